From an optimization exercise on the open Yosys and OpenROAD flow, aimed at small area, a short achievable clock period and few clock cycles per item; shortcuts taken in it are not production practice.
Only simulation tests tie the RTL to the original design; equivalence was not proved.
Order is by start time. A run may have started before the one above it ended, and the first run may already hold edits.
Some runs may be left out. An edit can pass the tests and still lose a function that they never use.

### design/flow/config.mk
export PLATFORM = sky130hd
export DESIGN_NAME = julian_day_to_calendar_date
export DESIGN_NICKNAME = julian_day_to_calendar_date
export VERILOG_FILES = /design/flow/design.v
export SDC_FILE = /design/flow/constraint.sdc
export NUM_CORES = 4
export LEC_CHECK = 0
export CAP_MARGIN = 20
export CORE_MARGIN = 2
export CORE_UTILIZATION = 40
export SLEW_MARGIN = 20
### design/flow/constraint.sdc
create_clock -name core_clock -period 10.0 [get_ports {clk}]
set_input_delay 2.0000 -clock core_clock [delete_from_list [all_inputs] [get_ports {clk}]]
set_output_delay 2.0000 -clock core_clock [all_outputs]
set_load 0.01 [all_outputs]
### design/flow/design.v
`default_nettype none
package jdc_pkg;
  localparam int IN_W    = 39;
  localparam int YEAR_W  = 16;
  localparam int MONTH_W = 4;
  localparam int DAY_W   = 5;
  localparam int FO_W    = 16;
  localparam int XW      = 9;
  localparam int EW      = 4;
  localparam int GREG_START  = 2299161;
  localparam int ALPHA_OFS   = 7468865;
  localparam int GREG_CYCLE  = 146097;
  localparam int JUL_CYCLE   = 7305;
  localparam int B_OFS       = 1524;
  localparam int C_OFS       = 2442;
  localparam int DAYS_4Y     = 1461;
  localparam int YEAR_LATE   = 4716;
  localparam int YEAR_EARLY  = 4715;
  localparam int E_WRAP      = 14;
endpackage
`default_nettype wire
`default_nettype none
import jdc_pkg::*;
module jdc_cdiv
#(
  parameter int NW      = 26,
  parameter int DIVISOR = 146097,
  parameter int SW      = 8
) (
  input  logic          clk,
  input  logic          rst,
  input  logic          en,
  input  logic          vin,
  input  logic [NW-1:0] num,
  input  logic [SW-1:0] side_in,
  output logic          vout,
  output logic [NW-1:0] quo,
  output logic [SW-1:0] side_out
);
  localparam int LW  = $clog2(DIVISOR);
  localparam int KW  = NW + LW;
  localparam int MW  = NW + 1;
  localparam int HW  = (MW + 1) / 2;
  localparam int PHW = NW + MW - HW;
  localparam int PLW = NW + HW;
  localparam int PW  = NW + MW;
  localparam logic [MW-1:0] MUL =
    MW'(((longint'(1) << KW) + longint'(DIVISOR) - longint'(1)) / longint'(DIVISOR));
  localparam logic [MW-HW-1:0] MUL_HI = MUL[MW-1:HW];
  localparam logic [HW-1:0]    MUL_LO = MUL[HW-1:0];
  logic [PHW-1:0] ph;
  logic [PLW-1:0] pl;
  logic [SW-1:0]  side_a;
  logic           v_a;
  logic [PW-1:0]  full;
  logic [NW-1:0]  q_b;
  logic [SW-1:0]  side_b;
  logic           v_b;
  always_ff @(posedge clk) begin
    if (rst) begin
      v_a <= 1'b0;
    end else if (en) begin
      v_a <= vin;
    end
  end
  always_ff @(posedge clk) begin
    if (en) begin
      ph     <= PHW'(num) * PHW'(MUL_HI);
      pl     <= PLW'(num) * PLW'(MUL_LO);
      side_a <= side_in;
    end
  end
  assign full = (PW'(ph) << HW) + PW'(pl);
  always_ff @(posedge clk) begin
    if (rst) begin
      v_b <= 1'b0;
    end else if (en) begin
      v_b <= v_a;
    end
  end
  always_ff @(posedge clk) begin
    if (en) begin
      q_b    <= NW'(full[PW-1:KW]);
      side_b <= side_a;
    end
  end
  assign vout     = v_b;
  assign quo      = q_b;
  assign side_out = side_b;
endmodule
`default_nettype wire
`default_nettype none
import jdc_pkg::*;
module julian_day_to_calendar_date
#(
  parameter int FRAC_BITS = 16
) (
  input  logic                     clk,
  input  logic                     rst,
  input  logic                     stamp_valid,
  output logic                     stamp_ready,
  input  logic [IN_W-1:0]          stamp_julian_time,
  output logic                     date_valid,
  input  logic                     date_ready,
  output logic signed [YEAR_W-1:0] date_year,
  output logic [MONTH_W-1:0]       date_month,
  output logic [DAY_W-1:0]         date_day_whole,
  output logic [FO_W-1:0]          date_day_fraction
);
  localparam int ZW    = IN_W + 1 - FRAC_BITS;
  localparam int ZXW   = (ZW > 24) ? ZW : 24;
  localparam int N1W   = ZXW + 2;
  localparam int BW    = ZXW + 1;
  localparam int N2W   = BW + 5;
  localparam int CW    = BW - 7;
  localparam int PW    = CW + 11;
  localparam int S1W   = 1 + ZXW + FO_W;
  localparam int S2W   = BW + FO_W;
  localparam logic [IN_W:0] HALF = (IN_W+1)'(1) << (FRAC_BITS - 1);
  function automatic logic [XW-1:0] month_base(input logic [EW-1:0] e);
    unique case (e)
      4'd0:    month_base = 9'd0;
      4'd1:    month_base = 9'd30;
      4'd2:    month_base = 9'd61;
      4'd3:    month_base = 9'd91;
      4'd4:    month_base = 9'd122;
      4'd5:    month_base = 9'd153;
      4'd6:    month_base = 9'd183;
      4'd7:    month_base = 9'd214;
      4'd8:    month_base = 9'd244;
      4'd9:    month_base = 9'd275;
      4'd10:   month_base = 9'd306;
      4'd11:   month_base = 9'd336;
      4'd12:   month_base = 9'd367;
      4'd13:   month_base = 9'd397;
      4'd14:   month_base = 9'd428;
      4'd15:   month_base = 9'd459;
      default: month_base = 9'd0;
    endcase
  endfunction
  logic adv;
  logic out_v;
  assign adv         = !out_v || date_ready;
  assign stamp_ready = adv;
  logic [IN_W:0]  sum;
  logic [FO_W-1:0] frac_cut;
  logic            s1_v;
  logic [ZW-1:0]   z1;
  logic [FO_W-1:0] f1;
  assign sum = {1'b0, stamp_julian_time} + HALF;
  if (FRAC_BITS >= FO_W) begin : g_frac_cut
    assign frac_cut = sum[FRAC_BITS-1 -: FO_W];
  end else begin : g_frac_pad
    assign frac_cut = {sum[FRAC_BITS-1:0], {(FO_W - FRAC_BITS){1'b0}}};
  end
  always_ff @(posedge clk) begin
    if (rst) begin
      s1_v <= 1'b0;
    end else if (adv) begin
      s1_v <= stamp_valid;
    end
  end
  always_ff @(posedge clk) begin
    if (adv) begin
      z1 <= sum[IN_W:FRAC_BITS];
      f1 <= frac_cut;
    end
  end
  logic [ZXW-1:0]  zx1;
  logic            g_next;
  logic            s2_v;
  logic [N1W-1:0]  n1;
  logic [S1W-1:0]  side1;
  assign zx1    = ZXW'(z1);
  assign g_next = zx1 >= ZXW'(GREG_START);
  always_ff @(posedge clk) begin
    if (rst) begin
      s2_v <= 1'b0;
    end else if (adv) begin
      s2_v <= s1_v;
    end
  end
  always_ff @(posedge clk) begin
    if (adv) begin
      n1    <= g_next ? ({zx1, 2'b00} - N1W'(ALPHA_OFS)) : '0;
      side1 <= {g_next, zx1, f1};
    end
  end
  logic           d1_v;
  logic [N1W-1:0] alpha;
  logic [S1W-1:0] side1_q;
  jdc_cdiv #(
    .NW(N1W), .DIVISOR(GREG_CYCLE), .SW(S1W)
  ) u_div_alpha (
    .clk(clk), .rst(rst), .en(adv), .vin(s2_v), .num(n1), .side_in(side1),
    .vout(d1_v), .quo(alpha), .side_out(side1_q)
  );
  logic [BW-1:0]  alpha_t;
  logic [BW-1:0]  adj;
  logic           s3_v;
  logic [BW-1:0]  b3;
  logic [FO_W-1:0] f3;
  assign alpha_t = alpha[BW-1:0];
  assign adj     = side1_q[S1W-1] ? (alpha_t + BW'(1) - (alpha_t >> 2)) : '0;
  always_ff @(posedge clk) begin
    if (rst) begin
      s3_v <= 1'b0;
    end else if (adv) begin
      s3_v <= d1_v;
    end
  end
  always_ff @(posedge clk) begin
    if (adv) begin
      b3 <= BW'(side1_q[FO_W +: ZXW]) + adj + BW'(B_OFS);
      f3 <= side1_q[FO_W-1:0];
    end
  end
  logic           s4_v;
  logic [N2W-1:0] n2;
  logic [S2W-1:0] side2;
  always_ff @(posedge clk) begin
    if (rst) begin
      s4_v <= 1'b0;
    end else if (adv) begin
      s4_v <= s3_v;
    end
  end
  always_ff @(posedge clk) begin
    if (adv) begin
      n2    <= (N2W'(b3) << 4) + (N2W'(b3) << 2) - N2W'(C_OFS);
      side2 <= {b3, f3};
    end
  end
  logic           d2_v;
  logic [N2W-1:0] cq;
  logic [S2W-1:0] side2_q;
  jdc_cdiv #(
    .NW(N2W), .DIVISOR(JUL_CYCLE), .SW(S2W)
  ) u_div_c (
    .clk(clk), .rst(rst), .en(adv), .vin(s4_v), .num(n2), .side_in(side2),
    .vout(d2_v), .quo(cq), .side_out(side2_q)
  );
  logic [CW-1:0]   c4;
  logic [PW-1:0]   prod;
  logic            s5_v;
  logic [BW-1:0]   d5;
  logic [BW-1:0]   b5;
  logic [YEAR_W-1:0] c5;
  logic [FO_W-1:0] f5;
  assign c4   = cq[CW-1:0];
  assign prod = PW'(c4) * PW'(DAYS_4Y);
  always_ff @(posedge clk) begin
    if (rst) begin
      s5_v <= 1'b0;
    end else if (adv) begin
      s5_v <= d2_v;
    end
  end
  always_ff @(posedge clk) begin
    if (adv) begin
      d5 <= prod[BW+1:2];
      b5 <= side2_q[FO_W +: BW];
      c5 <= c4[YEAR_W-1:0];
      f5 <= side2_q[FO_W-1:0];
    end
  end
  logic [BW-1:0]     diff;
  logic              s6_v;
  logic [XW-1:0]     x6;
  logic [YEAR_W-1:0] c6;
  logic [FO_W-1:0]   f6;
  assign diff = b5 - d5;
  always_ff @(posedge clk) begin
    if (rst) begin
      s6_v <= 1'b0;
    end else if (adv) begin
      s6_v <= s5_v;
    end
  end
  always_ff @(posedge clk) begin
    if (adv) begin
      x6 <= diff[XW-1:0];
      c6 <= c5;
      f6 <= f5;
    end
  end
  logic [EW-1:0]      e7;
  logic [MONTH_W-1:0] month_next;
  logic [DAY_W-1:0]   day_next;
  logic [YEAR_W-1:0]  year_next;
  logic [XW-1:0]      day_wide;
  logic [YEAR_W-1:0]  year_r;
  logic [MONTH_W-1:0] month_r;
  logic [DAY_W-1:0]   day_r;
  logic [FO_W-1:0]    frac_r;
  always_comb begin
    e7 = '0;
    for (int k = 1; k < 16; k++) begin
      if (x6 > month_base(EW'(k))) begin
        e7 = e7 + EW'(1);
      end
    end
    day_wide   = x6 - month_base(e7);
    day_next   = day_wide[DAY_W-1:0];
    month_next = (e7 < EW'(E_WRAP)) ? (e7 - MONTH_W'(1)) : (e7 - MONTH_W'(13));
    year_next  = (month_next > MONTH_W'(2)) ? (c6 - YEAR_W'(YEAR_LATE))
                                            : (c6 - YEAR_W'(YEAR_EARLY));
  end
  always_ff @(posedge clk) begin
    if (rst) begin
      out_v <= 1'b0;
    end else if (adv) begin
      out_v <= s6_v;
    end
  end
  always_ff @(posedge clk) begin
    if (adv) begin
      year_r  <= year_next;
      month_r <= month_next;
      day_r   <= day_next;
      frac_r  <= f6;
    end
  end
  assign date_valid        = out_v;
  assign date_year         = year_r;
  assign date_month        = month_r;
  assign date_day_whole    = day_r;
  assign date_day_fraction = frac_r;
endmodule
`default_nettype wire
### design/flow/run.sh
#!/bin/bash
# synth_recipe.tcl (not shown) runs the flow's synth.tcl, then flattens the netlist and writes it again
# the make line also repeats each setting of config.mk as NAME=value (left out here)
make -C /OpenROAD-flow-scripts/flow DESIGN_CONFIG=/design/flow/config.mk WORK_HOME=/design/flow/orfs CLKGATE_MAP_FILE= SYNTH_SCRIPT=/design/flow/synth_recipe.tcl finish
==> results of run 1 <==
-- area by class of cell --
cell class / instances / area (um2)
clock buffer: 93 / 2010
clock inverter: 47 / 594
fill: 11500 / 69300
inverter: 745 / 2800
multi-input combinational: 2699 / 28800
sequential: 633 / 18900
tap: 1650 / 2060
timing repair buffer: 114 / 1080
-- worst reg2reg max path, delay by kind of cell (launching register included) --
family / cells / cell delay [ps]
XOR/XNOR: 7 / 1120
adder cells (fa/ha/maj): 8 / 2210
AO/OA/AOI/OAI: 18 / 3350
buffers and inverters: 4 / 320
AND/OR/NAND/NOR: 10 / 1380
multiplexers: 2 / 420
flip-flops: 1 / 380
-- final timing paths --
path | start | end | slack (ps) | cells after the start
setup / recovery | x6[7]$_DFFE_PP_ | year_r[15]$_DFFE_PP_ | 550 | 49
hold / removal | u_div_c.side_b[24]$_DFFE_PP_ | b5[8]$_DFFE_PP_ | 400 | 0
setup reg to reg | x6[7]$_DFFE_PP_ | year_r[15]$_DFFE_PP_ | 550 | 49
hold reg to reg | u_div_c.side_b[24]$_DFFE_PP_ | b5[8]$_DFFE_PP_ | 400 | 0
-- routing by layer --
metal  global-route usage  vias up
met1                0.204    14300
met4               0.0458        0
met2                0.280      366
met3               0.0264      135
li1                     -    14300
met5                    0        -
-- through the flow --
stage / std cells / cell area [um2] / hold WS [ps]
global placement: 5837 / 53500 / 400
detailed placement: 5837 / 53500 / 405
global route: 5981 / 56200 / 410
CTS: 5978 / 56100 / 402
finish: 5981 / 56200 / 405
floorplan: 4104 / 50500 / 400
-- cells by family (layout without fill, tap and decap cells) --
kind of cell | count (synthesis) | in the layout | share of synthesized area
buf+inv | 772 | 999 | 0.0584
fa+ha+maj | 1242 | 1242 | 0.383
simple gates | 608 | 608 | 0.0571
flops | 633 | 633 | 0.374
xor+xnor | 307 | 307 | 0.0560
mux | 9 | 9 | 0.00183
compound gates | 533 | 533 | 0.0696
-- cell usage in the layout (no fill, tap or decap), types with 15 or more instances in the layout --
cell type,synthesis,layout
nand4_1,23,23
o21ai_0,89,87
fa_1,509,509
and3_1,24,24
clkdlybuf4s50_1,0,85
xnor2_1,221,219
nand2b_1,25,25
or3_1,17,17
inv_1,745,744
nand2_1,150,150
o21a_1,26,26
a21oi_1,179,179
clkbuf_16,0,78
nor2b_1,29,29
clkbuf_1,13,15
ha_1,733,731
nor2_1,177,177
nand3_1,55,55
buf_4,2,28
edfxtp_1,622,622
nor3_1,52,51
xor2_1,77,77
o21bai_1,20,20
and2_1,20,20
a21o_1,74,74
-- repair_timing --
action,CTS,global route
pin swaps,0,8
resized for setup,0,18
setup endpoints to repair,1,16
setup buffers,1,3
hold buffers,0,0
-- sequential cells by signal, indices dropped and copies added, names as in the netlist, 26 cells and up --
signal / cells
n2: 28
side1: 41
u_div_alpha.ph: 38
u_div_alpha.pl: 26
u_div_alpha.side_a: 41
u_div_alpha.side_b: 41
u_div_c.ph: 41
u_div_c.pl: 28
==> results.json, run 1 <==
{
  "fin_crit_ps": 9450,
  "grt_overflow": 0,
  "place_ws_ps": 9.19,
  "clock_sinks": 633,
  "top_layer_used": "met4",
  "ios": 86,
  "path_clk_slew_ps": 60,
  "cp_num_buf_inv": 4,
  "gp_congestion": 0.890,
  "clock-skew-final_ps": 51.6,
  "drive_gt1_frac": 0.0459,
  "wl_met2_um": 50000,
  "worstPathRequired_ps": 10390,
  "routed_wl_um": 100000,
  "ys_ff_latch": 633,
  "synth-main-ff-cell": "edfxtp_1",
  "synth.cell_area_mm2": 0.0505,
  "n_antenna_cell": 0,
  "postLayoutCoreUtil": 0.448,
  "slew_violations": 0,
  "synth_top_area_share": 0.370,
  "die_h_um": 359,
  "start_util": 0.402,
  "cap_violations": 0,
  "insertion_delay_ps": 690,
  "cts_buffer_depth": 3,
  "yosysTopAreaCell": "edfxtp_1",
  "io_buffers": 85,
  "route.detailed.drc": 0,
  "drtIter0Drc": 1472,
  "worstMarginPinSlew_ps": 1060,
  "hold_violations": 0,
  "ys_warn_count": 3,
  "slew-limit-headroom": 0.297,
  "fin_setup_tns_ps": 0,
  "yosys.cell_count.top_type": "inv_1",
  "fp-row-count": 130,
  "cp-start-kind": "flip-flop",
  "cts_tree": "done",
  "die-area_mm2": 0.129,
  "die_x_um": 359,
  "via_per_inst": 4.87,
  "synth_edf_count": 622,
  "synth_area_leaders": "edfxtp_1, fa_1, ha_1",
  "vias": 29100,
  "outcome": "finished clean",
  "crit_path_max_fanout": 5,
  "critPathKind": "reg -> reg",
  "dp_hpwl_um": 80300,
  "nNetsFinal": 5555,
  "syn-instance-count": 4104,
  "fin_crit_sh": 0.945,
  "track_usage": 0.160,
  "yosysUniqueCellTypes": 90,
  "htreeDepth": 3,
  "antenna_found_initial": 0,
  "synthArstFlopShare": 0,
  "crit_path_end_kind": "flip-flop",
  "post_drt_wl_per_cell_um": 16.7,
  "finalSetupViolCount": 0,
  "setup_ws_ps": 548,
  "postSynthAreaPerCell_um2": 12.3,
  "fmax_mhz": 106,
  "yosys-top-cells-count": "inv_1, ha_1, edfxtp_1",
  "max_stage_delay_ps": 490,
  "dr_wl_met3_um": 3390,
  "critical_path.slowest_cell": "a2111oi_1",
  "crit_arrival_ps": 9840,
  "synth_fp_nets": 5389,
  "grt_max_degree": 192,
  "grt_pass1_wl_um": 164000,
  "yosysSeqAreaShare": 0.374,
  "area_growth_pct": 11.3,
  "hold_class": "reg -> reg",
  "cp_top_family": "compound AO/OA/AOI/OAI gates",
  "dr.pass1.iters": 5,
  "ant_nets": 0,
  "grt_pass1_vias": 31000,
  "wl_met1_um": 44200,
  "cts_root_buf": "clkbuf_16",
  "cts_made_buffers": 77,
  "coreArea_mm2": 0.126
}
Testbench counts, summed over its fixed seeds: cycles 16,088, items 16,000.
Power of run 1 is left out: the tool's default activity adds up to more than one toggle a clock period on the data nets, which glitch-free logic cannot reach.
==> run 2: changes to the inputs <==
==> design/flow/design.v (replaced) <==
`default_nettype none
package jdc_pkg;
  localparam int IN_W    = 39;
  localparam int YEAR_W  = 16;
  localparam int MONTH_W = 4;
  localparam int DAY_W   = 5;
  localparam int FO_W    = 16;
endpackage
`default_nettype wire
`default_nettype none
`default_nettype wire
`default_nettype none
import jdc_pkg::*;
module julian_day_to_calendar_date (
  input  logic                     clk,
  input  logic                     rst,
  input  logic                     stamp_valid,
  output logic                     stamp_ready,
  input  logic [IN_W-1:0]          stamp_julian_time,
  output logic                     date_valid,
  input  logic                     date_ready,
  output logic signed [YEAR_W-1:0] date_year,
  output logic [MONTH_W-1:0]       date_month,
  output logic [DAY_W-1:0]         date_day_whole,
  output logic [FO_W-1:0]          date_day_fraction
);
  logic adv;
  logic v1, v2, v3;
  logic out_v;
  assign adv         = !out_v || date_ready;
  assign stamp_ready = adv;
  always_ff @(posedge clk) begin
    if (rst) begin
      v1    <= 1'b0;
      v2    <= 1'b0;
      v3    <= 1'b0;
      out_v <= 1'b0;
    end else if (adv) begin
      v1    <= stamp_valid;
      v2    <= v1;
      v3    <= v2;
      out_v <= v3;
    end
  end
  logic [23:0] w;
  logic [7:0]  ae;
  logic [7:0]  alpha0;
  assign w      = stamp_julian_time[38:15];
  assign ae     = 8'((16'(w[23:15]) * 16'd57) >> 7);
  assign alpha0 = ae - 8'd51;
  logic        g1;
  logic [23:0] w1;
  logic [7:0]  ae1;
  logic [7:0]  corr01;
  logic [1:0]  a0l1;
  logic [15:0] f1;
  always_ff @(posedge clk) begin
    if (adv) begin
      g1     <= w >= 24'd4598321;
      w1     <= w;
      ae1    <= ae;
      corr01 <= 8'd1 + alpha0 - {2'b00, alpha0[7:2]};
      a0l1   <= alpha0[1:0];
      f1     <= {~stamp_julian_time[15], stamp_julian_time[14:0]};
    end
  end
  logic [18:0] rem;
  logic [1:0]  k2;
  logic [1:0]  delta;
  assign rem   = 19'({w1[17:1], 2'b00}) + 19'({w1[0], 2'b00}) - 19'd17918 - 19'(ae1) * 19'd146097;
  assign k2    = 2'(rem >= 19'd146097) + 2'(rem >= 19'd292194);
  assign delta = k2 - 2'(({1'b0, a0l1} + {1'b0, k2}) >= 3'd4);
  logic [12:0] qe2;
  logic [12:0] zc2;
  logic [1:0]  gd2;
  logic [15:0] f2;
  always_ff @(posedge clk) begin
    if (adv) begin
      qe2 <= 13'((25'(w1[23:11]) * 25'd2871) >> 12);
      zc2 <= w1[13:1] + 13'(w1[0]) + 13'd1401 + (g1 ? 13'(corr01) : 13'd0);
      gd2 <= g1 ? delta : 2'd0;
      f2  <= f1;
    end
  end
  logic [12:0] s2;
  logic [3:0]  yp;
  logic [8:0]  yoff;
  assign s2 = zc2 + 13'(gd2) - qe2 * 13'd1461;
  always_comb begin
    yp = 4'd0;
    if (s2 >= 13'd365)  yp = 4'd1;
    if (s2 >= 13'd730)  yp = 4'd2;
    if (s2 >= 13'd1095) yp = 4'd3;
    if (s2 >= 13'd1461) yp = 4'd4;
    if (s2 >= 13'd1826) yp = 4'd5;
    if (s2 >= 13'd2191) yp = 4'd6;
    if (s2 >= 13'd2556) yp = 4'd7;
    if (s2 >= 13'd2922) yp = 4'd8;
    if (s2 >= 13'd3287) yp = 4'd9;
    if (s2 >= 13'd3652) yp = 4'd10;
    if (s2 >= 13'd4017) yp = 4'd11;
  end
  always_comb begin
    unique case (yp)
      4'd0:    yoff = 9'(0);
      4'd1:    yoff = 9'(365);
      4'd2:    yoff = 9'(730);
      4'd3:    yoff = 9'(1095);
      4'd4:    yoff = 9'(1461);
      4'd5:    yoff = 9'(1826);
      4'd6:    yoff = 9'(2191);
      4'd7:    yoff = 9'(2556);
      4'd8:    yoff = 9'(2922);
      4'd9:    yoff = 9'(3287);
      4'd10:   yoff = 9'(3652);
      default: yoff = 9'(4017);
    endcase
  end
  logic [8:0]  doy3;
  logic [15:0] yb3;
  logic [15:0] f3;
  always_ff @(posedge clk) begin
    if (adv) begin
      doy3 <= s2[8:0] - yoff;
      yb3  <= 16'({qe2, 2'b00}) + 16'(yp) - 16'd4716;
      f3   <= f2;
    end
  end
  logic [3:0]  mp;
  logic [8:0]  mstart;
  always_comb begin
    mp = 4'd0;
    if (doy3 >= 9'd31)  mp = 4'd1;
    if (doy3 >= 9'd61)  mp = 4'd2;
    if (doy3 >= 9'd92)  mp = 4'd3;
    if (doy3 >= 9'd122) mp = 4'd4;
    if (doy3 >= 9'd153) mp = 4'd5;
    if (doy3 >= 9'd184) mp = 4'd6;
    if (doy3 >= 9'd214) mp = 4'd7;
    if (doy3 >= 9'd245) mp = 4'd8;
    if (doy3 >= 9'd275) mp = 4'd9;
    if (doy3 >= 9'd306) mp = 4'd10;
    if (doy3 >= 9'd337) mp = 4'd11;
  end
  always_comb begin
    unique case (mp)
      4'd0:    mstart = 9'd0;
      4'd1:    mstart = 9'd31;
      4'd2:    mstart = 9'd61;
      4'd3:    mstart = 9'd92;
      4'd4:    mstart = 9'd122;
      4'd5:    mstart = 9'd153;
      4'd6:    mstart = 9'd184;
      4'd7:    mstart = 9'd214;
      4'd8:    mstart = 9'd245;
      4'd9:    mstart = 9'd275;
      4'd10:   mstart = 9'd306;
      default: mstart = 9'd337;
    endcase
  end
  logic [15:0] year_r;
  logic [3:0]  month_r;
  logic [4:0]  day_r;
  logic [15:0] frac_r;
  always_ff @(posedge clk) begin
    if (adv) begin
      year_r  <= yb3 + 16'(mp >= 4'd10);
      month_r <= (mp < 4'd10) ? (mp + 4'd3) : (mp - 4'd9);
      day_r   <= 5'(doy3 - mstart) + 5'd1;
      frac_r  <= f3;
    end
  end
  assign date_valid        = out_v;
  assign date_year         = year_r;
  assign date_month        = month_r;
  assign date_day_whole    = day_r;
  assign date_day_fraction = frac_r;
endmodule
`default_nettype wire
==> run 2 against run 1 <==
- register-to-register slack improved by 1400 ps
- first-iteration DRC count decreased by 59%
- clock skew decreased by 43 ps
- maximum frequency increased by 17%
- worst hold slack improved by 13 ps
- via count decreased by 61%
- utilization increased by 0.59 points
- area after synthesis decreased by 65%
- critical endpoint is now doy3[8]$_DFFE_PP_
- routed wire length decreased by 66%
- global-route usage decreased by 0.50 points
- die area decreased by 64%
- still clean on timing, DRC and antenna
- critical path depth decreased by 20
==> results.json, run 2 <==
{
  "path_clk_slew_ps": 80,
  "synth_fa_ha_area_frac": 0.385,
  "synth_compound_area_frac": 0.0892,
  "post_drt_wl_per_cell_um": 14.7,
  "max_stage_delay_ps": 750,
  "fin_setup_tns_ps": 0,
  "cp_num_buf_inv": 3,
  "cp-start-kind": "flip-flop",
  "die_h_um": 215,
  "critical_path.slowest_cell": "a32oi_1",
  "cp_top_family": "adder cells",
  "slew_violations": 0,
  "slew-limit-headroom": 0.367,
  "finalSetupViolCount": 0,
  "cts_root_buf": "clkbuf_16",
  "postSynthAreaPerCell_um2": 10.9,
  "worstPathRequired_ps": 10190,
  "dp_hpwl_um": 28400,
  "grt_max_degree": 74,
  "cts_tree": "done",
  "synth_xor_area_frac": 0.0636,
  "synth.cell_area_mm2": 0.0178,
  "cap_violations": 0,
  "yosysSeqAreaShare": 0.317,
  "yosys.cell_count.top_type": "inv_1",
  "synth.area.mux_share": 0.00288,
  "layout_commonest_cell": "inv_1",
  "vias": 11200,
  "drtIter0Drc": 609,
  "worstMarginPinSlew_ps": 949,
  "syn-instance-count": 1632,
  "nNetsFinal": 2230,
  "final_cell_mix": "inv_1, ha_1, edfxtp_1",
  "die-area_mm2": 0.0462,
  "worstSetupPathDepth": 29,
  "crit_path_end_kind": "flip-flop",
  "coreArea_mm2": 0.0440,
  "crit_path_max_fanout": 11,
  "track_usage": 0.155,
  "critPathMostFrequentCell": "a21oi_1",
  "crit_arrival_ps": 8290,
  "insertion_delay_ps": 440,
  "cts_buffer_depth": 2,
  "hold_path_depth": 0,
  "fp-row-count": 77,
  "ys_warn_count": 1,
  "largest_reg_flops": 24,
  "outcome": "finished clean",
  "grt_overflow": 0,
  "synth_area_leaders": "edfxtp_1, ha_1, fa_1",
  "regMostFlops": "w1",
  "io_buffers": 85,
  "synth_top_area_share": 0.312,
  "yosysTopAreaCell": "edfxtp_1",
  "synth-main-ff-cell": "edfxtp_1",
  "hold_violations": 0,
  "cts_resized": 0,
  "via_per_inst": 4.82,
  "postLayoutCoreUtil": 0.454,
  "cts_setup_buffers": 0,
  "clock-skew-final_ps": 8.24,
  "htreeDepth": 4,
  "area_growth_pct": 12.3,
  "routed_wl_um": 34200,
  "synth_fp_nets": 2138,
  "fin_crit_ps": 8100,
  "dr.pass1.iters": 7,
  "drive_gt1_frac": 0.0340,
  "yosysUniqueCellTypes": 71,
  "clock_sinks": 189,
  "hold_class": "reg -> reg",
  "antenna_found_initial": 1,
  "synthArstFlopShare": 0,
  "synth_edf_count": 185,
  "start_util": 0.404,
  "route.detailed.drc": 0,
  "ff2ff_path_depth": 29,
  "rsz0062_at_grt": "no",
  "gp_congestion": 0.869,
  "synthSimpleGateAreaFrac": 0.0571,
  "ctsHoldBuffers": 0,
  "grt_pass1_vias": 11500,
  "cts_made_buffers": 17,
  "ios": 86,
  "die_x_um": 215,
  "worst_hold_slack_ps": 418,
  "yosys-top-cells-count": "inv_1, ha_1, edfxtp_1",
  "n_antenna_cell": 0,
  "ant_nets": 0,
  "synth_comb_area_leader": "adder cells",
  "critPathKind": "reg -> reg",
  "ys_ff_latch": 189,
  "fin_crit_sh": 0.810,
  "grt_pass1_wl_um": 57400,
  "fmax_mhz": 124
}
==> run 2: per-stage QoR <==
step | setup slack [ps] | instances | cell area (um2)
final | 1900 | 2329 | 20000
after global routing | 1320 | 2329 | 20000
after CTS | 1940 | 2329 | 20000
after detailed placement | 1960 | 2297 | 19300
after global placement | 2180 | 2297 | 19300
after floorplan | 670 | 1632 | 17800
==> run 2: path summary, 6_finish.rpt <==
check	from	slack [ps]	endpoint
worst min register to register	f3[8]$_DFFE_PP_	420	frac_r[8]$_DFFE_PP_
worst max-delay path	qe2[1]$_DFFE_PP_	1900	doy3[8]$_DFFE_PP_
worst min-delay path	f3[8]$_DFFE_PP_	420	frac_r[8]$_DFFE_PP_
worst max register to register	qe2[1]$_DFFE_PP_	1900	doy3[8]$_DFFE_PP_
==> run 2: kinds of logic (layout without fill, tap and decap cells) <==
kind of cell               count (synthesis)  count (layout)
muxes                                      5               5
adders and majority gates                463             463
DFF                                      189             189
AOI/OAI and AO/OA                        233             233
and+or+nand+nor                          213             213
xor gates and xnor gates                 125             125
buffers and inverters                    404             509
==> run 2: routing by layer <==
layer  global-route usage  share of wire  wire length, um
met1                0.211           0.48            16400
met2                0.261           0.48            16400
met3               0.0231          0.028              974
met4               0.0368          0.012              416
met5                    0        0.00035               12
==> run 2: cell type report <==
class	count	area, um2
fillers	4121	24000
clock buffers	19	433
well taps	592	741
repair buffers	87	866
clock inverters	13	204
multi-input cells	1039	10600
inverters	390	1460
flip-flops and latches	189	5640
Testbench counts for the RTL of run 2, summed over its fixed seeds: cycles 16,032, items 16,000.
Power of run 2 is left out for the same reason.
==> run 3: too many edits to list; what changed since run 2 <==
design/flow/design.v: 179 -> 2009 lines; modules unchanged: 0
  julian_day_to_calendar_date: edited, 165 -> 1995 lines, shown in part
==> module julian_day_to_calendar_date, changes in run 3, first 70 of 2023 lines <==
@@ -12,7 +12,7 @@
   output logic [FO_W-1:0]          date_day_fraction
 );
   logic adv;
-  logic v1, v2, v3;
+  logic v1, v2;
   logic out_v;
   assign adv         = !out_v || date_ready;
   assign stamp_ready = adv;
@@ -20,72 +20,1912 @@
     if (rst) begin
       v1    <= 1'b0;
       v2    <= 1'b0;
-      v3    <= 1'b0;
       out_v <= 1'b0;
     end else if (adv) begin
       v1    <= stamp_valid;
       v2    <= v1;
-      v3    <= v2;
-      out_v <= v3;
+      out_v <= v2;
     end
   end
   logic [23:0] w;
+  logic [8:0]  h;
+  logic [12:0] wq;
   logic [7:0]  ae;
-  logic [7:0]  alpha0;
-  assign w      = stamp_julian_time[38:15];
-  assign ae     = 8'((16'(w[23:15]) * 16'd57) >> 7);
-  assign alpha0 = ae - 8'd51;
+  assign w  = stamp_julian_time[38:15];
+  assign h  = w[23:15];
+  assign wq = w[23:11];
+  logic [15:0] aes_a, aes_b;
+  logic aes_t0;
+  logic aes_t1;
+  logic aes_t2;
+  logic aes_t3;
+  logic aes_t4;
+  logic aes_t5;
+  logic aes_t6;
+  logic aes_t7;
+  logic aes_t8;
+  logic aes_t9;
+  logic aes_t10;
+  logic aes_t11;
+  logic aes_t12;
+  logic aes_t13;
+  logic aes_t14;
+  logic aes_t15;
+  logic aes_t16;
+  logic aes_t17;
+  logic aes_t18;
+  logic aes_t19;
+  logic aes_t20;
+  logic aes_t21;
+  logic aes_t22;
+  logic aes_t23;
+  assign aes_t0 = h[3] ^ ~h[0];
+  assign aes_t1 = h[3] & ~h[0];
+  assign aes_t2 = h[4] ^ ~h[1];
+  assign aes_t3 = h[4] & ~h[1];
+  assign aes_t4 = h[5] ^ ~h[2];
+  assign aes_t5 = h[5] & ~h[2];
+  assign aes_t6 = h[6] ^ ~h[3] ^ h[0];
+  assign aes_t7 = (h[6] & ~h[3]) | (h[6] & h[0]) | (~h[3] & h[0]);
+  assign aes_t8 = h[7] ^ ~h[4] ^ h[1];
+  assign aes_t9 = (h[7] & ~h[4]) | (h[7] & h[1]) | (~h[4] & h[1]);
+  assign aes_t10 = h[8] ^ ~h[5] ^ h[2];
==> run 3 against run 2 <==
- still clean
- cell area shrank 23%
- setup slack is essentially flat
- utilization grew 0.89 points
- sequential cell count shrank 45
- via count shrank 22%
- maximum frequency is essentially flat
- routed wire length shrank 23%
==> results.json, run 3 <==
{
  "layout_commonest_cell": "inv_1",
  "finalSetupViolCount": 0,
  "synth_area_leaders": "edfxtp_1, ha_1, fa_1",
  "drive_gt1_frac": 0.0421,
  "yosys-top-cells-count": "inv_1, ha_1, edfxtp_1",
  "crit_path_end_kind": "flip-flop",
  "ys_warn_count": 1,
  "fillers": 3168,
  "path_clk_slew_ps": 70,
  "synth_edf_count": 141,
  "cts_made_buffers": 17,
  "crit_path_max_fanout": 14,
  "cap_violations": 0,
  "outcome": "finished clean",
  "worstMarginPinSlew_ps": 1020,
  "synth-main-ff-cell": "edfxtp_1",
  "setup_ws_ps": 1900,
  "die_x_um": 188,
  "drtIter0Drc": 492,
  "via_per_inst": 4.85,
  "htreeDepth": 4,
  "fmax_mhz": 124,
  "cp-start-kind": "flip-flop",
  "nNetsFinal": 1711,
  "synth_top_area_share": 0.314,
  "cts_buffer_depth": 2,
  "cts_setup_buffers": 0,
  "syn-instance-count": 1246,
  "ys_ff_latch": 144,
  "io_buffers": 85,
  "grt_pass1_wl_um": 45600,
  "antenna_found_initial": 0,
  "route.detailed.drc": 0,
  "gp_congestion": 0.867,
  "synthArstFlopShare": 0,
  "cts_root_buf": "clkbuf_16",
  "hold_violations": 0,
  "yosysUniqueCellTypes": 75,
  "crit_arrival_ps": 8280,
  "slew_violations": 0,
  "critPathMostFrequentCell": "ha_1",
  "start_util": 0.404,
  "ctsHoldBuffers": 0,
  "n_antenna_cell": 0,
  "ios": 86,
  "dp_hpwl_um": 21500,
  "synth.cell_area_mm2": 0.0135,
  "fin_crit_sh": 0.810,
  "ant_nets": 0,
  "yosysSeqAreaShare": 0.318,
  "coreArea_mm2": 0.0334,
  "yosysTopAreaCell": "edfxtp_1",
  "grt_pass1_vias": 9214,
  "dr.pass1.iters": 5,
  "fp-row-count": 67,
  "fin_setup_tns_ps": 0,
  "final_cell_mix": "inv_1, ha_1, edfxtp_1",
  "regMostFlops": "w1",
  "max_stage_delay_ps": 630,
  "grt_overflow": 0,
  "place_ws_ps": 1980,
  "area_growth_pct": 14.4,
  "hold_class": "reg -> reg",
  "fin_crit_ps": 8100,
  "critPathKind": "reg -> reg",
  "insertion_delay_ps": 430,
  "worstPathRequired_ps": 10180,
  "grt_max_degree": 82,
  "largest_reg_flops": 19,
  "clock-skew-final_ps": 9.67,
  "routed_wl_um": 26400,
  "clock_sinks": 144,
  "vias": 8741,
  "rsz0062_at_grt": "no",
  "cts_tree": "done",
  "track_usage": 0.160,
  "critical_path.slowest_cell": "edfxtp_1",
  "synth_fp_nets": 1617,
  "die-area_mm2": 0.0352,
  "slew-limit-headroom": 0.322,
  "die_h_um": 188,
  "post_drt_wl_per_cell_um": 14.7,
  "yosys.cell_count.top_type": "inv_1",
  "postSynthAreaPerCell_um2": 10.8,
  "cts_resized": 0
}
==> run 3: worst paths after layout <==
path | startpoint | to | slack (ps) | cells after the start
setup / recovery | s22[8]$_DFFE_PP_ | day_r[4]$_DFFE_PP_ | 1900 | 32
hold / removal | f1[8]$_DFFE_PP_ | f2[8]$_DFFE_PP_ | 420 | 0
setup reg to reg | s22[8]$_DFFE_PP_ | day_r[4]$_DFFE_PP_ | 1900 | 32
hold reg to reg | f1[8]$_DFFE_PP_ | f2[8]$_DFFE_PP_ | 420 | 0
==> run 3: kinds of logic after synthesis <==
family,Yosys count,synth area share
AOI/OAI and AO/OA,201,0.103
xor gates and xnor gates,89,0.0595
adders and majority gates,328,0.364
buffers and inverters,294,0.0836
DFF,144,0.318
muxes,5,0.00371
and+or+nand+nor,185,0.0673
==> run 3: cell type report <==
type / instances / area [um2] / share of cell area
inverters: 282 / 1060 / 0.0689
clock inverters: 14 / 146 / 0.00948
multi-input cells: 808 / 8070 / 0.523
repair buffers: 87 / 866 / 0.0561
flip-flops and latches: 144 / 4290 / 0.278
clock buffers: 18 / 439 / 0.0285
well taps: 448 / 561 / 0.0363
==> run 3: per-layer routing <==
layer | up-vias | share of wire | track usage
met1 | 4195 | 0.47 | 0.210
met4 | 0 | 0.022 | 0.0527
met2 | 128 | 0.49 | 0.272
met5 | - | 0 | 0
met3 | 41 | 0.024 | 0.0213
li1 | 4377 | - | -
==> run 3: worst max-delay path: cells and delay by family (launching register included) <==
family | cells | cell delay (ps)
compound gates | 13 | 3730
fa+ha+maj | 5 | 1370
simple gates | 5 | 1090
flops | 1 | 630
buf+inv | 4 | 390
xor+xnor | 3 | 390
mux | 2 | 240
==> run 3: through the flow <==
stage / hold slack (ps) / util / std cells / instance area [um2]
floorplan: 400 / - / 1246 / 13500
global placement: 400 / 0.445 / 1769 / 14900
detailed placement: 405 / 0.445 / 1769 / 14900
CTS: 419 / 0.463 / 1801 / 15400
global route: 422 / 0.463 / 1801 / 15400
finish: 415 / 0.463 / 1801 / 15400
Testbench counts for the RTL of run 3, summed over its fixed seeds: cycles 16,024, items 16,000.
Power of run 3 is left out for the same reason.
==> run 4: changes to the inputs <==
--- a/design/flow/design.v
+++ b/design/flow/design.v
@@ -25,7 +25,7 @@
   output logic [FO_W-1:0]          date_day_fraction
 );
   logic adv;
-  logic v1, v2;
+  logic v1, v2, v3;
   logic out_v;
   assign adv         = !out_v || date_ready;
   assign stamp_ready = adv;
@@ -33,20 +33,19 @@
     if (rst) begin
       v1    <= 1'b0;
       v2    <= 1'b0;
+      v3    <= 1'b0;
       out_v <= 1'b0;
     end else if (adv) begin
       v1    <= stamp_valid;
       v2    <= v1;
-      out_v <= v2;
+      v3    <= v2;
+      out_v <= v3;
     end
   end
   logic [23:0] w;
   logic [8:0]  h;
-  logic [12:0] wq;
-  logic [7:0]  ae;
-  assign w  = stamp_julian_time[38:15];
-  assign h  = w[23:15];
-  assign wq = w[23:11];
+  assign w = stamp_julian_time[38:15];
+  assign h = w[23:15];
   logic [15:0] aes_a, aes_b;
   logic aes_t0;
   logic aes_t1;
@@ -243,7 +242,32 @@
   assign aesum[13] = aesum_p[13] ^ aesum_G3_12;
   assign aesum[14] = aesum_p[14] ^ aesum_G3_13;
   assign aesum[15] = aesum_p[15] ^ aesum_G3_14;
-  assign ae     = aesum[14:7];
+  logic        g1;
+  logic [23:0] w1;
+  logic [7:0]  ae1;
+  logic [15:0] f1;
+  always_ff @(posedge clk) begin
+    if (adv) begin
+      g1  <= w >= 24'd4598321;
+      w1  <= w;
+      ae1 <= aesum[14:7];
+      f1  <= {~stamp_julian_time[15], stamp_julian_time[14:0]};
+    end
+  end
+  logic [12:0] wq;
+  logic [7:0]  alpha0;
+  logic [7:0]  corr0;
+  logic [0:0]  w0v;
+  logic [12:0] zl;
+  logic [7:0]  gc;
+  logic [1:0]  k2;
+  logic [1:0]  delta;
+  assign wq     = w1[23:11];
+  assign w0v    = w1[0];
+  assign zl     = w1[13:1];
+  assign alpha0 = ae1 - 8'd51;
+  assign corr0  = 8'd1 + alpha0 - {2'b00, alpha0[7:2]};
+  assign gc     = g1 ? corr0 : 8'd0;
   logic [24:0] qes_a, qes_b;
   logic qes_t24;
   logic qes_t25;
@@ -709,34 +733,6 @@
   assign qesum[22] = qesum_p[22] ^ qesum_G4_21;
   assign qesum[23] = qesum_p[23] ^ qesum_G4_22;
   assign qesum[24] = qesum_p[24] ^ qesum_G4_23;
-  logic        g1;
-  logic [18:0] w1;
-  logic [7:0]  ae1;
-  logic [12:0] qe1;
-  logic [15:0] f1;
-  always_ff @(posedge clk) begin
-    if (adv) begin
-      g1     <= w >= 24'd4598321;
-      w1     <= w[18:0];
-      ae1    <= ae;
-      qe1    <= qesum[24:12];
-      f1     <= {~stamp_julian_time[15], stamp_julian_time[14:0]};
-    end
-  end
-  logic [7:0]  alpha0;
-  logic [7:0]  corr0;
-  logic [0:0]  w0v;
-  logic [12:0] zl;
-  logic [7:0]  gc;
-  logic [1:0]  k2;
-  logic [1:0]  delta;
-  logic [1:0]  gd;
-  logic [12:0] s2_next;
-  assign w0v = w1[0];
-  assign zl  = w1[13:1];
-  assign alpha0 = ae1 - 8'd51;
-  assign corr0  = 8'd1 + alpha0 - {2'b00, alpha0[7:2]};
-  assign gc     = g1 ? corr0 : 8'd0;
   logic [19:0] rms_a, rms_b;
   logic rms_t136;
   logic rms_t137;
@@ -1500,28 +1496,169 @@
   assign rk2sum[19] = rk2sum_p[19] ^ rk2sum_G4_18;
   assign k2    = 2'(!rk1sum[19]) + 2'(!rk2sum[19]);
   assign delta = k2 - 2'(({1'b0, alpha0[1:0]} + {1'b0, k2}) >= 3'd4);
-  assign gd    = g1 ? delta : 2'd0;
+  logic [12:0] xps_a, xps_b;
+  logic xps_t312;
+  logic xps_t313;
+  logic xps_t314;
+  logic xps_t315;
+  logic xps_t316;
+  logic xps_t317;
+  logic xps_t318;
+  logic xps_t319;
+  logic xps_t320;
+  logic xps_t321;
+  logic xps_t322;
+  logic xps_t323;
+  logic xps_t324;
+  logic xps_t325;
+  logic xps_t326;
+  logic xps_t327;
+  logic xps_t328;
+  logic xps_t329;
+  logic xps_t330;
+  logic xps_t331;
+  assign xps_t312 = zl[0] ^ w0v[0];
+  assign xps_t313 = zl[0] & w0v[0];
+  assign xps_t314 = xps_t312 ^ gc[0];
+  assign xps_t315 = xps_t312 & gc[0];
+  assign xps_t316 = xps_t313 ^ zl[1] ^ gc[1];
+  assign xps_t317 = (xps_t313 & zl[1]) | (xps_t313 & gc[1]) | (zl[1] & gc[1]);
+  assign xps_t318 = zl[2] ^ gc[2];
+  assign xps_t319 = zl[2] & gc[2];
+  assign xps_t320 = zl[3] ^ gc[3] ^ 1'b1;
+  assign xps_t321 = (zl[3] & gc[3]) | (zl[3] & 1'b1) | (gc[3] & 1'b1);
+  assign xps_t322 = zl[4] ^ gc[4] ^ 1'b1;
+  assign xps_t323 = (zl[4] & gc[4]) | (zl[4] & 1'b1) | (gc[4] & 1'b1);
+  assign xps_t324 = zl[5] ^ gc[5] ^ 1'b1;
+  assign xps_t325 = (zl[5] & gc[5]) | (zl[5] & 1'b1) | (gc[5] & 1'b1);
+  assign xps_t326 = zl[6] ^ gc[6] ^ 1'b1;
+  assign xps_t327 = (zl[6] & gc[6]) | (zl[6] & 1'b1) | (gc[6] & 1'b1);
+  assign xps_t328 = zl[7] ^ gc[7];
+  assign xps_t329 = zl[7] & gc[7];
+  assign xps_t330 = zl[8] ^ 1'b1;
+  assign xps_t331 = zl[8] & 1'b1;
+  assign xps_a[0] = xps_t314;
+  assign xps_b[0] = 1'b1;
+  assign xps_a[1] = xps_t315;
+  assign xps_b[1] = xps_t316;
+  assign xps_a[2] = xps_t317;
+  assign xps_b[2] = xps_t318;
+  assign xps_a[3] = xps_t319;
+  assign xps_b[3] = xps_t320;
+  assign xps_a[4] = xps_t321;
+  assign xps_b[4] = xps_t322;
+  assign xps_a[5] = xps_t323;
+  assign xps_b[5] = xps_t324;
+  assign xps_a[6] = xps_t325;
+  assign xps_b[6] = xps_t326;
+  assign xps_a[7] = xps_t327;
+  assign xps_b[7] = xps_t328;
+  assign xps_a[8] = xps_t329;
+  assign xps_b[8] = xps_t330;
+  assign xps_a[9] = xps_t331;
+  assign xps_b[9] = zl[9];
+  assign xps_a[10] = zl[10];
+  assign xps_b[10] = 1'b1;
+  assign xps_a[11] = zl[11];
+  assign xps_b[11] = 1'b0;
+  assign xps_a[12] = zl[12];
+  assign xps_b[12] = 1'b0;
+  logic [12:0] xpsum_p, xpsum_g, xpsum;
+  assign xpsum_p = xps_a ^ xps_b;
+  assign xpsum_g = xps_a & xps_b;
+  logic xpsum_G0_1, xpsum_P0_1;
+  assign xpsum_G0_1 = xpsum_g[1] | (xpsum_p[1] & xpsum_g[0]);
+  assign xpsum_P0_1 = xpsum_p[1] & xpsum_p[0];
+  logic xpsum_G0_3, xpsum_P0_3;
+  assign xpsum_G0_3 = xpsum_g[3] | (xpsum_p[3] & xpsum_g[2]);
+  assign xpsum_P0_3 = xpsum_p[3] & xpsum_p[2];
+  logic xpsum_G0_5, xpsum_P0_5;
+  assign xpsum_G0_5 = xpsum_g[5] | (xpsum_p[5] & xpsum_g[4]);
+  assign xpsum_P0_5 = xpsum_p[5] & xpsum_p[4];
+  logic xpsum_G0_7, xpsum_P0_7;
+  assign xpsum_G0_7 = xpsum_g[7] | (xpsum_p[7] & xpsum_g[6]);
+  assign xpsum_P0_7 = xpsum_p[7] & xpsum_p[6];
+  logic xpsum_G0_9, xpsum_P0_9;
+  assign xpsum_G0_9 = xpsum_g[9] | (xpsum_p[9] & xpsum_g[8]);
+  assign xpsum_P0_9 = xpsum_p[9] & xpsum_p[8];
+  logic xpsum_G0_11, xpsum_P0_11;
+  assign xpsum_G0_11 = xpsum_g[11] | (xpsum_p[11] & xpsum_g[10]);
+  assign xpsum_P0_11 = xpsum_p[11] & xpsum_p[10];
+  logic xpsum_G1_2, xpsum_P1_2;
+  assign xpsum_G1_2 = xpsum_g[2] | (xpsum_p[2] & xpsum_G0_1);
+  assign xpsum_P1_2 = xpsum_p[2] & xpsum_P0_1;
+  logic xpsum_G1_3, xpsum_P1_3;
+  assign xpsum_G1_3 = xpsum_G0_3 | (xpsum_P0_3 & xpsum_G0_1);
+  assign xpsum_P1_3 = xpsum_P0_3 & xpsum_P0_1;
+  logic xpsum_G1_6, xpsum_P1_6;
+  assign xpsum_G1_6 = xpsum_g[6] | (xpsum_p[6] & xpsum_G0_5);
+  assign xpsum_P1_6 = xpsum_p[6] & xpsum_P0_5;
+  logic xpsum_G1_7, xpsum_P1_7;
+  assign xpsum_G1_7 = xpsum_G0_7 | (xpsum_P0_7 & xpsum_G0_5);
+  assign xpsum_P1_7 = xpsum_P0_7 & xpsum_P0_5;
+  logic xpsum_G1_10, xpsum_P1_10;
+  assign xpsum_G1_10 = xpsum_g[10] | (xpsum_p[10] & xpsum_G0_9);
+  assign xpsum_P1_10 = xpsum_p[10] & xpsum_P0_9;
+  logic xpsum_G1_11, xpsum_P1_11;
+  assign xpsum_G1_11 = xpsum_G0_11 | (xpsum_P0_11 & xpsum_G0_9);
+  assign xpsum_P1_11 = xpsum_P0_11 & xpsum_P0_9;
+  logic xpsum_G2_4, xpsum_P2_4;
+  assign xpsum_G2_4 = xpsum_g[4] | (xpsum_p[4] & xpsum_G1_3);
+  assign xpsum_P2_4 = xpsum_p[4] & xpsum_P1_3;
+  logic xpsum_G2_5, xpsum_P2_5;
+  assign xpsum_G2_5 = xpsum_G0_5 | (xpsum_P0_5 & xpsum_G1_3);
+  assign xpsum_P2_5 = xpsum_P0_5 & xpsum_P1_3;
+  logic xpsum_G2_6, xpsum_P2_6;
+  assign xpsum_G2_6 = xpsum_G1_6 | (xpsum_P1_6 & xpsum_G1_3);
+  assign xpsum_P2_6 = xpsum_P1_6 & xpsum_P1_3;
+  logic xpsum_G2_7, xpsum_P2_7;
+  assign xpsum_G2_7 = xpsum_G1_7 | (xpsum_P1_7 & xpsum_G1_3);
+  assign xpsum_P2_7 = xpsum_P1_7 & xpsum_P1_3;
+  logic xpsum_G2_12, xpsum_P2_12;
+  assign xpsum_G2_12 = xpsum_g[12] | (xpsum_p[12] & xpsum_G1_11);
+  assign xpsum_P2_12 = xpsum_p[12] & xpsum_P1_11;
+  logic xpsum_G3_8, xpsum_P3_8;
+  assign xpsum_G3_8 = xpsum_g[8] | (xpsum_p[8] & xpsum_G2_7);
+  assign xpsum_P3_8 = xpsum_p[8] & xpsum_P2_7;
+  logic xpsum_G3_9, xpsum_P3_9;
+  assign xpsum_G3_9 = xpsum_G0_9 | (xpsum_P0_9 & xpsum_G2_7);
+  assign xpsum_P3_9 = xpsum_P0_9 & xpsum_P2_7;
+  logic xpsum_G3_10, xpsum_P3_10;
+  assign xpsum_G3_10 = xpsum_G1_10 | (xpsum_P1_10 & xpsum_G2_7);
+  assign xpsum_P3_10 = xpsum_P1_10 & xpsum_P2_7;
+  logic xpsum_G3_11, xpsum_P3_11;
+  assign xpsum_G3_11 = xpsum_G1_11 | (xpsum_P1_11 & xpsum_G2_7);
+  assign xpsum_P3_11 = xpsum_P1_11 & xpsum_P2_7;
+  logic xpsum_G3_12, xpsum_P3_12;
+  assign xpsum_G3_12 = xpsum_G2_12 | (xpsum_P2_12 & xpsum_G2_7);
+  assign xpsum_P3_12 = xpsum_P2_12 & xpsum_P2_7;
+  assign xpsum[0] = xpsum_p[0] ^ 1'b0;
+  assign xpsum[1] = xpsum_p[1] ^ xpsum_g[0];
+  assign xpsum[2] = xpsum_p[2] ^ xpsum_G0_1;
+  assign xpsum[3] = xpsum_p[3] ^ xpsum_G1_2;
+  assign xpsum[4] = xpsum_p[4] ^ xpsum_G1_3;
+  assign xpsum[5] = xpsum_p[5] ^ xpsum_G2_4;
+  assign xpsum[6] = xpsum_p[6] ^ xpsum_G2_5;
+  assign xpsum[7] = xpsum_p[7] ^ xpsum_G2_6;
+  assign xpsum[8] = xpsum_p[8] ^ xpsum_G2_7;
+  assign xpsum[9] = xpsum_p[9] ^ xpsum_G3_8;
+  assign xpsum[10] = xpsum_p[10] ^ xpsum_G3_9;
+  assign xpsum[11] = xpsum_p[11] ^ xpsum_G3_10;
+  assign xpsum[12] = xpsum_p[12] ^ xpsum_G3_11;
+  logic [12:0] qe2;
+  logic [12:0] xp2;
+  logic [1:0]  gd2;
+  logic [15:0] f2;
+  always_ff @(posedge clk) begin
+    if (adv) begin
+      qe2 <= qesum[24:12];
+      xp2 <= xpsum;
+      gd2 <= g1 ? delta : 2'd0;
+      f2  <= f1;
+    end
+  end
+  logic [3:0]  yp;
   logic [12:0] s2s_a, s2s_b;
-  logic s2s_t312;
-  logic s2s_t313;
-  logic s2s_t314;
-  logic s2s_t315;
-  logic s2s_t316;
-  logic s2s_t317;
-  logic s2s_t318;
-  logic s2s_t319;
-  logic s2s_t320;
-  logic s2s_t321;
-  logic s2s_t322;
-  logic s2s_t323;
-  logic s2s_t324;
-  logic s2s_t325;
-  logic s2s_t326;
-  logic s2s_t327;
-  logic s2s_t328;
-  logic s2s_t329;
-  logic s2s_t330;
-  logic s2s_t331;
   logic s2s_t332;
   logic s2s_t333;
   logic s2s_t334;
@@ -1600,236 +1737,113 @@
   logic s2s_t407;
   logic s2s_t408;
   logic s2s_t409;
-  logic s2s_t410;
-  logic s2s_t411;
-  logic s2s_t412;
-  logic s2s_t413;
-  logic s2s_t414;
-  logic s2s_t415;
-  logic s2s_t416;
-  logic s2s_t417;
-  logic s2s_t418;
-  logic s2s_t419;
-  logic s2s_t420;
-  logic s2s_t421;
-  assign s2s_t312 = zl[6] ^ gc[6];
-  assign s2s_t313 = zl[6] & gc[6];
-  assign s2s_t314 = zl[7] ^ gc[7];
-  assign s2s_t315 = zl[7] & gc[7];
-  assign s2s_t316 = zl[8] ^ ~qe1[8];
-  assign s2s_t317 = zl[8] & ~qe1[8];
-  assign s2s_t318 = zl[9] ^ ~qe1[9];
-  assign s2s_t319 = zl[9] & ~qe1[9];
-  assign s2s_t320 = zl[10] ^ ~qe1[10] ^ ~qe1[8];
-  assign s2s_t321 = (zl[10] & ~qe1[10]) | (zl[10] & ~qe1[8]) | (~qe1[10] & ~qe1[8]);
-  assign s2s_t322 = zl[11] ^ ~qe1[11] ^ ~qe1[9];
-  assign s2s_t323 = (zl[11] & ~qe1[11]) | (zl[11] & ~qe1[9]) | (~qe1[11] & ~qe1[9]);
-  assign s2s_t324 = qe1[7] ^ qe1[5];
-  assign s2s_t325 = qe1[7] & qe1[5];
-  assign s2s_t326 = zl[12] ^ ~qe1[12] ^ ~qe1[10];
-  assign s2s_t327 = (zl[12] & ~qe1[12]) | (zl[12] & ~qe1[10]) | (~qe1[12] & ~qe1[10]);
-  assign s2s_t328 = qe1[8] ^ qe1[6];
-  assign s2s_t329 = qe1[8] & qe1[6];
-  assign s2s_t330 = zl[2] ^ gc[2];
-  assign s2s_t331 = zl[2] & gc[2];
-  assign s2s_t332 = zl[3] ^ gc[3] ^ ~qe1[3];
-  assign s2s_t333 = (zl[3] & gc[3]) | (zl[3] & ~qe1[3]) | (gc[3] & ~qe1[3]);
-  assign s2s_t334 = zl[4] ^ gc[4] ^ ~qe1[4];
-  assign s2s_t335 = (zl[4] & gc[4]) | (zl[4] & ~qe1[4]) | (gc[4] & ~qe1[4]);
-  assign s2s_t336 = ~qe1[2] ^ qe1[0];
-  assign s2s_t337 = ~qe1[2] & qe1[0];
-  assign s2s_t338 = zl[5] ^ gc[5] ^ ~qe1[5];
-  assign s2s_t339 = (zl[5] & gc[5]) | (zl[5] & ~qe1[5]) | (gc[5] & ~qe1[5]);
-  assign s2s_t340 = ~qe1[3] ^ qe1[1] ^ 1'b1;
-  assign s2s_t341 = (~qe1[3] & qe1[1]) | (~qe1[3] & 1'b1) | (qe1[1] & 1'b1);
-  assign s2s_t342 = s2s_t312 ^ ~qe1[6] ^ ~qe1[4];
-  assign s2s_t343 = (s2s_t312 & ~qe1[6]) | (s2s_t312 & ~qe1[4]) | (~qe1[6] & ~qe1[4]);
-  assign s2s_t344 = qe1[2] ^ qe1[0] ^ 1'b1;
-  assign s2s_t345 = (qe1[2] & qe1[0]) | (qe1[2] & 1'b1) | (qe1[0] & 1'b1);
-  assign s2s_t346 = s2s_t313 ^ s2s_t314 ^ ~qe1[7];
-  assign s2s_t347 = (s2s_t313 & s2s_t314) | (s2s_t313 & ~qe1[7]) | (s2s_t314 & ~qe1[7]);
-  assign s2s_t348 = ~qe1[5] ^ qe1[3] ^ qe1[1];
-  assign s2s_t349 = (~qe1[5] & qe1[3]) | (~qe1[5] & qe1[1]) | (qe1[3] & qe1[1]);
-  assign s2s_t350 = s2s_t315 ^ s2s_t316 ^ ~qe1[6];
-  assign s2s_t351 = (s2s_t315 & s2s_t316) | (s2s_t315 & ~qe1[6]) | (s2s_t316 & ~qe1[6]);
-  assign s2s_t352 = qe1[4] ^ qe1[2] ^ 1'b1;
-  assign s2s_t353 = (qe1[4] & qe1[2]) | (qe1[4] & 1'b1) | (qe1[2] & 1'b1);
-  assign s2s_t354 = s2s_t317 ^ s2s_t318 ^ ~qe1[7];
-  assign s2s_t355 = (s2s_t317 & s2s_t318) | (s2s_t317 & ~qe1[7]) | (s2s_t318 & ~qe1[7]);
-  assign s2s_t356 = qe1[5] ^ qe1[3] ^ qe1[0];
-  assign s2s_t357 = (qe1[5] & qe1[3]) | (qe1[5] & qe1[0]) | (qe1[3] & qe1[0]);
-  assign s2s_t358 = s2s_t319 ^ s2s_t320 ^ qe1[6];
-  assign s2s_t359 = (s2s_t319 & s2s_t320) | (s2s_t319 & qe1[6]) | (s2s_t320 & qe1[6]);
-  assign s2s_t360 = qe1[4] ^ qe1[1] ^ 1'b1;
-  assign s2s_t361 = (qe1[4] & qe1[1]) | (qe1[4] & 1'b1) | (qe1[1] & 1'b1);
-  assign s2s_t362 = s2s_t321 ^ s2s_t322 ^ s2s_t324;
-  assign s2s_t363 = (s2s_t321 & s2s_t322) | (s2s_t321 & s2s_t324) | (s2s_t322 & s2s_t324);
-  assign s2s_t364 = qe1[2] ^ ~qe1[0] ^ 1'b1;
-  assign s2s_t365 = (qe1[2] & ~qe1[0]) | (qe1[2] & 1'b1) | (~qe1[0] & 1'b1);
-  assign s2s_t366 = s2s_t323 ^ s2s_t325 ^ s2s_t326;
-  assign s2s_t367 = (s2s_t323 & s2s_t325) | (s2s_t323 & s2s_t326) | (s2s_t325 & s2s_t326);
-  assign s2s_t368 = s2s_t328 ^ qe1[3] ^ ~qe1[1];
-  assign s2s_t369 = (s2s_t328 & qe1[3]) | (s2s_t328 & ~qe1[1]) | (qe1[3] & ~qe1[1]);
-  assign s2s_t370 = zl[0] ^ w0v[0];
-  assign s2s_t371 = zl[0] & w0v[0];
-  assign s2s_t372 = zl[1] ^ gc[1] ^ ~qe1[1];
-  assign s2s_t373 = (zl[1] & gc[1]) | (zl[1] & ~qe1[1]) | (gc[1] & ~qe1[1]);
-  assign s2s_t374 = s2s_t330 ^ ~qe1[2] ^ ~qe1[0];
-  assign s2s_t375 = (s2s_t330 & ~qe1[2]) | (s2s_t330 & ~qe1[0]) | (~qe1[2] & ~qe1[0]);
-  assign s2s_t376 = s2s_t331 ^ s2s_t332 ^ ~qe1[1];
-  assign s2s_t377 = (s2s_t331 & s2s_t332) | (s2s_t331 & ~qe1[1]) | (s2s_t332 & ~qe1[1]);
-  assign s2s_t378 = s2s_t333 ^ s2s_t334 ^ s2s_t336;
-  assign s2s_t379 = (s2s_t333 & s2s_t334) | (s2s_t333 & s2s_t336) | (s2s_t334 & s2s_t336);
-  assign s2s_t380 = s2s_t335 ^ s2s_t337 ^ s2s_t338;
-  assign s2s_t381 = (s2s_t335 & s2s_t337) | (s2s_t335 & s2s_t338) | (s2s_t337 & s2s_t338);
-  assign s2s_t382 = s2s_t339 ^ s2s_t341 ^ s2s_t342;
-  assign s2s_t383 = (s2s_t339 & s2s_t341) | (s2s_t339 & s2s_t342) | (s2s_t341 & s2s_t342);
-  assign s2s_t384 = s2s_t343 ^ s2s_t345 ^ s2s_t346;
-  assign s2s_t385 = (s2s_t343 & s2s_t345) | (s2s_t343 & s2s_t346) | (s2s_t345 & s2s_t346);
-  assign s2s_t386 = s2s_t347 ^ s2s_t349 ^ s2s_t350;
-  assign s2s_t387 = (s2s_t347 & s2s_t349) | (s2s_t347 & s2s_t350) | (s2s_t349 & s2s_t350);
-  assign s2s_t388 = s2s_t351 ^ s2s_t353 ^ s2s_t354;
-  assign s2s_t389 = (s2s_t351 & s2s_t353) | (s2s_t351 & s2s_t354) | (s2s_t353 & s2s_t354);
-  assign s2s_t390 = s2s_t355 ^ s2s_t357 ^ s2s_t358;
-  assign s2s_t391 = (s2s_t355 & s2s_t357) | (s2s_t355 & s2s_t358) | (s2s_t357 & s2s_t358);
-  assign s2s_t392 = s2s_t359 ^ s2s_t361 ^ s2s_t362;
-  assign s2s_t393 = (s2s_t359 & s2s_t361) | (s2s_t359 & s2s_t362) | (s2s_t361 & s2s_t362);
-  assign s2s_t394 = s2s_t363 ^ s2s_t365 ^ s2s_t366;
-  assign s2s_t395 = (s2s_t363 & s2s_t365) | (s2s_t363 & s2s_t366) | (s2s_t365 & s2s_t366);
-  assign s2s_t396 = s2s_t370 ^ gc[0];
-  assign s2s_t397 = s2s_t370 & gc[0];
-  assign s2s_t398 = s2s_t371 ^ s2s_t372 ^ 1'b1;
-  assign s2s_t399 = (s2s_t371 & s2s_t372) | (s2s_t371 & 1'b1) | (s2s_t372 & 1'b1);
-  assign s2s_t400 = s2s_t373 ^ s2s_t374 ^ 1'b1;
-  assign s2s_t401 = (s2s_t373 & s2s_t374) | (s2s_t373 & 1'b1) | (s2s_t374 & 1'b1);
-  assign s2s_t402 = s2s_t375 ^ s2s_t376 ^ 1'b1;
-  assign s2s_t403 = (s2s_t375 & s2s_t376) | (s2s_t375 & 1'b1) | (s2s_t376 & 1'b1);
-  assign s2s_t404 = s2s_t377 ^ s2s_t378 ^ 1'b1;
-  assign s2s_t405 = (s2s_t377 & s2s_t378) | (s2s_t377 & 1'b1) | (s2s_t378 & 1'b1);
-  assign s2s_t406 = s2s_t379 ^ s2s_t380 ^ s2s_t340;
-  assign s2s_t407 = (s2s_t379 & s2s_t380) | (s2s_t379 & s2s_t340) | (s2s_t380 & s2s_t340);
-  assign s2s_t408 = s2s_t381 ^ s2s_t382 ^ s2s_t344;
-  assign s2s_t409 = (s2s_t381 & s2s_t382) | (s2s_t381 & s2s_t344) | (s2s_t382 & s2s_t344);
-  assign s2s_t410 = s2s_t383 ^ s2s_t384 ^ s2s_t348;
-  assign s2s_t411 = (s2s_t383 & s2s_t384) | (s2s_t383 & s2s_t348) | (s2s_t384 & s2s_t348);
-  assign s2s_t412 = s2s_t385 ^ s2s_t386 ^ s2s_t352;
-  assign s2s_t413 = (s2s_t385 & s2s_t386) | (s2s_t385 & s2s_t352) | (s2s_t386 & s2s_t352);
-  assign s2s_t414 = s2s_t387 ^ s2s_t388 ^ s2s_t356;
-  assign s2s_t415 = (s2s_t387 & s2s_t388) | (s2s_t387 & s2s_t356) | (s2s_t388 & s2s_t356);
-  assign s2s_t416 = s2s_t389 ^ s2s_t390 ^ s2s_t360;
-  assign s2s_t417 = (s2s_t389 & s2s_t390) | (s2s_t389 & s2s_t360) | (s2s_t390 & s2s_t360);
-  assign s2s_t418 = s2s_t391 ^ s2s_t392 ^ s2s_t364;
-  assign s2s_t419 = (s2s_t391 & s2s_t392) | (s2s_t391 & s2s_t364) | (s2s_t392 & s2s_t364);
-  assign s2s_t420 = s2s_t393 ^ s2s_t394 ^ s2s_t368;
-  assign s2s_t421 = (s2s_t393 & s2s_t394) | (s2s_t393 & s2s_t368) | (s2s_t394 & s2s_t368);
-  assign s2s_a[0] = s2s_t396;
-  assign s2s_b[0] = ~qe1[0];
-  assign s2s_a[1] = s2s_t397;
-  assign s2s_b[1] = s2s_t398;
-  assign s2s_a[2] = s2s_t399;
-  assign s2s_b[2] = s2s_t400;
-  assign s2s_a[3] = s2s_t401;
-  assign s2s_b[3] = s2s_t402;
-  assign s2s_a[4] = s2s_t403;
-  assign s2s_b[4] = s2s_t404;
-  assign s2s_a[5] = s2s_t405;
-  assign s2s_b[5] = s2s_t406;
-  assign s2s_a[6] = s2s_t407;
-  assign s2s_b[6] = s2s_t408;
-  assign s2s_a[7] = s2s_t409;
-  assign s2s_b[7] = s2s_t410;
-  assign s2s_a[8] = s2s_t411;
-  assign s2s_b[8] = s2s_t412;
-  assign s2s_a[9] = s2s_t413;
-  assign s2s_b[9] = s2s_t414;
-  assign s2s_a[10] = s2s_t415;
-  assign s2s_b[10] = s2s_t416;
-  assign s2s_a[11] = s2s_t417;
-  assign s2s_b[11] = s2s_t418;
-  assign s2s_a[12] = s2s_t419;
-  assign s2s_b[12] = s2s_t420;
-  logic [12:0] s2f_a, s2f_b;
-  logic s2f_t422;
-  logic s2f_t423;
-  logic s2f_t424;
-  logic s2f_t425;
-  logic s2f_t426;
-  logic s2f_t427;
-  logic s2f_t428;
-  logic s2f_t429;
-  logic s2f_t430;
-  logic s2f_t431;
-  logic s2f_t432;
-  logic s2f_t433;
-  logic s2f_t434;
-  logic s2f_t435;
-  logic s2f_t436;
-  logic s2f_t437;
-  logic s2f_t438;
-  logic s2f_t439;
-  logic s2f_t440;
-  logic s2f_t441;
-  logic s2f_t442;
-  logic s2f_t443;
-  logic s2f_t444;
-  logic s2f_t445;
-  logic s2f_t446;
-  logic s2f_t447;
-  assign s2f_t422 = s2s_a[0] ^ s2s_b[0];
-  assign s2f_t423 = s2s_a[0] & s2s_b[0];
-  assign s2f_t424 = s2s_a[1] ^ s2s_b[1] ^ gd[1];
-  assign s2f_t425 = (s2s_a[1] & s2s_b[1]) | (s2s_a[1] & gd[1]) | (s2s_b[1] & gd[1]);
-  assign s2f_t426 = s2s_a[2] ^ s2s_b[2];
-  assign s2f_t427 = s2s_a[2] & s2s_b[2];
-  assign s2f_t428 = s2s_a[3] ^ s2s_b[3];
-  assign s2f_t429 = s2s_a[3] & s2s_b[3];
-  assign s2f_t430 = s2s_a[4] ^ s2s_b[4];
-  assign s2f_t431 = s2s_a[4] & s2s_b[4];
-  assign s2f_t432 = s2s_a[5] ^ s2s_b[5];
-  assign s2f_t433 = s2s_a[5] & s2s_b[5];
-  assign s2f_t434 = s2s_a[6] ^ s2s_b[6];
-  assign s2f_t435 = s2s_a[6] & s2s_b[6];
-  assign s2f_t436 = s2s_a[7] ^ s2s_b[7];
-  assign s2f_t437 = s2s_a[7] & s2s_b[7];
-  assign s2f_t438 = s2s_a[8] ^ s2s_b[8];
-  assign s2f_t439 = s2s_a[8] & s2s_b[8];
-  assign s2f_t440 = s2s_a[9] ^ s2s_b[9];
-  assign s2f_t441 = s2s_a[9] & s2s_b[9];
-  assign s2f_t442 = s2s_a[10] ^ s2s_b[10];
-  assign s2f_t443 = s2s_a[10] & s2s_b[10];
-  assign s2f_t444 = s2s_a[11] ^ s2s_b[11];
-  assign s2f_t445 = s2s_a[11] & s2s_b[11];
-  assign s2f_t446 = s2s_a[12] ^ s2s_b[12];
-  assign s2f_t447 = s2s_a[12] & s2s_b[12];
-  assign s2f_a[0] = s2f_t422;
-  assign s2f_b[0] = gd[0];
-  assign s2f_a[1] = s2f_t423;
-  assign s2f_b[1] = s2f_t424;
-  assign s2f_a[2] = s2f_t425;
-  assign s2f_b[2] = s2f_t426;
-  assign s2f_a[3] = s2f_t427;
-  assign s2f_b[3] = s2f_t428;
-  assign s2f_a[4] = s2f_t429;
-  assign s2f_b[4] = s2f_t430;
-  assign s2f_a[5] = s2f_t431;
-  assign s2f_b[5] = s2f_t432;
-  assign s2f_a[6] = s2f_t433;
-  assign s2f_b[6] = s2f_t434;
-  assign s2f_a[7] = s2f_t435;
-  assign s2f_b[7] = s2f_t436;
-  assign s2f_a[8] = s2f_t437;
-  assign s2f_b[8] = s2f_t438;
-  assign s2f_a[9] = s2f_t439;
-  assign s2f_b[9] = s2f_t440;
-  assign s2f_a[10] = s2f_t441;
-  assign s2f_b[10] = s2f_t442;
-  assign s2f_a[11] = s2f_t443;
-  assign s2f_b[11] = s2f_t444;
-  assign s2f_a[12] = s2f_t445;
-  assign s2f_b[12] = s2f_t446;
+  assign s2s_t332 = xp2[11] ^ ~qe2[11] ^ ~qe2[9];
+  assign s2s_t333 = (xp2[11] & ~qe2[11]) | (xp2[11] & ~qe2[9]) | (~qe2[11] & ~qe2[9]);
+  assign s2s_t334 = xp2[12] ^ ~qe2[12] ^ ~qe2[10];
+  assign s2s_t335 = (xp2[12] & ~qe2[12]) | (xp2[12] & ~qe2[10]) | (~qe2[12] & ~qe2[10]);
+  assign s2s_t336 = xp2[6] ^ ~qe2[6];
+  assign s2s_t337 = xp2[6] & ~qe2[6];
+  assign s2s_t338 = xp2[7] ^ ~qe2[7] ^ ~qe2[5];
+  assign s2s_t339 = (xp2[7] & ~qe2[7]) | (xp2[7] & ~qe2[5]) | (~qe2[7] & ~qe2[5]);
+  assign s2s_t340 = xp2[8] ^ ~qe2[8] ^ ~qe2[6];
+  assign s2s_t341 = (xp2[8] & ~qe2[8]) | (xp2[8] & ~qe2[6]) | (~qe2[8] & ~qe2[6]);
+  assign s2s_t342 = xp2[9] ^ ~qe2[9] ^ ~qe2[7];
+  assign s2s_t343 = (xp2[9] & ~qe2[9]) | (xp2[9] & ~qe2[7]) | (~qe2[9] & ~qe2[7]);
+  assign s2s_t344 = qe2[5] ^ qe2[3];
+  assign s2s_t345 = qe2[5] & qe2[3];
+  assign s2s_t346 = xp2[10] ^ ~qe2[10] ^ ~qe2[8];
+  assign s2s_t347 = (xp2[10] & ~qe2[10]) | (xp2[10] & ~qe2[8]) | (~qe2[10] & ~qe2[8]);
+  assign s2s_t348 = qe2[6] ^ qe2[4] ^ qe2[1];
+  assign s2s_t349 = (qe2[6] & qe2[4]) | (qe2[6] & qe2[1]) | (qe2[4] & qe2[1]);
+  assign s2s_t350 = s2s_t332 ^ qe2[7] ^ qe2[5];
+  assign s2s_t351 = (s2s_t332 & qe2[7]) | (s2s_t332 & qe2[5]) | (qe2[7] & qe2[5]);
+  assign s2s_t352 = qe2[2] ^ ~qe2[0] ^ 1'b1;
+  assign s2s_t353 = (qe2[2] & ~qe2[0]) | (qe2[2] & 1'b1) | (~qe2[0] & 1'b1);
+  assign s2s_t354 = s2s_t333 ^ s2s_t334 ^ qe2[8];
+  assign s2s_t355 = (s2s_t333 & s2s_t334) | (s2s_t333 & qe2[8]) | (s2s_t334 & qe2[8]);
+  assign s2s_t356 = qe2[6] ^ qe2[3] ^ ~qe2[1];
+  assign s2s_t357 = (qe2[6] & qe2[3]) | (qe2[6] & ~qe2[1]) | (qe2[3] & ~qe2[1]);
+  assign s2s_t358 = xp2[0] ^ gd2[0];
+  assign s2s_t359 = xp2[0] & gd2[0];
+  assign s2s_t360 = xp2[1] ^ gd2[1];
+  assign s2s_t361 = xp2[1] & gd2[1];
+  assign s2s_t362 = xp2[2] ^ ~qe2[2] ^ ~qe2[0];
+  assign s2s_t363 = (xp2[2] & ~qe2[2]) | (xp2[2] & ~qe2[0]) | (~qe2[2] & ~qe2[0]);
+  assign s2s_t364 = xp2[3] ^ ~qe2[3];
+  assign s2s_t365 = xp2[3] & ~qe2[3];
+  assign s2s_t366 = xp2[4] ^ ~qe2[4] ^ ~qe2[2];
+  assign s2s_t367 = (xp2[4] & ~qe2[4]) | (xp2[4] & ~qe2[2]) | (~qe2[4] & ~qe2[2]);
+  assign s2s_t368 = xp2[5] ^ ~qe2[5] ^ ~qe2[3];
+  assign s2s_t369 = (xp2[5] & ~qe2[5]) | (xp2[5] & ~qe2[3]) | (~qe2[5] & ~qe2[3]);
+  assign s2s_t370 = s2s_t336 ^ ~qe2[4] ^ qe2[2];
+  assign s2s_t371 = (s2s_t336 & ~qe2[4]) | (s2s_t336 & qe2[2]) | (~qe2[4] & qe2[2]);
+  assign s2s_t372 = s2s_t337 ^ s2s_t338 ^ qe2[3];
+  assign s2s_t373 = (s2s_t337 & s2s_t338) | (s2s_t337 & qe2[3]) | (s2s_t338 & qe2[3]);
+  assign s2s_t374 = s2s_t339 ^ s2s_t340 ^ qe2[4];
+  assign s2s_t375 = (s2s_t339 & s2s_t340) | (s2s_t339 & qe2[4]) | (s2s_t340 & qe2[4]);
+  assign s2s_t376 = s2s_t341 ^ s2s_t342 ^ s2s_t344;
+  assign s2s_t377 = (s2s_t341 & s2s_t342) | (s2s_t341 & s2s_t344) | (s2s_t342 & s2s_t344);
+  assign s2s_t378 = s2s_t343 ^ s2s_t345 ^ s2s_t346;
+  assign s2s_t379 = (s2s_t343 & s2s_t345) | (s2s_t343 & s2s_t346) | (s2s_t345 & s2s_t346);
+  assign s2s_t380 = s2s_t347 ^ s2s_t349 ^ s2s_t350;
+  assign s2s_t381 = (s2s_t347 & s2s_t349) | (s2s_t347 & s2s_t350) | (s2s_t349 & s2s_t350);
+  assign s2s_t382 = s2s_t351 ^ s2s_t353 ^ s2s_t354;
+  assign s2s_t383 = (s2s_t351 & s2s_t353) | (s2s_t351 & s2s_t354) | (s2s_t353 & s2s_t354);
+  assign s2s_t384 = s2s_t358 ^ ~qe2[0];
+  assign s2s_t385 = s2s_t358 & ~qe2[0];
+  assign s2s_t386 = s2s_t359 ^ s2s_t360 ^ ~qe2[1];
+  assign s2s_t387 = (s2s_t359 & s2s_t360) | (s2s_t359 & ~qe2[1]) | (s2s_t360 & ~qe2[1]);
+  assign s2s_t388 = s2s_t361 ^ s2s_t362 ^ 1'b1;
+  assign s2s_t389 = (s2s_t361 & s2s_t362) | (s2s_t361 & 1'b1) | (s2s_t362 & 1'b1);
+  assign s2s_t390 = s2s_t363 ^ s2s_t364 ^ ~qe2[1];
+  assign s2s_t391 = (s2s_t363 & s2s_t364) | (s2s_t363 & ~qe2[1]) | (s2s_t364 & ~qe2[1]);
+  assign s2s_t392 = s2s_t365 ^ s2s_t366 ^ qe2[0];
+  assign s2s_t393 = (s2s_t365 & s2s_t366) | (s2s_t365 & qe2[0]) | (s2s_t366 & qe2[0]);
+  assign s2s_t394 = s2s_t367 ^ s2s_t368 ^ qe2[1];
+  assign s2s_t395 = (s2s_t367 & s2s_t368) | (s2s_t367 & qe2[1]) | (s2s_t368 & qe2[1]);
+  assign s2s_t396 = s2s_t369 ^ s2s_t370 ^ qe2[0];
+  assign s2s_t397 = (s2s_t369 & s2s_t370) | (s2s_t369 & qe2[0]) | (s2s_t370 & qe2[0]);
+  assign s2s_t398 = s2s_t371 ^ s2s_t372 ^ qe2[1];
+  assign s2s_t399 = (s2s_t371 & s2s_t372) | (s2s_t371 & qe2[1]) | (s2s_t372 & qe2[1]);
+  assign s2s_t400 = s2s_t373 ^ s2s_t374 ^ qe2[2];
+  assign s2s_t401 = (s2s_t373 & s2s_t374) | (s2s_t373 & qe2[2]) | (s2s_t374 & qe2[2]);
+  assign s2s_t402 = s2s_t375 ^ s2s_t376 ^ qe2[0];
+  assign s2s_t403 = (s2s_t375 & s2s_t376) | (s2s_t375 & qe2[0]) | (s2s_t376 & qe2[0]);
+  assign s2s_t404 = s2s_t377 ^ s2s_t378 ^ s2s_t348;
+  assign s2s_t405 = (s2s_t377 & s2s_t378) | (s2s_t377 & s2s_t348) | (s2s_t378 & s2s_t348);
+  assign s2s_t406 = s2s_t379 ^ s2s_t380 ^ s2s_t352;
+  assign s2s_t407 = (s2s_t379 & s2s_t380) | (s2s_t379 & s2s_t352) | (s2s_t380 & s2s_t352);
+  assign s2s_t408 = s2s_t381 ^ s2s_t382 ^ s2s_t356;
+  assign s2s_t409 = (s2s_t381 & s2s_t382) | (s2s_t381 & s2s_t356) | (s2s_t382 & s2s_t356);
+  assign s2s_a[0] = s2s_t384;
+  assign s2s_b[0] = 1'b1;
+  assign s2s_a[1] = s2s_t385;
+  assign s2s_b[1] = s2s_t386;
+  assign s2s_a[2] = s2s_t387;
+  assign s2s_b[2] = s2s_t388;
+  assign s2s_a[3] = s2s_t389;
+  assign s2s_b[3] = s2s_t390;
+  assign s2s_a[4] = s2s_t391;
+  assign s2s_b[4] = s2s_t392;
+  assign s2s_a[5] = s2s_t393;
+  assign s2s_b[5] = s2s_t394;
+  assign s2s_a[6] = s2s_t395;
+  assign s2s_b[6] = s2s_t396;
+  assign s2s_a[7] = s2s_t397;
+  assign s2s_b[7] = s2s_t398;
+  assign s2s_a[8] = s2s_t399;
+  assign s2s_b[8] = s2s_t400;
+  assign s2s_a[9] = s2s_t401;
+  assign s2s_b[9] = s2s_t402;
+  assign s2s_a[10] = s2s_t403;
+  assign s2s_b[10] = s2s_t404;
+  assign s2s_a[11] = s2s_t405;
+  assign s2s_b[11] = s2s_t406;
+  assign s2s_a[12] = s2s_t407;
+  assign s2s_b[12] = s2s_t408;
   logic [12:0] s2sum_p, s2sum_g, s2sum;
-  assign s2sum_p = s2f_a ^ s2f_b;
-  assign s2sum_g = s2f_a & s2f_b;
+  assign s2sum_p = s2s_a ^ s2s_b;
+  assign s2sum_g = s2s_a & s2s_b;
   logic s2sum_G0_1, s2sum_P0_1;
   assign s2sum_G0_1 = s2sum_g[1] | (s2sum_p[1] & s2sum_g[0]);
   assign s2sum_P0_1 = s2sum_p[1] & s2sum_p[0];
@@ -1909,39 +1923,39 @@
   assign s2sum[10] = s2sum_p[10] ^ s2sum_G3_9;
   assign s2sum[11] = s2sum_p[11] ^ s2sum_G3_10;
   assign s2sum[12] = s2sum_p[12] ^ s2sum_G3_11;
-  assign s2_next = s2sum;
-  logic [12:0] s22;
-  logic [15:0] y02;
-  logic [15:0] f2;
+  always_comb begin
+    yp = 4'd0;
+    if (s2sum >= 13'd365)  yp = 4'd1;
+    if (s2sum >= 13'd730)  yp = 4'd2;
+    if (s2sum >= 13'd1095) yp = 4'd3;
+    if (s2sum >= 13'd1461) yp = 4'd4;
+    if (s2sum >= 13'd1826) yp = 4'd5;
+    if (s2sum >= 13'd2191) yp = 4'd6;
+    if (s2sum >= 13'd2556) yp = 4'd7;
+    if (s2sum >= 13'd2922) yp = 4'd8;
+    if (s2sum >= 13'd3287) yp = 4'd9;
+    if (s2sum >= 13'd3652) yp = 4'd10;
+    if (s2sum >= 13'd4017) yp = 4'd11;
+  end
+  logic [8:0]  s23;
+  logic [3:0]  yp3;
+  logic [15:0] y03;
+  logic [15:0] f3;
   always_ff @(posedge clk) begin
     if (adv) begin
-      s22 <= s2_next;
-      y02 <= 16'({qe1, 2'b00}) - 16'd4716;
-      f2  <= f1;
+      s23 <= s2sum[8:0];
+      yp3 <= yp;
+      y03 <= 16'({qe2, 2'b00}) - 16'd4716;
+      f3  <= f2;
     end
   end
-  logic [3:0]  yp;
   logic [8:0]  yoff;
   logic [8:0]  doy;
   logic [3:0]  mp;
   logic [8:0]  mstart;
   logic        jf;
   always_comb begin
-    yp = 4'd0;
-    if (s22 >= 13'd365)  yp = 4'd1;
-    if (s22 >= 13'd730)  yp = 4'd2;
-    if (s22 >= 13'd1095) yp = 4'd3;
-    if (s22 >= 13'd1461) yp = 4'd4;
-    if (s22 >= 13'd1826) yp = 4'd5;
-    if (s22 >= 13'd2191) yp = 4'd6;
-    if (s22 >= 13'd2556) yp = 4'd7;
-    if (s22 >= 13'd2922) yp = 4'd8;
-    if (s22 >= 13'd3287) yp = 4'd9;
-    if (s22 >= 13'd3652) yp = 4'd10;
-    if (s22 >= 13'd4017) yp = 4'd11;
-  end
-  always_comb begin
-    unique case (yp)
+    unique case (yp3)
       4'd0:    yoff = 9'(0);
       4'd1:    yoff = 9'(365);
       4'd2:    yoff = 9'(730);
@@ -1956,7 +1970,7 @@
       default: yoff = 9'(4017);
     endcase
   end
-  assign doy = s22[8:0] - yoff;
+  assign doy = s23 - yoff;
   always_comb begin
     mp = 4'd0;
     if (doy >= 9'd31)  mp = 4'd1;
@@ -1994,10 +2008,10 @@
   logic [15:0] frac_r;
   always_ff @(posedge clk) begin
     if (adv) begin
-      year_r  <= y02 + 16'(5'(yp) + 5'(jf));
+      year_r  <= y03 + 16'(5'(yp3) + 5'(jf));
       month_r <= (mp < 4'd10) ? (mp + 4'd3) : (mp - 4'd9);
       day_r   <= 5'(doy - mstart) + 5'd1;
-      frac_r  <= f2;
+      frac_r  <= f3;
     end
   end
   assign date_valid        = out_v;
==> run 4 against run 3 <==
- maximum frequency rose by 22%
- cell area rose by 10%
- area after synthesis rose by 11%
- global-route usage fell by 0.88 points
- critical path type unchanged
- clock-buffer cell count fell by 1
- synthesized cell count rose by 7.4%
- register-to-register slack improved by 1500 ps
- critical path depth fell by 7
- via count rose by 7.6%
- still clean
- cell count rose by 6.3%
- setup slack improved by 1500 ps
==> results.json, run 4 <==
{
  "cp-start-kind": "flip-flop",
  "fin_crit_sh": 0.663,
  "synth_top_area_share": 0.355,
  "cts_root_buf": "clkbuf_16",
  "gp_congestion": 0.864,
  "start_util": 0.407,
  "dr.pass1.iters": 5,
  "track_usage": 0.151,
  "fin_setup_tns_ps": 0,
  "via_per_inst": 4.91,
  "drive_gt1_frac": 0.0415,
  "route.detailed.drc": 0,
  "die-area_mm2": 0.0390,
  "die_x_um": 198,
  "fin_area_mm2": 0.0170,
  "max_stage_delay_ps": 720,
  "fillers": 3392,
  "largest_reg_flops": 24,
  "yosysUniqueCellTypes": 83,
  "critPathMostFrequentCell": "ha_1",
  "postSynthAreaPerCell_um2": 11.2,
  "reg2reg_slack_ps": 3370,
  "yosysTopAreaCell": "edfxtp_1",
  "final_cell_mix": "inv_1, ha_1, edfxtp_1",
  "grt_pass1_wl_um": 47000,
  "htreeDepth": 4,
  "hold_violations": 0,
  "ff2ff_path_depth": 25,
  "fmax_mhz": 151,
  "ant_nets": 0,
  "slew-limit-headroom": 0.359,
  "post_drt_wl_per_cell_um": 14.3,
  "cts_resized": 0,
  "crit_path_max_fanout": 12,
  "fp-row-count": 70,
  "synth_fp_nets": 1711,
  "outcome": "finished clean",
  "synth.cell_area_mm2": 0.0150,
  "grt_max_degree": 76,
  "n_antenna_cell": 0,
  "grt_overflow": 0,
  "worstPathRequired_ps": 10200,
  "routed_wl_um": 27400,
  "fin_crit_ps": 6630,
  "clock-skew-final_ps": 10.1,
  "critPathKind": "reg -> reg",
  "worstSetupPathDepth": 25,
  "area_growth_pct": 13.5,
  "ctsHoldBuffers": 0,
  "cts_tree": "done",
  "cp_top_family": "compound AO/OA/AOI/OAI gates",
  "crit_arrival_ps": 6840,
  "io_buffers": 85,
  "coreArea_mm2": 0.0368,
  "synth_area_leaders": "edfxtp_1, ha_1, fa_1",
  "r2r-start": "yp3[0]$_SDFFCE_PP1P_",
  "cap_violations": 0,
  "synth-main-ff-cell": "edfxtp_1",
  "crit_path_end_kind": "flip-flop",
  "insertion_delay_ps": 440,
  "rsz0062_at_grt": "no",
  "yosysSeqAreaShare": 0.360,
  "ios": 86,
  "timing.rr.end": "day_r[4]$_DFFE_PP_",
  "cp_num_buf_inv": 2,
  "antenna_found_initial": 0,
  "path_clk_slew_ps": 80,
  "cts_made_buffers": 17,
  "finalSetupViolCount": 0,
  "nNetsFinal": 1806,
  "placed_cell_area_mm2": 0.0164,
  "critical_path.slowest_cell": "xnor2_1",
  "yosys.cell_count.top_type": "inv_1",
  "grt_pass1_vias": 9898,
  "worstMarginPinSlew_ps": 954,
  "syn-instance-count": 1338,
  "cp-endpoint": "day_r[4]$_DFFE_PP_",
  "yosys-top-cells-count": "inv_1, ha_1, edfxtp_1",
  "cp-startpoint": "yp3[0]$_SDFFCE_PP1P_",
  "layout_commonest_cell": "inv_1",
  "cts_buffer_depth": 2,
  "slew_violations": 0,
  "ys_warn_count": 1,
  "drtIter0Drc": 283,
  "die_h_um": 198,
  "hold_class": "reg -> reg",
  "regMostFlops": "w1",
  "synth_edf_count": 177,
  "clock_sinks": 181,
  "ys_ff_latch": 181,
  "dp_hpwl_um": 22300,
  "vias": 9403,
  "synthArstFlopShare": 0,
  "cts_setup_buffers": 0
}
## run 4: cell count changes after synthesis, moves of 5 or more
cell | before | now
o21bai_1 | 2 | 9
a31oi_1 | 5 | 11
nor2b_1 | 11 | 19
nor3_1 | 22 | 30
nand2b_1 | 3 | 8
o21a_1 | 19 | 14
nand2_1 | 36 | 44
xor2_1 | 17 | 24
edfxtp_1 | 141 | 177
## run 4: area by class of cell
cell class	instances	area, um2	share of cell area
Sequential cell	181	5400	0.317
Clock inverter	15	203	0.0119
Multi-Input combinational cell	866	8470	0.498
Inverter	280	1060	0.0621
Clock buffer	17	425	0.0250
Timing Repair Buffer	87	866	0.0509
Tap cell	468	586	0.0344
## run 4: cells by family (layout without fill, tap and decap cells)
family,count (synthesis),count (layout),share of synthesized area
flip-flops,181,181,0.360
multiplexers,4,4,0.00267
AND/OR/NAND/NOR,229,229,0.0781
adder cells (fa/ha/maj),330,330,0.329
XOR/XNOR,98,98,0.0592
AO/OA/AOI/OAI,205,205,0.0963
buffers and inverters,291,399,0.0743
## run 4: worst min-delay path by stage
stage	startpoint	end	slack (ps)	depth (start not counted)
after floorplan	f1[0]$_DFFE_PP_	f2[0]$_DFFE_PP_	400	0
after global placement	f2[6]$_DFFE_PP_	f3[6]$_DFFE_PP_	400	0
after detailed placement	f1[6]$_DFFE_PP_	f2[6]$_DFFE_PP_	400	0
after CTS	f1[3]$_DFFE_PP_	f2[3]$_DFFE_PP_	420	0
after global routing	f1[3]$_DFFE_PP_	f2[3]$_DFFE_PP_	430	0
final	f3[0]$_DFFE_PP_	frac_r[0]$_DFFE_PP_	420	0
## run 4: layer usage
layer  part of all wire  up-vias  global-route usage  routed length (um)
li1                   -     4731                   -                   -
met1               0.44     4494               0.178               12000
met2               0.51      129               0.273               13900
met3              0.024       49              0.0256                 670
met4              0.027        0              0.0588                 751
met5                  0        -                   0                   0
## run 4: per-stage QoR
step / utilization / setup slack [ps] / hold slack (ps) / cells
2_1_floorplan: - / 2330 / 400 / 1338
3_3_place_gp: 0.445 / 3600 / 401 / 1882
3_5_place_dp: 0.445 / 3380 / 405 / 1882
4_1_cts: 0.462 / 3370 / 420 / 1914
5_1_grt: 0.462 / 2820 / 428 / 1914
6_report: 0.462 / 3370 / 423 / 1914
Testbench counts for the RTL of run 4, summed over its fixed seeds: cycles 16,032, items 16,000.
Power of run 4 is left out for the same reason.
==> run 5: changes to the inputs <==
--- a/design/flow/config.mk
+++ b/design/flow/config.mk
@@ -7,5 +7,6 @@
 export LEC_CHECK = 0
 export CAP_MARGIN = 20
 export CORE_MARGIN = 2
-export CORE_UTILIZATION = 40
+export CORE_UTILIZATION = 55
+export SETUP_SLACK_MARGIN = 5
 export SLEW_MARGIN = 20
==> run 5 against run 4 <==
- area after synthesis unchanged
- clock-buffer cell count did not move
- non-clock buffer count rose by 105
- highest routed layer unchanged
- utilization increased by 22 points
- cell area up 7.9%
- via count grew 5.3%
- first-iteration DRC count rose by 43%
- routed wire length up 5.9%
- cell count fell by 1.1%
- register-to-register slack better by 1200 ps
- still clean
- clock skew rose by 12 ps
- die area shrank 27%
==> results.json, run 5 <==
{
  "ff2ff_path_depth": 26,
  "synth_fp_nets": 1711,
  "hold_class": "reg -> reg",
  "ios": 86,
  "worst_hold_slack_ps": 418,
  "syn-instance-count": 1338,
  "synth_area_leaders": "edfxtp_1, ha_1, fa_1",
  "n_antenna_cell": 0,
  "grt_max_degree": 55,
  "cts_buffer_depth": 2,
  "hold_violations": 0,
  "final_cell_mix": "inv_1, ha_1, edfxtp_1",
  "via_per_inst": 5.23,
  "route.detailed.drc": 0,
  "regMostFlops": "w1",
  "yosys.cell_count.top_type": "inv_1",
  "htreeDepth": 4,
  "gp_congestion": 0.830,
  "slew_violations": 0,
  "fin_crit_ps": 5440,
  "postSynthAreaPerCell_um2": 11.2,
  "die_x_um": 169,
  "outcome": "finished clean",
  "cp_num_buf_inv": 2,
  "fin_crit_sh": 0.544,
  "slew-limit-headroom": 0.476,
  "ys_ff_latch": 181,
  "clock-skew-final_ps": 22.2,
  "synthArstFlopShare": 0,
  "worstPathRequired_ps": 10200,
  "nNetsFinal": 1912,
  "layout_commonest_cell": "inv_1",
  "postLayoutCoreUtil": 0.682,
  "ctsHoldBuffers": 0,
  "io_buffers": 85,
  "drive_gt1_frac": 0.169,
  "ys_warn_count": 1,
  "worstSetupPathDepth": 26,
  "track_usage": 0.209,
  "grt_overflow": 0,
  "post_drt_wl_per_cell_um": 15.3,
  "insertion_delay_ps": 440,
  "die-area_mm2": 0.0286,
  "yosysUniqueCellTypes": 83,
  "worstMarginPinSlew_ps": 780,
  "ant_nets": 0,
  "synth_edf_count": 177,
  "dp_hpwl_um": 21600,
  "cp-start-kind": "flip-flop",
  "place_ws_ps": 3560,
  "synth-main-ff-cell": "edfxtp_1",
  "cts_made_buffers": 17,
  "max_stage_delay_ps": 450,
  "rsz0062_at_grt": "yes",
  "fmax_mhz": 184,
  "clock_sinks": 181,
  "drtIter0Drc": 404,
  "vias": 9902,
  "hold_path_depth": 0,
  "cts_root_buf": "clkbuf_16",
  "fp-row-count": 60,
  "reg2reg_slack_ps": 4560,
  "grt_pass1_wl_um": 47900,
  "dr.pass1.iters": 5,
  "fin_setup_tns_ps": 0,
  "largest_reg_flops": 24,
  "synth.cell_area_mm2": 0.0150,
  "crit_path_max_fanout": 5,
  "yosysTopAreaCell": "edfxtp_1",
  "finalSetupViolCount": 0,
  "routed_wl_um": 29000,
  "critPathMostFrequentCell": "a21oi_2",
  "crit_arrival_ps": 5640,
  "cts_tree": "done",
  "setup_ws_ps": 4560,
  "yosysSeqAreaShare": 0.360,
  "coreArea_mm2": 0.0269,
  "die_h_um": 169,
  "area_growth_pct": 22.4,
  "grt_pass1_vias": 10200,
  "start_util": 0.557,
  "critPathKind": "reg -> reg",
  "cap_violations": 0,
  "path_clk_slew_ps": 90,
  "antenna_found_initial": 1,
  "crit_path_end_kind": "flip-flop",
  "critical_path.slowest_cell": "edfxtp_1",
  "cp_top_family": "compound AO/OA/AOI/OAI gates",
  "synth_top_area_share": 0.355,
  "yosys-top-cells-count": "inv_1, ha_1, edfxtp_1"
}
-- run 5: worst reg2reg max path: stages, from the launching register on --
cell       delay (ps)
edfxtp_1          450
inv_2             140
ha_4              210
o21a_1            210
ha_4              170
fa_2              370
nor2b_4           170
o2111ai_2         130
and4b_2           300
xnor2_4           160
buf_6             140
a21oi_2           100
nand2_1            70
a221o_1           390
a31oi_4           240
o22a_1            230
ha_2              200
nand2_2            60
o211a_1           120
a21oi_2           120
ha_1              250
ha_1              290
a21o_1            170
a21oi_2           130
xor2_1            170
xnor2_1           100
xnor2_1           130
-- run 5: final timing paths --
kind                              from                 end
setup / recovery  yp3[2]$_SDFFCE_PP0P_  day_r[4]$_DFFE_PP_
setup reg to reg  yp3[2]$_SDFFCE_PP0P_  day_r[4]$_DFFE_PP_
hold reg to reg        f1[6]$_DFFE_PP_     f2[6]$_DFFE_PP_
hold / removal         f1[6]$_DFFE_PP_     f2[6]$_DFFE_PP_
-- run 5: area by class of cell --
cell class              instances  area (um2)
clock buffers                  17         425
repair inverters                1        5.00
repair buffers                192        1670
clock inverters                15         206
flip-flops and latches        181        5400
inverters                     280        1060
multi-input cells             866        9150
well taps                     341         427
fillers                      2035        8540
-- run 5: through the flow --
step / cell area (um2) / cells
floorplan: 15100 / 1338
global placement: 16400 / 1756
detailed placement: 16400 / 1756
CTS: 17800 / 1842
global route: 18300 / 1893
finish: 18300 / 1893
-- run 5: logic make-up after synthesis --
group	count (synthesis)	synth area share
simple gates	229	0.0781
flops	181	0.360
fa+ha+maj	330	0.329
compound gates	205	0.0963
xor+xnor	98	0.0592
buf+inv	291	0.0743
mux	4	0.00267
-- run 5: repair_timing --
action,CTS,global route
setup endpoints to repair,17,19
gates resized for setup,60,53
gates cloned,1,0
setup buffers,53,51
pin swaps,47,46
-- run 5: metal layers --
layer,track usage,vias up,wire length [um]
met5,0,-,0
met4,0.0580,0,528
met3,0.0311,36,688
met2,0.382,148,15000
met1,0.258,4773,12800
li1,-,4945,-
Power of run 5 is left out for the same reason.
==> run 6: changes to the inputs <==
--- a/design/flow/config.mk
+++ b/design/flow/config.mk
@@ -7,6 +7,6 @@
 export LEC_CHECK = 0
 export CAP_MARGIN = 20
 export CORE_MARGIN = 2
-export CORE_UTILIZATION = 55
-export SETUP_SLACK_MARGIN = 5
+export CORE_UTILIZATION = 40
+export SETUP_SLACK_MARGIN = 4
 export SLEW_MARGIN = 20
==> run 6 against run 5 <==
- setup slack worse by 300 ps
- global-route usage decreased by 5.5 points
- maximum frequency shrank 5.2%
- critical endpoint unchanged
- register-to-register slack lost 300 ps
- sequential share of layout area is 1.7 points higher
- highest routed layer unchanged
- first-iteration DRC count up 4.2%
- die area up 37%
==> results.json, run 6 <==
{
  "outcome": "finished clean",
  "route.detailed.drc": 0,
  "htreeDepth": 4,
  "synth_area_leaders": "edfxtp_1, ha_1, fa_1",
  "yosysTopAreaCell": "edfxtp_1",
  "synth_top_area_share": 0.355,
  "area_growth_pct": 15.6,
  "antenna_found_initial": 0,
  "drive_gt1_frac": 0.0650,
  "n_antenna_cell": 0,
  "slew_violations": 0,
  "crit_path_max_fanout": 8,
  "grt_pass1_vias": 10100,
  "hold_violations": 0,
  "routed_wl_um": 28000,
  "placed_cells": 1883,
  "fin_setup_tns_ps": 0,
  "io_buffers": 85,
  "post_drt_wl_per_cell_um": 14.5,
  "instances_no_fill": 1929,
  "fin_crit_ps": 5740,
  "ys_ff_latch": 181,
  "critPathKind": "reg -> reg",
  "finalSetupViolCount": 0,
  "die_h_um": 198,
  "cts_root_buf": "clkbuf_16",
  "worstPathRequired_ps": 10200,
  "grt_pass1_wl_um": 47800,
  "yosysSeqAreaShare": 0.360,
  "hold_class": "reg -> reg",
  "clock_sinks": 181,
  "dr.pass1.iters": 5,
  "ctsHoldBuffers": 0,
  "fmax_mhz": 174,
  "synth_fp_nets": 1711,
  "crit_arrival_ps": 5950,
  "fin_crit_sh": 0.574,
  "yosys-top-cells-count": "inv_1, ha_1, edfxtp_1",
  "synth.cell_area_mm2": 0.0150,
  "worstMarginPinSlew_ps": 956,
  "regMostFlops": "w1",
  "fp-row-count": 70,
  "grt_max_degree": 78,
  "synth-main-ff-cell": "edfxtp_1",
  "cts_made_buffers": 17,
  "vias": 9489,
  "ant_nets": 0,
  "insertion_delay_ps": 450,
  "critPathMostFrequentCell": "ha_1",
  "cts_buffer_depth": 2,
  "largest_reg_flops": 24,
  "cp-start-kind": "flip-flop",
  "critical_path.slowest_cell": "fa_1",
  "max_stage_delay_ps": 430,
  "nNetsFinal": 1821,
  "cts_tree": "done",
  "grt_overflow": 0,
  "synth_edf_count": 177,
  "track_usage": 0.154,
  "crit_path_end_kind": "flip-flop",
  "path_clk_slew_ps": 80,
  "clock-skew-final_ps": 17.8,
  "rsz0062_at_grt": "yes",
  "layout_commonest_cell": "inv_1",
  "dp_hpwl_um": 22400,
  "drtIter0Drc": 421,
  "worst_hold_slack_ps": 413,
  "postSynthAreaPerCell_um2": 11.2,
  "ys_warn_count": 1,
  "via_per_inst": 4.92,
  "cap_violations": 0,
  "gp_congestion": 0.884,
  "syn-instance-count": 1338,
  "start_util": 0.407,
  "coreArea_mm2": 0.0368,
  "yosys.cell_count.top_type": "inv_1",
  "synthArstFlopShare": 0,
  "slew-limit-headroom": 0.363,
  "ios": 86,
  "yosysUniqueCellTypes": 83,
  "die_x_um": 198,
  "die-area_mm2": 0.0390,
  "final_cell_mix": "inv_1, ha_1, edfxtp_1"
}
[run 6: cell counts after synthesis]
Identical to the previous run, type by type.
[run 6: cells by family (layout without fill, tap and decap cells)]
group           count (synthesis)  after routing  share of synthesized area
mux                             4              4                    0.00267
buf+inv                       291            414                     0.0743
simple gates                  229            229                     0.0781
flops                         181            181                      0.360
fa+ha+maj                     330            330                      0.329
xor+xnor                       98             98                     0.0592
compound gates                205            205                     0.0963
[run 6: metrics by stage]
| stage | area, um2 | util | setup slack (ps) |
|---|---|---|---|
| 6_report | 17300 | 0.471 | 4260 |
| 5_1_grt | 17300 | 0.471 | 3910 |
| 4_1_cts | 17200 | 0.467 | 4080 |
| 3_5_place_dp | 16400 | 0.445 | 3380 |
| 3_3_place_gp | 16400 | 0.445 | 3580 |
| 2_1_floorplan | 15000 | - | 3740 |
[run 6: area by class of cell]
type / instances / area (um2)
Clock buffer: 17 / 425
Clock inverter: 15 / 262
Fill cell: 3361 / 19500
Inverter: 280 / 1050
Multi-Input combinational cell: 866 / 8600
Sequential cell: 181 / 5400
Tap cell: 468 / 586
Timing Repair Buffer: 102 / 991
[run 6: path summary, 6_finish.rpt]
path                                      startpoint                 end  slack [ps]  cells past startpoint
worst max-delay path            yp3[0]$_SDFFCE_PP1P_  day_r[4]$_DFFE_PP_        4260                     26
worst min-delay path                f1[15]$_DFFE_PP_    f2[15]$_DFFE_PP_         410                      0
worst max register to register  yp3[0]$_SDFFCE_PP1P_  day_r[4]$_DFFE_PP_        4260                     26
worst min register to register      f1[15]$_DFFE_PP_    f2[15]$_DFFE_PP_         410                      0
[run 6: layer usage]
metal	vias up	routed length, um	track usage
li1	4762	-	-
met1	4559	12100	0.181
met2	133	14700	0.285
met3	35	758	0.0283
met4	0	512	0.0446
met5	-	0	0
[run 6: worst max-delay path: cells and delay by family (launching register included)]
| kind | cells | cell delay (ps) |
|---|---|---|
| xor gates and xnor gates | 4 | 580 |
| adders and majority gates | 6 | 1790 |
| and+or+nand+nor | 4 | 780 |
| DFF | 1 | 410 |
| AOI/OAI and AO/OA | 9 | 1600 |
| buffers and inverters | 3 | 340 |
[run 6: what timing repair did]
item	4_1_cts	5_1_grt
pin swaps	3	9
setup buffers	8	6
gates resized for setup	9	16
endpoints found under the setup margin	3	4
Power of run 6 is left out for the same reason.
==> run 7: changes to the inputs <==
--- a/design/flow/design.v
+++ b/design/flow/design.v
@@ -255,19 +255,25 @@
     end
   end
   logic [12:0] wq;
-  logic [7:0]  alpha0;
-  logic [7:0]  corr0;
   logic [0:0]  w0v;
   logic [12:0] zl;
-  logic [7:0]  gc;
-  logic [1:0]  k2;
-  logic [1:0]  delta;
-  assign wq     = w1[23:11];
-  assign w0v    = w1[0];
-  assign zl     = w1[13:1];
-  assign alpha0 = ae1 - 8'd51;
-  assign corr0  = 8'd1 + alpha0 - {2'b00, alpha0[7:2]};
-  assign gc     = g1 ? corr0 : 8'd0;
+  logic [7:0]  gae;
+  logic [5:0]  gaq;
+  logic [0:0]  gb;
+  logic [12:0] g37;
+  logic [1:0]  a0l;
+  logic        c1, c2;
+  logic [1:0]  delta1, delta2;
+  assign wq  = w1[23:11];
+  assign w0v = w1[0];
+  assign zl  = w1[13:1];
+  assign gae = g1 ? ae1 : 8'd0;
+  assign gaq = g1 ? ae1[7:2] : 6'd0;
+  assign gb  = g1 & (ae1[1:0] == 2'd3);
+  assign g37 = g1 ? 13'd37 : 13'd0;
+  assign a0l = ae1[1:0] + 2'd1;
+  assign delta1 = (a0l == 2'd3) ? 2'd0 : 2'd1;
+  assign delta2 = (a0l >= 2'd2) ? 2'd1 : 2'd2;
   logic [24:0] qes_a, qes_b;
   logic qes_t24;
   logic qes_t25;
@@ -1494,8 +1500,8 @@
   assign rk2sum[17] = rk2sum_p[17] ^ rk2sum_G4_16;
   assign rk2sum[18] = rk2sum_p[18] ^ rk2sum_G4_17;
   assign rk2sum[19] = rk2sum_p[19] ^ rk2sum_G4_18;
-  assign k2    = 2'(!rk1sum[19]) + 2'(!rk2sum[19]);
-  assign delta = k2 - 2'(({1'b0, alpha0[1:0]} + {1'b0, k2}) >= 3'd4);
+  assign c1 = !rk1sum[19];
+  assign c2 = !rk2sum[19];
   logic [12:0] xps_a, xps_b;
   logic xps_t312;
   logic xps_t313;
@@ -1517,52 +1523,124 @@
   logic xps_t329;
   logic xps_t330;
   logic xps_t331;
-  assign xps_t312 = zl[0] ^ w0v[0];
-  assign xps_t313 = zl[0] & w0v[0];
-  assign xps_t314 = xps_t312 ^ gc[0];
-  assign xps_t315 = xps_t312 & gc[0];
-  assign xps_t316 = xps_t313 ^ zl[1] ^ gc[1];
-  assign xps_t317 = (xps_t313 & zl[1]) | (xps_t313 & gc[1]) | (zl[1] & gc[1]);
-  assign xps_t318 = zl[2] ^ gc[2];
-  assign xps_t319 = zl[2] & gc[2];
-  assign xps_t320 = zl[3] ^ gc[3] ^ 1'b1;
-  assign xps_t321 = (zl[3] & gc[3]) | (zl[3] & 1'b1) | (gc[3] & 1'b1);
-  assign xps_t322 = zl[4] ^ gc[4] ^ 1'b1;
-  assign xps_t323 = (zl[4] & gc[4]) | (zl[4] & 1'b1) | (gc[4] & 1'b1);
-  assign xps_t324 = zl[5] ^ gc[5] ^ 1'b1;
-  assign xps_t325 = (zl[5] & gc[5]) | (zl[5] & 1'b1) | (gc[5] & 1'b1);
-  assign xps_t326 = zl[6] ^ gc[6] ^ 1'b1;
-  assign xps_t327 = (zl[6] & gc[6]) | (zl[6] & 1'b1) | (gc[6] & 1'b1);
-  assign xps_t328 = zl[7] ^ gc[7];
-  assign xps_t329 = zl[7] & gc[7];
-  assign xps_t330 = zl[8] ^ 1'b1;
-  assign xps_t331 = zl[8] & 1'b1;
-  assign xps_a[0] = xps_t314;
-  assign xps_b[0] = 1'b1;
-  assign xps_a[1] = xps_t315;
-  assign xps_b[1] = xps_t316;
-  assign xps_a[2] = xps_t317;
-  assign xps_b[2] = xps_t318;
-  assign xps_a[3] = xps_t319;
-  assign xps_b[3] = xps_t320;
-  assign xps_a[4] = xps_t321;
-  assign xps_b[4] = xps_t322;
-  assign xps_a[5] = xps_t323;
-  assign xps_b[5] = xps_t324;
-  assign xps_a[6] = xps_t325;
-  assign xps_b[6] = xps_t326;
-  assign xps_a[7] = xps_t327;
-  assign xps_b[7] = xps_t328;
-  assign xps_a[8] = xps_t329;
-  assign xps_b[8] = xps_t330;
-  assign xps_a[9] = xps_t331;
-  assign xps_b[9] = zl[9];
-  assign xps_a[10] = zl[10];
-  assign xps_b[10] = 1'b1;
-  assign xps_a[11] = zl[11];
-  assign xps_b[11] = 1'b0;
-  assign xps_a[12] = zl[12];
-  assign xps_b[12] = 1'b0;
+  logic xps_t332;
+  logic xps_t333;
+  logic xps_t334;
+  logic xps_t335;
+  logic xps_t336;
+  logic xps_t337;
+  logic xps_t338;
+  logic xps_t339;
+  logic xps_t340;
+  logic xps_t341;
+  logic xps_t342;
+  logic xps_t343;
+  logic xps_t344;
+  logic xps_t345;
+  logic xps_t346;
+  logic xps_t347;
+  logic xps_t348;
+  logic xps_t349;
+  logic xps_t350;
+  logic xps_t351;
+  logic xps_t352;
+  logic xps_t353;
+  logic xps_t354;
+  logic xps_t355;
+  logic xps_t356;
+  logic xps_t357;
+  logic xps_t358;
+  logic xps_t359;
+  logic xps_t360;
+  logic xps_t361;
+  logic xps_t362;
+  logic xps_t363;
+  logic xps_t364;
+  logic xps_t365;
+  logic xps_t366;
+  logic xps_t367;
+  assign xps_t312 = zl[0] ^ w0v[0] ^ gae[0];
+  assign xps_t313 = (zl[0] & w0v[0]) | (zl[0] & gae[0]) | (w0v[0] & gae[0]);
+  assign xps_t314 = zl[1] ^ gae[1] ^ ~gaq[1];
+  assign xps_t315 = (zl[1] & gae[1]) | (zl[1] & ~gaq[1]) | (gae[1] & ~gaq[1]);
+  assign xps_t316 = zl[2] ^ gae[2];
+  assign xps_t317 = zl[2] & gae[2];
+  assign xps_t318 = zl[3] ^ gae[3] ^ ~gaq[3];
+  assign xps_t319 = (zl[3] & gae[3]) | (zl[3] & ~gaq[3]) | (gae[3] & ~gaq[3]);
+  assign xps_t320 = zl[4] ^ gae[4] ^ ~gaq[4];
+  assign xps_t321 = (zl[4] & gae[4]) | (zl[4] & ~gaq[4]) | (gae[4] & ~gaq[4]);
+  assign xps_t322 = zl[5] ^ gae[5] ^ ~gaq[5];
+  assign xps_t323 = (zl[5] & gae[5]) | (zl[5] & ~gaq[5]) | (gae[5] & ~gaq[5]);
+  assign xps_t324 = xps_t312 ^ ~gaq[0];
+  assign xps_t325 = xps_t312 & ~gaq[0];
+  assign xps_t326 = xps_t313 ^ xps_t314 ^ ~g37[1];
+  assign xps_t327 = (xps_t313 & xps_t314) | (xps_t313 & ~g37[1]) | (xps_t314 & ~g37[1]);
+  assign xps_t328 = xps_t315 ^ xps_t316 ^ ~gaq[2];
+  assign xps_t329 = (xps_t315 & xps_t316) | (xps_t315 & ~gaq[2]) | (xps_t316 & ~gaq[2]);
+  assign xps_t330 = xps_t317 ^ xps_t318 ^ ~g37[3];
+  assign xps_t331 = (xps_t317 & xps_t318) | (xps_t317 & ~g37[3]) | (xps_t318 & ~g37[3]);
+  assign xps_t332 = xps_t319 ^ xps_t320 ^ ~g37[4];
+  assign xps_t333 = (xps_t319 & xps_t320) | (xps_t319 & ~g37[4]) | (xps_t320 & ~g37[4]);
+  assign xps_t334 = xps_t321 ^ xps_t322 ^ ~g37[5];
+  assign xps_t335 = (xps_t321 & xps_t322) | (xps_t321 & ~g37[5]) | (xps_t322 & ~g37[5]);
+  assign xps_t336 = xps_t323 ^ zl[6] ^ gae[6];
+  assign xps_t337 = (xps_t323 & zl[6]) | (xps_t323 & gae[6]) | (zl[6] & gae[6]);
+  assign xps_t338 = zl[7] ^ gae[7];
+  assign xps_t339 = zl[7] & gae[7];
+  assign xps_t340 = zl[8] ^ ~g37[8];
+  assign xps_t341 = zl[8] & ~g37[8];
+  assign xps_t342 = xps_t324 ^ ~gb[0];
+  assign xps_t343 = xps_t324 & ~gb[0];
+  assign xps_t344 = xps_t325 ^ xps_t326 ^ 1'b1;
+  assign xps_t345 = (xps_t325 & xps_t326) | (xps_t325 & 1'b1) | (xps_t326 & 1'b1);
+  assign xps_t346 = xps_t327 ^ xps_t328 ^ ~g37[2];
+  assign xps_t347 = (xps_t327 & xps_t328) | (xps_t327 & ~g37[2]) | (xps_t328 & ~g37[2]);
+  assign xps_t348 = xps_t329 ^ xps_t330 ^ 1'b1;
+  assign xps_t349 = (xps_t329 & xps_t330) | (xps_t329 & 1'b1) | (xps_t330 & 1'b1);
+  assign xps_t350 = xps_t331 ^ xps_t332 ^ 1'b1;
+  assign xps_t351 = (xps_t331 & xps_t332) | (xps_t331 & 1'b1) | (xps_t332 & 1'b1);
+  assign xps_t352 = xps_t333 ^ xps_t334 ^ 1'b1;
+  assign xps_t353 = (xps_t333 & xps_t334) | (xps_t333 & 1'b1) | (xps_t334 & 1'b1);
+  assign xps_t354 = xps_t335 ^ xps_t336 ^ ~g37[6];
+  assign xps_t355 = (xps_t335 & xps_t336) | (xps_t335 & ~g37[6]) | (xps_t336 & ~g37[6]);
+  assign xps_t356 = xps_t337 ^ xps_t338 ^ ~g37[7];
+  assign xps_t357 = (xps_t337 & xps_t338) | (xps_t337 & ~g37[7]) | (xps_t338 & ~g37[7]);
+  assign xps_t358 = xps_t339 ^ xps_t340 ^ 1'b1;
+  assign xps_t359 = (xps_t339 & xps_t340) | (xps_t339 & 1'b1) | (xps_t340 & 1'b1);
+  assign xps_t360 = xps_t341 ^ zl[9] ^ ~g37[9];
+  assign xps_t361 = (xps_t341 & zl[9]) | (xps_t341 & ~g37[9]) | (zl[9] & ~g37[9]);
+  assign xps_t362 = zl[10] ^ ~g37[10] ^ 1'b1;
+  assign xps_t363 = (zl[10] & ~g37[10]) | (zl[10] & 1'b1) | (~g37[10] & 1'b1);
+  assign xps_t364 = zl[11] ^ ~g37[11];
+  assign xps_t365 = zl[11] & ~g37[11];
+  assign xps_t366 = zl[12] ^ ~g37[12];
+  assign xps_t367 = zl[12] & ~g37[12];
+  assign xps_a[0] = xps_t342;
+  assign xps_b[0] = ~g37[0];
+  assign xps_a[1] = xps_t343;
+  assign xps_b[1] = xps_t344;
+  assign xps_a[2] = xps_t345;
+  assign xps_b[2] = xps_t346;
+  assign xps_a[3] = xps_t347;
+  assign xps_b[3] = xps_t348;
+  assign xps_a[4] = xps_t349;
+  assign xps_b[4] = xps_t350;
+  assign xps_a[5] = xps_t351;
+  assign xps_b[5] = xps_t352;
+  assign xps_a[6] = xps_t353;
+  assign xps_b[6] = xps_t354;
+  assign xps_a[7] = xps_t355;
+  assign xps_b[7] = xps_t356;
+  assign xps_a[8] = xps_t357;
+  assign xps_b[8] = xps_t358;
+  assign xps_a[9] = xps_t359;
+  assign xps_b[9] = xps_t360;
+  assign xps_a[10] = xps_t361;
+  assign xps_b[10] = xps_t362;
+  assign xps_a[11] = xps_t363;
+  assign xps_b[11] = xps_t364;
+  assign xps_a[12] = xps_t365;
+  assign xps_b[12] = xps_t366;
   logic [12:0] xpsum_p, xpsum_g, xpsum;
   assign xpsum_p = xps_a ^ xps_b;
   assign xpsum_g = xps_a & xps_b;
@@ -1653,48 +1731,12 @@
     if (adv) begin
       qe2 <= qesum[24:12];
       xp2 <= xpsum;
-      gd2 <= g1 ? delta : 2'd0;
+      gd2 <= !g1 ? 2'd0 : c2 ? delta2 : c1 ? delta1 : 2'd0;
       f2  <= f1;
     end
   end
   logic [3:0]  yp;
   logic [12:0] s2s_a, s2s_b;
-  logic s2s_t332;
-  logic s2s_t333;
-  logic s2s_t334;
-  logic s2s_t335;
-  logic s2s_t336;
-  logic s2s_t337;
-  logic s2s_t338;
-  logic s2s_t339;
-  logic s2s_t340;
-  logic s2s_t341;
-  logic s2s_t342;
-  logic s2s_t343;
-  logic s2s_t344;
-  logic s2s_t345;
-  logic s2s_t346;
-  logic s2s_t347;
-  logic s2s_t348;
-  logic s2s_t349;
-  logic s2s_t350;
-  logic s2s_t351;
-  logic s2s_t352;
-  logic s2s_t353;
-  logic s2s_t354;
-  logic s2s_t355;
-  logic s2s_t356;
-  logic s2s_t357;
-  logic s2s_t358;
-  logic s2s_t359;
-  logic s2s_t360;
-  logic s2s_t361;
-  logic s2s_t362;
-  logic s2s_t363;
-  logic s2s_t364;
-  logic s2s_t365;
-  logic s2s_t366;
-  logic s2s_t367;
   logic s2s_t368;
   logic s2s_t369;
   logic s2s_t370;
@@ -1737,110 +1779,146 @@
   logic s2s_t407;
   logic s2s_t408;
   logic s2s_t409;
-  assign s2s_t332 = xp2[11] ^ ~qe2[11] ^ ~qe2[9];
-  assign s2s_t333 = (xp2[11] & ~qe2[11]) | (xp2[11] & ~qe2[9]) | (~qe2[11] & ~qe2[9]);
-  assign s2s_t334 = xp2[12] ^ ~qe2[12] ^ ~qe2[10];
-  assign s2s_t335 = (xp2[12] & ~qe2[12]) | (xp2[12] & ~qe2[10]) | (~qe2[12] & ~qe2[10]);
-  assign s2s_t336 = xp2[6] ^ ~qe2[6];
-  assign s2s_t337 = xp2[6] & ~qe2[6];
-  assign s2s_t338 = xp2[7] ^ ~qe2[7] ^ ~qe2[5];
-  assign s2s_t339 = (xp2[7] & ~qe2[7]) | (xp2[7] & ~qe2[5]) | (~qe2[7] & ~qe2[5]);
-  assign s2s_t340 = xp2[8] ^ ~qe2[8] ^ ~qe2[6];
-  assign s2s_t341 = (xp2[8] & ~qe2[8]) | (xp2[8] & ~qe2[6]) | (~qe2[8] & ~qe2[6]);
-  assign s2s_t342 = xp2[9] ^ ~qe2[9] ^ ~qe2[7];
-  assign s2s_t343 = (xp2[9] & ~qe2[9]) | (xp2[9] & ~qe2[7]) | (~qe2[9] & ~qe2[7]);
-  assign s2s_t344 = qe2[5] ^ qe2[3];
-  assign s2s_t345 = qe2[5] & qe2[3];
-  assign s2s_t346 = xp2[10] ^ ~qe2[10] ^ ~qe2[8];
-  assign s2s_t347 = (xp2[10] & ~qe2[10]) | (xp2[10] & ~qe2[8]) | (~qe2[10] & ~qe2[8]);
-  assign s2s_t348 = qe2[6] ^ qe2[4] ^ qe2[1];
-  assign s2s_t349 = (qe2[6] & qe2[4]) | (qe2[6] & qe2[1]) | (qe2[4] & qe2[1]);
-  assign s2s_t350 = s2s_t332 ^ qe2[7] ^ qe2[5];
-  assign s2s_t351 = (s2s_t332 & qe2[7]) | (s2s_t332 & qe2[5]) | (qe2[7] & qe2[5]);
-  assign s2s_t352 = qe2[2] ^ ~qe2[0] ^ 1'b1;
-  assign s2s_t353 = (qe2[2] & ~qe2[0]) | (qe2[2] & 1'b1) | (~qe2[0] & 1'b1);
-  assign s2s_t354 = s2s_t333 ^ s2s_t334 ^ qe2[8];
-  assign s2s_t355 = (s2s_t333 & s2s_t334) | (s2s_t333 & qe2[8]) | (s2s_t334 & qe2[8]);
-  assign s2s_t356 = qe2[6] ^ qe2[3] ^ ~qe2[1];
-  assign s2s_t357 = (qe2[6] & qe2[3]) | (qe2[6] & ~qe2[1]) | (qe2[3] & ~qe2[1]);
-  assign s2s_t358 = xp2[0] ^ gd2[0];
-  assign s2s_t359 = xp2[0] & gd2[0];
-  assign s2s_t360 = xp2[1] ^ gd2[1];
-  assign s2s_t361 = xp2[1] & gd2[1];
-  assign s2s_t362 = xp2[2] ^ ~qe2[2] ^ ~qe2[0];
-  assign s2s_t363 = (xp2[2] & ~qe2[2]) | (xp2[2] & ~qe2[0]) | (~qe2[2] & ~qe2[0]);
-  assign s2s_t364 = xp2[3] ^ ~qe2[3];
-  assign s2s_t365 = xp2[3] & ~qe2[3];
-  assign s2s_t366 = xp2[4] ^ ~qe2[4] ^ ~qe2[2];
-  assign s2s_t367 = (xp2[4] & ~qe2[4]) | (xp2[4] & ~qe2[2]) | (~qe2[4] & ~qe2[2]);
-  assign s2s_t368 = xp2[5] ^ ~qe2[5] ^ ~qe2[3];
-  assign s2s_t369 = (xp2[5] & ~qe2[5]) | (xp2[5] & ~qe2[3]) | (~qe2[5] & ~qe2[3]);
-  assign s2s_t370 = s2s_t336 ^ ~qe2[4] ^ qe2[2];
-  assign s2s_t371 = (s2s_t336 & ~qe2[4]) | (s2s_t336 & qe2[2]) | (~qe2[4] & qe2[2]);
-  assign s2s_t372 = s2s_t337 ^ s2s_t338 ^ qe2[3];
-  assign s2s_t373 = (s2s_t337 & s2s_t338) | (s2s_t337 & qe2[3]) | (s2s_t338 & qe2[3]);
-  assign s2s_t374 = s2s_t339 ^ s2s_t340 ^ qe2[4];
-  assign s2s_t375 = (s2s_t339 & s2s_t340) | (s2s_t339 & qe2[4]) | (s2s_t340 & qe2[4]);
-  assign s2s_t376 = s2s_t341 ^ s2s_t342 ^ s2s_t344;
-  assign s2s_t377 = (s2s_t341 & s2s_t342) | (s2s_t341 & s2s_t344) | (s2s_t342 & s2s_t344);
-  assign s2s_t378 = s2s_t343 ^ s2s_t345 ^ s2s_t346;
-  assign s2s_t379 = (s2s_t343 & s2s_t345) | (s2s_t343 & s2s_t346) | (s2s_t345 & s2s_t346);
-  assign s2s_t380 = s2s_t347 ^ s2s_t349 ^ s2s_t350;
-  assign s2s_t381 = (s2s_t347 & s2s_t349) | (s2s_t347 & s2s_t350) | (s2s_t349 & s2s_t350);
-  assign s2s_t382 = s2s_t351 ^ s2s_t353 ^ s2s_t354;
-  assign s2s_t383 = (s2s_t351 & s2s_t353) | (s2s_t351 & s2s_t354) | (s2s_t353 & s2s_t354);
-  assign s2s_t384 = s2s_t358 ^ ~qe2[0];
-  assign s2s_t385 = s2s_t358 & ~qe2[0];
-  assign s2s_t386 = s2s_t359 ^ s2s_t360 ^ ~qe2[1];
-  assign s2s_t387 = (s2s_t359 & s2s_t360) | (s2s_t359 & ~qe2[1]) | (s2s_t360 & ~qe2[1]);
-  assign s2s_t388 = s2s_t361 ^ s2s_t362 ^ 1'b1;
-  assign s2s_t389 = (s2s_t361 & s2s_t362) | (s2s_t361 & 1'b1) | (s2s_t362 & 1'b1);
-  assign s2s_t390 = s2s_t363 ^ s2s_t364 ^ ~qe2[1];
-  assign s2s_t391 = (s2s_t363 & s2s_t364) | (s2s_t363 & ~qe2[1]) | (s2s_t364 & ~qe2[1]);
-  assign s2s_t392 = s2s_t365 ^ s2s_t366 ^ qe2[0];
-  assign s2s_t393 = (s2s_t365 & s2s_t366) | (s2s_t365 & qe2[0]) | (s2s_t366 & qe2[0]);
-  assign s2s_t394 = s2s_t367 ^ s2s_t368 ^ qe2[1];
-  assign s2s_t395 = (s2s_t367 & s2s_t368) | (s2s_t367 & qe2[1]) | (s2s_t368 & qe2[1]);
-  assign s2s_t396 = s2s_t369 ^ s2s_t370 ^ qe2[0];
-  assign s2s_t397 = (s2s_t369 & s2s_t370) | (s2s_t369 & qe2[0]) | (s2s_t370 & qe2[0]);
-  assign s2s_t398 = s2s_t371 ^ s2s_t372 ^ qe2[1];
-  assign s2s_t399 = (s2s_t371 & s2s_t372) | (s2s_t371 & qe2[1]) | (s2s_t372 & qe2[1]);
-  assign s2s_t400 = s2s_t373 ^ s2s_t374 ^ qe2[2];
-  assign s2s_t401 = (s2s_t373 & s2s_t374) | (s2s_t373 & qe2[2]) | (s2s_t374 & qe2[2]);
-  assign s2s_t402 = s2s_t375 ^ s2s_t376 ^ qe2[0];
-  assign s2s_t403 = (s2s_t375 & s2s_t376) | (s2s_t375 & qe2[0]) | (s2s_t376 & qe2[0]);
-  assign s2s_t404 = s2s_t377 ^ s2s_t378 ^ s2s_t348;
-  assign s2s_t405 = (s2s_t377 & s2s_t378) | (s2s_t377 & s2s_t348) | (s2s_t378 & s2s_t348);
-  assign s2s_t406 = s2s_t379 ^ s2s_t380 ^ s2s_t352;
-  assign s2s_t407 = (s2s_t379 & s2s_t380) | (s2s_t379 & s2s_t352) | (s2s_t380 & s2s_t352);
-  assign s2s_t408 = s2s_t381 ^ s2s_t382 ^ s2s_t356;
-  assign s2s_t409 = (s2s_t381 & s2s_t382) | (s2s_t381 & s2s_t356) | (s2s_t382 & s2s_t356);
-  assign s2s_a[0] = s2s_t384;
+  logic s2s_t410;
+  logic s2s_t411;
+  logic s2s_t412;
+  logic s2s_t413;
+  logic s2s_t414;
+  logic s2s_t415;
+  logic s2s_t416;
+  logic s2s_t417;
+  logic s2s_t418;
+  logic s2s_t419;
+  logic s2s_t420;
+  logic s2s_t421;
+  logic s2s_t422;
+  logic s2s_t423;
+  logic s2s_t424;
+  logic s2s_t425;
+  logic s2s_t426;
+  logic s2s_t427;
+  logic s2s_t428;
+  logic s2s_t429;
+  logic s2s_t430;
+  logic s2s_t431;
+  logic s2s_t432;
+  logic s2s_t433;
+  logic s2s_t434;
+  logic s2s_t435;
+  logic s2s_t436;
+  logic s2s_t437;
+  logic s2s_t438;
+  logic s2s_t439;
+  logic s2s_t440;
+  logic s2s_t441;
+  logic s2s_t442;
+  logic s2s_t443;
+  logic s2s_t444;
+  logic s2s_t445;
+  assign s2s_t368 = xp2[11] ^ ~qe2[11] ^ ~qe2[9];
+  assign s2s_t369 = (xp2[11] & ~qe2[11]) | (xp2[11] & ~qe2[9]) | (~qe2[11] & ~qe2[9]);
+  assign s2s_t370 = xp2[12] ^ ~qe2[12] ^ ~qe2[10];
+  assign s2s_t371 = (xp2[12] & ~qe2[12]) | (xp2[12] & ~qe2[10]) | (~qe2[12] & ~qe2[10]);
+  assign s2s_t372 = xp2[6] ^ ~qe2[6];
+  assign s2s_t373 = xp2[6] & ~qe2[6];
+  assign s2s_t374 = xp2[7] ^ ~qe2[7] ^ ~qe2[5];
+  assign s2s_t375 = (xp2[7] & ~qe2[7]) | (xp2[7] & ~qe2[5]) | (~qe2[7] & ~qe2[5]);
+  assign s2s_t376 = xp2[8] ^ ~qe2[8] ^ ~qe2[6];
+  assign s2s_t377 = (xp2[8] & ~qe2[8]) | (xp2[8] & ~qe2[6]) | (~qe2[8] & ~qe2[6]);
+  assign s2s_t378 = xp2[9] ^ ~qe2[9] ^ ~qe2[7];
+  assign s2s_t379 = (xp2[9] & ~qe2[9]) | (xp2[9] & ~qe2[7]) | (~qe2[9] & ~qe2[7]);
+  assign s2s_t380 = qe2[5] ^ qe2[3];
+  assign s2s_t381 = qe2[5] & qe2[3];
+  assign s2s_t382 = xp2[10] ^ ~qe2[10] ^ ~qe2[8];
+  assign s2s_t383 = (xp2[10] & ~qe2[10]) | (xp2[10] & ~qe2[8]) | (~qe2[10] & ~qe2[8]);
+  assign s2s_t384 = qe2[6] ^ qe2[4] ^ qe2[1];
+  assign s2s_t385 = (qe2[6] & qe2[4]) | (qe2[6] & qe2[1]) | (qe2[4] & qe2[1]);
+  assign s2s_t386 = s2s_t368 ^ qe2[7] ^ qe2[5];
+  assign s2s_t387 = (s2s_t368 & qe2[7]) | (s2s_t368 & qe2[5]) | (qe2[7] & qe2[5]);
+  assign s2s_t388 = qe2[2] ^ ~qe2[0] ^ 1'b1;
+  assign s2s_t389 = (qe2[2] & ~qe2[0]) | (qe2[2] & 1'b1) | (~qe2[0] & 1'b1);
+  assign s2s_t390 = s2s_t369 ^ s2s_t370 ^ qe2[8];
+  assign s2s_t391 = (s2s_t369 & s2s_t370) | (s2s_t369 & qe2[8]) | (s2s_t370 & qe2[8]);
+  assign s2s_t392 = qe2[6] ^ qe2[3] ^ ~qe2[1];
+  assign s2s_t393 = (qe2[6] & qe2[3]) | (qe2[6] & ~qe2[1]) | (qe2[3] & ~qe2[1]);
+  assign s2s_t394 = xp2[0] ^ gd2[0];
+  assign s2s_t395 = xp2[0] & gd2[0];
+  assign s2s_t396 = xp2[1] ^ gd2[1];
+  assign s2s_t397 = xp2[1] & gd2[1];
+  assign s2s_t398 = xp2[2] ^ ~qe2[2] ^ ~qe2[0];
+  assign s2s_t399 = (xp2[2] & ~qe2[2]) | (xp2[2] & ~qe2[0]) | (~qe2[2] & ~qe2[0]);
+  assign s2s_t400 = xp2[3] ^ ~qe2[3];
+  assign s2s_t401 = xp2[3] & ~qe2[3];
+  assign s2s_t402 = xp2[4] ^ ~qe2[4] ^ ~qe2[2];
+  assign s2s_t403 = (xp2[4] & ~qe2[4]) | (xp2[4] & ~qe2[2]) | (~qe2[4] & ~qe2[2]);
+  assign s2s_t404 = xp2[5] ^ ~qe2[5] ^ ~qe2[3];
+  assign s2s_t405 = (xp2[5] & ~qe2[5]) | (xp2[5] & ~qe2[3]) | (~qe2[5] & ~qe2[3]);
+  assign s2s_t406 = s2s_t372 ^ ~qe2[4] ^ qe2[2];
+  assign s2s_t407 = (s2s_t372 & ~qe2[4]) | (s2s_t372 & qe2[2]) | (~qe2[4] & qe2[2]);
+  assign s2s_t408 = s2s_t373 ^ s2s_t374 ^ qe2[3];
+  assign s2s_t409 = (s2s_t373 & s2s_t374) | (s2s_t373 & qe2[3]) | (s2s_t374 & qe2[3]);
+  assign s2s_t410 = s2s_t375 ^ s2s_t376 ^ qe2[4];
+  assign s2s_t411 = (s2s_t375 & s2s_t376) | (s2s_t375 & qe2[4]) | (s2s_t376 & qe2[4]);
+  assign s2s_t412 = s2s_t377 ^ s2s_t378 ^ s2s_t380;
+  assign s2s_t413 = (s2s_t377 & s2s_t378) | (s2s_t377 & s2s_t380) | (s2s_t378 & s2s_t380);
+  assign s2s_t414 = s2s_t379 ^ s2s_t381 ^ s2s_t382;
+  assign s2s_t415 = (s2s_t379 & s2s_t381) | (s2s_t379 & s2s_t382) | (s2s_t381 & s2s_t382);
+  assign s2s_t416 = s2s_t383 ^ s2s_t385 ^ s2s_t386;
+  assign s2s_t417 = (s2s_t383 & s2s_t385) | (s2s_t383 & s2s_t386) | (s2s_t385 & s2s_t386);
+  assign s2s_t418 = s2s_t387 ^ s2s_t389 ^ s2s_t390;
+  assign s2s_t419 = (s2s_t387 & s2s_t389) | (s2s_t387 & s2s_t390) | (s2s_t389 & s2s_t390);
+  assign s2s_t420 = s2s_t394 ^ ~qe2[0];
+  assign s2s_t421 = s2s_t394 & ~qe2[0];
+  assign s2s_t422 = s2s_t395 ^ s2s_t396 ^ ~qe2[1];
+  assign s2s_t423 = (s2s_t395 & s2s_t396) | (s2s_t395 & ~qe2[1]) | (s2s_t396 & ~qe2[1]);
+  assign s2s_t424 = s2s_t397 ^ s2s_t398 ^ 1'b1;
+  assign s2s_t425 = (s2s_t397 & s2s_t398) | (s2s_t397 & 1'b1) | (s2s_t398 & 1'b1);
+  assign s2s_t426 = s2s_t399 ^ s2s_t400 ^ ~qe2[1];
+  assign s2s_t427 = (s2s_t399 & s2s_t400) | (s2s_t399 & ~qe2[1]) | (s2s_t400 & ~qe2[1]);
+  assign s2s_t428 = s2s_t401 ^ s2s_t402 ^ qe2[0];
+  assign s2s_t429 = (s2s_t401 & s2s_t402) | (s2s_t401 & qe2[0]) | (s2s_t402 & qe2[0]);
+  assign s2s_t430 = s2s_t403 ^ s2s_t404 ^ qe2[1];
+  assign s2s_t431 = (s2s_t403 & s2s_t404) | (s2s_t403 & qe2[1]) | (s2s_t404 & qe2[1]);
+  assign s2s_t432 = s2s_t405 ^ s2s_t406 ^ qe2[0];
+  assign s2s_t433 = (s2s_t405 & s2s_t406) | (s2s_t405 & qe2[0]) | (s2s_t406 & qe2[0]);
+  assign s2s_t434 = s2s_t407 ^ s2s_t408 ^ qe2[1];
+  assign s2s_t435 = (s2s_t407 & s2s_t408) | (s2s_t407 & qe2[1]) | (s2s_t408 & qe2[1]);
+  assign s2s_t436 = s2s_t409 ^ s2s_t410 ^ qe2[2];
+  assign s2s_t437 = (s2s_t409 & s2s_t410) | (s2s_t409 & qe2[2]) | (s2s_t410 & qe2[2]);
+  assign s2s_t438 = s2s_t411 ^ s2s_t412 ^ qe2[0];
+  assign s2s_t439 = (s2s_t411 & s2s_t412) | (s2s_t411 & qe2[0]) | (s2s_t412 & qe2[0]);
+  assign s2s_t440 = s2s_t413 ^ s2s_t414 ^ s2s_t384;
+  assign s2s_t441 = (s2s_t413 & s2s_t414) | (s2s_t413 & s2s_t384) | (s2s_t414 & s2s_t384);
+  assign s2s_t442 = s2s_t415 ^ s2s_t416 ^ s2s_t388;
+  assign s2s_t443 = (s2s_t415 & s2s_t416) | (s2s_t415 & s2s_t388) | (s2s_t416 & s2s_t388);
+  assign s2s_t444 = s2s_t417 ^ s2s_t418 ^ s2s_t392;
+  assign s2s_t445 = (s2s_t417 & s2s_t418) | (s2s_t417 & s2s_t392) | (s2s_t418 & s2s_t392);
+  assign s2s_a[0] = s2s_t420;
   assign s2s_b[0] = 1'b1;
-  assign s2s_a[1] = s2s_t385;
-  assign s2s_b[1] = s2s_t386;
-  assign s2s_a[2] = s2s_t387;
-  assign s2s_b[2] = s2s_t388;
-  assign s2s_a[3] = s2s_t389;
-  assign s2s_b[3] = s2s_t390;
-  assign s2s_a[4] = s2s_t391;
-  assign s2s_b[4] = s2s_t392;
-  assign s2s_a[5] = s2s_t393;
-  assign s2s_b[5] = s2s_t394;
-  assign s2s_a[6] = s2s_t395;
-  assign s2s_b[6] = s2s_t396;
-  assign s2s_a[7] = s2s_t397;
-  assign s2s_b[7] = s2s_t398;
-  assign s2s_a[8] = s2s_t399;
-  assign s2s_b[8] = s2s_t400;
-  assign s2s_a[9] = s2s_t401;
-  assign s2s_b[9] = s2s_t402;
-  assign s2s_a[10] = s2s_t403;
-  assign s2s_b[10] = s2s_t404;
-  assign s2s_a[11] = s2s_t405;
-  assign s2s_b[11] = s2s_t406;
-  assign s2s_a[12] = s2s_t407;
-  assign s2s_b[12] = s2s_t408;
+  assign s2s_a[1] = s2s_t421;
+  assign s2s_b[1] = s2s_t422;
+  assign s2s_a[2] = s2s_t423;
+  assign s2s_b[2] = s2s_t424;
+  assign s2s_a[3] = s2s_t425;
+  assign s2s_b[3] = s2s_t426;
+  assign s2s_a[4] = s2s_t427;
+  assign s2s_b[4] = s2s_t428;
+  assign s2s_a[5] = s2s_t429;
+  assign s2s_b[5] = s2s_t430;
+  assign s2s_a[6] = s2s_t431;
+  assign s2s_b[6] = s2s_t432;
+  assign s2s_a[7] = s2s_t433;
+  assign s2s_b[7] = s2s_t434;
+  assign s2s_a[8] = s2s_t435;
+  assign s2s_b[8] = s2s_t436;
+  assign s2s_a[9] = s2s_t437;
+  assign s2s_b[9] = s2s_t438;
+  assign s2s_a[10] = s2s_t439;
+  assign s2s_b[10] = s2s_t440;
+  assign s2s_a[11] = s2s_t441;
+  assign s2s_b[11] = s2s_t442;
+  assign s2s_a[12] = s2s_t443;
+  assign s2s_b[12] = s2s_t444;
   logic [12:0] s2sum_p, s2sum_g, s2sum;
   assign s2sum_p = s2s_a ^ s2s_b;
   assign s2sum_g = s2s_a & s2s_b;
@@ -1923,94 +2001,144 @@
   assign s2sum[10] = s2sum_p[10] ^ s2sum_G3_9;
   assign s2sum[11] = s2sum_p[11] ^ s2sum_G3_10;
   assign s2sum[12] = s2sum_p[12] ^ s2sum_G3_11;
+  logic [10:0] yt;
+  logic [8:0]  yoff;
+  assign yt[0]  = s2sum >= 13'd365;
+  assign yt[1]  = s2sum >= 13'd730;
+  assign yt[2]  = s2sum >= 13'd1095;
+  assign yt[3]  = s2sum >= 13'd1461;
+  assign yt[4]  = s2sum >= 13'd1826;
+  assign yt[5]  = s2sum >= 13'd2191;
+  assign yt[6]  = s2sum >= 13'd2556;
+  assign yt[7]  = s2sum >= 13'd2922;
+  assign yt[8]  = s2sum >= 13'd3287;
+  assign yt[9]  = s2sum >= 13'd3652;
+  assign yt[10] = s2sum >= 13'd4017;
   always_comb begin
     yp = 4'd0;
-    if (s2sum >= 13'd365)  yp = 4'd1;
-    if (s2sum >= 13'd730)  yp = 4'd2;
-    if (s2sum >= 13'd1095) yp = 4'd3;
-    if (s2sum >= 13'd1461) yp = 4'd4;
-    if (s2sum >= 13'd1826) yp = 4'd5;
-    if (s2sum >= 13'd2191) yp = 4'd6;
-    if (s2sum >= 13'd2556) yp = 4'd7;
-    if (s2sum >= 13'd2922) yp = 4'd8;
-    if (s2sum >= 13'd3287) yp = 4'd9;
-    if (s2sum >= 13'd3652) yp = 4'd10;
-    if (s2sum >= 13'd4017) yp = 4'd11;
+    for (int i = 0; i < 11; i++) begin
+      if (yt[i]) yp = 4'(i + 1);
+    end
+  end
+  always_comb begin
+    yoff = 9'd0;
+    if (yt[0])  yoff = 9'(365);
+    if (yt[1])  yoff = 9'(730);
+    if (yt[2])  yoff = 9'(1095);
+    if (yt[3])  yoff = 9'(1461);
+    if (yt[4])  yoff = 9'(1826);
+    if (yt[5])  yoff = 9'(2191);
+    if (yt[6])  yoff = 9'(2556);
+    if (yt[7])  yoff = 9'(2922);
+    if (yt[8])  yoff = 9'(3287);
+    if (yt[9])  yoff = 9'(3652);
+    if (yt[10]) yoff = 9'(4017);
   end
   logic [8:0]  s23;
+  logic [8:0]  yoff3;
   logic [3:0]  yp3;
   logic [15:0] y03;
   logic [15:0] f3;
   always_ff @(posedge clk) begin
     if (adv) begin
-      s23 <= s2sum[8:0];
-      yp3 <= yp;
-      y03 <= 16'({qe2, 2'b00}) - 16'd4716;
-      f3  <= f2;
+      s23   <= s2sum[8:0];
+      yoff3 <= yoff;
+      yp3   <= yp;
+      y03   <= 16'({qe2, 2'b00}) - 16'd4716;
+      f3    <= f2;
     end
   end
-  logic [8:0]  yoff;
-  logic [8:0]  doy;
-  logic [3:0]  mp;
-  logic [8:0]  mstart;
-  logic        jf;
-  always_comb begin
-    unique case (yp3)
-      4'd0:    yoff = 9'(0);
-      4'd1:    yoff = 9'(365);
-      4'd2:    yoff = 9'(730);
-      4'd3:    yoff = 9'(1095);
-      4'd4:    yoff = 9'(1461);
-      4'd5:    yoff = 9'(1826);
-      4'd6:    yoff = 9'(2191);
-      4'd7:    yoff = 9'(2556);
-      4'd8:    yoff = 9'(2922);
-      4'd9:    yoff = 9'(3287);
-      4'd10:   yoff = 9'(3652);
-      default: yoff = 9'(4017);
-    endcase
-  end
-  assign doy = s23 - yoff;
-  always_comb begin
-    mp = 4'd0;
-    if (doy >= 9'd31)  mp = 4'd1;
-    if (doy >= 9'd61)  mp = 4'd2;
-    if (doy >= 9'd92)  mp = 4'd3;
-    if (doy >= 9'd122) mp = 4'd4;
-    if (doy >= 9'd153) mp = 4'd5;
-    if (doy >= 9'd184) mp = 4'd6;
-    if (doy >= 9'd214) mp = 4'd7;
-    if (doy >= 9'd245) mp = 4'd8;
-    if (doy >= 9'd275) mp = 4'd9;
-    if (doy >= 9'd306) mp = 4'd10;
-    if (doy >= 9'd337) mp = 4'd11;
-  end
+  logic [8:0] doy_p, doy_g, doy;
+  assign doy_p = s23 ^ (~yoff3);
+  assign doy_g = s23 & (~yoff3);
+  logic doy_g0c;
+  assign doy_g0c = doy_g[0] | (doy_p[0] & 1'b1);
+  logic doy_G0_1, doy_P0_1;
+  assign doy_G0_1 = doy_g[1] | (doy_p[1] & doy_g0c);
+  assign doy_P0_1 = doy_p[1] & doy_p[0];
+  logic doy_G0_3, doy_P0_3;
+  assign doy_G0_3 = doy_g[3] | (doy_p[3] & doy_g[2]);
+  assign doy_P0_3 = doy_p[3] & doy_p[2];
+  logic doy_G0_5, doy_P0_5;
+  assign doy_G0_5 = doy_g[5] | (doy_p[5] & doy_g[4]);
+  assign doy_P0_5 = doy_p[5] & doy_p[4];
+  logic doy_G0_7, doy_P0_7;
+  assign doy_G0_7 = doy_g[7] | (doy_p[7] & doy_g[6]);
+  assign doy_P0_7 = doy_p[7] & doy_p[6];
+  logic doy_G1_2, doy_P1_2;
+  assign doy_G1_2 = doy_g[2] | (doy_p[2] & doy_G0_1);
+  assign doy_P1_2 = doy_p[2] & doy_P0_1;
+  logic doy_G1_3, doy_P1_3;
+  assign doy_G1_3 = doy_G0_3 | (doy_P0_3 & doy_G0_1);
+  assign doy_P1_3 = doy_P0_3 & doy_P0_1;
+  logic doy_G1_6, doy_P1_6;
+  assign doy_G1_6 = doy_g[6] | (doy_p[6] & doy_G0_5);
+  assign doy_P1_6 = doy_p[6] & doy_P0_5;
+  logic doy_G1_7, doy_P1_7;
+  assign doy_G1_7 = doy_G0_7 | (doy_P0_7 & doy_G0_5);
+  assign doy_P1_7 = doy_P0_7 & doy_P0_5;
+  logic doy_G2_4, doy_P2_4;
+  assign doy_G2_4 = doy_g[4] | (doy_p[4] & doy_G1_3);
+  assign doy_P2_4 = doy_p[4] & doy_P1_3;
+  logic doy_G2_5, doy_P2_5;
+  assign doy_G2_5 = doy_G0_5 | (doy_P0_5 & doy_G1_3);
+  assign doy_P2_5 = doy_P0_5 & doy_P1_3;
+  logic doy_G2_6, doy_P2_6;
+  assign doy_G2_6 = doy_G1_6 | (doy_P1_6 & doy_G1_3);
+  assign doy_P2_6 = doy_P1_6 & doy_P1_3;
+  logic doy_G2_7, doy_P2_7;
+  assign doy_G2_7 = doy_G1_7 | (doy_P1_7 & doy_G1_3);
+  assign doy_P2_7 = doy_P1_7 & doy_P1_3;
+  logic doy_G3_8, doy_P3_8;
+  assign doy_G3_8 = doy_g[8] | (doy_p[8] & doy_G2_7);
+  assign doy_P3_8 = doy_p[8] & doy_P2_7;
+  assign doy[0] = doy_p[0] ^ 1'b1;
+  assign doy[1] = doy_p[1] ^ doy_g0c;
+  assign doy[2] = doy_p[2] ^ doy_G0_1;
+  assign doy[3] = doy_p[3] ^ doy_G1_2;
+  assign doy[4] = doy_p[4] ^ doy_G1_3;
+  assign doy[5] = doy_p[5] ^ doy_G2_4;
+  assign doy[6] = doy_p[6] ^ doy_G2_5;
+  assign doy[7] = doy_p[7] ^ doy_G2_6;
+  assign doy[8] = doy_p[8] ^ doy_G2_7;
+  logic [10:0] mt;
+  logic [4:0]  day_next;
+  logic [3:0]  month_next;
+  assign mt[0]  = doy >= 9'd31;
+  assign mt[1]  = doy >= 9'd61;
+  assign mt[2]  = doy >= 9'd92;
+  assign mt[3]  = doy >= 9'd122;
+  assign mt[4]  = doy >= 9'd153;
+  assign mt[5]  = doy >= 9'd184;
+  assign mt[6]  = doy >= 9'd214;
+  assign mt[7]  = doy >= 9'd245;
+  assign mt[8]  = doy >= 9'd275;
+  assign mt[9]  = doy >= 9'd306;
+  assign mt[10] = doy >= 9'd337;
   always_comb begin
-    unique case (mp)
-      4'd0:    mstart = 9'd0;
-      4'd1:    mstart = 9'd31;
-      4'd2:    mstart = 9'd61;
-      4'd3:    mstart = 9'd92;
-      4'd4:    mstart = 9'd122;
-      4'd5:    mstart = 9'd153;
-      4'd6:    mstart = 9'd184;
-      4'd7:    mstart = 9'd214;
-      4'd8:    mstart = 9'd245;
-      4'd9:    mstart = 9'd275;
-      4'd10:   mstart = 9'd306;
-      default: mstart = 9'd337;
-    endcase
+    day_next   = 5'(doy[4:0] + 5'd1);
+    month_next = 4'd3;
+    if (mt[0])  begin day_next = 5'(doy[4:0] - 5'd30);  month_next = 4'd4;  end
+    if (mt[1])  begin day_next = 5'(doy[4:0] - 5'd60);  month_next = 4'd5;  end
+    if (mt[2])  begin day_next = 5'(doy[4:0] - 5'd91);  month_next = 4'd6;  end
+    if (mt[3])  begin day_next = 5'(doy[4:0] - 5'd121); month_next = 4'd7;  end
+    if (mt[4])  begin day_next = 5'(doy[4:0] - 5'd152); month_next = 4'd8;  end
+    if (mt[5])  begin day_next = 5'(doy[4:0] - 5'd183); month_next = 4'd9;  end
+    if (mt[6])  begin day_next = 5'(doy[4:0] - 5'd213); month_next = 4'd10; end
+    if (mt[7])  begin day_next = 5'(doy[4:0] - 5'd244); month_next = 4'd11; end
+    if (mt[8])  begin day_next = 5'(doy[4:0] - 5'd274); month_next = 4'd12; end
+    if (mt[9])  begin day_next = 5'(doy[4:0] - 5'd305); month_next = 4'd1;  end
+    if (mt[10]) begin day_next = 5'(doy[4:0] - 5'd336); month_next = 4'd2;  end
   end
-  assign jf = doy >= 9'd306;
   logic [15:0] year_r;
   logic [3:0]  month_r;
   logic [4:0]  day_r;
   logic [15:0] frac_r;
   always_ff @(posedge clk) begin
     if (adv) begin
-      year_r  <= y03 + 16'(5'(yp3) + 5'(jf));
-      month_r <= (mp < 4'd10) ? (mp + 4'd3) : (mp - 4'd9);
-      day_r   <= 5'(doy - mstart) + 5'd1;
+      year_r  <= y03 + 16'(5'(yp3) + 5'(mt[9]));
+      month_r <= month_next;
+      day_r   <= day_next;
       frac_r  <= f3;
     end
   end
==> run 7 against run 6 <==
- global-route usage is 0.32 points higher
- routed wire length is 11% higher
- setup slack worse by 130 ps
- highest routed layer unchanged
- sequential cell count is 8 higher
==> results.json, run 7 <==
{
  "yosys-top-cells-count": "inv_1, ha_1, edfxtp_1",
  "track_usage": 0.157,
  "slew_violations": 0,
  "synth_fp_nets": 1819,
  "layout_commonest_cell": "inv_1",
  "ios": 86,
  "yosys.cell_count.top_type": "inv_1",
  "die-area_mm2": 0.0411,
  "worstMarginPinSlew_ps": 924,
  "worstPathRequired_ps": 8000,
  "cts_made_buffers": 17,
  "crit_arrival_ps": 3870,
  "grt_pass1_wl_um": 52300,
  "fillers": 3665,
  "cp-start-kind": "primary input",
  "ys_warn_count": 11,
  "ant_nets": 0,
  "max_stage_delay_ps": 660,
  "cts_tree": "done",
  "dr.pass1.iters": 5,
  "clock_sinks": 189,
  "antenna_found_initial": 0,
  "critical_path.slowest_cell": "clkdlybuf4s50_1",
  "use_met2": 0.282,
  "synth_edf_count": 185,
  "path_clk_slew_ps": 70,
  "synthArstFlopShare": 0,
  "busiest_layer": "met2",
  "coreArea_mm2": 0.0388,
  "grt_max_degree": 128,
  "crit_path_end_kind": "primary output",
  "synth_area_leaders": "edfxtp_1, ha_1, fa_1",
  "cts_setup_buffers": 0,
  "fin_crit_sh": 0.587,
  "clock-skew-final_ps": 15.7,
  "yosysTopAreaCell": "edfxtp_1",
  "postSynthAreaPerCell_um2": 10.9,
  "n_antenna_cell": 0,
  "drtIter0Drc": 469,
  "io_buffers": 85,
  "crit_path_max_fanout": 127,
  "syn-instance-count": 1451,
  "hold_violations": 0,
  "grt_overflow": 0,
  "start_util": 0.407,
  "final_cell_mix": "inv_1, ha_1, edfxtp_1",
  "synth_top_area_share": 0.352,
  "synth.cell_area_mm2": 0.0158,
  "synth-main-ff-cell": "edfxtp_1",
  "drive_gt1_frac": 0.0449,
  "ys_ff_latch": 189,
  "regMostFlops": "w1",
  "rsz0062_at_grt": "no",
  "largest_reg_flops": 24,
  "finalSetupViolCount": 0,
  "setup_ws_ps": 4130,
  "place_ws_ps": 3990,
  "vias": 10400,
  "gp_congestion": 0.874,
  "slew-limit-headroom": 0.380,
  "nNetsFinal": 1914,
  "die_h_um": 203,
  "post_drt_wl_per_cell_um": 15.0,
  "routed_wl_um": 31100,
  "critPathKind": "in -> out",
  "hold_class": "reg -> reg",
  "critPathMostFrequentCell": "clkdlybuf4s50_1",
  "cts_root_buf": "clkbuf_16",
  "cap_violations": 0,
  "route.detailed.drc": 0,
  "yosysUniqueCellTypes": 94,
  "die_x_um": 203,
  "htreeDepth": 4,
  "fp-row-count": 72,
  "yosysSeqAreaShare": 0.357,
  "insertion_delay_ps": 440,
  "grtUsageMet1": 0.197,
  "cts_buffer_depth": 2,
  "area_growth_pct": 13.5,
  "dp_hpwl_um": 24800,
  "grtUsageMet3": 0.0236,
  "grt_pass1_vias": 10700,
  "fmax_mhz": 170,
  "outcome": "finished clean",
  "crit_chain": "clkdlybuf4s50_1 > nor2b_2 > clkinvlp_4 > buf_12 > clkdlybuf4s50_1",
  "fin_setup_tns_ps": 0,
  "via_per_inst": 5.02,
  "fin_crit_ps": 5870
}
-- run 7: cell count changes after synthesis, moves of 10 or more --
cell,previous run,this run
inv_1,279,297
nand3_1,17,27
ha_1,223,211
nand2_1,44,58
nor2_1,57,78
a21oi_1,50,61
-- run 7: layout make-up --
class | instances | area [um2] | area share
timing repair buffer | 89 | 893 | 0.0499
clock inverter | 14 | 205 | 0.0115
clock buffer | 18 | 429 | 0.0240
inverter | 302 | 1140 | 0.0635
tap | 518 | 648 | 0.0362
sequential | 189 | 5640 | 0.315
multi-input combinational | 947 | 8960 | 0.500
-- run 7: cells by family (layout without fill, tap and decap cells) --
kind of cell / count (synthesis) / after routing / synth area share
muxes: 4 / 4 / 0.00254
and+or+nand+nor: 276 / 276 / 0.0881
xor gates and xnor gates: 83 / 83 / 0.0474
adders and majority gates: 325 / 325 / 0.312
DFF: 189 / 189 / 0.357
AOI/OAI and AO/OA: 259 / 259 / 0.118
buffers and inverters: 315 / 423 / 0.0752
-- run 7: per-stage QoR --
step / cells / util / instance area [um2] / hold slack, ps
3_5_place_dp: 2045 / 0.445 / 17300 / 405
6_report: 2077 / 0.461 / 17900 / 419
2_1_floorplan: 1451 / - / 15800 / 400
4_1_cts: 2077 / 0.461 / 17900 / 422
5_1_grt: 2077 / 0.461 / 17900 / 428
3_3_place_gp: 2045 / 0.445 / 17300 / 401
-- run 7: layer usage --
metal | share of wire | wire, um | up-vias
met5 | 0 | 0 | -
met4 | 0.016 | 495 | 0
met3 | 0.031 | 958 | 38
met2 | 0.51 | 15900 | 190
met1 | 0.44 | 13800 | 5050
li1 | - | - | 5152
-- run 7: path summary, 6_finish.rpt --
kind                            end  slack (ps)             start  cells past startpoint
min reg2reg     frac_r[5]$_DFFE_PP_         420   f3[5]$_DFFE_PP_                      0
max                     stamp_ready        4130        date_ready                      5
min             frac_r[5]$_DFFE_PP_         420   f3[5]$_DFFE_PP_                      0
max reg2reg  yoff3[2]$_SDFFCE_PP0P_        4700  qe2[0]$_DFFE_PP_                     17
-- run 7: critical path: cells and delay by family --
kind	cells	cell delay [ps]
AND/OR/NAND/NOR	1	80
buffers and inverters	4	1670
-- run 7: what timing repair did --
item / in CTS / in global routing
endpoints found under the setup margin: 1 / 0
gates resized for setup: 1 / 0
hold endpoints to repair: 0 / 0
hold buffers: 0 / 0
Testbench counts for the RTL of run 7, summed over its fixed seeds: cycles 16,032, items 16,000.
Power of run 7 is left out for the same reason.
==> run 8: changes to the inputs <==
--- a/design/flow/config.mk
+++ b/design/flow/config.mk
@@ -8,5 +8,5 @@
 export CAP_MARGIN = 20
 export CORE_MARGIN = 2
 export CORE_UTILIZATION = 40
-export SETUP_SLACK_MARGIN = 4
+export SETUP_SLACK_MARGIN = 5
 export SLEW_MARGIN = 20
==> run 8 against run 7 <==
- utilization is 0.95 points higher
- clock skew is essentially flat
- still clean
- maximum frequency rose by 20%
- worst hold slack about the same
- setup slack improved by 990 ps
- routed wire length grew 4.2%
- area after synthesis stayed put
==> results.json, run 8 <==
{
  "synth.cell_area_mm2": 0.0158,
  "synth_top_area_share": 0.352,
  "die-area_mm2": 0.0411,
  "grt_overflow": 0,
  "grt_pass1_wl_um": 53400,
  "dp_hpwl_um": 24800,
  "postSynthAreaPerCell_um2": 10.9,
  "regMostFlops": "w1",
  "dr.pass1.iters": 6,
  "synthArstFlopShare": 0,
  "yosysSeqAreaShare": 0.357,
  "cts_buffer_depth": 2,
  "outcome": "finished clean",
  "busiest_layer": "met2",
  "slew-limit-headroom": 0.323,
  "grtUsageMet3": 0.0266,
  "synth_fp_nets": 1819,
  "r2r-start": "qe2[6]$_DFFE_PP_",
  "cts_tree": "done",
  "postLayoutCoreUtil": 0.471,
  "crit_path_end_kind": "primary output",
  "cp_top_family": "buffers and inverters",
  "nNetsFinal": 1936,
  "largest_reg_flops": 24,
  "worstHoldStart": "f3[5]$_DFFE_PP_",
  "clock-skew-final_ps": 15.8,
  "ys_ff_latch": 189,
  "crit_chain": "dlymetal6s2s_1 > nor2b_4 > clkinvlp_4 > buf_16 > clkdlybuf4s15_2",
  "ctsHoldBuffers": 0,
  "insertion_delay_ps": 440,
  "cts_root_buf": "clkbuf_16",
  "grt_max_degree": 64,
  "drive_gt1_frac": 0.0721,
  "synth_edf_count": 185,
  "route.detailed.drc": 0,
  "vias": 10500,
  "cap_violations": 0,
  "die_x_um": 203,
  "area_growth_pct": 15.8,
  "synth-main-ff-cell": "edfxtp_1",
  "crit_path_max_fanout": 16,
  "antenna_found_initial": 1,
  "yosysTopAreaCell": "edfxtp_1",
  "critPathKind": "in -> out",
  "fp-row-count": 72,
  "drtIter0Drc": 486,
  "max_stage_delay_ps": 230,
  "ios": 86,
  "critical_path.slowest_cell": "clkdlybuf4s15_2",
  "cp-startpoint": "date_ready",
  "track_usage": 0.162,
  "gp_congestion": 0.874,
  "cp_num_buf_inv": 4,
  "post_drt_wl_per_cell_um": 15.4,
  "hold_class": "reg -> reg",
  "cp-start-kind": "primary input",
  "fin_crit_sh": 0.488,
  "fin_setup_tns_ps": 0,
  "fmax_mhz": 205,
  "slew_violations": 0,
  "finalSetupViolCount": 0,
  "synth_area_leaders": "edfxtp_1, ha_1, fa_1",
  "ant_nets": 0,
  "yosysUniqueCellTypes": 94,
  "crit_arrival_ps": 2880,
  "worstMarginPinSlew_ps": 1010,
  "coreArea_mm2": 0.0388,
  "use_met2": 0.290,
  "die_h_um": 203,
  "htreeDepth": 4,
  "start_util": 0.407,
  "yosys.cell_count.top_type": "inv_1",
  "yosys-top-cells-count": "inv_1, ha_1, edfxtp_1",
  "worstPathRequired_ps": 8000,
  "cts_made_buffers": 17,
  "grt_pass1_vias": 10800,
  "syn-instance-count": 1451,
  "rsz0062_at_grt": "no",
  "routed_wl_um": 32400,
  "grtUsageMet1": 0.200,
  "layout_commonest_cell": "inv_1",
  "hold_violations": 0,
  "clock_sinks": 189,
  "via_per_inst": 5.01,
  "final_cell_mix": "inv_1, ha_1, edfxtp_1",
  "io_buffers": 85,
  "fin_crit_ps": 4880,
  "ys_warn_count": 11,
  "path_clk_slew_ps": 70
}
## run 8: cell type report
type                            instances  area, um2
Fill cell                            3614      20500
Multi-Input combinational cell        947       9080
Sequential cell                       189       5640
Inverter                              302       1140
Timing Repair Buffer                  111       1140
Tap cell                              518        648
Clock buffer                           18        429
Clock inverter                         14        205
Antenna cell                            1       2.50
## run 8: logic make-up after synthesis
group           count (synthesis)  share of synthesized area
fa+ha+maj                     325                      0.312
buf+inv                       315                     0.0752
simple gates                  276                     0.0881
compound gates                259                      0.118
flops                         189                      0.357
xor+xnor                       83                     0.0474
mux                             4                    0.00254
## run 8: worst reg2reg max path, stage by stage, from the launching register on
cell and delay [ps]:
edfxtp_1 580, inv_1 90, ha_1 310, fa_1 500, fa_1 430, ha_1 390, nand3_2 130, a211o_1 320
a31oi_4 310, a211oi_2 160, nor3_4 310, nand3_1 160, o311a_4 430, and2_1 150, o31a_1 270
## run 8: final timing paths
kind	end	slack, ps	cells after the start
worst max-delay path	stamp_ready	5120	5
worst min-delay path	frac_r[5]$_DFFE_PP_	420	0
worst max register to register	yp3[0]$_SDFFCE_PP1P_	5210	14
worst min register to register	frac_r[5]$_DFFE_PP_	420	0
## run 8: metal layers
layer | routed length (um) | share of wire
met1 | 14200 | 0.44
met2 | 16700 | 0.51
met3 | 1010 | 0.031
met4 | 504 | 0.016
met5 | 0 | 0
## run 8: repair_timing
action | CTS | global route
setup buffers | 10 | 9
cloned | 2 | 1
resized for setup | 7 | 24
pin swaps | 0 | 1
endpoints found under the setup margin | 18 | 26
## run 8: per-stage QoR
step | hold slack, ps | cell area, um2 | cells | worst slack, ps
finish | 419 | 18300 | 2100 | 5120
global route | 428 | 18300 | 2099 | 5000
floorplan | 400 | 15800 | 1451 | 3650
detailed placement | 405 | 17300 | 2045 | 3990
CTS | 422 | 18100 | 2089 | 4810
global placement | 401 | 17300 | 2045 | 3980
Power of run 8 is left out for the same reason.
==> run 9: changes to the inputs <==
--- a/design/flow/config.mk
+++ b/design/flow/config.mk
@@ -10,3 +10,4 @@
 export CORE_UTILIZATION = 40
 export SETUP_SLACK_MARGIN = 5
 export SLEW_MARGIN = 20
+export TNS_END_PERCENT = 10
==> run 9 against run 8 <==
- area after synthesis did not move
- global-route usage down 0.073 points
- utilization down 0.35 points
- cell count down 0.24%
- critical endpoint is now gd2[0]$_SDFFCE_PN0P_
==> results.json, run 9 <==
{
  "outcome": "finished clean",
  "crit_path_max_fanout": 7,
  "synth_edf_count": 185,
  "final_cell_mix": "inv_1, ha_1, edfxtp_1",
  "critical_path.slowest_cell": "edfxtp_1",
  "ff2ff_path_depth": 17,
  "cts_buffer_depth": 2,
  "worstPathRequired_ps": 10310,
  "synth_top_area_share": 0.352,
  "coreArea_mm2": 0.0388,
  "grt_pass1_vias": 10800,
  "cap_violations": 0,
  "yosysSeqAreaShare": 0.357,
  "ys_warn_count": 11,
  "io_buffers": 85,
  "worstMarginPinSlew_ps": 964,
  "synth_fa_ha_area_frac": 0.312,
  "drtIter0Drc": 503,
  "synth-main-ff-cell": "edfxtp_1",
  "area_growth_pct": 15.0,
  "grt_max_degree": 64,
  "synth_compound_area_frac": 0.118,
  "fmax_mhz": 200,
  "yosysUniqueCellTypes": 94,
  "insertion_delay_ps": 440,
  "route.detailed.drc": 0,
  "postSynthAreaPerCell_um2": 10.9,
  "instances_no_fill": 2095,
  "htreeDepth": 4,
  "holdPathEnd": "frac_r[5]$_DFFE_PP_",
  "hold_class": "reg -> reg",
  "routed_wl_um": 32100,
  "top_layer_used": "met4",
  "grt_overflow": 0,
  "drive_gt1_frac": 0.0577,
  "synth_area_leaders": "edfxtp_1, ha_1, fa_1",
  "wl_met2_um": 16400,
  "worstHoldStart": "f3[5]$_DFFE_PP_",
  "crit_path_end_kind": "flip-flop",
  "max_stage_delay_ps": 600,
  "yosys-top-cells-count": "inv_1, ha_1, edfxtp_1",
  "slew_violations": 0,
  "cts_tree": "done",
  "wl_met1_um": 14300,
  "post_drt_wl_per_cell_um": 15.3,
  "grt_pass1_wl_um": 53200,
  "ctsHoldBuffers": 0,
  "clock-skew-final_ps": 16.0,
  "die_x_um": 203,
  "antenna_found_initial": 1,
  "dr.pass1.iters": 5,
  "crit_arrival_ps": 5300,
  "finalSetupViolCount": 0,
  "dr_wl_met3_um": 975,
  "ios": 86,
  "path_clk_slew_ps": 70,
  "synth_fp_nets": 1819,
  "synth_comb_area_leader": "adder cells",
  "largest_reg_flops": 24,
  "dp_hpwl_um": 24800,
  "syn-instance-count": 1451,
  "synth.area.mux_share": 0.00254,
  "gp_congestion": 0.874,
  "crit_chain": "fa_1 > inv_1 > fa_1 > inv_1 > fa_1 > inv_1 > ha_1 > inv_1 > ha_1 > or4_1 > a221oi_1 > o21ai_0 > o21ai_0 > nand3b_1 > xnor2_1 > nor3b_1 > o21a_1",
  "cts_made_buffers": 17,
  "cts_root_buf": "clkbuf_16",
  "synth_xor_area_frac": 0.0474,
  "vias": 10500,
  "cp-start-kind": "flip-flop",
  "yosys.cell_count.top_type": "inv_1",
  "hold_violations": 0,
  "via_per_inst": 5.00,
  "track_usage": 0.161,
  "yosysTopAreaCell": "edfxtp_1",
  "synthSimpleGateAreaFrac": 0.0881,
  "nNetsFinal": 1931,
  "synthArstFlopShare": 0,
  "layout_commonest_cell": "inv_1",
  "synth.cell_area_mm2": 0.0158,
  "fp-row-count": 72,
  "die_h_um": 203,
  "ys_ff_latch": 189,
  "r2r-start": "ae1[5]$_DFFE_PP_",
  "slew-limit-headroom": 0.353,
  "fin_crit_ps": 4990,
  "fin_crit_sh": 0.499,
  "clock_sinks": 189,
  "critPathMostFrequentCell": "inv_1",
  "die-area_mm2": 0.0411,
  "critPathKind": "reg -> reg",
  "postLayoutCoreUtil": 0.467,
  "placed_cells": 2045,
  "regMostFlops": "w1",
  "fin_setup_tns_ps": 0,
  "timing.rr.end": "gd2[0]$_SDFFCE_PN0P_",
  "rsz0062_at_grt": "yes",
  "start_util": 0.407,
  "ant_nets": 0,
  "reg2reg_slack_ps": 5010,
  "hold_path_depth": 0
}
-- run 9: cell counts after synthesis --
No cell type changed its count.
-- run 9: routing by layer --
layer | track usage | up-vias
met3 | 0.0254 | 38
li1 | - | 5189
met5 | 0 | -
met1 | 0.201 | 5066
met2 | 0.288 | 183
met4 | 0.0456 | 0
-- run 9: critical path: cells and delay by family (launching register included) --
family          cells  cell delay (ps)
fa+ha+maj           5             1990
flops               1              600
compound gates      4              790
simple gates        3              980
xor+xnor            1              320
buf+inv             4              200
-- run 9: cell type report --
class	instances	area, um2
Antenna cell	1	2.50
Sequential cell	189	5640
Inverter	302	1140
Clock buffer	18	429
Multi-Input combinational cell	947	8990
Timing Repair Buffer	106	1100
Clock inverter	14	205
Tap cell	518	648
Fill cell	3638	20700
-- run 9: logic make-up after synthesis --
family	after synthesis
buf+inv	315
mux	4
fa+ha+maj	325
compound gates	259
xor+xnor	83
flops	189
simple gates	276
-- run 9: repair_timing --
item	CTS	global route
setup buffers	5	9
setup endpoints to repair	18	26
gates cloned	2	1
hold endpoints to repair	0	0
resized for setup	7	4
-- run 9: through the flow --
stage | setup slack, ps | hold WS [ps] | area, um2
2_1_floorplan | 3650 | 400 | 15800
3_3_place_gp | 3980 | 401 | 17300
3_5_place_dp | 3990 | 405 | 17300
4_1_cts | 4810 | 422 | 18000
5_1_grt | 4770 | 428 | 18100
6_report | 5010 | 419 | 18100
-- run 9: worst max path at each step --
| stage | start | endpoint | slack (ps) | depth (start not counted) |
|---|---|---|---|---|
| finish | ae1[5]$_DFFE_PP_ | gd2[0]$_SDFFCE_PN0P_ | 5010 | 17 |
| global route | ae1[5]$_DFFE_PP_ | gd2[0]$_SDFFCE_PN0P_ | 4770 | 17 |
| CTS | date_ready | stamp_ready | 4810 | 5 |
| detailed placement | date_ready | stamp_ready | 3990 | 5 |
| global placement | date_ready | stamp_ready | 3980 | 5 |
| floorplan | date_ready | stamp_ready | 3650 | 3 |
Power of run 9 is left out for the same reason.
==> run 10: changes to the inputs <==
--- a/design/flow/config.mk
+++ b/design/flow/config.mk
@@ -7,7 +7,7 @@
 export LEC_CHECK = 0
 export CAP_MARGIN = 20
 export CORE_MARGIN = 2
-export CORE_UTILIZATION = 40
+export CORE_UTILIZATION = 60
 export SETUP_SLACK_MARGIN = 5
 export SLEW_MARGIN = 20
 export TNS_END_PERCENT = 10
==> run 10 against run 9 <==
- setup slack better by 110 ps
- utilization increased by 22 points
- still clean on timing, DRC and antenna
- clock skew up 3.2 ps
- maximum frequency is 2.2% higher
- sequential share of layout area up 0.42 points
- via count up 0.93%
- global-route usage increased by 7.4 points
- routed wire length is 3.8% lower
- synthesized cell count unchanged
- area after synthesis stayed put
- first-iteration DRC count increased by 45%
- non-clock buffer count grew 4
==> results.json, run 10 <==
{
  "synth-main-ff-cell": "edfxtp_1",
  "fp-row-count": 59,
  "yosysUniqueCellTypes": 94,
  "syn-instance-count": 1451,
  "max_stage_delay_ps": 440,
  "synth.cell_area_mm2": 0.0158,
  "synth_top_area_share": 0.352,
  "track_usage": 0.234,
  "grtUsageMet1": 0.309,
  "fin_setup_tns_ps": 0,
  "synthArstFlopShare": 0,
  "ant_nets": 0,
  "die_x_um": 166,
  "rsz0062_at_grt": "yes",
  "drive_gt1_frac": 0.0696,
  "hold_violations": 0,
  "yosysTopAreaCell": "edfxtp_1",
  "yosysSeqAreaShare": 0.357,
  "reg2reg_slack_ps": 5120,
  "crit_path_max_fanout": 2,
  "synth_edf_count": 185,
  "critical_path.slowest_cell": "clkdlybuf4s50_1",
  "n_antenna_cell": 0,
  "dr.pass1.iters": 5,
  "grtUsageMet3": 0.0346,
  "area_growth_pct": 13.4,
  "antenna_found_initial": 0,
  "ys_warn_count": 11,
  "cap_violations": 0,
  "postSynthAreaPerCell_um2": 10.9,
  "path_clk_slew_ps": 80,
  "drtIter0Drc": 727,
  "layout_commonest_cell": "inv_1",
  "worstPathRequired_ps": 8000,
  "final_cell_mix": "inv_1, ha_1, edfxtp_1",
  "crit_path_end_kind": "primary output",
  "crit_chain": "clkdlybuf4s50_1 > nor2b_4 > clkinvlp_4 > clkbuf_2",
  "vias": 10600,
  "busiest_layer": "met2",
  "use_met2": 0.411,
  "insertion_delay_ps": 440,
  "hold_class": "reg -> reg",
  "die-area_mm2": 0.0276,
  "gp_congestion": 0.863,
  "outcome": "finished clean",
  "via_per_inst": 5.52,
  "synth_fp_nets": 1819,
  "ctsHoldBuffers": 0,
  "post_drt_wl_per_cell_um": 16.1,
  "yosys.cell_count.top_type": "inv_1",
  "ys_ff_latch": 189,
  "regMostFlops": "w1",
  "start_util": 0.609,
  "cp_num_buf_inv": 3,
  "crit_arrival_ps": 2880,
  "cts_made_buffers": 17,
  "cp-start-kind": "primary input",
  "cts_root_buf": "clkbuf_16",
  "grt_max_degree": 82,
  "cts_tree": "done",
  "nNetsFinal": 1936,
  "fmax_mhz": 205,
  "fin_crit_sh": 0.488,
  "grt_pass1_vias": 10800,
  "grt_overflow": 0,
  "synth_area_leaders": "edfxtp_1, ha_1, fa_1",
  "ios": 86,
  "io_buffers": 85,
  "cts_buffer_depth": 2,
  "htreeDepth": 4,
  "dp_hpwl_um": 24100,
  "finalSetupViolCount": 0,
  "yosys-top-cells-count": "inv_1, ha_1, edfxtp_1",
  "clock_sinks": 189,
  "route.detailed.drc": 0,
  "routed_wl_um": 30900,
  "coreArea_mm2": 0.0259,
  "cp_top_family": "buffers and inverters",
  "worstMarginPinSlew_ps": 1130,
  "fin_crit_ps": 4880,
  "slew-limit-headroom": 0.245,
  "critPathKind": "in -> out",
  "die_h_um": 166,
  "grt_pass1_wl_um": 52600,
  "slew_violations": 0,
  "clock-skew-final_ps": 19.3,
  "largest_reg_flops": 24,
  "fillers": 1988
}
-- run 10: area by class of cell --
type                       instances  area, um2  share of cell area
timing repair inverter             1       5.00            0.000280
tap                              335        419              0.0234
sequential                       189       5640               0.315
clock buffer                      17        425              0.0238
inverter                         302       1140              0.0637
multi-input combinational        947       9050               0.506
timing repair buffer             110       1030              0.0577
clock inverter                    15        189              0.0106
-- run 10: what timing repair did --
| action | 4_1_cts | 5_1_grt |
|---|---|---|
| cloned | 1 | 0 |
| endpoints found under the hold margin | 0 | 0 |
| endpoints found under the setup margin | 21 | 29 |
| pin swaps | 0 | 2 |
| setup buffers | 3 | 18 |
| resized for setup | 6 | 17 |
-- run 10: through the flow --
step           hold WS [ps]  instances  area (um2)   util  worst slack (ps)
2_1_floorplan           400       1451       15800      -              3650
3_3_place_gp            401       1862       17000  0.657              3780
3_5_place_dp            405       1862       17000  0.657              3720
4_1_cts                 416       1898       17700  0.683              4930
5_1_grt                 416       1916       17900  0.691              4910
6_report                416       1916       17900  0.691              5120
-- run 10: cell families after synthesis --
logic type / count (synthesis) / share of synthesized area
fa+ha+maj: 325 / 0.312
simple gates: 276 / 0.0881
flops: 189 / 0.357
buf+inv: 315 / 0.0752
compound gates: 259 / 0.118
mux: 4 / 0.00254
xor+xnor: 83 / 0.0474
-- run 10: layer usage --
| layer | part of all wire | vias to the layer above | wire [um] |
|---|---|---|---|
| li1 | - | 5206 | - |
| met1 | 0.44 | 5119 | 13700 |
| met2 | 0.50 | 209 | 15600 |
| met3 | 0.036 | 39 | 1130 |
| met4 | 0.016 | 0 | 485 |
| met5 | 0 | - | 0 |
-- run 10: final timing paths --
kind / start / endpoint / depth (start not counted)
min reg2reg: f1[14]$_DFFE_PP_ / f2[14]$_DFFE_PP_ / 0
max: date_ready / stamp_ready / 4
min: f1[14]$_DFFE_PP_ / f2[14]$_DFFE_PP_ / 0
max reg2reg: qe2[11]$_DFFE_PP_ / yoff3[7]$_SDFFCE_PP1P_ / 14
-- run 10: worst reg2reg max path: cells and delay by family (launching register included) --
| family | cells | cell delay [ps] |
|---|---|---|
| compound gates | 5 | 1190 |
| xor+xnor | 4 | 990 |
| fa+ha+maj | 4 | 1910 |
| buf+inv | 1 | 60 |
| flops | 1 | 490 |
Power of run 10 is left out for the same reason.
## Run 11: large edit since run 10, in outline
design/flow/design.v: 2151 -> 1790 lines; modules unchanged: 0
  julian_day_to_calendar_date: edited, 2137 -> 1776 lines, shown in part
==> module julian_day_to_calendar_date, changes in run 11, first 63 of 1956 lines <==
@@ -14,8 +14,12 @@
   logic adv;
   logic v1, v2, v3;
   logic out_v;
+  logic en1, en2, en3;
   assign adv         = !out_v || date_ready;
   assign stamp_ready = adv;
+  assign en1 = adv || !v1;
+  assign en2 = adv || !v2;
+  assign en3 = adv || !v3;
   always_ff @(posedge clk) begin
     if (rst) begin
       v1    <= 1'b0;
@@ -33,7 +37,7 @@
   logic [8:0]  h;
   assign w = stamp_julian_time[38:15];
   assign h = w[23:15];
-  logic [15:0] aes_a, aes_b;
+  logic [16:0] aes_a, aes_b;
   logic aes_t0;
   logic aes_t1;
   logic aes_t2;
@@ -58,63 +62,89 @@
   logic aes_t21;
   logic aes_t22;
   logic aes_t23;
-  assign aes_t0 = h[3] ^ ~h[0];
-  assign aes_t1 = h[3] & ~h[0];
-  assign aes_t2 = h[4] ^ ~h[1];
-  assign aes_t3 = h[4] & ~h[1];
-  assign aes_t4 = h[5] ^ ~h[2];
-  assign aes_t5 = h[5] & ~h[2];
-  assign aes_t6 = h[6] ^ ~h[3] ^ h[0];
-  assign aes_t7 = (h[6] & ~h[3]) | (h[6] & h[0]) | (~h[3] & h[0]);
-  assign aes_t8 = h[7] ^ ~h[4] ^ h[1];
-  assign aes_t9 = (h[7] & ~h[4]) | (h[7] & h[1]) | (~h[4] & h[1]);
-  assign aes_t10 = h[8] ^ ~h[5] ^ h[2];
-  assign aes_t11 = (h[8] & ~h[5]) | (h[8] & h[2]) | (~h[5] & h[2]);
-  assign aes_t12 = ~h[6] ^ h[3];
-  assign aes_t13 = ~h[6] & h[3];
-  assign aes_t14 = ~h[7] ^ h[4];
-  assign aes_t15 = ~h[7] & h[4];
-  assign aes_t16 = ~h[8] ^ h[5];
-  assign aes_t17 = ~h[8] & h[5];
-  assign aes_t18 = h[6] ^ 1'b1;
-  assign aes_t19 = h[6] & 1'b1;
-  assign aes_t20 = h[7] ^ 1'b1;
-  assign aes_t21 = h[7] & 1'b1;
-  assign aes_t22 = h[8] ^ 1'b1;
-  assign aes_t23 = h[8] & 1'b1;
+  logic aes_t24;
+  logic aes_t25;
+  logic aes_t26;
+  logic aes_t27;
+  logic aes_t28;
+  logic aes_t29;
+  logic aes_t30;
+  logic aes_t31;
+  logic aes_t32;
+  logic aes_t33;
+  logic aes_t34;
+  logic aes_t35;
+  assign aes_t0 = h[5] ^ h[3];
--- a/design/flow/config.mk
+++ b/design/flow/config.mk
@@ -10,4 +10,3 @@
 export CORE_UTILIZATION = 60
 export SETUP_SLACK_MARGIN = 5
 export SLEW_MARGIN = 20
-export TNS_END_PERCENT = 10
==> run 11 against run 10 <==
- still clean
- utilization is 0.075 points lower
- critical path depth is 1 higher
- die area is 4.0% lower
- synthesized cell count is 6.6% lower
- global-route usage is 1.6 points higher
- worst hold slack hardly changed
- critical endpoint unchanged
- highest routed layer unchanged
==> results.json, run 11 <==
{
  "area_growth_pct": 13.8,
  "synth-main-ff-cell": "edfxtp_1",
  "rsz0062_at_grt": "no",
  "outcome": "finished clean",
  "via_per_inst": 5.59,
  "final_cell_mix": "inv_1, edfxtp_1, ha_1",
  "postSynthAreaPerCell_um2": 11.2,
  "antenna_found_initial": 0,
  "insertion_delay_ps": 450,
  "cp-start-kind": "primary input",
  "slew-limit-headroom": 0.474,
  "cap_violations": 0,
  "drive_gt1_frac": 0.0734,
  "regMostFlops": "w1",
  "cts_tree": "done",
  "wl_met1_um": 13400,
  "fillers": 1876,
  "dr.pass1.iters": 4,
  "clock-skew-final_ps": 19.1,
  "setup_ws_ps": 5050,
  "yosys-top-cells-count": "inv_1, edfxtp_1, ha_1",
  "gp_congestion": 0.903,
  "placed_cells": 1758,
  "synth.cell_area_mm2": 0.0151,
  "synth_edf_count": 184,
  "yosysUniqueCellTypes": 99,
  "yosys.cell_count.top_type": "inv_1",
  "crit_arrival_ps": 2950,
  "die_h_um": 163,
  "grt_overflow": 0,
  "place_ws_ps": 4270,
  "post_drt_wl_per_cell_um": 17.6,
  "ant_nets": 0,
  "dr_wl_met3_um": 1360,
  "drtIter0Drc": 570,
  "ctsHoldBuffers": 0,
  "largest_reg_flops": 24,
  "vias": 10100,
  "instances_no_fill": 1802,
  "ys_ff_latch": 188,
  "fp-row-count": 58,
  "synth_area_leaders": "edfxtp_1, fa_1, ha_1",
  "critPathKind": "in -> out",
  "cts_made_buffers": 17,
  "synthArstFlopShare": 0,
  "fin_crit_sh": 0.495,
  "grt_pass1_wl_um": 51300,
  "hold_class": "reg -> reg",
  "clock_sinks": 188,
  "grt_pass1_vias": 10100,
  "start_util": 0.607,
  "routed_wl_um": 31600,
  "nNetsFinal": 1785,
  "path_clk_slew_ps": 90,
  "synth_top_area_share": 0.365,
  "top_layer_used": "met4",
  "route.detailed.drc": 0,
  "fin_crit_ps": 4950,
  "cts_buffer_depth": 2,
  "ios": 86,
  "worstPathRequired_ps": 8000,
  "slew_violations": 0,
  "coreArea_mm2": 0.0250,
  "crit_path_max_fanout": 12,
  "die_x_um": 163,
  "fin_setup_tns_ps": 0,
  "yosysTopAreaCell": "edfxtp_1",
  "yosysSeqAreaShare": 0.370,
  "n_antenna_cell": 0,
  "hold_violations": 0,
  "finalSetupViolCount": 0,
  "fmax_mhz": 202,
  "dp_hpwl_um": 25000,
  "die-area_mm2": 0.0265,
  "layout_commonest_cell": "inv_1",
  "crit_path_end_kind": "primary output",
  "grt_max_degree": 53,
  "cts_root_buf": "clkbuf_16",
  "htreeDepth": 4,
  "ys_warn_count": 11,
  "synth_fp_nets": 1681,
  "worstMarginPinSlew_ps": 780,
  "syn-instance-count": 1355,
  "track_usage": 0.251,
  "wl_met2_um": 15800,
  "io_buffers": 85
}
==> run 11: cell types whose count changed after synthesis, sizes merged, moves of 6 or more <==
cell,delta
nand3,-14
xnor2,+8
inv,-36
nand2,-7
a21o,+6
nor2b,-8
ha,-40
a2111oi,-6
==> run 11: what timing repair did <==
action,4_1_cts,5_1_grt
setup buffers,1,8
hold endpoints to repair,0,0
pin swaps,0,1
resized for setup,9,14
endpoints found under the setup margin,2,22
cloned,2,0
==> run 11: critical path: stages <==
cell and delay (ps):
clkdlybuf4s50_1 500, nor2b_4 50, inv_2 100, buf_12 150, clkbuf_2 140
==> run 11: per-stage QoR <==
| stage | util | cell area (um2) | hold slack [ps] |
|---|---|---|---|
| floorplan | - | 15100 | 400 |
| global placement | 0.656 | 16400 | 400 |
| detailed placement | 0.656 | 16400 | 405 |
| CTS | 0.686 | 17100 | 416 |
| global route | 0.690 | 17200 | 421 |
| finish | 0.690 | 17200 | 416 |
==> run 11: per-layer routing <==
layer | GRT usage | vias to the layer above
met5 | 0 | -
li1 | - | 4871
met2 | 0.431 | 242
met4 | 0.102 | 0
met3 | 0.0326 | 75
met1 | 0.323 | 4893
==> run 11: cell type report <==
| class | count | area, um2 | share of cell area |
|---|---|---|---|
| clock inverter | 15 | 215 | 0.0125 |
| sequential | 188 | 5610 | 0.325 |
| inverter | 266 | 998 | 0.0579 |
| timing repair buffer | 103 | 1080 | 0.0627 |
| tap | 330 | 413 | 0.0240 |
| clock buffer | 17 | 425 | 0.0247 |
| multi-input combinational | 883 | 8490 | 0.493 |
==> run 11: path summary, 6_finish.rpt <==
path / endpoint / slack, ps / cells past startpoint / from
worst max-delay path: stamp_ready / 5050 / 5 / date_ready
worst min-delay path: frac_r[4]$_DFFE_PP_ / 420 / 0 / f3[4]$_DFFE_PP_
worst max register to register: yoff3[2]$_SDFFCE_PP0P_ / 5240 / 13 / qe2[7]$_DFFE_PP_
worst min register to register: frac_r[4]$_DFFE_PP_ / 420 / 0 / f3[4]$_DFFE_PP_
==> run 11: kinds of logic after synthesis <==
family,after synthesis,synth area share
muxes,6,0.00438
xor gates and xnor gates,95,0.0584
AOI/OAI and AO/OA,262,0.127
adders and majority gates,283,0.289
DFF,188,0.370
and+or+nand+nor,237,0.0789
buffers and inverters,284,0.0716
Testbench counts for the RTL of run 11, summed over its fixed seeds: cycles 16,032, items 16,000.
Power of run 11 is left out for the same reason.
==> run 12: changes to the inputs <==
--- a/design/flow/config.mk
+++ b/design/flow/config.mk
@@ -7,6 +7,6 @@
 export LEC_CHECK = 0
 export CAP_MARGIN = 20
 export CORE_MARGIN = 2
-export CORE_UTILIZATION = 60
+export CORE_UTILIZATION = 40
 export SETUP_SLACK_MARGIN = 5
 export SLEW_MARGIN = 20
==> run 12 against run 11 <==
- still clean
- cell count rose by 10%
- area after synthesis unchanged
- sequential share of layout area is 0.44 points lower
- synthesized cell count did not move
- worst hold slack worse by 2.7 ps
- first-iteration DRC count fell by 25%
- via count shrank 1.4%
- maximum frequency is 0.25% higher
- routed wire length shrank 3.6%
- global-route usage shrank 9.0 points
==> results.json, run 12 <==
{
  "gp_congestion": 0.889,
  "ys_warn_count": 11,
  "cp-start-kind": "primary input",
  "cts_made_buffers": 17,
  "yosysUniqueCellTypes": 99,
  "synth.area.mux_share": 0.00438,
  "htreeDepth": 4,
  "dr.pass1.iters": 5,
  "die-area_mm2": 0.0394,
  "layout_commonest_cell": "inv_1",
  "synth_area_leaders": "edfxtp_1, fa_1, ha_1",
  "yosys.cell_count.top_type": "inv_1",
  "fp-row-count": 71,
  "synth_comb_area_leader": "adder cells",
  "drive_gt1_frac": 0.0787,
  "ctsHoldBuffers": 0,
  "critPathKind": "in -> out",
  "wl_met2_um": 14600,
  "synth.cell_area_mm2": 0.0151,
  "grt_pass1_wl_um": 49900,
  "fin_crit_ps": 4940,
  "slew-limit-headroom": 0.441,
  "synth_compound_area_frac": 0.127,
  "synth_fa_ha_area_frac": 0.289,
  "grt_max_degree": 53,
  "ios": 86,
  "fillers": 3476,
  "slew_violations": 0,
  "routed_wl_um": 30500,
  "wl_met1_um": 14200,
  "synth_xor_area_frac": 0.0584,
  "grt_pass1_vias": 9855,
  "synth_edf_count": 184,
  "final_cell_mix": "inv_1, edfxtp_1, ha_1",
  "yosysTopAreaCell": "edfxtp_1",
  "die_x_um": 199,
  "path_clk_slew_ps": 80,
  "ant_nets": 0,
  "ys_ff_latch": 188,
  "syn-instance-count": 1355,
  "io_buffers": 85,
  "drtIter0Drc": 429,
  "worst_hold_slack_ps": 413,
  "cts_root_buf": "clkbuf_16",
  "cts_buffer_depth": 2,
  "antenna_found_initial": 0,
  "place_ws_ps": 4220,
  "track_usage": 0.161,
  "top_layer_used": "met4",
  "n_antenna_cell": 0,
  "route.detailed.drc": 0,
  "fin_setup_tns_ps": 0,
  "cts_tree": "done",
  "nNetsFinal": 1787,
  "start_util": 0.404,
  "clock_sinks": 188,
  "setup_ws_ps": 5060,
  "die_h_um": 199,
  "yosysSeqAreaShare": 0.370,
  "via_per_inst": 5.01,
  "fin_crit_sh": 0.494,
  "coreArea_mm2": 0.0375,
  "clock-skew-final_ps": 14.7,
  "cap_violations": 0,
  "synthSimpleGateAreaFrac": 0.0789,
  "crit_path_max_fanout": 12,
  "insertion_delay_ps": 440,
  "fmax_mhz": 202,
  "postLayoutCoreUtil": 0.466,
  "postSynthAreaPerCell_um2": 11.2,
  "post_drt_wl_per_cell_um": 15.4,
  "synth_fp_nets": 1681,
  "yosys-top-cells-count": "inv_1, edfxtp_1, ha_1",
  "multi_input_area_mm2": 0.00852,
  "dp_hpwl_um": 24200,
  "crit_path_end_kind": "primary output",
  "finalSetupViolCount": 0,
  "largest_reg_flops": 24,
  "regMostFlops": "w1",
  "dr_wl_met3_um": 1280,
  "hold_class": "reg -> reg",
  "synth-main-ff-cell": "edfxtp_1",
  "hold_violations": 0,
  "synth_top_area_share": 0.365,
  "worstMarginPinSlew_ps": 830,
  "worstPathRequired_ps": 8000,
  "vias": 9938,
  "grt_overflow": 0,
  "regArea_mm2": 0.00561,
  "synthArstFlopShare": 0,
  "outcome": "finished clean",
  "rsz0062_at_grt": "yes",
  "area_growth_pct": 15.3,
  "crit_arrival_ps": 2940
}
==> run 12: worst paths after layout <==
| check | from | cells after the start | end | slack (ps) |
|---|---|---|---|---|
| worst max-delay path | date_ready | 5 | stamp_ready | 5060 |
| worst min-delay path | f1[4]$_DFFE_PP_ | 0 | f2[4]$_DFFE_PP_ | 410 |
| worst max register to register | qe2[5]$_DFFE_PP_ | 15 | yp3[0]$_SDFFCE_PP1P_ | 5250 |
| worst min register to register | f1[4]$_DFFE_PP_ | 0 | f2[4]$_DFFE_PP_ | 410 |
==> run 12: final cells by class <==
type | instances | share of cell area
clock buffers | 17 | 0.0244
clock inverters | 15 | 0.0122
flip-flops and latches | 188 | 0.321
inverters | 266 | 0.0573
well taps | 511 | 0.0366
repair buffers | 105 | 0.0608
multi-input cells | 883 | 0.488
==> run 12: cells by family after synthesis <==
| group | count (synthesis) |
|---|---|
| DFF | 188 |
| xor gates and xnor gates | 95 |
| buffers and inverters | 284 |
| adders and majority gates | 283 |
| muxes | 6 |
| and+or+nand+nor | 237 |
| AOI/OAI and AO/OA | 262 |
==> run 12: timing repair <==
item,in CTS,in global routing
setup buffers,2,13
endpoints found under the setup margin,16,24
cloned,1,1
resized for setup,11,20
pin swaps,1,2
==> run 12: stage by stage <==
stage	cells	cell area (um2)
after CTS	1971	17300
after global placement	1936	16600
after floorplan	1355	15100
after global routing	1985	17500
final	1985	17500
after detailed placement	1936	16600
==> run 12: worst max-delay path, cell delays in order <==
cell and delay (ps):
clkdlybuf4s50_1 440, nor2b_4 160, inv_4 60, buf_12 150, clkbuf_2 120
==> run 12: layer usage <==
metal / vias up / GRT usage
met2: 200 / 0.269
met4: 0 / 0.0428
met3: 30 / 0.0239
li1: 4879 / -
met5: - / 0
met1: 4829 / 0.219
Power of run 12 is left out for the same reason.
==> run 13: changes to the inputs <==
--- a/design/flow/config.mk
+++ b/design/flow/config.mk
@@ -7,6 +7,6 @@
 export LEC_CHECK = 0
 export CAP_MARGIN = 20
 export CORE_MARGIN = 2
-export CORE_UTILIZATION = 40
+export CORE_UTILIZATION = 70
 export SETUP_SLACK_MARGIN = 5
 export SLEW_MARGIN = 20
==> run 13 against run 12 <==
- synthesized cell count unchanged
- sequential share of layout area up 0.62 points
- critical endpoint unchanged
- global-route usage up 15 points
- critical path type unchanged
- sequential cell count unchanged
==> results.json, run 13 <==
{
  "outcome": "finished clean",
  "finalSetupViolCount": 0,
  "clock-skew-final_ps": 18.2,
  "area_growth_pct": 13.2,
  "drtIter0Drc": 858,
  "coreArea_mm2": 0.0212,
  "via_per_inst": 5.97,
  "cts_made_buffers": 17,
  "fmax_mhz": 201,
  "grt_pass1_wl_um": 53900,
  "yosysTopAreaCell": "edfxtp_1",
  "regMostFlops": "w1",
  "start_util": 0.716,
  "layout_commonest_cell": "inv_1",
  "nNetsFinal": 1785,
  "crit_path_max_fanout": 2,
  "rsz0062_at_grt": "yes",
  "vias": 10400,
  "crit_arrival_ps": 2990,
  "worstPathRequired_ps": 8000,
  "track_usage": 0.310,
  "die-area_mm2": 0.0228,
  "hold_path_depth": 0,
  "fin_setup_tns_ps": 0,
  "hold_class": "reg -> reg",
  "critPathKind": "in -> out",
  "timing.rr.end": "year_r[12]$_DFFE_PP_",
  "worstMarginPinSlew_ps": 1020,
  "routed_wl_um": 33700,
  "gp_congestion": 0.969,
  "syn-instance-count": 1355,
  "cts_buffer_depth": 2,
  "dr.pass1.iters": 6,
  "final_cell_mix": "inv_1, edfxtp_1, ha_1",
  "cts_root_buf": "clkbuf_16",
  "clock_sinks": 188,
  "synth_fp_nets": 1681,
  "grt_overflow": 0,
  "ant_nets": 0,
  "synth_top_area_share": 0.365,
  "reg2reg_slack_ps": 5120,
  "grt_max_degree": 45,
  "ios": 86,
  "cts_tree": "done",
  "slew-limit-headroom": 0.315,
  "ff2ff_path_depth": 19,
  "die_x_um": 151,
  "route.detailed.drc": 0,
  "largest_reg_flops": 24,
  "crit_path_end_kind": "primary output",
  "path_clk_slew_ps": 80,
  "yosysUniqueCellTypes": 99,
  "regArea_mm2": 0.00561,
  "drive_gt1_frac": 0.0747,
  "yosys-top-cells-count": "inv_1, edfxtp_1, ha_1",
  "synth-main-ff-cell": "edfxtp_1",
  "insertion_delay_ps": 450,
  "slew_violations": 0,
  "synth.cell_area_mm2": 0.0151,
  "die_h_um": 151,
  "dp_hpwl_um": 25800,
  "setup_ws_ps": 5010,
  "ctsHoldBuffers": 0,
  "cap_violations": 0,
  "synth_area_leaders": "edfxtp_1, fa_1, ha_1",
  "worstHoldStart": "f2[11]$_DFFE_PP_",
  "place_ws_ps": 4420,
  "grt_pass1_vias": 10800,
  "fin_crit_sh": 0.499,
  "multi_input_area_mm2": 0.00852,
  "synthArstFlopShare": 0,
  "fillers": 1282,
  "antenna_found_initial": 0,
  "cp-start-kind": "primary input",
  "r2r-start": "s23[0]$_DFFE_PP_",
  "ys_ff_latch": 188,
  "htreeDepth": 4,
  "io_buffers": 85,
  "n_antenna_cell": 0,
  "yosys.cell_count.top_type": "inv_1",
  "holdPathEnd": "f3[11]$_DFFE_PP_",
  "ys_warn_count": 11,
  "fp-row-count": 53,
  "post_drt_wl_per_cell_um": 19.3,
  "synth_edf_count": 184,
  "yosysSeqAreaShare": 0.370,
  "postSynthAreaPerCell_um2": 11.2,
  "hold_violations": 0,
  "fin_crit_ps": 4990
}
## run 13: cell count changes in the layout (fill, tap and decap cells not counted), moves of 2 or more
cell	change
clkbuf_2	-2
clkdlybuf4s15_1	+2
clkinv_8	+2
inv_1	+2
inv_8	-2
xor2_1	+2
## run 13: logic make-up (layout without fill, tap and decap cells)
logic type	Yosys count	count (layout)	synth area share
flip-flops	188	188	0.370
buffers and inverters	284	401	0.0716
adder cells (fa/ha/maj)	283	283	0.289
XOR/XNOR	95	95	0.0584
AO/OA/AOI/OAI	262	262	0.127
AND/OR/NAND/NOR	237	237	0.0789
multiplexers	6	6	0.00438
## run 13: per-stage QoR
step	cells	hold slack, ps	instance area (um2)	util
3_5_place_dp	1701	405	16300	0.770
3_3_place_gp	1701	400	16300	0.770
6_report	1747	418	17100	0.810
4_1_cts	1734	414	17000	0.802
5_1_grt	1747	418	17100	0.810
2_1_floorplan	1355	400	15100	-
## run 13: area by class of cell
type / count / area share
sequential: 188 / 0.327
multi-input combinational: 883 / 0.497
timing repair buffer: 103 / 0.0590
inverter: 266 / 0.0583
clock inverter: 15 / 0.0134
tap: 275 / 0.0201
clock buffer: 17 / 0.0248
## run 13: how the worst max path moves through the flow
| stage | startpoint | end | slack [ps] | depth (start not counted) |
|---|---|---|---|---|
| 3_5_place_dp | stamp_julian_time[36] | ae1[7]$_DFFE_PP_ | 4420 | 13 |
| 6_report | date_ready | stamp_ready | 5010 | 4 |
| 3_3_place_gp | stamp_julian_time[36] | ae1[7]$_DFFE_PP_ | 4470 | 13 |
| 4_1_cts | date_ready | stamp_ready | 4880 | 4 |
| 5_1_grt | w1[15]$_DFFE_PP_ | qe2[12]$_DFFE_PP_ | 4980 | 16 |
| 2_1_floorplan | date_ready | stamp_ready | 5020 | 2 |
## run 13: what timing repair did
action                                  CTS  global route
gates resized for setup                   5            18
endpoints found under the setup margin   14            21
setup buffers                             1            13
pin swaps                                 1             3
## run 13: routing by layer
metal / up-vias / routed length, um / GRT usage
li1: 4860 / - / -
met5: - / 0 / 0
met4: 0 / 868 / 0.106
met2: 391 / 17600 / 0.555
met1: 5101 / 13400 / 0.390
met3: 75 / 1800 / 0.0422
## run 13: worst max-delay path: stages
cell and delay (ps):
clkdlybuf4s50_1 520, nor2b_4 50, inv_1 140, clkdlybuf4s15_1 270
Power of run 13 is left out for the same reason.
==> run 14: changes to the inputs <==
--- a/design/flow/design.v
+++ b/design/flow/design.v
@@ -1641,7 +1641,6 @@
   assign s2sum[11] = s2sum_p[11] ^ s2sum_G3_10;
   assign s2sum[12] = s2sum_p[12] ^ s2sum_G3_11;
   logic [10:0] yt;
-  logic [8:0]  yoff;
   assign yt[0]  = s2sum >= 13'd365;
   assign yt[1]  = s2sum >= 13'd730;
   assign yt[2]  = s2sum >= 13'd1095;
@@ -1659,34 +1658,35 @@
       if (yt[i]) yp = 4'(i + 1);
     end
   end
-  always_comb begin
-    yoff = 9'd0;
-    if (yt[0])  yoff = 9'(365);
-    if (yt[1])  yoff = 9'(730);
-    if (yt[2])  yoff = 9'(1095);
-    if (yt[3])  yoff = 9'(1461);
-    if (yt[4])  yoff = 9'(1826);
-    if (yt[5])  yoff = 9'(2191);
-    if (yt[6])  yoff = 9'(2556);
-    if (yt[7])  yoff = 9'(2922);
-    if (yt[8])  yoff = 9'(3287);
-    if (yt[9])  yoff = 9'(3652);
-    if (yt[10]) yoff = 9'(4017);
-  end
   logic [8:0]  s23;
-  logic [8:0]  yoff3;
   logic [3:0]  yp3;
   logic [15:0] y03;
   logic [15:0] f3;
   always_ff @(posedge clk) begin
     if (en3) begin
       s23   <= s2sum[8:0];
-      yoff3 <= yoff;
       yp3   <= yp;
       y03   <= 16'({qe2, 2'b00}) - 16'd4716;
       f3    <= f2;
     end
   end
+  logic [8:0]  yoff3;
+  always_comb begin
+    unique case (yp3)
+      4'd0:    yoff3 = 9'(0);
+      4'd1:    yoff3 = 9'(365);
+      4'd2:    yoff3 = 9'(730);
+      4'd3:    yoff3 = 9'(1095);
+      4'd4:    yoff3 = 9'(1461);
+      4'd5:    yoff3 = 9'(1826);
+      4'd6:    yoff3 = 9'(2191);
+      4'd7:    yoff3 = 9'(2556);
+      4'd8:    yoff3 = 9'(2922);
+      4'd9:    yoff3 = 9'(3287);
+      4'd10:   yoff3 = 9'(3652);
+      default: yoff3 = 9'(4017);
+    endcase
+  end
   logic [8:0] doy_p, doy_g, doy;
   assign doy_p = s23 ^ (~yoff3);
   assign doy_g = s23 & (~yoff3);
--- a/design/flow/config.mk
+++ b/design/flow/config.mk
@@ -7,6 +7,6 @@
 export LEC_CHECK = 0
 export CAP_MARGIN = 20
 export CORE_MARGIN = 2
-export CORE_UTILIZATION = 70
+export CORE_UTILIZATION = 60
 export SETUP_SLACK_MARGIN = 5
 export SLEW_MARGIN = 20
==> run 14 against run 13 <==
- global-route usage is 5.7 points lower
- worst hold slack worse by 3.0 ps
- via count is 3.4% lower
- critical path type unchanged
- critical path depth stayed put
- register-to-register slack better by 70 ps
- critical endpoint unchanged
- maximum frequency is 1.2% higher
- sequential share of layout area is 1.2 points lower
- synthesized cell count is 1.0% lower
- non-clock buffer count is 31 higher
- clock-buffer cell count stayed put
- area after synthesis is 3.7% lower
==> results.json, run 14 <==
{
  "clock-skew-final_ps": 13.4,
  "synth.cell_area_mm2": 0.0146,
  "dp_hpwl_um": 24300,
  "slew-limit-headroom": 0.322,
  "via_per_inst": 5.54,
  "outcome": "finished clean",
  "ctsHoldBuffers": 0,
  "crit_path_max_fanout": 2,
  "synth_xor_area_frac": 0.0487,
  "synth_compound_area_frac": 0.111,
  "crit_chain": "clkdlybuf4s50_1 > nor2b_4 > clkinv_2 > clkdlybuf4s15_2",
  "fin_setup_tns_ps": 0,
  "dr.pass1.iters": 5,
  "worstMarginPinSlew_ps": 1010,
  "io_buffers": 85,
  "cts_buffer_depth": 2,
  "route.detailed.drc": 0,
  "placed_cell_area_mm2": 0.0158,
  "n_antenna_cell": 0,
  "gp_congestion": 0.883,
  "path_clk_slew_ps": 80,
  "track_usage": 0.254,
  "die_x_um": 160,
  "grt_max_degree": 51,
  "drive_gt1_frac": 0.0918,
  "synth_fp_nets": 1675,
  "crit_path_end_kind": "primary output",
  "ant_nets": 0,
  "insertion_delay_ps": 440,
  "syn-instance-count": 1341,
  "fp-row-count": 57,
  "fin_crit_sh": 0.493,
  "crit_arrival_ps": 2930,
  "slew_violations": 0,
  "layout_commonest_cell": "inv_1",
  "synthArstFlopShare": 0,
  "vias": 10100,
  "clock_sinks": 180,
  "yosys-top-cells-count": "inv_1, ha_1, edfxtp_1",
  "critical_path.slowest_cell": "clkdlybuf4s50_1",
  "regMostFlops": "w1",
  "yosysUniqueCellTypes": 73,
  "die-area_mm2": 0.0256,
  "nNetsFinal": 1814,
  "die_h_um": 160,
  "ios": 86,
  "start_util": 0.605,
  "routed_wl_um": 31100,
  "max_stage_delay_ps": 450,
  "place_ws_ps": 4100,
  "fin_area_mm2": 0.0170,
  "hold_violations": 0,
  "hold_class": "reg -> reg",
  "setup_ws_ps": 5070,
  "post_drt_wl_per_cell_um": 17.1,
  "antenna_found_initial": 0,
  "cp_top_family": "buffers and inverters",
  "worstPathRequired_ps": 8000,
  "synth-main-ff-cell": "edfxtp_1",
  "cts_root_buf": "clkbuf_16",
  "final_cell_mix": "inv_1, edfxtp_1, ha_1",
  "synth_top_area_share": 0.362,
  "yosysSeqAreaShare": 0.368,
  "fmax_mhz": 203,
  "ys_warn_count": 11,
  "htreeDepth": 4,
  "critPathKind": "in -> out",
  "cp_num_buf_inv": 3,
  "synthSimpleGateAreaFrac": 0.0882,
  "grt_pass1_wl_um": 51300,
  "yosysTopAreaCell": "edfxtp_1",
  "rsz0062_at_grt": "no",
  "largest_reg_flops": 24,
  "synth.area.mux_share": 0.00275,
  "synth_fa_ha_area_frac": 0.308,
  "cp-start-kind": "primary input",
  "coreArea_mm2": 0.0241,
  "grt_pass1_vias": 10300,
  "drtIter0Drc": 698,
  "cts_made_buffers": 17,
  "area_growth_pct": 16.7,
  "cts_tree": "done",
  "ys_ff_latch": 180,
  "fin_crit_ps": 4930,
  "grt_overflow": 0,
  "postSynthAreaPerCell_um2": 10.9,
  "yosys.cell_count.top_type": "inv_1",
  "synth_area_leaders": "edfxtp_1, fa_1, ha_1",
  "finalSetupViolCount": 0,
  "cap_violations": 0,
  "synth_comb_area_leader": "adder cells",
  "synth_edf_count": 176
}
## run 14: kinds of logic (layout without fill, tap and decap cells)
group / Yosys count / count (layout)
AO/OA/AOI/OAI: 235 / 235
XOR/XNOR: 81 / 81
adder cells (fa/ha/maj): 291 / 291
buffers and inverters: 284 / 436
flip-flops: 180 / 180
multiplexers: 4 / 4
AND/OR/NAND/NOR: 266 / 266
## run 14: layout make-up
type | instances | area (um2)
Multi-Input combinational cell | 877 | 8340
Fill cell | 1825 | 7090
Sequential cell | 180 | 5370
Timing Repair Buffer | 134 | 1230
Inverter | 270 | 1030
Clock buffer | 17 | 425
Tap cell | 324 | 405
Clock inverter | 15 | 216
## run 14: what timing repair did
action / in CTS / in global routing
endpoints found under the setup margin: 31 / 24
gates resized for setup: 22 / 28
pin swaps: 2 / 8
setup buffers: 10 / 35
## run 14: through the flow
| step | hold WS [ps] | util | std cells |
|---|---|---|---|
| after floorplan | 400 | - | 1341 |
| after global placement | 401 | 0.657 | 1740 |
| after detailed placement | 405 | 0.657 | 1740 |
| after CTS | 417 | 0.691 | 1782 |
| after global routing | 423 | 0.706 | 1817 |
| final | 415 | 0.706 | 1817 |
## run 14: path summary, 6_finish.rpt
path / end / slack, ps / cells past startpoint / start
hold reg to reg: f2[6]$_DFFE_PP_ / 410 / 0 / f1[6]$_DFFE_PP_
setup reg to reg: qe2[12]$_DFFE_PP_ / 5190 / 16 / w1[13]$_DFFE_PP_
setup / recovery: stamp_ready / 5070 / 4 / date_ready
hold / removal: f2[6]$_DFFE_PP_ / 410 / 0 / f1[6]$_DFFE_PP_
## run 14: per-layer routing
| layer | wire length [um] | up-vias | track usage |
|---|---|---|---|
| met5 | 0 | - | 0 |
| met4 | 784 | 0 | 0.0835 |
| met3 | 1160 | 61 | 0.0299 |
| met2 | 15900 | 246 | 0.450 |
| met1 | 13200 | 4892 | 0.327 |
| li1 | - | 4873 | - |
Testbench counts for the RTL of run 14, summed over its fixed seeds: cycles 16,032, items 16,000.
Power of run 14 is left out for the same reason.
==> run 15: changes to the inputs <==
--- a/design/flow/design.v
+++ b/design/flow/design.v
@@ -1754,21 +1754,23 @@
   assign mt[8]  = doy >= 9'd275;
   assign mt[9]  = doy >= 9'd306;
   assign mt[10] = doy >= 9'd337;
+  logic [4:0]  mstart;
   always_comb begin
-    day_next   = 5'(doy[4:0] + 5'd1);
+    mstart     = 5'(0);
     month_next = 4'd3;
-    if (mt[0])  begin day_next = 5'(doy[4:0] - 5'd30);  month_next = 4'd4;  end
-    if (mt[1])  begin day_next = 5'(doy[4:0] - 5'd60);  month_next = 4'd5;  end
-    if (mt[2])  begin day_next = 5'(doy[4:0] - 5'd91);  month_next = 4'd6;  end
-    if (mt[3])  begin day_next = 5'(doy[4:0] - 5'd121); month_next = 4'd7;  end
-    if (mt[4])  begin day_next = 5'(doy[4:0] - 5'd152); month_next = 4'd8;  end
-    if (mt[5])  begin day_next = 5'(doy[4:0] - 5'd183); month_next = 4'd9;  end
-    if (mt[6])  begin day_next = 5'(doy[4:0] - 5'd213); month_next = 4'd10; end
-    if (mt[7])  begin day_next = 5'(doy[4:0] - 5'd244); month_next = 4'd11; end
-    if (mt[8])  begin day_next = 5'(doy[4:0] - 5'd274); month_next = 4'd12; end
-    if (mt[9])  begin day_next = 5'(doy[4:0] - 5'd305); month_next = 4'd1;  end
-    if (mt[10]) begin day_next = 5'(doy[4:0] - 5'd336); month_next = 4'd2;  end
+    if (mt[0])  begin mstart = 5'(31);  month_next = 4'd4;  end
+    if (mt[1])  begin mstart = 5'(61);  month_next = 4'd5;  end
+    if (mt[2])  begin mstart = 5'(92);  month_next = 4'd6;  end
+    if (mt[3])  begin mstart = 5'(122); month_next = 4'd7;  end
+    if (mt[4])  begin mstart = 5'(153); month_next = 4'd8;  end
+    if (mt[5])  begin mstart = 5'(184); month_next = 4'd9;  end
+    if (mt[6])  begin mstart = 5'(214); month_next = 4'd10; end
+    if (mt[7])  begin mstart = 5'(245); month_next = 4'd11; end
+    if (mt[8])  begin mstart = 5'(275); month_next = 4'd12; end
+    if (mt[9])  begin mstart = 5'(306); month_next = 4'd1;  end
+    if (mt[10]) begin mstart = 5'(337); month_next = 4'd2;  end
   end
+  assign day_next = doy[4:0] - mstart + 5'd1;
   logic [15:0] year_r;
   logic [3:0]  month_r;
   logic [4:0]  day_r;
==> run 15 against run 14 <==
- still clean
- utilization up 0.51 points
- register-to-register slack about the same
- setup slack worse by 13 ps
- cell count down 10%
- sequential share of layout area up 1.7 points
- global-route usage down 2.6 points
- sequential cell count unchanged
- critical path depth unchanged
- area after synthesis down 4.7%
- synthesized cell count down 9.8%
- routed wire length down 16%
- critical path type unchanged
- critical endpoint unchanged
- highest routed layer unchanged
==> results.json, run 15 <==
{
  "outcome": "finished clean",
  "route.detailed.drc": 0,
  "multi_input_area_mm2": 0.00774,
  "cts_tree": "done",
  "fin_crit_ps": 4940,
  "fin_area_mm2": 0.0161,
  "syn-instance-count": 1209,
  "clock-skew-final_ps": 14.8,
  "grt_max_degree": 51,
  "busiest_layer": "met2",
  "crit_chain": "clkdlybuf4s50_1 > nor2b_4 > inv_2 > dlygate4sd2_1",
  "grtUsageMet1": 0.258,
  "hold_violations": 0,
  "ant_nets": 0,
  "slew-limit-headroom": 0.321,
  "area_growth_pct": 16.2,
  "drive_gt1_frac": 0.0966,
  "grt_pass1_wl_um": 43100,
  "die_x_um": 156,
  "final_cell_mix": "inv_1, edfxtp_1, ha_1",
  "max_stage_delay_ps": 440,
  "regArea_mm2": 0.00537,
  "fmax_mhz": 202,
  "placed_cell_area_mm2": 0.0151,
  "crit_arrival_ps": 2940,
  "critical_path.slowest_cell": "clkdlybuf4s50_1",
  "r2r-start": "qe2[5]$_DFFE_PP_",
  "n_antenna_cell": 0,
  "postLayoutCoreUtil": 0.711,
  "synth-main-ff-cell": "edfxtp_1",
  "synthArstFlopShare": 0,
  "clock_sinks": 180,
  "synth_fp_nets": 1536,
  "path_clk_slew_ps": 80,
  "nNetsFinal": 1660,
  "largest_reg_flops": 24,
  "regMostFlops": "w1",
  "cp-start-kind": "primary input",
  "routed_wl_um": 26000,
  "crit_path_max_fanout": 2,
  "postSynthAreaPerCell_um2": 11.5,
  "dp_hpwl_um": 20600,
  "vias": 8735,
  "cp_num_buf_inv": 3,
  "use_met2": 0.441,
  "fin_setup_tns_ps": 0,
  "finalSetupViolCount": 0,
  "synth_edf_count": 176,
  "dr.pass1.iters": 4,
  "track_usage": 0.227,
  "slew_violations": 0,
  "yosys.cell_count.top_type": "inv_1",
  "hold_class": "reg -> reg",
  "rsz0062_at_grt": "yes",
  "synth_top_area_share": 0.380,
  "die_h_um": 156,
  "cp_top_family": "buffers and inverters",
  "synth.cell_area_mm2": 0.0139,
  "worstHoldStart": "f1[14]$_DFFE_PP_",
  "fp-row-count": 55,
  "start_util": 0.612,
  "grt_overflow": 0,
  "die-area_mm2": 0.0244,
  "cap_violations": 0,
  "cts_made_buffers": 17,
  "gp_congestion": 0.842,
  "coreArea_mm2": 0.0227,
  "cts_buffer_depth": 2,
  "ys_warn_count": 1,
  "via_per_inst": 5.36,
  "yosys-top-cells-count": "inv_1, edfxtp_1, ha_1",
  "io_buffers": 85,
  "layout_commonest_cell": "inv_1",
  "cts_root_buf": "clkbuf_16",
  "htreeDepth": 4,
  "insertion_delay_ps": 440,
  "antenna_found_initial": 0,
  "grt_pass1_vias": 8981,
  "worstPathRequired_ps": 8000,
  "yosysTopAreaCell": "edfxtp_1",
  "yosysUniqueCellTypes": 80,
  "cp-startpoint": "date_ready",
  "ys_ff_latch": 180,
  "yosysSeqAreaShare": 0.386,
  "worstMarginPinSlew_ps": 1010,
  "post_drt_wl_per_cell_um": 16.0,
  "crit_path_end_kind": "primary output",
  "ios": 86,
  "fillers": 1699,
  "synth_area_leaders": "edfxtp_1, fa_1, ha_1",
  "grtUsageMet3": 0.0308,
  "fin_crit_sh": 0.494,
  "drtIter0Drc": 388,
  "critPathKind": "in -> out"
}
## run 15: cell count changes after synthesis, moves of 8 or more
cell,previous run,this run
clkbuf_1,13,5
ha_1,178,170
nor3_1,29,21
nor2_1,79,56
o21a_1,23,14
inv_1,269,254
xnor2_1,66,56
a21oi_1,62,49
## run 15: per-stage QoR
stage	worst slack, ps	hold slack (ps)	instances
after detailed placement	4330	405	1572
after CTS	4940	415	1610
final	5060	412	1631
after global routing	4950	420	1631
after floorplan	5020	400	1209
after global placement	4430	400	1572
## run 15: layer usage
| layer | part of all wire | vias to the layer above |
|---|---|---|
| li1 | - | 4324 |
| met1 | 0.41 | 4224 |
| met2 | 0.55 | 144 |
| met3 | 0.024 | 43 |
| met4 | 0.020 | 0 |
| met5 | 0 | - |
## run 15: worst reg2reg max path, stage by stage, from the launching register on
cell       delay, ps
edfxtp_1         410
inv_4             80
fa_1             540
inv_1             60
fa_1             500
inv_1             60
fa_1             470
ha_4             330
a31oi_4          100
fa_2             390
xnor2_1          480
o41ai_1          180
o221ai_1         300
a2bb2oi_1        240
o32ai_1          120
a211o_1          280
## run 15: cells by family after synthesis
logic type	share of synthesized area
adder cells (fa/ha/maj)	0.317
multiplexers	0.00216
XOR/XNOR	0.0572
AO/OA/AOI/OAI	0.0945
flip-flops	0.386
AND/OR/NAND/NOR	0.0693
buffers and inverters	0.0733
## run 15: layout make-up
| cell class | instances | share of cell area |
|---|---|---|
| clock inverters | 15 | 0.0134 |
| repair buffers | 114 | 0.0667 |
| flip-flops and latches | 180 | 0.332 |
| multi-input cells | 765 | 0.479 |
| clock buffers | 17 | 0.0264 |
| inverters | 255 | 0.0598 |
| well taps | 285 | 0.0221 |
## run 15: path summary, 6_finish.rpt
check | end | slack (ps) | cells after the start
setup / recovery | stamp_ready | 5060 | 4
hold / removal | f2[14]$_DFFE_PP_ | 410 | 0
hold reg to reg | f2[14]$_DFFE_PP_ | 410 | 0
setup reg to reg | yp3[0]$_SDFFCE_PP1P_ | 5200 | 15
## run 15: repair_timing
item | CTS | global route
pin swaps | 0 | 27
setup endpoints to repair | 20 | 15
setup buffers | 6 | 21
gates resized for setup | 14 | 51
hold buffers | 0 | 0
Testbench counts for the RTL of run 15, summed over its fixed seeds: cycles 16,032, items 16,000.
Power of run 15 is left out for the same reason.
==> run 16: changes to the inputs <==
--- a/design/flow/design.v
+++ b/design/flow/design.v
@@ -1658,6 +1658,41 @@
       if (yt[i]) yp = 4'(i + 1);
     end
   end
+  logic [13:0] qe14;
+  logic [13:0] m1179;
+  assign qe14  = 14'(qe2);
+  assign m1179 = -14'd1179;
+  logic [13:0] y0h;
+  logic [14:0] y0h_c;
+  assign y0h_c[0] = 1'b0;
+  assign y0h[0] = qe14[0] ^ m1179[0] ^ y0h_c[0];
+  assign y0h_c[1] = (qe14[0] & m1179[0]) | (qe14[0] & y0h_c[0]) | (m1179[0] & y0h_c[0]);
+  assign y0h[1] = qe14[1] ^ m1179[1] ^ y0h_c[1];
+  assign y0h_c[2] = (qe14[1] & m1179[1]) | (qe14[1] & y0h_c[1]) | (m1179[1] & y0h_c[1]);
+  assign y0h[2] = qe14[2] ^ m1179[2] ^ y0h_c[2];
+  assign y0h_c[3] = (qe14[2] & m1179[2]) | (qe14[2] & y0h_c[2]) | (m1179[2] & y0h_c[2]);
+  assign y0h[3] = qe14[3] ^ m1179[3] ^ y0h_c[3];
+  assign y0h_c[4] = (qe14[3] & m1179[3]) | (qe14[3] & y0h_c[3]) | (m1179[3] & y0h_c[3]);
+  assign y0h[4] = qe14[4] ^ m1179[4] ^ y0h_c[4];
+  assign y0h_c[5] = (qe14[4] & m1179[4]) | (qe14[4] & y0h_c[4]) | (m1179[4] & y0h_c[4]);
+  assign y0h[5] = qe14[5] ^ m1179[5] ^ y0h_c[5];
+  assign y0h_c[6] = (qe14[5] & m1179[5]) | (qe14[5] & y0h_c[5]) | (m1179[5] & y0h_c[5]);
+  assign y0h[6] = qe14[6] ^ m1179[6] ^ y0h_c[6];
+  assign y0h_c[7] = (qe14[6] & m1179[6]) | (qe14[6] & y0h_c[6]) | (m1179[6] & y0h_c[6]);
+  assign y0h[7] = qe14[7] ^ m1179[7] ^ y0h_c[7];
+  assign y0h_c[8] = (qe14[7] & m1179[7]) | (qe14[7] & y0h_c[7]) | (m1179[7] & y0h_c[7]);
+  assign y0h[8] = qe14[8] ^ m1179[8] ^ y0h_c[8];
+  assign y0h_c[9] = (qe14[8] & m1179[8]) | (qe14[8] & y0h_c[8]) | (m1179[8] & y0h_c[8]);
+  assign y0h[9] = qe14[9] ^ m1179[9] ^ y0h_c[9];
+  assign y0h_c[10] = (qe14[9] & m1179[9]) | (qe14[9] & y0h_c[9]) | (m1179[9] & y0h_c[9]);
+  assign y0h[10] = qe14[10] ^ m1179[10] ^ y0h_c[10];
+  assign y0h_c[11] = (qe14[10] & m1179[10]) | (qe14[10] & y0h_c[10]) | (m1179[10] & y0h_c[10]);
+  assign y0h[11] = qe14[11] ^ m1179[11] ^ y0h_c[11];
+  assign y0h_c[12] = (qe14[11] & m1179[11]) | (qe14[11] & y0h_c[11]) | (m1179[11] & y0h_c[11]);
+  assign y0h[12] = qe14[12] ^ m1179[12] ^ y0h_c[12];
+  assign y0h_c[13] = (qe14[12] & m1179[12]) | (qe14[12] & y0h_c[12]) | (m1179[12] & y0h_c[12]);
+  assign y0h[13] = qe14[13] ^ m1179[13] ^ y0h_c[13];
+  assign y0h_c[14] = (qe14[13] & m1179[13]) | (qe14[13] & y0h_c[13]) | (m1179[13] & y0h_c[13]);
   logic [8:0]  s23;
   logic [3:0]  yp3;
   logic [15:0] y03;
@@ -1666,7 +1701,7 @@
     if (en3) begin
       s23   <= s2sum[8:0];
       yp3   <= yp;
-      y03   <= 16'({qe2, 2'b00}) - 16'd4716;
+      y03   <= {y0h, 2'b00};
       f3    <= f2;
     end
   end
==> run 16 against run 15 <==
- still clean on timing, DRC and antenna
- sequential cell count is the same
- die area shrank 0.59%
- maximum frequency fell by 0.18%
- via count grew 0.15%
- critical path depth increased by 1
- cell area grew 0.44%
- area after synthesis fell by 0.60%
- sequential share of layout area shrank 0.15 points
- utilization increased by 0.53 points
- global-route usage is essentially flat
==> results.json, run 16 <==
{
  "layout_commonest_cell": "inv_1",
  "grt_max_degree": 51,
  "fmax_mhz": 202,
  "worstPathRequired_ps": 8000,
  "io_buffers": 85,
  "dr.pass1.iters": 5,
  "setup_ws_ps": 5050,
  "outcome": "finished clean",
  "insertion_delay_ps": 440,
  "critical_path.slowest_cell": "clkdlybuf4s50_1",
  "fillers": 1632,
  "ant_nets": 0,
  "yosysTopAreaCell": "edfxtp_1",
  "dp_hpwl_um": 20000,
  "cts_buffer_depth": 2,
  "ios": 86,
  "antenna_found_initial": 0,
  "synth_top_area_share": 0.383,
  "rsz0062_at_grt": "no",
  "grt_pass1_vias": 8971,
  "nNetsFinal": 1672,
  "start_util": 0.610,
  "place_ws_ps": 4210,
  "die_x_um": 156,
  "drive_gt1_frac": 0.102,
  "cp-start-kind": "primary input",
  "cts_root_buf": "clkbuf_16",
  "syn-instance-count": 1193,
  "synth_edf_count": 176,
  "final_cell_mix": "inv_1, edfxtp_1, ha_1",
  "synth.cell_area_mm2": 0.0138,
  "clock_sinks": 180,
  "crit_path_end_kind": "primary output",
  "post_drt_wl_per_cell_um": 15.9,
  "coreArea_mm2": 0.0226,
  "htreeDepth": 4,
  "regMostFlops": "w1",
  "drtIter0Drc": 346,
  "synth_area_leaders": "edfxtp_1, fa_1, ha_1",
  "synth_fp_nets": 1531,
  "grt_overflow": 0,
  "hold_violations": 0,
  "clock-skew-final_ps": 12.9,
  "cap_violations": 0,
  "vias": 8748,
  "yosysUniqueCellTypes": 72,
  "placed_cells": 1559,
  "ys_ff_latch": 180,
  "cts_tree": "done",
  "route.detailed.drc": 0,
  "largest_reg_flops": 24,
  "crit_chain": "clkdlybuf4s50_1 > nor2b_4 > inv_2 > buf_12 > clkbuf_2",
  "cts_made_buffers": 17,
  "die_h_um": 156,
  "slew-limit-headroom": 0.303,
  "yosys-top-cells-count": "inv_1, ha_1, edfxtp_1",
  "yosys.cell_count.top_type": "inv_1",
  "finalSetupViolCount": 0,
  "hold_class": "reg -> reg",
  "gp_congestion": 0.847,
  "grt_pass1_wl_um": 42700,
  "worstMarginPinSlew_ps": 1040,
  "fp-row-count": 55,
  "max_stage_delay_ps": 510,
  "ys_warn_count": 1,
  "slew_violations": 0,
  "synthArstFlopShare": 0,
  "die-area_mm2": 0.0242,
  "path_clk_slew_ps": 80,
  "routed_wl_um": 26000,
  "crit_arrival_ps": 2950,
  "track_usage": 0.227,
  "fin_setup_tns_ps": 0,
  "postSynthAreaPerCell_um2": 11.6,
  "instances_no_fill": 1632,
  "via_per_inst": 5.36,
  "postLayoutCoreUtil": 0.716,
  "area_growth_pct": 17.4,
  "n_antenna_cell": 0,
  "critPathKind": "in -> out",
  "fin_crit_sh": 0.495,
  "synth-main-ff-cell": "edfxtp_1",
  "crit_path_max_fanout": 10,
  "fin_crit_ps": 4950,
  "yosysSeqAreaShare": 0.389
}
==> run 16: path summary, 6_finish.rpt <==
| path | from | cells after the start | slack, ps | to |
|---|---|---|---|---|
| worst max-delay path | date_ready | 5 | 5050 | stamp_ready |
| worst min-delay path | f2[12]$_DFFE_PP_ | 0 | 420 | f3[12]$_DFFE_PP_ |
| worst max register to register | yp3[0]$_SDFFCE_PP1P_ | 24 | 5190 | day_r[3]$_DFFE_PP_ |
| worst min register to register | f2[12]$_DFFE_PP_ | 0 | 420 | f3[12]$_DFFE_PP_ |
==> run 16: layout make-up <==
class                           instances  area [um2]  share of cell area
Tap cell                              285         357              0.0220
Sequential cell                       180        5370               0.331
Multi-Input combinational cell        727        7560               0.466
Timing Repair Buffer                  128        1240              0.0767
Inverter                              280        1050              0.0648
Clock buffer                           17         425              0.0262
Clock inverter                         15         216              0.0133
==> run 16: what timing repair did <==
action                     in CTS  in global routing
hold buffers                    0                  0
setup endpoints to repair      18                 19
pin swaps                       0                 17
resized for setup              15                 44
setup buffers                  10                 29
gates cloned                    2                  0
==> run 16: cell families after synthesis <==
family,synth area share
AOI/OAI and AO/OA,0.0862
muxes,0.00217
adders and majority gates,0.329
DFF,0.389
xor gates and xnor gates,0.0519
buffers and inverters,0.0785
and+or+nand+nor,0.0634
==> run 16: routing by layer <==
| metal | global-route usage | part of all wire | up-vias | wire (um) |
|---|---|---|---|---|
| met5 | 0 | 0 | - | 0 |
| met2 | 0.427 | 0.54 | 161 | 14000 |
| li1 | - | - | 4283 | - |
| met1 | 0.266 | 0.40 | 4263 | 10500 |
| met3 | 0.0342 | 0.029 | 41 | 758 |
| met4 | 0.0765 | 0.025 | 0 | 661 |
==> run 16: critical path: cells and delay by family <==
| family | cells | cell delay (ps) |
|---|---|---|
| and+or+nand+nor | 1 | 60 |
| buffers and inverters | 4 | 890 |
==> run 16: per-stage QoR <==
step / hold slack [ps] / cell area [um2]
after floorplan: 400 / 13800
after global placement: 400 / 15000
after detailed placement: 405 / 15000
after CTS: 411 / 15800
after global routing: 419 / 16200
final: 415 / 16200
Testbench counts for the RTL of run 16, summed over its fixed seeds: cycles 16,032, items 16,000.
Power of run 16 is left out for the same reason.

==> re-timing with driven ports <==
How much do the figures lean on ideal ports? The routed layouts below were timed once more, with nothing changed but the port constraints.
Step 1: set_driving_cell puts a clkbuf_16 on clk and a buf_2 on each other input, an assumption about the parent block.
Step 2, shift: input delay + t, output delay - t, t = (earliest + latest rising clock arrival at the registers) / 2. This alone moves slack from input paths to output paths.
Slacks: no drivers / after step 1 / after step 2; pairs: no drivers / after step 1.
| run | t (ns) | slack for setup (ns) | hold slack, ns |
|---|---|---|---|
| run 1 | 0.736 | 0.548 / 0.548 / 0.548 | 0.405 / 0.405 / 0.405 |
| run 2 | 0.488 | 1.904 / 1.904 / 1.904 | 0.418 / 0.418 / 0.418 |
| run 3 | 0.472 | 1.904 / 1.904 / 1.904 | 0.415 / 0.415 / 0.415 |
| run 4 | 0.487 | 3.366 / 3.366 / 3.366 | 0.423 / 0.423 / 0.423 |
| run 5 | 0.480 | 4.557 / 4.557 / 4.557 | 0.418 / 0.418 / 0.418 |
| run 6 | 0.493 | 4.258 / 4.258 / 4.258 | 0.413 / 0.413 / 0.413 |
| run 7 | 0.482 | 4.131 / 4.106 / 4.106 | 0.419 / 0.419 / 0.419 |
| run 8 | 0.480 | 5.120 / 5.090 / 4.943 | 0.419 / 0.419 / 0.419 |
| run 9 | 0.482 | 5.006 / 5.006 / 4.947 | 0.419 / 0.419 / 0.419 |
| run 10 | 0.474 | 5.116 / 5.088 / 4.967 | 0.416 / 0.416 / 0.416 |
| run 11 | 0.490 | 5.048 / 5.023 / 4.750 | 0.416 / 0.416 / 0.416 |
| run 12 | 0.488 | 5.061 / 5.033 / 4.807 | 0.413 / 0.413 / 0.413 |
| run 13 | 0.491 | 5.015 / 4.973 / 4.634 | 0.418 / 0.418 / 0.418 |
| run 14 | 0.484 | 5.072 / 5.045 / 4.717 | 0.415 / 0.415 / 0.415 |
| run 15 | 0.482 | 5.059 / 5.030 / 4.793 | 0.412 / 0.412 / 0.412 |
| run 16 | 0.484 | 5.050 / 5.024 / 4.674 | 0.415 / 0.415 / 0.415 |
After both steps every run listed still meets setup and hold. For run 13, which loses most, drivers alone change the setup slack by -0.042 ns; drivers and shift together by -0.381 ns.
